This design comes from an exercise in tuning for small area, a short achievable clock period and few clock cycles on the open sky130 flow, not from production work.
In this exercise RTL edits were held to simulation tests only and were not proved equivalent to the original.
Runs are listed by start time; runs that overlapped did not see each other's results, and the first one shown may already differ from the original design.
Some runs may be left out. An edit can pass the tests and still lose a function that they never use.
Power figures rest on the tool's default switching activity, not on a simulated workload.

==> flow/design.v <==
`default_nettype none
package ssdc_pkg;
	localparam int W = 260;           
	localparam int MW = 80;           
	localparam int QW = 49;           
	localparam int SUMW = 40;
	localparam int STEPW = 5;
	localparam int CNTW = 6;
	localparam logic [STEPW-1:0] LAST_STEP = 5'd22;
	localparam logic [CNTW-1:0] K_STEPS = 6'd49;
	localparam logic [CNTW-1:0] P_STEPS = 6'd32;
	localparam logic [31:0] THREE_PI_16 = 32'd2529944570;
	localparam logic [19:0] MEGA = 20'd1000000;
	localparam logic [W-1:0] COEF_BASE = W'(49'd3) << 46;
	typedef enum logic [0:0] {
		OP_MUL = 1'b0,
		OP_DIV = 1'b1
	} op_t;
	typedef enum logic [3:0] {
		A_T, A_TC, A_R1, A_R2, A_AG, A_DEN, A_D1, A_CF, A_AGSH
	} asel_t;
	typedef enum logic [3:0] {
		B_D1, B_D2, B_AG, B_DSUM, B_H, B_THREE, B_C32, B_E1, B_MEG,
		B_A1, B_A2, B_R1, B_R2, B_G, B_SUM
	} bsel_t;
	typedef enum logic [2:0] {
		D_NONE, D_DEN_SET, D_DEN_ADD, D_H, D_DV, D_G_SET, D_G_ADD
	} dst_t;
	typedef struct packed {
		asel_t a;
		bsel_t b;
		dst_t  d;
	} uop_t;
	typedef struct packed {
		logic            start;
		op_t             op;
		logic [CNTW-1:0] steps;
	} cmd_t;
endpackage
`default_nettype wire
`default_nettype none
module ssdc_cfg (
	input  wire logic        clk,
	input  wire logic        arst_n,
	input  wire logic        psel,
	input  wire logic        penable,
	input  wire logic        pwrite,
	input  wire logic [2:0]  paddr,
	input  wire logic [31:0] pwdata,
	output logic      [31:0] prdata,
	output logic             pready,
	output logic      [15:0] restitution_q,
	output logic      [15:0] friction_q
);
	logic wr;
	assign pready = 1'b1;
	assign wr = psel & penable & pwrite;
	always_ff @(posedge clk or negedge arst_n) begin
		if (!arst_n) begin
			restitution_q <= 16'd58982;
			friction_q <= 16'd0;
		end else if (wr) begin
			if (paddr[2]) friction_q <= pwdata[15:0];
			else restitution_q <= pwdata[15:0];
		end
	end
	assign prdata = paddr[2] ? {16'd0, friction_q} : {16'd0, restitution_q};
endmodule
`default_nettype wire
`default_nettype none
module ssdc_unit (
	input  wire logic                         clk,
	input  wire logic                         arst_n,
	input  wire ssdc_pkg::cmd_t               cmd,
	input  wire logic [ssdc_pkg::W-1:0]       opa,
	input  wire logic [ssdc_pkg::W-1:0]       opb,
	output logic                              busy,
	output logic [ssdc_pkg::W-1:0]            prod,
	output logic [ssdc_pkg::QW-1:0]           quot
);
	ssdc_pkg::op_t                mode_q;
	logic [ssdc_pkg::MW-1:0]      mp_q;
	logic [ssdc_pkg::CNTW-1:0]    cnt_q;
	logic [ssdc_pkg::W-1:0]       acc_q;
	logic [ssdc_pkg::W-1:0]       opr_q;
	logic [ssdc_pkg::QW-1:0]      q_q;
	logic [ssdc_pkg::W-1:0]       addsub;
	logic                         ge;
	assign busy = (mode_q == ssdc_pkg::OP_MUL) ? (|mp_q) : (|cnt_q);
	assign ge = acc_q >= opr_q;
	assign addsub = (mode_q == ssdc_pkg::OP_MUL) ? acc_q + opr_q : acc_q - opr_q;
	always_ff @(posedge clk or negedge arst_n) begin
		if (!arst_n) begin
			mode_q <= ssdc_pkg::OP_MUL;
			mp_q <= '0;
			cnt_q <= '0;
		end else if (cmd.start) begin
			mode_q <= cmd.op;
			mp_q <= (cmd.op == ssdc_pkg::OP_MUL) ? opb[ssdc_pkg::MW-1:0] : '0;
			cnt_q <= (cmd.op == ssdc_pkg::OP_DIV) ? cmd.steps : '0;
		end else if (busy) begin
			mp_q <= mp_q >> 1;
			if (mode_q == ssdc_pkg::OP_DIV) cnt_q <= cnt_q - 1'b1;
		end
	end
	always_ff @(posedge clk) begin
		if (cmd.start) begin
			if (cmd.op == ssdc_pkg::OP_MUL) begin
				acc_q <= '0;
				opr_q <= opa;
			end else begin
				acc_q <= opa;
				opr_q <= opb;
			end
			q_q <= '0;
		end else if (busy) begin
			if (mode_q == ssdc_pkg::OP_MUL) begin
				if (mp_q[0]) acc_q <= addsub;
				opr_q <= opr_q << 1;
			end else begin
				if (ge) acc_q <= addsub;
				q_q <= {q_q[ssdc_pkg::QW-2:0], ge};
				opr_q <= opr_q >> 1;
			end
		end
	end
	assign prod = acc_q;
	assign quot = q_q;
endmodule
`default_nettype wire
`default_nettype none
module solid_solid_drag_coefficient (
	input  wire logic        clk,
	input  wire logic        arst_n,
	input  wire logic        psel,
	input  wire logic        penable,
	input  wire logic        pwrite,
	input  wire logic [2:0]  paddr,
	input  wire logic [31:0] pwdata,
	output logic      [31:0] prdata,
	output logic             pready,
	input  wire logic        in_valid,
	output logic             in_ready,
	input  wire logic [15:0] alpha_gas,
	input  wire logic [15:0] alpha_first,
	input  wire logic [15:0] alpha_second,
	input  wire logic [15:0] diameter_first,
	input  wire logic [15:0] diameter_second,
	input  wire logic [15:0] density_first,
	input  wire logic [15:0] density_second,
	input  wire logic [15:0] phase_alpha,
	input  wire logic [15:0] phase_diameter,
	input  wire logic        phase_is_solid,
	input  wire logic        last_phase,
	output logic             out_valid,
	input  wire logic        out_ready,
	output logic      [47:0] drag_coeff,
	output logic             saturated
);
	typedef enum logic [4:0] {
		S_IDLE = 5'b00001,
		S_PDIV = 5'b00010,
		S_MUL  = 5'b00100,
		S_KDIV = 5'b01000,
		S_OUT  = 5'b10000
	} state_t;
	localparam int WD = ssdc_pkg::W;
	state_t state_q;
	logic   issued_q;
	logic [ssdc_pkg::STEPW-1:0] step_q;
	logic [ssdc_pkg::SUMW-1:0]  sum_q;
	logic   fault_q;
	logic [15:0] restitution_q, friction_q;
	logic [15:0] ag_q, a1_q, a2_q, d1_q, d2_q, r1_q, r2_q, pa_q, pd_q;
	logic        last_q;
	logic [80:0]  den_q;
	logic [48:0]  h_q;
	logic [129:0] dv_q;
	logic [74:0]  g_q;
	logic [47:0] drag_q;
	logic        sat_q;
	logic        out_valid_q;
	ssdc_pkg::cmd_t cmd;
	ssdc_pkg::uop_t u;
	logic [WD-1:0] opa, opb, prod;
	logic [ssdc_pkg::QW-1:0] quot;
	logic busy;
	logic done;
	logic accept;
	logic [16:0] dsum;
	logic [40:0] sum_next;
	logic k_sat;
	logic load_out;
	ssdc_cfg u_cfg (
		.clk(clk), .arst_n(arst_n), .psel(psel), .penable(penable), .pwrite(pwrite),
		.paddr(paddr), .pwdata(pwdata), .prdata(prdata), .pready(pready),
		.restitution_q(restitution_q), .friction_q(friction_q)
	);
	ssdc_unit u_unit (
		.clk(clk), .arst_n(arst_n), .cmd(cmd), .opa(opa), .opb(opb),
		.busy(busy), .prod(prod), .quot(quot)
	);
	assign in_ready = (state_q == S_IDLE);
	assign accept = in_valid & in_ready;
	assign dsum = {1'b0, d1_q} + {1'b0, d2_q};
	assign done = issued_q & ~busy;
	assign sum_next = {1'b0, sum_q} + {9'd0, quot[31:0]};
	assign k_sat = fault_q | (ag_q == 16'd0) | (dsum == 17'd0) | (den_q == 81'd0) |
		quot[ssdc_pkg::QW-1];
	assign load_out = (state_q == S_OUT) & (~out_valid_q | out_ready);
	always_comb begin
		u.a = ssdc_pkg::A_T; u.b = ssdc_pkg::B_D1; u.d = ssdc_pkg::D_NONE;
		unique case (step_q)
			5'd0:  begin u.a = ssdc_pkg::A_R1; u.b = ssdc_pkg::B_D1; u.d = ssdc_pkg::D_NONE; end
			5'd1:  begin u.a = ssdc_pkg::A_T; u.b = ssdc_pkg::B_D1; u.d = ssdc_pkg::D_NONE; end
			5'd2:  begin u.a = ssdc_pkg::A_T; u.b = ssdc_pkg::B_D1; u.d = ssdc_pkg::D_DEN_SET; end
			5'd3:  begin u.a = ssdc_pkg::A_R2; u.b = ssdc_pkg::B_D2; u.d = ssdc_pkg::D_NONE; end
			5'd4:  begin u.a = ssdc_pkg::A_T; u.b = ssdc_pkg::B_D2; u.d = ssdc_pkg::D_NONE; end
			5'd5:  begin u.a = ssdc_pkg::A_T; u.b = ssdc_pkg::B_D2; u.d = ssdc_pkg::D_DEN_ADD; end
			5'd6:  begin u.a = ssdc_pkg::A_AG; u.b = ssdc_pkg::B_AG; u.d = ssdc_pkg::D_NONE; end
			5'd7:  begin u.a = ssdc_pkg::A_T; u.b = ssdc_pkg::B_DSUM; u.d = ssdc_pkg::D_H; end
			5'd8:  begin u.a = ssdc_pkg::A_DEN; u.b = ssdc_pkg::B_H; u.d = ssdc_pkg::D_DV; end
			5'd9:  begin u.a = ssdc_pkg::A_D1; u.b = ssdc_pkg::B_D2; u.d = ssdc_pkg::D_NONE; end
			5'd10: begin u.a = ssdc_pkg::A_T; u.b = ssdc_pkg::B_THREE; u.d = ssdc_pkg::D_NONE; end
			5'd11: begin u.a = ssdc_pkg::A_T; u.b = ssdc_pkg::B_SUM; u.d = ssdc_pkg::D_G_SET; end
			5'd12: begin u.a = ssdc_pkg::A_AGSH; u.b = ssdc_pkg::B_DSUM; u.d = ssdc_pkg::D_G_ADD; end
			5'd13: begin u.a = ssdc_pkg::A_CF; u.b = ssdc_pkg::B_C32; u.d = ssdc_pkg::D_NONE; end
			5'd14: begin u.a = ssdc_pkg::A_TC; u.b = ssdc_pkg::B_E1; u.d = ssdc_pkg::D_NONE; end
			5'd15: begin u.a = ssdc_pkg::A_T; u.b = ssdc_pkg::B_MEG; u.d = ssdc_pkg::D_NONE; end
			5'd16: begin u.a = ssdc_pkg::A_T; u.b = ssdc_pkg::B_A1; u.d = ssdc_pkg::D_NONE; end
			5'd17: begin u.a = ssdc_pkg::A_T; u.b = ssdc_pkg::B_A2; u.d = ssdc_pkg::D_NONE; end
			5'd18: begin u.a = ssdc_pkg::A_T; u.b = ssdc_pkg::B_R1; u.d = ssdc_pkg::D_NONE; end
			5'd19: begin u.a = ssdc_pkg::A_T; u.b = ssdc_pkg::B_R2; u.d = ssdc_pkg::D_NONE; end
			5'd20: begin u.a = ssdc_pkg::A_T; u.b = ssdc_pkg::B_DSUM; u.d = ssdc_pkg::D_NONE; end
			5'd21: begin u.a = ssdc_pkg::A_T; u.b = ssdc_pkg::B_DSUM; u.d = ssdc_pkg::D_NONE; end
			5'd22: begin u.a = ssdc_pkg::A_T; u.b = ssdc_pkg::B_G; u.d = ssdc_pkg::D_NONE; end
			default: begin u.a = ssdc_pkg::A_T; u.b = ssdc_pkg::B_D1; u.d = ssdc_pkg::D_NONE; end
		endcase
	end
	always_comb begin
		cmd.start = ~issued_q & ((state_q == S_PDIV) | (state_q == S_MUL) |
			(state_q == S_KDIV));
		cmd.op = ssdc_pkg::OP_MUL;
		cmd.steps = ssdc_pkg::K_STEPS;
		opa = '0;
		opb = '0;
		unique case (state_q)
			S_PDIV: begin
				cmd.op = ssdc_pkg::OP_DIV;
				cmd.steps = ssdc_pkg::P_STEPS;
				opa = WD'({pa_q, 16'd0});
				opb = WD'({pd_q, 31'd0});
			end
			S_KDIV: begin
				cmd.op = ssdc_pkg::OP_DIV;
				cmd.steps = ssdc_pkg::K_STEPS;
				opa = prod;
				opb = WD'({dv_q, 128'd0});
			end
			default: begin
				unique case (u.a)
					ssdc_pkg::A_T:    opa = prod;
					ssdc_pkg::A_TC:   opa = prod + ssdc_pkg::COEF_BASE;
					ssdc_pkg::A_R1:   opa = WD'(r1_q);
					ssdc_pkg::A_R2:   opa = WD'(r2_q);
					ssdc_pkg::A_AG:   opa = WD'(ag_q);
					ssdc_pkg::A_DEN:  opa = WD'(den_q);
					ssdc_pkg::A_D1:   opa = WD'(d1_q);
					ssdc_pkg::A_CF:   opa = WD'(friction_q);
					ssdc_pkg::A_AGSH: opa = WD'({ag_q, 16'd0});
					default:          opa = prod;
				endcase
				unique case (u.b)
					ssdc_pkg::B_D1:    opb = WD'(d1_q);
					ssdc_pkg::B_D2:    opb = WD'(d2_q);
					ssdc_pkg::B_AG:    opb = WD'(ag_q);
					ssdc_pkg::B_DSUM:  opb = WD'(dsum);
					ssdc_pkg::B_H:     opb = WD'(h_q);
					ssdc_pkg::B_THREE: opb = WD'(2'd3);
					ssdc_pkg::B_C32:   opb = WD'(ssdc_pkg::THREE_PI_16);
					ssdc_pkg::B_E1:    opb = WD'({1'b1, restitution_q});
					ssdc_pkg::B_MEG:   opb = WD'(ssdc_pkg::MEGA);
					ssdc_pkg::B_A1:    opb = WD'(a1_q);
					ssdc_pkg::B_A2:    opb = WD'(a2_q);
					ssdc_pkg::B_R1:    opb = WD'(r1_q);
					ssdc_pkg::B_R2:    opb = WD'(r2_q);
					ssdc_pkg::B_G:     opb = WD'(g_q);
					ssdc_pkg::B_SUM:   opb = WD'(sum_q);
					default:           opb = '0;
				endcase
			end
		endcase
	end
	always_ff @(posedge clk or negedge arst_n) begin
		if (!arst_n) begin
			state_q <= S_IDLE;
			issued_q <= 1'b0;
			step_q <= '0;
			sum_q <= '0;
			fault_q <= 1'b0;
			out_valid_q <= 1'b0;
		end else begin
			if (cmd.start) issued_q <= 1'b1;
			if (out_valid_q & out_ready & ~load_out) out_valid_q <= 1'b0;
			unique case (state_q)
				S_IDLE: begin
					if (accept) begin
						step_q <= '0;
						if (phase_is_solid & (phase_diameter != 16'd0)) begin
							state_q <= S_PDIV;
						end else begin
							if (phase_is_solid) fault_q <= 1'b1;
							if (last_phase) state_q <= S_MUL;
						end
					end
				end
				S_PDIV: begin
					if (done) begin
						issued_q <= 1'b0;
						if (sum_next[40]) begin
							sum_q <= '1;
							fault_q <= 1'b1;
						end else begin
							sum_q <= sum_next[39:0];
						end
						state_q <= last_q ? S_MUL : S_IDLE;
					end
				end
				S_MUL: begin
					if (done) begin
						issued_q <= 1'b0;
						if (step_q == ssdc_pkg::LAST_STEP) state_q <= S_KDIV;
						else step_q <= step_q + 1'b1;
					end
				end
				S_KDIV: begin
					if (done) begin
						issued_q <= 1'b0;
						state_q <= S_OUT;
					end
				end
				S_OUT: begin
					if (load_out) begin
						out_valid_q <= 1'b1;
						sum_q <= '0;
						fault_q <= 1'b0;
						state_q <= S_IDLE;
					end
				end
				default: state_q <= S_IDLE;
			endcase
		end
	end
	always_ff @(posedge clk) begin
		if (accept) begin
			ag_q <= alpha_gas;
			a1_q <= alpha_first;
			a2_q <= alpha_second;
			d1_q <= diameter_first;
			d2_q <= diameter_second;
			r1_q <= density_first;
			r2_q <= density_second;
			pa_q <= phase_alpha;
			pd_q <= phase_diameter;
			last_q <= last_phase;
		end
		if ((state_q == S_MUL) & done) begin
			unique case (u.d)
				ssdc_pkg::D_DEN_SET: den_q <= prod[80:0];
				ssdc_pkg::D_DEN_ADD: den_q <= den_q + prod[80:0];
				ssdc_pkg::D_H:       h_q <= prod[48:0];
				ssdc_pkg::D_DV:      dv_q <= prod[129:0];
				ssdc_pkg::D_G_SET:   g_q <= prod[74:0];
				ssdc_pkg::D_G_ADD:   g_q <= g_q + prod[74:0];
				default: ;
			endcase
		end
		if (load_out) begin
			drag_q <= k_sat ? '1 : quot[47:0];
			sat_q <= k_sat;
		end
	end
	assign out_valid = out_valid_q;
	assign drag_coeff = drag_q;
	assign saturated = sat_q;
endmodule
`default_nettype wire
==> flow/run.sh <==
#!/bin/bash
# synth_recipe.tcl (not shown) runs the flow's synth.tcl, then flattens the netlist and writes it again
# the make line also repeats each setting of config.mk as NAME=value (left out here)
make -C /OpenROAD-flow-scripts/flow DESIGN_CONFIG=/design/flow/config.mk WORK_HOME=/design/flow/orfs CLKGATE_MAP_FILE= SYNTH_SCRIPT=/design/flow/synth_recipe.tcl finish
==> flow/config.mk <==
export PLATFORM = sky130hd
export DESIGN_NAME = solid_solid_drag_coefficient
export DESIGN_NICKNAME = solid_solid_drag_coefficient
export VERILOG_FILES = /design/flow/design.v
export SDC_FILE = /design/flow/constraint.sdc
export NUM_CORES = 4
export LEC_CHECK = 0
export CAP_MARGIN = 20
export CORE_MARGIN = 2
export CORE_UTILIZATION = 40
export SLEW_MARGIN = 20
==> flow/constraint.sdc <==
create_clock -name core_clock -period 10.0 [get_ports {clk}]
set_input_delay 2.0000 -clock core_clock [delete_from_list [all_inputs] [get_ports {clk}]]
set_output_delay 2.0000 -clock core_clock [all_outputs]
set_load 0.01 [all_outputs]
==> results of run 1 <==
[through the flow]
stage	setup WS [ps]	util (%)	cells
floorplan	786	-	13600
global placement	1750	42.7	17100
detailed placement	1670	42.7	17100
CTS	1640	44.7	17400
global route	1530	44.7	17400
finish	1170	44.7	17500
[sequential cells by signal, indices dropped and copies added, names as in the netlist, 40 cells and up, named ones only]
register	count
u_unit.acc_q	260
u_unit.opr_q	260
dv_q	130
den_q	81
g_q	75
u_unit.mp_q	75
h_q	49
u_unit.q_q	49
drag_q	48
sum_q	40
[Yosys cell counts (all sizes together) (81+ instances only)]
cell type / n
o21bai: 263
o21a: 134
nand4: 373
inv: 656
dfrtp: 157
ha: 730
a21o: 259
buf: 114
nor2b: 85
nand2b: 94
and3: 107
nand3: 303
nand2: 1635
nor2: 983
a22oi: 99
xnor2: 415
edfxtp: 1049
clkbuf: 608
o22ai: 141
or2: 106
o21ai: 1240
o31ai: 189
nor3: 239
o221ai: 201
mux2i: 302
nor4: 294
xor2: 206
a31oi: 81
a21oi: 1548
[cells by family (layout without fill, tap and decap cells)]
family / after synthesis / in the layout / share of synthesized area, %
adder cells (fa/ha/maj): 736 / 736 / 8.32
AND/OR/NAND/NOR: 4459 / 4459 / 18.9
multiplexers: 370 / 370 / 3.49
flip-flops: 1265 / 1265 / 33.0
XOR/XNOR: 621 / 621 / 4.90
other: 2 / 48 / 0.00675
buffers and inverters: 1387 / 1478 / 4.80
AO/OA/AOI/OAI: 4779 / 4779 / 26.6
[critical path, cell delays in order, from the launching register on]
cell and delay [ps]:
sky130_fd_sc_hd__edfxtp_1 640, sky130_fd_sc_hd__ha_1 610, sky130_fd_sc_hd__nor4_1 670, sky130_fd_sc_hd__nand3b_1 280
sky130_fd_sc_hd__o311a_1 450, sky130_fd_sc_hd__o311ai_1 980, sky130_fd_sc_hd__nand4b_1 320, sky130_fd_sc_hd__a21oi_1 380
sky130_fd_sc_hd__o311ai_2 400, sky130_fd_sc_hd__o31ai_2 870, sky130_fd_sc_hd__a21oi_1 550, sky130_fd_sc_hd__o21ai_2 260
sky130_fd_sc_hd__buf_4 250, sky130_fd_sc_hd__nand3_1 550, sky130_fd_sc_hd__a31oi_1 360, sky130_fd_sc_hd__o21ai_1 490
sky130_fd_sc_hd__xnor2_1 320, sky130_fd_sc_hd__o21ai_0 100
[per-layer routing]
metal	part of all wire (%)	up-vias	global-route usage [%]
li1	-	50900	-
met1	36	56700	48.4
met2	45	6069	67.4
met3	8.1	1689	8.68
met4	11	18	38.3
met5	0.057	-	0.641
[cell type report]
type / count / area, um2
Antenna cell: 31 / 77.6
Clock buffer: 203 / 4450
Clock inverter: 92 / 855
Fill cell: 28300 / 153000
Inverter: 665 / 2510
Multi-Input combinational cell: 11000 / 69900
Sequential cell: 1265 / 36700
Tap cell: 3705 / 4640
Timing Repair Buffer: 518 / 4660
[worst paths after layout]
| check | depth (start not counted) | to |
|---|---|---|
| worst max-delay path | 17 | u_unit.acc_q[222] |
| min in group asynchronous | 1 | u_unit.mp_q[1] |
| worst min register to register | 0 | dv_q[62] |
| worst min-delay path | 0 | dv_q[62] |
| worst max register to register | 17 | u_unit.acc_q[222] |
| max in group asynchronous | 2 | u_unit.mp_q[68] |
==> summary.txt, run 1 <==
Critical path
  – Critical setup path kind: flop to flop
  – Required time reported for the critical path endpoint: 10580 ps
  – Element type at the critical path start: flop
  – Critical path startpoint: u_unit.acc_q[12]
  – Arrival time at the worst endpoint: 9410 ps
  – Slack of the worst reg-to-reg path: around 1200 ps
  – Max FO, Critical Path: 13
  – Critical path capture point type: flop
  – Reg-to-reg critical path startpoint: u_unit.acc_q[12]

Hold path
  – Worst min path class: flop to flop
  – Hold path startpoint: u_unit.acc_q[62]

Logic synthesis
  – Cell Area, Synth: about 110000 um2
  – Distinct cell type count after synthesis: ~110
  – Number of warning messages in the yosys log: 3
  – Avg Inst Size Synth: approximately 8.2 um2
  – Area contributors post-synth: sky130_fd_sc_hd__edfxtp_1, sky130_fd_sc_hd__ha_1, sky130_fd_sc_hd__a21oi_1, sky130_fd_sc_hd__nand2_1, sky130_fd_sc_hd__o21ai_0
  – Total of flip-flops plus latches after synthesis: between 1k and 1.5k
  – Sequential share of the synthesized area: roughly 33%
  – Primary FF master, synth: sky130_fd_sc_hd__edfxtp_1
  – Number of instances in the synthesized netlist: between 10k and 15k
  – Fraction of registers with async set or reset after synthesis: 13.2%
  – Top cell type's share of synthesized area: 28.3%
  – Biggest area consumer among synthesized cells: sky130_fd_sc_hd__edfxtp_1
  – Number of flops mapped to enable cells by yosys: 1049

Clock tree
  – Clock latency on the worst-skew pair: 900 ps
  – Number of H-tree levels: 4
  – Number of instances resized during post-cts repair: 0
  – Number of clock sinks seen by CTS: 1265
  – Cts-stage hold buffer count: 0
  – Clock Tree Root: sky130_fd_sc_hd__clkbuf_16
  – Number of buffers on the longest clock path: 4
  – Worst-path clk slew: 70 ps
  – Clock tree from TritonCTS: built
  – Post-CTS setup buffer count: 0
  – Number of clock buffers inserted by TritonCTS: about 160

Route
  – DRC violation count after routing: 0
  – Per-cell via count in the routed design: 6.60
  – Initial detailed-routing violation count: ~14k
  – Total length of routed wires: approximately 630000 um
  – Drt first pass iters: 9
  – Vias after detailed routing: 115k
  – Count of antenna-violating nets left after detailed routing: 0
  – DR WL/cell: 35.9 um

Cells and area
  – Area added between synthesis and finish: 11.2%
  – Area of all placed cells without fillers: around 120000 um2
  – Commonest cells after routing, fill and taps aside: sky130_fd_sc_hd__nand2_1, sky130_fd_sc_hd__a21oi_1, sky130_fd_sc_hd__o21ai_0
  – Most common cell after layout, fill and taps aside: sky130_fd_sc_hd__nand2_1
  – Fraction of final layout cells with drive strength greater than 1: 6.47%
  – Total number of nets in the final design: 14.5k

STA
  – Period Utilization, post-route: 88.3%
  – Slew headroom: 6.74%
  – Final number of max-transition violations: 0
  – Slew at the pin closest to its max-slew limit: 1380 ps
  – Min Clock Period, post-route: 8830 ps
  – Post-Route Hold Slack: 455 ps
  – Highest achievable clock rate: 113 MHz
  – Layout Skew: about 70 ps
  – Endpoints failing setup: 0
  – Hold violation count in the final report: 0
  – Unrepaired setup endpoints after global routing: false
  – Final-layout setup total negative slack: 0 ps

GRT
  – First-pass GRT wire length: 861000 um
  – Total global routing overflow: 0
  – Maximum number of pins on one net before global-route repair: between 150 and 200
  – Via count of the first global-routing pass: 110k
  – GRT Util Overall: 42.5%
  – Antenna violations before repair: 37

Die
  – Die Span X: 531 um
  – Placeable core region: approximately 280000 um2
  – Rows: 193
  – Total Die Area: 282000 um2
  – Count of pins on the block boundary: between 200 and 300
  – Die H: 531 um
  – Initial standard-cell utilization of the core: roughly two fifths

Status
  – Status: no timing/DRC/antenna violations

Placement
  – Post-DP HPWL: 504000 um
  – Weighted congestion reported at the end of routability-driven placement: 1.10
  – Count of input and output buffers: roughly 240
  – Cell area after placement: 118000 um2

Job
  – Max-capacitance violation count: 0
Testbench counts, summed over its fixed seeds: cycles 188,788.
Power of run 1 is not shown: the default activity estimate is doubtful for this run.
==> run 2, diff against run 1 <==
==> flow/design.v (replaced) <==
`default_nettype none
package ssdc_pkg;
	localparam logic [16:0] K1 = 17'd25990;
	localparam logic [16:0] K2 = 17'd97343;
	localparam logic [16:0] C3_2_14 = 17'd49152;     
	localparam logic [16:0] C15625 = 17'd15625;      
endpackage
`default_nettype wire
`default_nettype none
module ssdc_cfg (
	input  wire logic        clk,
	input  wire logic        arst_n,
	input  wire logic        psel,
	input  wire logic        penable,
	input  wire logic        pwrite,
	input  wire logic [2:0]  paddr,
	input  wire logic [31:0] pwdata,
	output logic      [31:0] prdata,
	output logic             pready,
	output logic      [15:0] restitution_q,
	output logic      [15:0] friction_q
);
	logic wr;
	assign pready = 1'b1;
	assign wr = psel & penable & pwrite;
	always_ff @(posedge clk or negedge arst_n) begin
		if (!arst_n) begin
			restitution_q <= 16'd58982;
			friction_q <= 16'd0;
		end else if (wr) begin
			if (paddr[2]) friction_q <= pwdata[15:0];
			else restitution_q <= pwdata[15:0];
		end
	end
	assign prdata = paddr[2] ? {16'd0, friction_q} : {16'd0, restitution_q};
endmodule
`default_nettype wire
`default_nettype none
module ssdc_unit (
	input  wire logic         clk,
	input  wire logic         arst_n,
	input  wire logic         start,
	input  wire logic [96:0]  r0,        
	input  wire logic [47:0]  l0,        
	input  wire logic         sat0,      
	input  wire logic [96:0]  dvs,       
	input  wire logic         out_ready,
	output logic              busy,
	output logic              out_valid,
	output logic [47:0]       drag,
	output logic              sat
);
	logic        first_q;
	logic [5:0]  cnt_q;
	logic [96:0] r_q;
	logic [47:0] l_q;
	logic [97:0] rp;
	logic [98:0] diff;
	logic        ge;
	assign rp = first_q ? {1'b0, r_q} : {r_q, l_q[47]};
	assign diff = {1'b0, rp} - {2'b0, dvs};
	assign ge = ~diff[98];
	always_ff @(posedge clk or negedge arst_n) begin
		if (!arst_n) begin
			busy <= 1'b0;
			out_valid <= 1'b0;
			first_q <= 1'b0;
			cnt_q <= '0;
		end else begin
			if (out_valid & out_ready) out_valid <= 1'b0;
			if (start) begin
				busy <= 1'b1;
				first_q <= 1'b1;
				cnt_q <= '0;
			end else if (busy) begin
				if (first_q) begin
					first_q <= 1'b0;
					if (sat | ge) begin
						busy <= 1'b0;
						out_valid <= 1'b1;
					end
				end else begin
					cnt_q <= cnt_q + 1'b1;
					if (cnt_q == 6'd47) begin
						busy <= 1'b0;
						out_valid <= 1'b1;
					end
				end
			end
		end
	end
	always_ff @(posedge clk) begin
		if (start) begin
			r_q <= r0;
			l_q <= l0;
			sat <= sat0;
		end else if (busy) begin
			if (first_q) begin
				if (sat | ge) begin
					sat <= 1'b1;
					l_q <= '1;
				end
			end else begin
				r_q <= ge ? diff[96:0] : rp[96:0];
				l_q <= {l_q[46:0], ge};
			end
		end
	end
	assign drag = l_q;
endmodule
`default_nettype wire
`default_nettype none
module solid_solid_drag_coefficient (
	input  wire logic        clk,
	input  wire logic        arst_n,
	input  wire logic        psel,
	input  wire logic        penable,
	input  wire logic        pwrite,
	input  wire logic [2:0]  paddr,
	input  wire logic [31:0] pwdata,
	output logic      [31:0] prdata,
	output logic             pready,
	input  wire logic        in_valid,
	output logic             in_ready,
	input  wire logic [15:0] alpha_gas,
	input  wire logic [15:0] alpha_first,
	input  wire logic [15:0] alpha_second,
	input  wire logic [15:0] diameter_first,
	input  wire logic [15:0] diameter_second,
	input  wire logic [15:0] density_first,
	input  wire logic [15:0] density_second,
	input  wire logic [15:0] phase_alpha,
	input  wire logic [15:0] phase_diameter,
	input  wire logic        phase_is_solid,
	input  wire logic        last_phase,
	output logic             out_valid,
	input  wire logic        out_ready,
	output logic      [47:0] drag_coeff,
	output logic             saturated
);
	logic [15:0] restitution_q, friction_q;
	ssdc_cfg u_cfg (
		.clk(clk), .arst_n(arst_n), .psel(psel), .penable(penable), .pwrite(pwrite),
		.paddr(paddr), .pwdata(pwdata), .prdata(prdata), .pready(pready),
		.restitution_q(restitution_q), .friction_q(friction_q)
	);
	localparam logic [1:0] PU_IDLE = 2'd0, PU_DIV = 2'd1, PU_ACC = 2'd2, PU_FIN = 2'd3;
	logic [1:0]  pu_q;
	logic [39:0] sum_q;
	logic        fault_q;
	logic        plast_q;
	logic [3:0]  pcnt_q;
	logic [15:0] prem_q, pdv_q;
	logic [31:0] pdq_q;
	logic        accept;
	logic        s_done;           
	logic [16:0] pr1, pr2;
	logic [16:0] pd1, pd2;
	logic        pge1, pge2;
	logic [15:0] prn1, prn2;
	logic [40:0] sum_next;
	logic [15:0] ag_f, a1_f, a2_f, d1_f, d2_f, r1_f, r2_f;
	assign in_ready = (pu_q == PU_IDLE);
	assign accept = in_valid & in_ready;
	assign pr1 = {prem_q, pdq_q[31]};
	assign pd1 = pr1 - {1'b0, pdv_q};
	assign pge1 = ~pd1[16] | pr1[16];
	assign prn1 = pge1 ? pd1[15:0] : pr1[15:0];
	assign pr2 = {prn1, pdq_q[30]};
	assign pd2 = pr2 - {1'b0, pdv_q};
	assign pge2 = ~pd2[16] | pr2[16];
	assign prn2 = pge2 ? pd2[15:0] : pr2[15:0];
	assign sum_next = {1'b0, sum_q} + {9'd0, pdq_q};
	always_ff @(posedge clk or negedge arst_n) begin
		if (!arst_n) begin
			pu_q <= PU_IDLE;
			sum_q <= '0;
			fault_q <= 1'b0;
			plast_q <= 1'b0;
			pcnt_q <= '0;
		end else begin
			unique case (pu_q)
				PU_IDLE: begin
					if (accept) begin
						plast_q <= last_phase;
						pcnt_q <= '0;
						if (phase_is_solid & (phase_diameter != 16'd0)) begin
							pu_q <= PU_DIV;
						end else begin
							if (phase_is_solid) fault_q <= 1'b1;
							if (last_phase) pu_q <= PU_FIN;
						end
					end
				end
				PU_DIV: begin
					pcnt_q <= pcnt_q + 1'b1;
					if (pcnt_q == 4'd15) pu_q <= PU_ACC;
				end
				PU_ACC: begin
					if (sum_next[40]) begin
						sum_q <= '1;
						fault_q <= 1'b1;
					end else begin
						sum_q <= sum_next[39:0];
					end
					pu_q <= plast_q ? PU_FIN : PU_IDLE;
				end
				PU_FIN: begin
					if (s_done) begin
						sum_q <= '0;
						fault_q <= 1'b0;
						pu_q <= PU_IDLE;
					end
				end
				default: pu_q <= PU_IDLE;
			endcase
		end
	end
	always_ff @(posedge clk) begin
		if (accept) begin
			prem_q <= '0;
			pdq_q <= {phase_alpha, 16'd0};
			pdv_q <= phase_diameter;
			ag_f <= alpha_gas;
			a1_f <= alpha_first;
			a2_f <= alpha_second;
			d1_f <= diameter_first;
			d2_f <= diameter_second;
			r1_f <= density_first;
			r2_f <= density_second;
		end else if (pu_q == PU_DIV) begin
			prem_q <= prn2;
			pdq_q <= {pdq_q[29:0], pge1, pge2};
		end
	end
	localparam logic [1:0] MU_IDLE = 2'd0, MU_RUN = 2'd1, MU_COPY = 2'd2, MU_WDIV = 2'd3;
	localparam logic [2:0] S_P = 3'd0, S_T = 3'd1, S_S = 3'd2, S_D1 = 3'd3, S_D2 = 3'd4,
		S_AG = 3'd5;
	localparam logic [3:0] Z_D1 = 4'd0, Z_D2 = 4'd1, Z_R1 = 4'd2, Z_R2 = 4'd3, Z_AG = 4'd4,
		Z_DS = 4'd5, Z_E = 4'd6, Z_FR = 4'd7, Z_ONE = 4'd8, Z_3 = 4'd9, Z_C46 = 4'd10,
		Z_K1 = 4'd11, Z_K2 = 4'd12, Z_MEG = 4'd13, Z_A1 = 4'd14, Z_A2 = 4'd15;
	logic [1:0]  mu_q;
	logic [4:0]  u_q;
	logic [2:0]  i_q;
	logic [17:0] cin_q;
	logic        kf_q;
	logic [15:0] ag_b, a1_b, a2_b, d1_b, d2_b, r1_b, r2_b;
	logic [16:0] dsum_b;
	logic [31:0] p_q [0:7];
	logic [31:0] t_q [0:3];
	logic [96:0] dvs_q;
	logic        u_dst;         
	logic [2:0]  u_dbase;
	logic [2:0]  u_len;         
	logic [2:0]  u_src;
	logic [2:0]  u_sbase;
	logic [2:0]  u_slen;        
	logic        u_sh;          
	logic        u_acc;
	logic [3:0]  u_z;
	always_comb begin
		u_dst = 1'b0; u_dbase = 3'd0; u_len = 3'd0; u_src = S_P; u_sbase = 3'd0;
		u_slen = 3'd1; u_sh = 1'b0; u_acc = 1'b0; u_z = Z_ONE;
		unique case (u_q)
			5'd0:  begin u_dst = 1'b1; u_dbase = 3'd0; u_len = 3'd1; u_src = S_S;  u_sbase = 3'd0; u_slen = 3'd2; u_z = Z_D1; end
			5'd1:  begin u_dst = 1'b0; u_dbase = 3'd4; u_len = 3'd0; u_src = S_D1; u_sbase = 3'd0; u_slen = 3'd1; u_z = Z_D1; end
			5'd2:  begin u_dst = 1'b0; u_dbase = 3'd4; u_len = 3'd1; u_src = S_P;  u_sbase = 3'd4; u_slen = 3'd1; u_z = Z_D1; end
			5'd3:  begin u_dst = 1'b0; u_dbase = 3'd4; u_len = 3'd2; u_src = S_P;  u_sbase = 3'd4; u_slen = 3'd2; u_z = Z_R1; end
			5'd4:  begin u_dst = 1'b1; u_dbase = 3'd2; u_len = 3'd0; u_src = S_D2; u_sbase = 3'd0; u_slen = 3'd1; u_z = Z_D2; end
			5'd5:  begin u_dst = 1'b1; u_dbase = 3'd2; u_len = 3'd1; u_src = S_T;  u_sbase = 3'd2; u_slen = 3'd1; u_z = Z_D2; end
			5'd6:  begin u_dst = 1'b1; u_dbase = 3'd2; u_len = 3'd1; u_src = S_T;  u_sbase = 3'd2; u_slen = 3'd2; u_z = Z_R2; end
			5'd7:  begin u_dst = 1'b0; u_dbase = 3'd4; u_len = 3'd2; u_src = S_T;  u_sbase = 3'd2; u_slen = 3'd2; u_acc = 1'b1; u_z = Z_ONE; end
			5'd8:  begin u_dst = 1'b0; u_dbase = 3'd4; u_len = 3'd2; u_src = S_P;  u_sbase = 3'd4; u_slen = 3'd3; u_z = Z_AG; end
			5'd9:  begin u_dst = 1'b0; u_dbase = 3'd4; u_len = 3'd3; u_src = S_P;  u_sbase = 3'd4; u_slen = 3'd3; u_z = Z_AG; end
			5'd10: begin u_dst = 1'b1; u_dbase = 3'd0; u_len = 3'd2; u_src = S_T;  u_sbase = 3'd0; u_slen = 3'd2; u_z = Z_D2; end
			5'd11: begin u_dst = 1'b1; u_dbase = 3'd0; u_len = 3'd2; u_src = S_T;  u_sbase = 3'd0; u_slen = 3'd3; u_z = Z_3; end
			5'd12: begin u_dst = 1'b1; u_dbase = 3'd0; u_len = 3'd2; u_src = S_AG; u_sbase = 3'd0; u_slen = 3'd1; u_acc = 1'b1; u_z = Z_DS; end
			5'd13: begin u_dst = 1'b0; u_dbase = 3'd0; u_len = 3'd3; u_src = S_T;  u_sbase = 3'd0; u_slen = 3'd3; u_sh = 1'b1; u_z = Z_C46; end
			5'd14: begin u_dst = 1'b1; u_dbase = 3'd0; u_len = 3'd2; u_src = S_T;  u_sbase = 3'd0; u_slen = 3'd3; u_z = Z_FR; end
			5'd15: begin u_dst = 1'b1; u_dbase = 3'd0; u_len = 3'd3; u_src = S_T;  u_sbase = 3'd0; u_slen = 3'd3; u_z = Z_K1; end
			5'd16: begin u_dst = 1'b1; u_dbase = 3'd0; u_len = 3'd3; u_src = S_T;  u_sbase = 3'd0; u_slen = 3'd4; u_z = Z_K2; end
			5'd17: begin u_dst = 1'b0; u_dbase = 3'd0; u_len = 3'd3; u_src = S_T;  u_sbase = 3'd0; u_slen = 3'd4; u_acc = 1'b1; u_z = Z_ONE; end
			5'd18: begin u_dst = 1'b0; u_dbase = 3'd0; u_len = 3'd4; u_src = S_P;  u_sbase = 3'd0; u_slen = 3'd4; u_z = Z_E; end
			5'd19: begin u_dst = 1'b0; u_dbase = 3'd0; u_len = 3'd4; u_src = S_P;  u_sbase = 3'd0; u_slen = 3'd5; u_z = Z_MEG; end
			5'd20: begin u_dst = 1'b0; u_dbase = 3'd0; u_len = 3'd5; u_src = S_P;  u_sbase = 3'd0; u_slen = 3'd5; u_z = Z_A1; end
			5'd21: begin u_dst = 1'b0; u_dbase = 3'd0; u_len = 3'd5; u_src = S_P;  u_sbase = 3'd0; u_slen = 3'd6; u_z = Z_A2; end
			5'd22: begin u_dst = 1'b0; u_dbase = 3'd0; u_len = 3'd6; u_src = S_P;  u_sbase = 3'd0; u_slen = 3'd6; u_z = Z_R1; end
			5'd23: begin u_dst = 1'b0; u_dbase = 3'd0; u_len = 3'd6; u_src = S_P;  u_sbase = 3'd0; u_slen = 3'd7; u_z = Z_R2; end
			5'd24: begin u_dst = 1'b0; u_dbase = 3'd0; u_len = 3'd7; u_src = S_P;  u_sbase = 3'd0; u_slen = 3'd7; u_z = Z_DS; end
			default: ;
		endcase
	end
	logic [3:0]  sj;            
	logic        xvalid;
	logic [2:0]  pidx, tidx;
	logic [31:0] prd, trd, xw, yw, scal;
	logic [16:0] zv;
	logic [49:0] macc;
	logic        last_word;
	logic        mu_step;
	logic        mu_take;
	logic        dv_start;
	logic        dv_busy, dv_valid;
	assign sj = {1'b0, i_q} - {3'b0, u_sh};
	assign xvalid = ~sj[3] & (sj[2:0] < u_slen);
	assign pidx = (u_src == S_P) ? (u_sbase + sj[2:0]) : (u_dbase + i_q);
	assign tidx = (u_src == S_T) ? (u_sbase[1:0] + sj[1:0]) : (u_dbase[1:0] + i_q[1:0]);
	assign prd = p_q[pidx];
	assign trd = t_q[tidx[1:0]];
	always_comb begin
		unique case (u_src)
			S_P:  scal = prd;
			S_T:  scal = trd;
			S_S:  scal = sj[0] ? {24'd0, sum_q[39:32]} : sum_q[31:0];
			S_D1: scal = {16'd0, d1_b};
			S_D2: scal = {16'd0, d2_b};
			S_AG: scal = {ag_b, 16'd0};
			default: scal = '0;
		endcase
	end
	assign xw = xvalid ? scal : 32'd0;
	assign yw = u_acc ? (u_dst ? trd : prd) : 32'd0;
	always_comb begin
		unique case (u_z)
			Z_D1:  zv = {1'b0, d1_b};
			Z_D2:  zv = {1'b0, d2_b};
			Z_R1:  zv = {1'b0, r1_b};
			Z_R2:  zv = {1'b0, r2_b};
			Z_AG:  zv = {1'b0, ag_b};
			Z_DS:  zv = dsum_b;
			Z_E:   zv = {1'b1, restitution_q};
			Z_FR:  zv = {1'b0, friction_q};
			Z_ONE: zv = 17'd1;
			Z_3:   zv = 17'd3;
			Z_C46: zv = ssdc_pkg::C3_2_14;
			Z_K1:  zv = ssdc_pkg::K1;
			Z_K2:  zv = ssdc_pkg::K2;
			Z_MEG: zv = ssdc_pkg::C15625;
			Z_A1:  zv = {1'b0, a1_b};
			Z_A2:  zv = {1'b0, a2_b};
			default: zv = '0;
		endcase
	end
	assign macc = {18'd0, xw} * {33'd0, zv} + {18'd0, yw} + {32'd0, cin_q};
	assign last_word = (i_q == u_len);
	assign mu_step = (mu_q == MU_RUN);
	assign s_done = mu_step & (u_q == 5'd0) & last_word;
	assign dv_start = (mu_q == MU_WDIV) & ~dv_busy & ~dv_valid;
	assign mu_take = (pu_q == PU_FIN) & ((mu_q == MU_IDLE) | dv_start);
	always_ff @(posedge clk or negedge arst_n) begin
		if (!arst_n) begin
			mu_q <= MU_IDLE;
			u_q <= '0;
			i_q <= '0;
		end else begin
			if (mu_take) begin
				mu_q <= MU_RUN;
				u_q <= '0;
				i_q <= '0;
			end else begin
				unique case (mu_q)
					MU_RUN: begin
						if (last_word) begin
							i_q <= '0;
							if (u_q == 5'd17) mu_q <= MU_COPY;
							else if (u_q == 5'd24) mu_q <= MU_WDIV;
							u_q <= u_q + 1'b1;
						end else begin
							i_q <= i_q + 1'b1;
						end
					end
					MU_COPY: if (~dv_busy) mu_q <= MU_RUN;
					MU_WDIV: if (dv_start) mu_q <= MU_IDLE;
					default: ;
				endcase
			end
		end
	end
	always_ff @(posedge clk) begin
		if (mu_take) begin
			ag_b <= ag_f;
			a1_b <= a1_f;
			a2_b <= a2_f;
			d1_b <= d1_f;
			d2_b <= d2_f;
			r1_b <= r1_f;
			r2_b <= r2_f;
			dsum_b <= {1'b0, d1_f} + {1'b0, d2_f};
			kf_q <= fault_q;
			cin_q <= '0;
		end else if (mu_step) begin
			cin_q <= last_word ? 18'd0 : macc[49:32];
		end
		if ((mu_q == MU_COPY) & ~dv_busy) dvs_q <= {p_q[7][0], p_q[6], p_q[5], p_q[4]};
	end
	genvar gw;
	generate
		for (gw = 0; gw < 8; gw++) begin : g_p
			always_ff @(posedge clk) begin
				if (mu_step & ~u_dst & (u_dbase + i_q == gw)) p_q[gw] <= macc[31:0];
			end
		end
		for (gw = 0; gw < 4; gw++) begin : g_t
			always_ff @(posedge clk) begin
				if (mu_step & u_dst & (u_dbase[1:0] + i_q[1:0] == gw)) t_q[gw] <= macc[31:0];
			end
		end
	endgenerate
	logic [255:0] mv;
	assign mv = {p_q[7], p_q[6], p_q[5], p_q[4], p_q[3], p_q[2], p_q[1], p_q[0]};
	ssdc_unit u_div (
		.clk(clk), .arst_n(arst_n), .start(dv_start),
		.r0(mv[218:122]), .l0(mv[121:74]), .sat0(kf_q | (|mv[255:219])),
		.dvs(dvs_q), .out_ready(out_ready),
		.busy(dv_busy), .out_valid(dv_valid), .drag(drag_coeff), .sat(saturated)
	);
	assign out_valid = dv_valid;
endmodule
`default_nettype wire
==> run 2 against run 1 <==
Compared with the run above:
- now fails the layout checks on setup timing
- register-to-register slack worse by 1400 ps
- sequential share of layout area rose by 4.6 points
- worst setup slack worse by 1400 ps
==> summary.txt, run 2 <==
STA
  – Endpoints failing setup: 39
  – Slew at the pin closest to its max-slew limit: 1140 ps
  – Min Clock Period, post-route: 10180 ps
  – Slew headroom: approximately 23%
  – Hold violation count in the final report: 0
  – Layout Skew: 51.6 ps
  – Post-layout worst setup margin: -179 ps
  – Highest achievable clock rate: 98.2 MHz
  – Unrepaired setup endpoints after global routing: true
  – Period Utilization, post-route: 102%
  – Final number of max-transition violations: 0

Die
  – Die H: 433 um
  – Count of pins on the block boundary: 272
  – Initial standard-cell utilization of the core: 40.3%
  – Die Span X: roughly 430 um
  – Rows: around 160
  – Placeable core region: 183000 um2
  – Total Die Area: between 150000 and 200000 um2

Critical path
  – Max FO, Critical Path: 7
  – Slowest cell on the critical path: sky130_fd_sc_hd__fa_1
  – Critical setup path kind: flop to flop
  – Largest stage delay on the critical path: around 560 ps
  – Arrival time at the worst endpoint: 10670 ps
  – Cell mode on critical path: sky130_fd_sc_hd__fa_1
  – Required time reported for the critical path endpoint: 10490 ps
  – Element type at the critical path start: flop
  – Critical path capture point type: flop

Route
  – Total length of routed wires: 253000 um
  – Drt first pass iters: 9
  – Per-cell via count in the routed design: 5.56
  – DR WL/cell: 24.3 um
  – DRC violation count after routing: 0
  – Count of antenna-violating nets left after detailed routing: 0
  – Initial detailed-routing violation count: 5851
  – Vias after detailed routing: between 50k and 60k

Cells and area
  – Area of all placed cells without fillers: 89200 um2
  – Area added between synthesis and finish: 21.1%
  – Flip-flop count of the largest register after layout: 256
  – Total number of nets in the final design: 8870
  – Fraction of final layout cells with drive strength greater than 1: approximately 18%
  – Filler cell count in the final layout: between 15k and 20k
  – Commonest cells after routing, fill and taps aside: sky130_fd_sc_hd__edfxtp_1, sky130_fd_sc_hd__nand2_1, sky130_fd_sc_hd__inv_1
  – Reg with most FFs: p_q
  – Leading registers by flop count: p_q x256, t_q x128
  – Most common cell after layout, fill and taps aside: sky130_fd_sc_hd__edfxtp_1

Logic synthesis
  – Top cell type's share of synthesized area: between 30% and 40%
  – Distinct cell type count after synthesis: 101
  – Primary FF master, synth: sky130_fd_sc_hd__edfxtp_1
  – Most numerous cell types in the synthesized netlist: sky130_fd_sc_hd__edfxtp_1, sky130_fd_sc_hd__inv_1, sky130_fd_sc_hd__nand2_1
  – Avg Inst Size Synth: 10.3 um2
  – Biggest area consumer among synthesized cells: sky130_fd_sc_hd__edfxtp_1
  – Sequential share of the synthesized area: 41.5%
  – Total of flip-flops plus latches after synthesis: 1050
  – Area contributors post-synth: sky130_fd_sc_hd__edfxtp_1, sky130_fd_sc_hd__fa_1, sky130_fd_sc_hd__ha_1, sky130_fd_sc_hd__inv_1, sky130_fd_sc_hd__nand2_1
  – Fraction of registers with async set or reset after synthesis: 9.43%
  – Number of instances in the synthesized netlist: around 7k
  – Number of warning messages in the yosys log: 5
  – Cell Area, Synth: between 70000 and 80000 um2
  – Number of flops mapped to enable cells by yosys: 901
  – Most used standard cell by instance count after synthesis: sky130_fd_sc_hd__edfxtp_1

Clock tree
  – Worst-path clk slew: 60 ps
  – Number of clock buffers inserted by TritonCTS: 113
  – Cts-stage hold buffer count: 0
  – Clock latency on the worst-skew pair: just under 800 ps
  – Clock Tree Root: sky130_fd_sc_hd__clkbuf_16
  – Number of H-tree levels: 3
  – Number of clock sinks seen by CTS: 1050
  – Number of buffers on the longest clock path: 3
  – Clock tree from TritonCTS: built

Placement
  – Post-DP HPWL: 194000 um
  – Cell area after placement: around 83000 um2
  – Count of input and output buffers: 236
  – Weighted congestion reported at the end of routability-driven placement: between 0.9 and 1

Status
  – Status: failed layout checks
  – Layout checks that failed: setup timing

GRT
  – Maximum number of pins on one net before global-route repair: 127
  – First-pass GRT wire length: 369000 um
  – Via count of the first global-routing pass: roughly 57k
  – GRT Util Overall: approximately a quarter
  – Total global routing overflow: 0
  – Antenna violations before repair: 9

Job
  – Max-capacitance violation count: 0

Hold path
  – Worst min path class: flop to flop
## run 2: cell count changes in the layout (fill, tap and decap cells not counted), sizes merged, moves of 194 or more
cell,change
a21oi,-1108
buf,+397
fa,+499
ha,-383
inv,+196
mux2i,-248
nand2,-784
nand4,-305
nor2,-371
nor4,-267
o21ai,-853
o21bai,-215
o221ai,-194
xnor2,-282
## run 2: layout make-up
class                   count  area (um2)  area share [%]
flip-flops and latches   1050       30600            34.3
repair buffers            915        8530            9.56
diodes                      7        17.5          0.0196
well taps                2464        3080            3.46
multi-input cells        4894       39900            44.8
inverters                 856        3220            3.61
clock buffers             142        3050            3.42
clock inverters            73         823           0.923
## run 2: path summary, 6_finish.rpt
kind	from	endpoint	slack (ps)	depth (start not counted)
hold / removal	a1_f[5]	a1_b[5]	390	0
setup reg to reg	u_q[1]	t_q[2][25]	-180	46
min in group asynchronous	arst_n	u_cfg.friction_q[7]	1140	1
hold reg to reg	a1_f[5]	a1_b[5]	390	0
max in group asynchronous	arst_n	u_div.first_q	7770	2
setup / recovery	u_q[1]	t_q[2][25]	-180	46
## run 2: critical path: cells and delay by family (launching register included)
family | cells | cell delay, ps
buffers and inverters | 14 | 1670
XOR/XNOR | 1 | 230
AO/OA/AOI/OAI | 14 | 2600
flip-flops | 1 | 420
AND/OR/NAND/NOR | 6 | 950
multiplexers | 2 | 550
adder cells (fa/ha/maj) | 9 | 3460
## run 2: routing by layer
| metal | vias up | GRT usage, % | part of all wire [%] |
|---|---|---|---|
| li1 | 26200 | - | - |
| met1 | 28900 | 35.1 | 41 |
| met2 | 2302 | 42.4 | 46 |
| met3 | 470 | 3.36 | 6.8 |
| met4 | 0 | 13.6 | 6.0 |
| met5 | - | 0 | 0 |
## run 2: stage by stage
stage / setup slack, ps / cells / util (%) / hold slack [ps] / TNS, ps
finish: -179 / 10400 / 48.8 / 392 / -4810
detailed placement: -890 / 10100 / 45.5 / 405 / -50640
floorplan: -13.0 / 7173 / - / 400 / -13.0
CTS: -354 / 10300 / 47.9 / 382 / -12410
global route: -464 / 10400 / 48.8 / 401 / -24270
global placement: -775 / 10100 / 45.5 / 404 / -40320
## run 2: cell families after synthesis
group / count (synthesis) / share of synthesized area (%)
simple gates: 2021 / 12.1
compound gates: 1533 / 13.7
buf+inv: 1229 / 6.63
flops: 1050 / 41.5
fa+ha+maj: 852 / 19.6
mux: 270 / 4.10
xor+xnor: 201 / 2.39
other cells: 2 / 0.0102
## run 2: timing repair
item | CTS | global route
setup endpoints to repair | 134 | 186
cloned | 2 | 4
resized for setup | 93 | 206
pin swaps | 9 | 101
setup buffers | 13 | 42
Testbench counts for the RTL of run 2, summed over its fixed seeds: cycles 31,739.
Power of run 2 is not shown: default switching activity piles up to over one toggle a cycle in this logic, so the estimate is an artifact.
==> run 3, diff against run 2 <==
--- a/flow/design.v
+++ b/flow/design.v
@@ -6,2 +6,7 @@
 	localparam logic [16:0] C15625 = 17'd15625;      
+	localparam logic [2:0] S_P = 3'd0, S_T = 3'd1, S_S = 3'd2, S_D1 = 3'd3, S_D2 = 3'd4,
+		S_AG = 3'd5;
+	localparam logic [3:0] Z_D1 = 4'd0, Z_D2 = 4'd1, Z_R1 = 4'd2, Z_R2 = 4'd3, Z_AG = 4'd4,
+		Z_DS = 4'd5, Z_E = 4'd6, Z_FR = 4'd7, Z_ONE = 4'd8, Z_3 = 4'd9, Z_C46 = 4'd10,
+		Z_K1 = 4'd11, Z_K2 = 4'd12, Z_MEG = 4'd13, Z_A1 = 4'd14, Z_A2 = 4'd15;
 endpackage
@@ -34,3 +39,5 @@
 	end
-	assign prdata = paddr[2] ? {16'd0, friction_q} : {16'd0, restitution_q};
+	logic sel_q;
+	always_ff @(posedge clk) sel_q <= paddr[2];
+	assign prdata = sel_q ? {16'd0, friction_q} : {16'd0, restitution_q};
 endmodule
@@ -112,2 +119,101 @@
 `default_nettype none
+module ssdc_csa #(parameter int W = 50) (
+	input  wire logic [W-1:0] a,
+	input  wire logic [W-1:0] b,
+	input  wire logic [W-1:0] c,
+	output logic      [W-1:0] s,
+	output logic      [W-1:0] co
+);
+	assign s = a ^ b ^ c;
+	assign co = {((a[W-2:0] & b[W-2:0]) | (a[W-2:0] & c[W-2:0]) | (b[W-2:0] & c[W-2:0])), 1'b0};
+endmodule
+module ssdc_mac (
+	input  wire logic [31:0] x,
+	input  wire logic [16:0] z,
+	input  wire logic [31:0] y,
+	output logic      [49:0] ps,
+	output logic      [49:0] pc
+);
+	logic [49:0] r [0:17];
+	logic [49:0] l1 [0:11];
+	logic [49:0] l2 [0:7];
+	logic [49:0] l3 [0:5];
+	logic [49:0] l4 [0:3];
+	logic [49:0] l5 [0:2];
+	genvar k;
+	generate
+		for (k = 0; k < 17; k++) begin : g_pp
+			assign r[k] = {18'd0, x & {32{z[k]}}} << k;
+		end
+	endgenerate
+	assign r[17] = {18'd0, y};
+	generate
+		for (k = 0; k < 6; k++) begin : g_l1
+			ssdc_csa u (.a(r[3*k]), .b(r[3*k+1]), .c(r[3*k+2]), .s(l1[2*k]), .co(l1[2*k+1]));
+		end
+		for (k = 0; k < 4; k++) begin : g_l2
+			ssdc_csa u (.a(l1[3*k]), .b(l1[3*k+1]), .c(l1[3*k+2]), .s(l2[2*k]), .co(l2[2*k+1]));
+		end
+		for (k = 0; k < 2; k++) begin : g_l3
+			ssdc_csa u (.a(l2[3*k]), .b(l2[3*k+1]), .c(l2[3*k+2]), .s(l3[2*k]), .co(l3[2*k+1]));
+		end
+		for (k = 0; k < 2; k++) begin : g_l4
+			ssdc_csa u (.a(l3[3*k]), .b(l3[3*k+1]), .c(l3[3*k+2]), .s(l4[2*k]), .co(l4[2*k+1]));
+		end
+	endgenerate
+	assign l3[4] = l2[6];
+	assign l3[5] = l2[7];
+	ssdc_csa u_l5 (.a(l4[0]), .b(l4[1]), .c(l4[2]), .s(l5[0]), .co(l5[1]));
+	assign l5[2] = l4[3];
+	ssdc_csa u_l6 (.a(l5[0]), .b(l5[1]), .c(l5[2]), .s(ps), .co(pc));
+endmodule
+`default_nettype wire
+`default_nettype none
+module ssdc_dec (
+	input  wire logic [4:0] u,
+	output logic            dst,       
+	output logic [2:0]      dbase,
+	output logic [2:0]      len,       
+	output logic [2:0]      src,
+	output logic [2:0]      sbase,
+	output logic [2:0]      slen,      
+	output logic            sh,        
+	output logic            acc,
+	output logic [3:0]      z
+);
+	always_comb begin
+		dst = 1'b0; dbase = 3'd0; len = 3'd0; src = ssdc_pkg::S_P; sbase = 3'd0;
+		slen = 3'd1; sh = 1'b0; acc = 1'b0; z = ssdc_pkg::Z_ONE;
+		unique case (u)
+			5'd0:  begin dst = 1'b0; dbase = 3'd4; len = 3'd0; src = ssdc_pkg::S_D1; sbase = 3'd0; slen = 3'd1; z = ssdc_pkg::Z_D1; end
+			5'd1:  begin dst = 1'b1; dbase = 3'd0; len = 3'd1; src = ssdc_pkg::S_S;  sbase = 3'd0; slen = 3'd2; z = ssdc_pkg::Z_D1; end
+			5'd2:  begin dst = 1'b1; dbase = 3'd2; len = 3'd0; src = ssdc_pkg::S_D2; sbase = 3'd0; slen = 3'd1; z = ssdc_pkg::Z_D2; end
+			5'd3:  begin dst = 1'b0; dbase = 3'd4; len = 3'd1; src = ssdc_pkg::S_P;  sbase = 3'd4; slen = 3'd1; z = ssdc_pkg::Z_D1; end
+			5'd4:  begin dst = 1'b1; dbase = 3'd2; len = 3'd1; src = ssdc_pkg::S_T;  sbase = 3'd2; slen = 3'd1; z = ssdc_pkg::Z_D2; end
+			5'd5:  begin dst = 1'b0; dbase = 3'd4; len = 3'd2; src = ssdc_pkg::S_P;  sbase = 3'd4; slen = 3'd2; z = ssdc_pkg::Z_R1; end
+			5'd6:  begin dst = 1'b1; dbase = 3'd2; len = 3'd1; src = ssdc_pkg::S_T;  sbase = 3'd2; slen = 3'd2; z = ssdc_pkg::Z_R2; end
+			5'd7:  begin dst = 1'b0; dbase = 3'd4; len = 3'd2; src = ssdc_pkg::S_T;  sbase = 3'd2; slen = 3'd2; acc = 1'b1; z = ssdc_pkg::Z_ONE; end
+			5'd8:  begin dst = 1'b0; dbase = 3'd4; len = 3'd2; src = ssdc_pkg::S_P;  sbase = 3'd4; slen = 3'd3; z = ssdc_pkg::Z_AG; end
+			5'd9:  begin dst = 1'b0; dbase = 3'd4; len = 3'd3; src = ssdc_pkg::S_P;  sbase = 3'd4; slen = 3'd3; z = ssdc_pkg::Z_AG; end
+			5'd10: begin dst = 1'b1; dbase = 3'd0; len = 3'd2; src = ssdc_pkg::S_T;  sbase = 3'd0; slen = 3'd2; z = ssdc_pkg::Z_D2; end
+			5'd11: begin dst = 1'b1; dbase = 3'd0; len = 3'd2; src = ssdc_pkg::S_T;  sbase = 3'd0; slen = 3'd3; z = ssdc_pkg::Z_3; end
+			5'd12: begin dst = 1'b1; dbase = 3'd0; len = 3'd2; src = ssdc_pkg::S_AG; sbase = 3'd0; slen = 3'd1; acc = 1'b1; z = ssdc_pkg::Z_DS; end
+			5'd13: begin dst = 1'b0; dbase = 3'd0; len = 3'd3; src = ssdc_pkg::S_T;  sbase = 3'd0; slen = 3'd3; sh = 1'b1; z = ssdc_pkg::Z_C46; end
+			5'd14: begin dst = 1'b1; dbase = 3'd0; len = 3'd2; src = ssdc_pkg::S_T;  sbase = 3'd0; slen = 3'd3; z = ssdc_pkg::Z_FR; end
+			5'd15: begin dst = 1'b1; dbase = 3'd0; len = 3'd3; src = ssdc_pkg::S_T;  sbase = 3'd0; slen = 3'd3; z = ssdc_pkg::Z_K1; end
+			5'd16: begin dst = 1'b1; dbase = 3'd0; len = 3'd3; src = ssdc_pkg::S_T;  sbase = 3'd0; slen = 3'd4; z = ssdc_pkg::Z_K2; end
+			5'd17: begin dst = 1'b0; dbase = 3'd0; len = 3'd3; src = ssdc_pkg::S_T;  sbase = 3'd0; slen = 3'd4; acc = 1'b1; z = ssdc_pkg::Z_ONE; end
+			5'd18: begin dst = 1'b0; dbase = 3'd0; len = 3'd4; src = ssdc_pkg::S_P;  sbase = 3'd0; slen = 3'd4; z = ssdc_pkg::Z_E; end
+			5'd19: begin dst = 1'b0; dbase = 3'd0; len = 3'd4; src = ssdc_pkg::S_P;  sbase = 3'd0; slen = 3'd5; z = ssdc_pkg::Z_MEG; end
+			5'd20: begin dst = 1'b0; dbase = 3'd0; len = 3'd5; src = ssdc_pkg::S_P;  sbase = 3'd0; slen = 3'd5; z = ssdc_pkg::Z_A1; end
+			5'd21: begin dst = 1'b0; dbase = 3'd0; len = 3'd5; src = ssdc_pkg::S_P;  sbase = 3'd0; slen = 3'd6; z = ssdc_pkg::Z_A2; end
+			5'd22: begin dst = 1'b0; dbase = 3'd0; len = 3'd6; src = ssdc_pkg::S_P;  sbase = 3'd0; slen = 3'd6; z = ssdc_pkg::Z_R1; end
+			5'd23: begin dst = 1'b0; dbase = 3'd0; len = 3'd6; src = ssdc_pkg::S_P;  sbase = 3'd0; slen = 3'd7; z = ssdc_pkg::Z_R2; end
+			5'd24: begin dst = 1'b0; dbase = 3'd0; len = 3'd7; src = ssdc_pkg::S_P;  sbase = 3'd0; slen = 3'd7; z = ssdc_pkg::Z_DS; end
+			default: ;
+		endcase
+	end
+endmodule
+`default_nettype wire
+`default_nettype none
 module solid_solid_drag_coefficient (
@@ -235,12 +341,7 @@
 	end
-	localparam logic [1:0] MU_IDLE = 2'd0, MU_RUN = 2'd1, MU_COPY = 2'd2, MU_WDIV = 2'd3;
-	localparam logic [2:0] S_P = 3'd0, S_T = 3'd1, S_S = 3'd2, S_D1 = 3'd3, S_D2 = 3'd4,
-		S_AG = 3'd5;
-	localparam logic [3:0] Z_D1 = 4'd0, Z_D2 = 4'd1, Z_R1 = 4'd2, Z_R2 = 4'd3, Z_AG = 4'd4,
-		Z_DS = 4'd5, Z_E = 4'd6, Z_FR = 4'd7, Z_ONE = 4'd8, Z_3 = 4'd9, Z_C46 = 4'd10,
-		Z_K1 = 4'd11, Z_K2 = 4'd12, Z_MEG = 4'd13, Z_A1 = 4'd14, Z_A2 = 4'd15;
-	logic [1:0]  mu_q;
+	localparam logic [2:0] MU_IDLE = 3'd0, MU_RUN = 3'd1, MU_BUB = 3'd2, MU_COPY = 3'd3,
+		MU_DR1 = 3'd4, MU_DR2 = 3'd5, MU_WDIV = 3'd6;
+	logic [2:0]  mu_q;
 	logic [4:0]  u_q;
 	logic [2:0]  i_q;
-	logic [17:0] cin_q;
 	logic        kf_q;
@@ -251,51 +352,3 @@
 	logic [96:0] dvs_q;
-	logic        u_dst;         
-	logic [2:0]  u_dbase;
-	logic [2:0]  u_len;         
-	logic [2:0]  u_src;
-	logic [2:0]  u_sbase;
-	logic [2:0]  u_slen;        
-	logic        u_sh;          
-	logic        u_acc;
-	logic [3:0]  u_z;
-	always_comb begin
-		u_dst = 1'b0; u_dbase = 3'd0; u_len = 3'd0; u_src = S_P; u_sbase = 3'd0;
-		u_slen = 3'd1; u_sh = 1'b0; u_acc = 1'b0; u_z = Z_ONE;
-		unique case (u_q)
-			5'd0:  begin u_dst = 1'b1; u_dbase = 3'd0; u_len = 3'd1; u_src = S_S;  u_sbase = 3'd0; u_slen = 3'd2; u_z = Z_D1; end
-			5'd1:  begin u_dst = 1'b0; u_dbase = 3'd4; u_len = 3'd0; u_src = S_D1; u_sbase = 3'd0; u_slen = 3'd1; u_z = Z_D1; end
-			5'd2:  begin u_dst = 1'b0; u_dbase = 3'd4; u_len = 3'd1; u_src = S_P;  u_sbase = 3'd4; u_slen = 3'd1; u_z = Z_D1; end
-			5'd3:  begin u_dst = 1'b0; u_dbase = 3'd4; u_len = 3'd2; u_src = S_P;  u_sbase = 3'd4; u_slen = 3'd2; u_z = Z_R1; end
-			5'd4:  begin u_dst = 1'b1; u_dbase = 3'd2; u_len = 3'd0; u_src = S_D2; u_sbase = 3'd0; u_slen = 3'd1; u_z = Z_D2; end
-			5'd5:  begin u_dst = 1'b1; u_dbase = 3'd2; u_len = 3'd1; u_src = S_T;  u_sbase = 3'd2; u_slen = 3'd1; u_z = Z_D2; end
-			5'd6:  begin u_dst = 1'b1; u_dbase = 3'd2; u_len = 3'd1; u_src = S_T;  u_sbase = 3'd2; u_slen = 3'd2; u_z = Z_R2; end
-			5'd7:  begin u_dst = 1'b0; u_dbase = 3'd4; u_len = 3'd2; u_src = S_T;  u_sbase = 3'd2; u_slen = 3'd2; u_acc = 1'b1; u_z = Z_ONE; end
-			5'd8:  begin u_dst = 1'b0; u_dbase = 3'd4; u_len = 3'd2; u_src = S_P;  u_sbase = 3'd4; u_slen = 3'd3; u_z = Z_AG; end
-			5'd9:  begin u_dst = 1'b0; u_dbase = 3'd4; u_len = 3'd3; u_src = S_P;  u_sbase = 3'd4; u_slen = 3'd3; u_z = Z_AG; end
-			5'd10: begin u_dst = 1'b1; u_dbase = 3'd0; u_len = 3'd2; u_src = S_T;  u_sbase = 3'd0; u_slen = 3'd2; u_z = Z_D2; end
-			5'd11: begin u_dst = 1'b1; u_dbase = 3'd0; u_len = 3'd2; u_src = S_T;  u_sbase = 3'd0; u_slen = 3'd3; u_z = Z_3; end
-			5'd12: begin u_dst = 1'b1; u_dbase = 3'd0; u_len = 3'd2; u_src = S_AG; u_sbase = 3'd0; u_slen = 3'd1; u_acc = 1'b1; u_z = Z_DS; end
-			5'd13: begin u_dst = 1'b0; u_dbase = 3'd0; u_len = 3'd3; u_src = S_T;  u_sbase = 3'd0; u_slen = 3'd3; u_sh = 1'b1; u_z = Z_C46; end
-			5'd14: begin u_dst = 1'b1; u_dbase = 3'd0; u_len = 3'd2; u_src = S_T;  u_sbase = 3'd0; u_slen = 3'd3; u_z = Z_FR; end
-			5'd15: begin u_dst = 1'b1; u_dbase = 3'd0; u_len = 3'd3; u_src = S_T;  u_sbase = 3'd0; u_slen = 3'd3; u_z = Z_K1; end
-			5'd16: begin u_dst = 1'b1; u_dbase = 3'd0; u_len = 3'd3; u_src = S_T;  u_sbase = 3'd0; u_slen = 3'd4; u_z = Z_K2; end
-			5'd17: begin u_dst = 1'b0; u_dbase = 3'd0; u_len = 3'd3; u_src = S_T;  u_sbase = 3'd0; u_slen = 3'd4; u_acc = 1'b1; u_z = Z_ONE; end
-			5'd18: begin u_dst = 1'b0; u_dbase = 3'd0; u_len = 3'd4; u_src = S_P;  u_sbase = 3'd0; u_slen = 3'd4; u_z = Z_E; end
-			5'd19: begin u_dst = 1'b0; u_dbase = 3'd0; u_len = 3'd4; u_src = S_P;  u_sbase = 3'd0; u_slen = 3'd5; u_z = Z_MEG; end
-			5'd20: begin u_dst = 1'b0; u_dbase = 3'd0; u_len = 3'd5; u_src = S_P;  u_sbase = 3'd0; u_slen = 3'd5; u_z = Z_A1; end
-			5'd21: begin u_dst = 1'b0; u_dbase = 3'd0; u_len = 3'd5; u_src = S_P;  u_sbase = 3'd0; u_slen = 3'd6; u_z = Z_A2; end
-			5'd22: begin u_dst = 1'b0; u_dbase = 3'd0; u_len = 3'd6; u_src = S_P;  u_sbase = 3'd0; u_slen = 3'd6; u_z = Z_R1; end
-			5'd23: begin u_dst = 1'b0; u_dbase = 3'd0; u_len = 3'd6; u_src = S_P;  u_sbase = 3'd0; u_slen = 3'd7; u_z = Z_R2; end
-			5'd24: begin u_dst = 1'b0; u_dbase = 3'd0; u_len = 3'd7; u_src = S_P;  u_sbase = 3'd0; u_slen = 3'd7; u_z = Z_DS; end
-			default: ;
-		endcase
-	end
-	logic [3:0]  sj;            
-	logic        xvalid;
-	logic [2:0]  pidx, tidx;
-	logic [31:0] prd, trd, xw, yw, scal;
-	logic [16:0] zv;
-	logic [49:0] macc;
-	logic        last_word;
-	logic        mu_step;
+	logic        issue;
 	logic        mu_take;
@@ -303,6 +356,47 @@
 	logic        dv_busy, dv_valid;
-	assign sj = {1'b0, i_q} - {3'b0, u_sh};
-	assign xvalid = ~sj[3] & (sj[2:0] < u_slen);
-	assign pidx = (u_src == S_P) ? (u_sbase + sj[2:0]) : (u_dbase + i_q);
-	assign tidx = (u_src == S_T) ? (u_sbase[1:0] + sj[1:0]) : (u_dbase[1:0] + i_q[1:0]);
+	logic        copy_d;
+	logic [4:0]  u_n;
+	logic [2:0]  i_n;
+	logic        n_dst, n_sh, n_acc;
+	logic [2:0]  n_dbase, n_len, n_src, n_sbase, n_slen;
+	logic [3:0]  n_z;
+	logic [3:0]  n_sj;
+	logic        u_dst, u_acc, xvalid, last_word, sj0, u_first;
+	logic [2:0]  u_src, pidx, tidx, u_waddr;
+	logic [3:0]  u_z;
+	logic [31:0] prd, trd, xw, yw, scal;
+	logic [16:0] zv;
+	ssdc_dec u_dec (
+		.u(u_n), .dst(n_dst), .dbase(n_dbase), .len(n_len), .src(n_src), .sbase(n_sbase),
+		.slen(n_slen), .sh(n_sh), .acc(n_acc), .z(n_z)
+	);
+	always_comb begin
+		u_n = u_q;
+		i_n = i_q;
+		if (mu_take) begin
+			u_n = '0;
+			i_n = '0;
+		end else if (issue) begin
+			if (last_word) begin
+				u_n = u_q + 1'b1;
+				i_n = '0;
+			end else begin
+				i_n = i_q + 1'b1;
+			end
+		end
+	end
+	assign n_sj = {1'b0, i_n} - {3'b0, n_sh};
+	always_ff @(posedge clk) begin
+		u_dst <= n_dst;
+		u_acc <= n_acc;
+		u_src <= n_src;
+		u_z <= n_z;
+		xvalid <= ~n_sj[3] & (n_sj[2:0] < n_slen);
+		last_word <= (i_n == n_len);
+		sj0 <= n_sj[0];
+		u_first <= (i_n == 3'd0);
+		pidx <= (n_src == ssdc_pkg::S_P) ? (n_sbase + n_sj[2:0]) : (n_dbase + i_n);
+		tidx <= (n_src == ssdc_pkg::S_T) ? (n_sbase + n_sj[2:0]) : (n_dbase + i_n);
+		u_waddr <= n_dbase + i_n;
+	end
 	assign prd = p_q[pidx];
@@ -311,8 +405,8 @@
 		unique case (u_src)
-			S_P:  scal = prd;
-			S_T:  scal = trd;
-			S_S:  scal = sj[0] ? {24'd0, sum_q[39:32]} : sum_q[31:0];
-			S_D1: scal = {16'd0, d1_b};
-			S_D2: scal = {16'd0, d2_b};
-			S_AG: scal = {ag_b, 16'd0};
+			ssdc_pkg::S_P:  scal = prd;
+			ssdc_pkg::S_T:  scal = trd;
+			ssdc_pkg::S_S:  scal = sj0 ? {24'd0, sum_q[39:32]} : sum_q[31:0];
+			ssdc_pkg::S_D1: scal = {16'd0, d1_b};
+			ssdc_pkg::S_D2: scal = {16'd0, d2_b};
+			ssdc_pkg::S_AG: scal = {ag_b, 16'd0};
 			default: scal = '0;
@@ -324,18 +418,18 @@
 		unique case (u_z)
-			Z_D1:  zv = {1'b0, d1_b};
-			Z_D2:  zv = {1'b0, d2_b};
-			Z_R1:  zv = {1'b0, r1_b};
-			Z_R2:  zv = {1'b0, r2_b};
-			Z_AG:  zv = {1'b0, ag_b};
-			Z_DS:  zv = dsum_b;
-			Z_E:   zv = {1'b1, restitution_q};
-			Z_FR:  zv = {1'b0, friction_q};
-			Z_ONE: zv = 17'd1;
-			Z_3:   zv = 17'd3;
-			Z_C46: zv = ssdc_pkg::C3_2_14;
-			Z_K1:  zv = ssdc_pkg::K1;
-			Z_K2:  zv = ssdc_pkg::K2;
-			Z_MEG: zv = ssdc_pkg::C15625;
-			Z_A1:  zv = {1'b0, a1_b};
-			Z_A2:  zv = {1'b0, a2_b};
+			ssdc_pkg::Z_D1:  zv = {1'b0, d1_b};
+			ssdc_pkg::Z_D2:  zv = {1'b0, d2_b};
+			ssdc_pkg::Z_R1:  zv = {1'b0, r1_b};
+			ssdc_pkg::Z_R2:  zv = {1'b0, r2_b};
+			ssdc_pkg::Z_AG:  zv = {1'b0, ag_b};
+			ssdc_pkg::Z_DS:  zv = dsum_b;
+			ssdc_pkg::Z_E:   zv = {1'b1, restitution_q};
+			ssdc_pkg::Z_FR:  zv = {1'b0, friction_q};
+			ssdc_pkg::Z_ONE: zv = 17'd1;
+			ssdc_pkg::Z_3:   zv = 17'd3;
+			ssdc_pkg::Z_C46: zv = ssdc_pkg::C3_2_14;
+			ssdc_pkg::Z_K1:  zv = ssdc_pkg::K1;
+			ssdc_pkg::Z_K2:  zv = ssdc_pkg::K2;
+			ssdc_pkg::Z_MEG: zv = ssdc_pkg::C15625;
+			ssdc_pkg::Z_A1:  zv = {1'b0, a1_b};
+			ssdc_pkg::Z_A2:  zv = {1'b0, a2_b};
 			default: zv = '0;
@@ -343,8 +437,7 @@
 	end
-	assign macc = {18'd0, xw} * {33'd0, zv} + {18'd0, yw} + {32'd0, cin_q};
-	assign last_word = (i_q == u_len);
-	assign mu_step = (mu_q == MU_RUN);
-	assign s_done = mu_step & (u_q == 5'd0) & last_word;
+	assign issue = (mu_q == MU_RUN);
+	assign s_done = issue & (u_q == 5'd1) & last_word;
 	assign dv_start = (mu_q == MU_WDIV) & ~dv_busy & ~dv_valid;
 	assign mu_take = (pu_q == PU_FIN) & ((mu_q == MU_IDLE) | dv_start);
+	assign copy_d = ~dv_busy & (((mu_q == MU_RUN) & (u_q == 5'd17) & last_word) | (mu_q == MU_COPY));
 	always_ff @(posedge clk or negedge arst_n) begin
@@ -355,6 +448,6 @@
 		end else begin
+			u_q <= u_n;
+			i_q <= i_n;
 			if (mu_take) begin
 				mu_q <= MU_RUN;
-				u_q <= '0;
-				i_q <= '0;
 			end else begin
@@ -363,13 +456,13 @@
 						if (last_word) begin
-							i_q <= '0;
-							if (u_q == 5'd17) mu_q <= MU_COPY;
-							else if (u_q == 5'd24) mu_q <= MU_WDIV;
-							u_q <= u_q + 1'b1;
-						end else begin
-							i_q <= i_q + 1'b1;
+							if (u_q == 5'd6) mu_q <= MU_BUB;
+							else if ((u_q == 5'd17) & ~copy_d) mu_q <= MU_COPY;
+							else if (u_q == 5'd24) mu_q <= MU_DR1;
 						end
 					end
-					MU_COPY: if (~dv_busy) mu_q <= MU_RUN;
+					MU_BUB:  mu_q <= MU_RUN;
+					MU_COPY: if (copy_d) mu_q <= MU_RUN;
+					MU_DR1:  mu_q <= MU_DR2;
+					MU_DR2:  mu_q <= MU_WDIV;
 					MU_WDIV: if (dv_start) mu_q <= MU_IDLE;
-					default: ;
+					default: mu_q <= MU_IDLE;
 				endcase
@@ -378,2 +471,21 @@
 	end
+	logic        v1_q, v2_q;
+	logic        f1_q, f2_q;        
+	logic        w1_q, w2_q;        
+	logic [2:0]  a1_q, a2_q;        
+	logic [31:0] x1_q, y1_q;
+	logic [16:0] z1_q;
+	logic [49:0] s2_q, c2_q;
+	logic [17:0] cin_q;
+	logic [49:0] ps, pc;
+	logic [49:0] wsum;
+	always_ff @(posedge clk or negedge arst_n) begin
+		if (!arst_n) begin
+			v1_q <= 1'b0;
+			v2_q <= 1'b0;
+		end else begin
+			v1_q <= issue;
+			v2_q <= v1_q;
+		end
+	end
 	always_ff @(posedge clk) begin
@@ -389,8 +501,19 @@
 			kf_q <= fault_q;
-			cin_q <= '0;
-		end else if (mu_step) begin
-			cin_q <= last_word ? 18'd0 : macc[49:32];
 		end
-		if ((mu_q == MU_COPY) & ~dv_busy) dvs_q <= {p_q[7][0], p_q[6], p_q[5], p_q[4]};
+		x1_q <= xw;
+		y1_q <= yw;
+		z1_q <= zv;
+		f1_q <= u_first;
+		w1_q <= u_dst;
+		a1_q <= u_waddr;
+		s2_q <= ps;
+		c2_q <= pc;
+		f2_q <= f1_q;
+		w2_q <= w1_q;
+		a2_q <= a1_q;
+		cin_q <= wsum[49:32];
+		if (copy_d) dvs_q <= {p_q[7][0], p_q[6], p_q[5], p_q[4]};
 	end
+	ssdc_mac u_mac (.x(x1_q), .z(z1_q), .y(y1_q), .ps(ps), .pc(pc));
+	assign wsum = s2_q + c2_q + {32'd0, (f2_q ? 18'd0 : cin_q)};
 	genvar gw;
@@ -399,3 +522,3 @@
 			always_ff @(posedge clk) begin
-				if (mu_step & ~u_dst & (u_dbase + i_q == gw)) p_q[gw] <= macc[31:0];
+				if (v2_q & ~w2_q & (a2_q == gw)) p_q[gw] <= wsum[31:0];
 			end
@@ -404,3 +527,3 @@
 			always_ff @(posedge clk) begin
-				if (mu_step & u_dst & (u_dbase[1:0] + i_q[1:0] == gw)) t_q[gw] <= macc[31:0];
+				if (v2_q & w2_q & (a2_q[1:0] == gw)) t_q[gw] <= wsum[31:0];
 			end
--- a/flow/config.mk
+++ b/flow/config.mk
@@ -9,3 +9,4 @@
 export CORE_MARGIN = 2
-export CORE_UTILIZATION = 40
+export CORE_UTILIZATION = 55
+export SETUP_SLACK_MARGIN = 5
 export SLEW_MARGIN = 20
==> run 3 against run 2 <==
Compared with the run above:
- area after synthesis rose by 4.5%
- sequential cell count up 213
- non-clock buffer count decreased by 537
- die area fell by 24%
- the run now finishes clean
- routed wire length is 7.2% lower
- worst hold slack worse by 70 ps
- largest cell class unchanged
- first-iteration DRC count up 2.8%
- via count shrank 4.6%
- register-to-register slack improved by 4800 ps
==> summary.txt, run 3 <==
Logic synthesis
  – Most numerous cell types in the synthesized netlist: sky130_fd_sc_hd__edfxtp_1, sky130_fd_sc_hd__nand2_1, sky130_fd_sc_hd__inv_1
  – Fraction of registers with async set or reset after synthesis: under 10%
  – Avg Inst Size Synth: 11.0 um2
  – Xor and xnor fraction of the mapped netlist area: 2.41%
  – Number of warning messages in the yosys log: 16
  – Simple-gate share of the synthesized area: 11.9%
  – Sequential share of the synthesized area: 45.3%
  – Portion of netlist area occupied by mux cells: under 10%
  – Post-synthesis compound-gate area fraction: 11.6%
  – Biggest area consumer among synthesized cells: sky130_fd_sc_hd__edfxtp_1
  – Total of flip-flops plus latches after synthesis: 1263
  – Arithmetic-cell share of the synthesized area counting full adders, half adders and majority gates: 18.9%
  – Number of flops mapped to enable cells by yosys: 901
  – Top cell type's share of synthesized area: 35.2%
  – Distinct cell type count after synthesis: 93
  – Primary FF master, synth: sky130_fd_sc_hd__edfxtp_1
  – Number of instances in the synthesized netlist: between 7k and 8k
  – Cell Area, Synth: 76900 um2
  – Combinational family with the most area after synthesis: adder cells
  – Area contributors post-synth: sky130_fd_sc_hd__edfxtp_1, sky130_fd_sc_hd__fa_1, sky130_fd_sc_hd__dfxtp_1, sky130_fd_sc_hd__ha_1, sky130_fd_sc_hd__nand2_1
  – Most used standard cell by instance count after synthesis: sky130_fd_sc_hd__edfxtp_1

Critical path
  – Element type at the critical path start: flop
  – Worst Setup EP: prem_q[15]
  – Critical setup path kind: flop to flop
  – Arrival time at the worst endpoint: 6070 ps
  – Critical path startpoint: pdq_q[31]
  – Reg-to-reg critical path startpoint: pdq_q[31]
  – R2r worst-path depth: 27
  – Max FO, Critical Path: 4
  – Worst R2R End: prem_q[15]
  – Slack of the worst reg-to-reg path: 4630 ps
  – Critical path capture point type: flop
  – Required time reported for the critical path endpoint: ~11000 ps

STA
  – Layout Skew: 35.7 ps
  – Hold violation count in the final report: 0
  – Slew at the pin closest to its max-slew limit: 1220 ps
  – Period Utilization, post-route: 53.7%
  – Final number of max-transition violations: 0
  – Final-layout setup total negative slack: 0 ps
  – Highest achievable clock rate: 186 MHz
  – Slew headroom: 18.0%
  – Endpoints failing setup: 0
  – Unrepaired setup endpoints after global routing: true
  – Post-Route Hold Slack: ~320 ps
  – Min Clock Period, post-route: 5370 ps

Die
  – Placeable core region: 139000 um2
  – Die H: 378 um
  – Initial standard-cell utilization of the core: 55.3%
  – Total Die Area: roughly 140000 um2
  – Die Span X: 378 um
  – Count of pins on the block boundary: 272
  – Rows: 137

GRT
  – Via count of the first global-routing pass: between 50k and 60k
  – Maximum number of pins on one net before global-route repair: 96
  – Antenna violations before repair: 14
  – First-pass GRT wire length: 345000 um
  – Total global routing overflow: 0
  – GRT Util Overall: between 30% and 40%

Power and ir drop
  – Maximum resistive drop on vdd: 0.000254 V
  – Total Power: ~14 mW
  – Power per standard cell area: 164 nW/um2
  – Leakage power: 34.8 nW

Clock tree
  – Number of buffers on the longest clock path: 3
  – Worst-path clk slew: 60 ps
  – Number of clock sinks seen by CTS: roughly 1.3k
  – Number of H-tree levels: 4
  – Clock latency on the worst-skew pair: roughly 800 ps
  – Clock tree from TritonCTS: built
  – Clock Tree Root: sky130_fd_sc_hd__clkbuf_16
  – Number of clock buffers inserted by TritonCTS: 140

Cells and area
  – Reg with most FFs: p_q
  – Flip-flop count of the largest register after layout: around 260
  – Final cell count without fillers: slightly above 9k
  – Area of all placed cells without fillers: 87000 um2
  – Fraction of final layout cells with drive strength greater than 1: 9.98%
  – Leading registers by flop count: p_q x256, t_q x128
  – Most common cell after layout, fill and taps aside: sky130_fd_sc_hd__edfxtp_1
  – Total number of nets in the final design: 8223
  – Commonest cells after routing, fill and taps aside: sky130_fd_sc_hd__edfxtp_1, sky130_fd_sc_hd__nand2_1, sky130_fd_sc_hd__inv_1
  – Area added between synthesis and finish: 13.1%

Route
  – Drt first pass iters: 7
  – Total length of routed wires: 234000 um
  – DR WL/cell: 25.6 um
  – Count of antenna-violating nets left after detailed routing: 0
  – DRC violation count after routing: 0
  – Per-cell via count in the routed design: 6.03
  – Initial detailed-routing violation count: around 6k
  – Vias after detailed routing: ~55k

Status
  – Status: no timing/DRC/antenna violations

Placement
  – Placed Cells incl. Taps: 8861
  – Post-DP HPWL: about 170000 um
  – Cell area after placement: ~81000 um2
  – Count of input and output buffers: 236
  – Weighted congestion reported at the end of routability-driven placement: approximately 0.93

Hold path
  – Worst min path class: flop to flop

Job
  – Max-capacitance violation count: 0
-- run 3: cell count changes after synthesis, moves of 37 or more --
cell and change:
sky130_fd_sc_hd__and2_1 +253, sky130_fd_sc_hd__buf_2 -66, sky130_fd_sc_hd__clkbuf_1 +76, sky130_fd_sc_hd__dfxtp_1 +210, sky130_fd_sc_hd__inv_1 -211, sky130_fd_sc_hd__mux2_2 -44, sky130_fd_sc_hd__mux4_2 +42, sky130_fd_sc_hd__nand3_1 -37
sky130_fd_sc_hd__nor2_1 -267
-- run 3: cells by family after synthesis --
kind of cell / count (synthesis)
buffers and inverters: 1021
xor gates and xnor gates: 212
DFF: 1263
other: 2
adders and majority gates: 863
and+or+nand+nor: 1947
muxes: 285
AOI/OAI and AO/OA: 1419
-- run 3: per-stage QoR --
stage | utilization [%] | worst slack [ps]
final | 62.5 | 4630
after global routing | 62.5 | 4350
after CTS | 62.2 | 4710
after detailed placement | 58.4 | 3690
after global placement | 58.4 | 3690
after floorplan | - | 5010
-- run 3: timing repair --
action / 4_1_cts / 5_1_grt
hold buffers: 0 / 0
gates cloned: 5 / 6
setup buffers: 19 / 13
resized for setup: 58 / 41
endpoints found under the setup margin: 188 / 171
pin swaps: 13 / 12
-- run 3: worst min-delay path by stage --
stage | from | endpoint | slack [ps] | cells past startpoint
final | a1_q[2] | a2_q[2] | 320 | 0
after global routing | u_waddr[0] | a1_q[0] | 330 | 0
after CTS | u_waddr[0] | a1_q[0] | 320 | 0
after detailed placement | a1_q[0] | a2_q[0] | 310 | 0
after global placement | u_waddr[2] | a1_q[2] | 310 | 0
after floorplan | u_waddr[0] | a1_q[0] | 310 | 0
-- run 3: layout make-up --
type	instances	area, um2
Fill cell	11300	52200
Multi-Input combinational cell	4745	38800
Sequential cell	1263	34900
Clock buffer	172	3750
Timing Repair Buffer	378	3740
Inverter	644	2420
Tap cell	1876	2350
Clock inverter	84	1090
Antenna cell	3	7.51
-- run 3: report_power, final --
group	switching [mW]	total, mW	leakage (nW)	internal, mW
clock network	2.27	5.43	2.34	3.16
registers	0.246	6.13	11.6	5.89
logic	1.48	2.70	20.8	1.22
total	4.00	14.3	34.8	10.3
-- run 3: layer usage --
metal / track usage, % / share of wire (%) / up-vias
met2: 50.1 / 45 / 2449
met4: 11.5 / 3.8 / 0
met5: 0 / 0 / -
li1: - / - / 24700
met3: 5.51 / 8.9 / 401
met1: 47.1 / 42 / 27600
-- run 3: worst max-delay path, cell delays in order, from the launching register on --
cell                        delay (ps)
sky130_fd_sc_hd__edfxtp_1          480
sky130_fd_sc_hd__inv_1             100
sky130_fd_sc_hd__ha_2              190
sky130_fd_sc_hd__inv_2              40
sky130_fd_sc_hd__fa_2              330
sky130_fd_sc_hd__a21o_1            170
sky130_fd_sc_hd__a21oi_2           150
sky130_fd_sc_hd__o21ai_1            80
sky130_fd_sc_hd__o2111ai_1         110
sky130_fd_sc_hd__nand3_1           130
sky130_fd_sc_hd__o41a_1            380
sky130_fd_sc_hd__nand3_2           120
sky130_fd_sc_hd__nand3_4           100
sky130_fd_sc_hd__mux2_4            360
sky130_fd_sc_hd__ha_4              220
sky130_fd_sc_hd__nor2b_4           120
sky130_fd_sc_hd__o21ai_2           110
sky130_fd_sc_hd__nand2_1            80
sky130_fd_sc_hd__and2_4            170
sky130_fd_sc_hd__o41ai_4           360
sky130_fd_sc_hd__o2111ai_2         150
sky130_fd_sc_hd__o211ai_1          180
sky130_fd_sc_hd__o2111ai_1         180
sky130_fd_sc_hd__a21oi_1           160
sky130_fd_sc_hd__o211ai_1          220
sky130_fd_sc_hd__buf_4             220
sky130_fd_sc_hd__and3_1            180
sky130_fd_sc_hd__nor4_1            170
Testbench counts for the RTL of run 3, summed over its fixed seeds: cycles 32,379.
==> run 4, diff against run 3 <==
--- a/flow/design.v
+++ b/flow/design.v
@@ -52,3 +52,3 @@
 	input  wire logic         sat0,      
-	input  wire logic [96:0]  dvs,       
+	input  wire logic [96:0]  dvs_in,    
 	input  wire logic         out_ready,
@@ -63,2 +63,3 @@
 	logic [47:0] l_q;
+	logic [96:0] dvs;
 	logic [97:0] rp;
@@ -103,2 +104,3 @@
 			sat <= sat0;
+			dvs <= dvs_in;
 		end else if (busy) begin
@@ -117,5 +119,3 @@
 endmodule
-`default_nettype wire
-`default_nettype none
-module ssdc_csa #(parameter int W = 50) (
+module ssdc_csa #(parameter int W = 82) (
 	input  wire logic [W-1:0] a,
@@ -130,14 +130,14 @@
 module ssdc_mac (
-	input  wire logic [31:0] x,
+	input  wire logic [63:0] x,
 	input  wire logic [16:0] z,
-	input  wire logic [31:0] y,
-	output logic      [49:0] ps,
-	output logic      [49:0] pc
+	input  wire logic [63:0] y,
+	output logic      [81:0] ps,
+	output logic      [81:0] pc
 );
-	logic [49:0] r [0:17];
-	logic [49:0] l1 [0:11];
-	logic [49:0] l2 [0:7];
-	logic [49:0] l3 [0:5];
-	logic [49:0] l4 [0:3];
-	logic [49:0] l5 [0:2];
+	logic [81:0] r [0:17];
+	logic [81:0] l1 [0:11];
+	logic [81:0] l2 [0:7];
+	logic [81:0] l3 [0:5];
+	logic [81:0] l4 [0:3];
+	logic [81:0] l5 [0:2];
 	genvar k;
@@ -145,3 +145,3 @@
 		for (k = 0; k < 17; k++) begin : g_pp
-			assign r[k] = {18'd0, x & {32{z[k]}}} << k;
+			assign r[k] = {18'd0, x & {64{z[k]}}} << k;
 		end
@@ -169,4 +169,2 @@
 endmodule
-`default_nettype wire
-`default_nettype none
 module ssdc_dec (
@@ -174,8 +172,8 @@
 	output logic            dst,       
-	output logic [2:0]      dbase,
-	output logic [2:0]      len,       
+	output logic [1:0]      dbase,
+	output logic [1:0]      len,       
 	output logic [2:0]      src,
-	output logic [2:0]      sbase,
+	output logic [1:0]      sbase,
 	output logic [2:0]      slen,      
-	output logic            sh,        
+	output logic            sh,
 	output logic            acc,
@@ -184,30 +182,30 @@
 	always_comb begin
-		dst = 1'b0; dbase = 3'd0; len = 3'd0; src = ssdc_pkg::S_P; sbase = 3'd0;
+		dst = 1'b0; dbase = 2'd0; len = 2'd0; src = ssdc_pkg::S_P; sbase = 2'd0;
 		slen = 3'd1; sh = 1'b0; acc = 1'b0; z = ssdc_pkg::Z_ONE;
 		unique case (u)
-			5'd0:  begin dst = 1'b0; dbase = 3'd4; len = 3'd0; src = ssdc_pkg::S_D1; sbase = 3'd0; slen = 3'd1; z = ssdc_pkg::Z_D1; end
-			5'd1:  begin dst = 1'b1; dbase = 3'd0; len = 3'd1; src = ssdc_pkg::S_S;  sbase = 3'd0; slen = 3'd2; z = ssdc_pkg::Z_D1; end
-			5'd2:  begin dst = 1'b1; dbase = 3'd2; len = 3'd0; src = ssdc_pkg::S_D2; sbase = 3'd0; slen = 3'd1; z = ssdc_pkg::Z_D2; end
-			5'd3:  begin dst = 1'b0; dbase = 3'd4; len = 3'd1; src = ssdc_pkg::S_P;  sbase = 3'd4; slen = 3'd1; z = ssdc_pkg::Z_D1; end
-			5'd4:  begin dst = 1'b1; dbase = 3'd2; len = 3'd1; src = ssdc_pkg::S_T;  sbase = 3'd2; slen = 3'd1; z = ssdc_pkg::Z_D2; end
-			5'd5:  begin dst = 1'b0; dbase = 3'd4; len = 3'd2; src = ssdc_pkg::S_P;  sbase = 3'd4; slen = 3'd2; z = ssdc_pkg::Z_R1; end
-			5'd6:  begin dst = 1'b1; dbase = 3'd2; len = 3'd1; src = ssdc_pkg::S_T;  sbase = 3'd2; slen = 3'd2; z = ssdc_pkg::Z_R2; end
-			5'd7:  begin dst = 1'b0; dbase = 3'd4; len = 3'd2; src = ssdc_pkg::S_T;  sbase = 3'd2; slen = 3'd2; acc = 1'b1; z = ssdc_pkg::Z_ONE; end
-			5'd8:  begin dst = 1'b0; dbase = 3'd4; len = 3'd2; src = ssdc_pkg::S_P;  sbase = 3'd4; slen = 3'd3; z = ssdc_pkg::Z_AG; end
-			5'd9:  begin dst = 1'b0; dbase = 3'd4; len = 3'd3; src = ssdc_pkg::S_P;  sbase = 3'd4; slen = 3'd3; z = ssdc_pkg::Z_AG; end
-			5'd10: begin dst = 1'b1; dbase = 3'd0; len = 3'd2; src = ssdc_pkg::S_T;  sbase = 3'd0; slen = 3'd2; z = ssdc_pkg::Z_D2; end
-			5'd11: begin dst = 1'b1; dbase = 3'd0; len = 3'd2; src = ssdc_pkg::S_T;  sbase = 3'd0; slen = 3'd3; z = ssdc_pkg::Z_3; end
-			5'd12: begin dst = 1'b1; dbase = 3'd0; len = 3'd2; src = ssdc_pkg::S_AG; sbase = 3'd0; slen = 3'd1; acc = 1'b1; z = ssdc_pkg::Z_DS; end
-			5'd13: begin dst = 1'b0; dbase = 3'd0; len = 3'd3; src = ssdc_pkg::S_T;  sbase = 3'd0; slen = 3'd3; sh = 1'b1; z = ssdc_pkg::Z_C46; end
-			5'd14: begin dst = 1'b1; dbase = 3'd0; len = 3'd2; src = ssdc_pkg::S_T;  sbase = 3'd0; slen = 3'd3; z = ssdc_pkg::Z_FR; end
-			5'd15: begin dst = 1'b1; dbase = 3'd0; len = 3'd3; src = ssdc_pkg::S_T;  sbase = 3'd0; slen = 3'd3; z = ssdc_pkg::Z_K1; end
-			5'd16: begin dst = 1'b1; dbase = 3'd0; len = 3'd3; src = ssdc_pkg::S_T;  sbase = 3'd0; slen = 3'd4; z = ssdc_pkg::Z_K2; end
-			5'd17: begin dst = 1'b0; dbase = 3'd0; len = 3'd3; src = ssdc_pkg::S_T;  sbase = 3'd0; slen = 3'd4; acc = 1'b1; z = ssdc_pkg::Z_ONE; end
-			5'd18: begin dst = 1'b0; dbase = 3'd0; len = 3'd4; src = ssdc_pkg::S_P;  sbase = 3'd0; slen = 3'd4; z = ssdc_pkg::Z_E; end
-			5'd19: begin dst = 1'b0; dbase = 3'd0; len = 3'd4; src = ssdc_pkg::S_P;  sbase = 3'd0; slen = 3'd5; z = ssdc_pkg::Z_MEG; end
-			5'd20: begin dst = 1'b0; dbase = 3'd0; len = 3'd5; src = ssdc_pkg::S_P;  sbase = 3'd0; slen = 3'd5; z = ssdc_pkg::Z_A1; end
-			5'd21: begin dst = 1'b0; dbase = 3'd0; len = 3'd5; src = ssdc_pkg::S_P;  sbase = 3'd0; slen = 3'd6; z = ssdc_pkg::Z_A2; end
-			5'd22: begin dst = 1'b0; dbase = 3'd0; len = 3'd6; src = ssdc_pkg::S_P;  sbase = 3'd0; slen = 3'd6; z = ssdc_pkg::Z_R1; end
-			5'd23: begin dst = 1'b0; dbase = 3'd0; len = 3'd6; src = ssdc_pkg::S_P;  sbase = 3'd0; slen = 3'd7; z = ssdc_pkg::Z_R2; end
-			5'd24: begin dst = 1'b0; dbase = 3'd0; len = 3'd7; src = ssdc_pkg::S_P;  sbase = 3'd0; slen = 3'd7; z = ssdc_pkg::Z_DS; end
+			5'd0:  begin dst = 1'b1; dbase = 2'd0; len = 2'd0; src = ssdc_pkg::S_S;  sbase = 2'd0; slen = 3'd1; z = ssdc_pkg::Z_3; end
+			5'd1:  begin dst = 1'b0; dbase = 2'd2; len = 2'd0; src = ssdc_pkg::S_D1; sbase = 2'd0; slen = 3'd1; z = ssdc_pkg::Z_D1; end
+			5'd2:  begin dst = 1'b1; dbase = 2'd2; len = 2'd0; src = ssdc_pkg::S_D2; sbase = 2'd0; slen = 3'd1; z = ssdc_pkg::Z_D2; end
+			5'd3:  begin dst = 1'b1; dbase = 2'd0; len = 2'd0; src = ssdc_pkg::S_T;  sbase = 2'd0; slen = 3'd1; z = ssdc_pkg::Z_D1; end
+			5'd4:  begin dst = 1'b0; dbase = 2'd2; len = 2'd0; src = ssdc_pkg::S_P;  sbase = 2'd2; slen = 3'd1; z = ssdc_pkg::Z_D1; end
+			5'd5:  begin dst = 1'b1; dbase = 2'd2; len = 2'd0; src = ssdc_pkg::S_T;  sbase = 2'd2; slen = 3'd1; z = ssdc_pkg::Z_D2; end
+			5'd6:  begin dst = 1'b1; dbase = 2'd0; len = 2'd1; src = ssdc_pkg::S_T;  sbase = 2'd0; slen = 3'd1; z = ssdc_pkg::Z_D2; end
+			5'd7:  begin dst = 1'b1; dbase = 2'd2; len = 2'd0; src = ssdc_pkg::S_T;  sbase = 2'd2; slen = 3'd1; z = ssdc_pkg::Z_R2; end
+			5'd8:  begin dst = 1'b1; dbase = 2'd0; len = 2'd1; src = ssdc_pkg::S_AG; sbase = 2'd0; slen = 3'd1; acc = 1'b1; z = ssdc_pkg::Z_DS; end
+			5'd9:  begin dst = 1'b0; dbase = 2'd2; len = 2'd1; src = ssdc_pkg::S_P;  sbase = 2'd2; slen = 3'd1; z = ssdc_pkg::Z_R1; end
+			5'd10: begin dst = 1'b0; dbase = 2'd0; len = 2'd1; src = ssdc_pkg::S_T;  sbase = 2'd0; slen = 3'd2; sh = 1'b1; z = ssdc_pkg::Z_C46; end
+			5'd11: begin dst = 1'b1; dbase = 2'd0; len = 2'd1; src = ssdc_pkg::S_T;  sbase = 2'd0; slen = 3'd2; z = ssdc_pkg::Z_FR; end
+			5'd12: begin dst = 1'b0; dbase = 2'd2; len = 2'd1; src = ssdc_pkg::S_T;  sbase = 2'd2; slen = 3'd1; acc = 1'b1; z = ssdc_pkg::Z_ONE; end
+			5'd13: begin dst = 1'b1; dbase = 2'd0; len = 2'd1; src = ssdc_pkg::S_T;  sbase = 2'd0; slen = 3'd2; z = ssdc_pkg::Z_K1; end
+			5'd14: begin dst = 1'b0; dbase = 2'd2; len = 2'd1; src = ssdc_pkg::S_P;  sbase = 2'd2; slen = 3'd2; z = ssdc_pkg::Z_AG; end
+			5'd15: begin dst = 1'b1; dbase = 2'd0; len = 2'd1; src = ssdc_pkg::S_T;  sbase = 2'd0; slen = 3'd2; z = ssdc_pkg::Z_K2; end
+			5'd16: begin dst = 1'b0; dbase = 2'd2; len = 2'd1; src = ssdc_pkg::S_P;  sbase = 2'd2; slen = 3'd2; z = ssdc_pkg::Z_AG; end
+			5'd17: begin dst = 1'b0; dbase = 2'd0; len = 2'd1; src = ssdc_pkg::S_T;  sbase = 2'd0; slen = 3'd2; acc = 1'b1; z = ssdc_pkg::Z_ONE; end
+			5'd18: begin dst = 1'b0; dbase = 2'd0; len = 2'd2; src = ssdc_pkg::S_P;  sbase = 2'd0; slen = 3'd2; z = ssdc_pkg::Z_E; end
+			5'd19: begin dst = 1'b0; dbase = 2'd0; len = 2'd2; src = ssdc_pkg::S_P;  sbase = 2'd0; slen = 3'd3; z = ssdc_pkg::Z_MEG; end
+			5'd20: begin dst = 1'b0; dbase = 2'd0; len = 2'd2; src = ssdc_pkg::S_P;  sbase = 2'd0; slen = 3'd3; z = ssdc_pkg::Z_A1; end
+			5'd21: begin dst = 1'b0; dbase = 2'd0; len = 2'd2; src = ssdc_pkg::S_P;  sbase = 2'd0; slen = 3'd3; z = ssdc_pkg::Z_A2; end
+			5'd22: begin dst = 1'b0; dbase = 2'd0; len = 2'd3; src = ssdc_pkg::S_P;  sbase = 2'd0; slen = 3'd3; z = ssdc_pkg::Z_R1; end
+			5'd23: begin dst = 1'b0; dbase = 2'd0; len = 2'd3; src = ssdc_pkg::S_P;  sbase = 2'd0; slen = 3'd4; z = ssdc_pkg::Z_R2; end
+			5'd24: begin dst = 1'b0; dbase = 2'd0; len = 2'd3; src = ssdc_pkg::S_P;  sbase = 2'd0; slen = 3'd4; z = ssdc_pkg::Z_DS; end
 			default: ;
@@ -257,4 +255,5 @@
 	logic        plast_q;
-	logic [3:0]  pcnt_q;
+	logic [4:0]  pcnt_q;
 	logic [15:0] prem_q, pdv_q;
+	logic [17:0] p3d_q;
 	logic [31:0] pdq_q;
@@ -262,6 +261,6 @@
 	logic        s_done;           
-	logic [16:0] pr1, pr2;
-	logic [16:0] pd1, pd2;
-	logic        pge1, pge2;
-	logic [15:0] prn1, prn2;
+	logic [17:0] pr4;
+	logic [18:0] pt1, pt2, pt3;
+	logic [1:0]  pqd;
+	logic [15:0] prn;
 	logic [40:0] sum_next;
@@ -270,10 +269,17 @@
 	assign accept = in_valid & in_ready;
-	assign pr1 = {prem_q, pdq_q[31]};
-	assign pd1 = pr1 - {1'b0, pdv_q};
-	assign pge1 = ~pd1[16] | pr1[16];
-	assign prn1 = pge1 ? pd1[15:0] : pr1[15:0];
-	assign pr2 = {prn1, pdq_q[30]};
-	assign pd2 = pr2 - {1'b0, pdv_q};
-	assign pge2 = ~pd2[16] | pr2[16];
-	assign prn2 = pge2 ? pd2[15:0] : pr2[15:0];
+	assign pr4 = {prem_q, pdq_q[31:30]};
+	assign pt1 = {1'b0, pr4} - {3'b0, pdv_q};
+	assign pt2 = {1'b0, pr4} - {2'b0, pdv_q, 1'b0};
+	assign pt3 = {1'b0, pr4} - {1'b0, p3d_q};
+	always_comb begin
+		if (~pt3[18]) begin
+			pqd = 2'd3; prn = pt3[15:0];
+		end else if (~pt2[18]) begin
+			pqd = 2'd2; prn = pt2[15:0];
+		end else if (~pt1[18]) begin
+			pqd = 2'd1; prn = pt1[15:0];
+		end else begin
+			pqd = 2'd0; prn = pr4[15:0];
+		end
+	end
 	assign sum_next = {1'b0, sum_q} + {9'd0, pdq_q};
@@ -302,3 +308,3 @@
 					pcnt_q <= pcnt_q + 1'b1;
-					if (pcnt_q == 4'd15) pu_q <= PU_ACC;
+					if (pcnt_q == 5'd16) pu_q <= PU_ACC;
 				end
@@ -337,11 +343,14 @@
 		end else if (pu_q == PU_DIV) begin
-			prem_q <= prn2;
-			pdq_q <= {pdq_q[29:0], pge1, pge2};
+			if (pcnt_q == 5'd0) begin
+				p3d_q <= {1'b0, pdv_q, 1'b0} + {2'b0, pdv_q};
+			end else begin
+				prem_q <= prn;
+				pdq_q <= {pdq_q[29:0], pqd};
+			end
 		end
 	end
-	localparam logic [2:0] MU_IDLE = 3'd0, MU_RUN = 3'd1, MU_BUB = 3'd2, MU_COPY = 3'd3,
-		MU_DR1 = 3'd4, MU_DR2 = 3'd5, MU_WDIV = 3'd6;
-	logic [2:0]  mu_q;
+	localparam logic [1:0] MU_IDLE = 2'd0, MU_RUN = 2'd1, MU_BUB = 2'd2, MU_WDIV = 2'd3;
+	logic [1:0]  mu_q;
 	logic [4:0]  u_q;
-	logic [2:0]  i_q;
+	logic [1:0]  i_q;
 	logic        kf_q;
@@ -349,20 +358,23 @@
 	logic [16:0] dsum_b;
-	logic [31:0] p_q [0:7];
-	logic [31:0] t_q [0:3];
-	logic [96:0] dvs_q;
+	logic [63:0] p_q [0:3];
+	logic [63:0] t_q [0:2];
+	logic [96:0] dnx_q;         
+	logic        dsat_q;
 	logic        issue;
 	logic        mu_take;
-	logic        dv_start;
+	logic        div_free, m_end;
 	logic        dv_busy, dv_valid;
-	logic        copy_d;
+	logic        ml1_q, ml2_q;        
 	logic [4:0]  u_n;
-	logic [2:0]  i_n;
+	logic [1:0]  i_n;
 	logic        n_dst, n_sh, n_acc;
-	logic [2:0]  n_dbase, n_len, n_src, n_sbase, n_slen;
+	logic [1:0]  n_dbase, n_len, n_sbase;
+	logic [2:0]  n_src, n_slen;
 	logic [3:0]  n_z;
-	logic [3:0]  n_sj;
-	logic        u_dst, u_acc, xvalid, last_word, sj0, u_first;
-	logic [2:0]  u_src, pidx, tidx, u_waddr;
+	logic        u_dst, u_acc, u_sh, xvalid, last_word, u_first;
+	logic [2:0]  u_src;
+	logic [1:0]  pidx, tidx, u_waddr;
 	logic [3:0]  u_z;
-	logic [31:0] prd, trd, xw, yw, scal;
+	logic [63:0] prd, trd, xr, xw, yw;
+	logic [31:0] hi_q;
 	logic [16:0] zv;
@@ -387,3 +399,2 @@
 	end
-	assign n_sj = {1'b0, i_n} - {3'b0, n_sh};
 	always_ff @(posedge clk) begin
@@ -391,10 +402,10 @@
 		u_acc <= n_acc;
+		u_sh <= n_sh;
 		u_src <= n_src;
 		u_z <= n_z;
-		xvalid <= ~n_sj[3] & (n_sj[2:0] < n_slen);
+		xvalid <= ({1'b0, i_n} < n_slen);
 		last_word <= (i_n == n_len);
-		sj0 <= n_sj[0];
-		u_first <= (i_n == 3'd0);
-		pidx <= (n_src == ssdc_pkg::S_P) ? (n_sbase + n_sj[2:0]) : (n_dbase + i_n);
-		tidx <= (n_src == ssdc_pkg::S_T) ? (n_sbase + n_sj[2:0]) : (n_dbase + i_n);
+		u_first <= (i_n == 2'd0);
+		pidx <= (n_src == ssdc_pkg::S_P) ? (n_sbase + i_n) : (n_dbase + i_n);
+		tidx <= (n_src == ssdc_pkg::S_T) ? (n_sbase + i_n) : (n_dbase + i_n);
 		u_waddr <= n_dbase + i_n;
@@ -402,16 +413,16 @@
 	assign prd = p_q[pidx];
-	assign trd = t_q[tidx[1:0]];
+	assign trd = t_q[tidx];
 	always_comb begin
 		unique case (u_src)
-			ssdc_pkg::S_P:  scal = prd;
-			ssdc_pkg::S_T:  scal = trd;
-			ssdc_pkg::S_S:  scal = sj0 ? {24'd0, sum_q[39:32]} : sum_q[31:0];
-			ssdc_pkg::S_D1: scal = {16'd0, d1_b};
-			ssdc_pkg::S_D2: scal = {16'd0, d2_b};
-			ssdc_pkg::S_AG: scal = {ag_b, 16'd0};
-			default: scal = '0;
+			ssdc_pkg::S_P:  xr = prd;
+			ssdc_pkg::S_T:  xr = trd;
+			ssdc_pkg::S_S:  xr = {24'd0, sum_q};
+			ssdc_pkg::S_D1: xr = {48'd0, d1_b};
+			ssdc_pkg::S_D2: xr = {48'd0, d2_b};
+			ssdc_pkg::S_AG: xr = {32'd0, ag_b, 16'd0};
+			default: xr = '0;
 		endcase
 	end
-	assign xw = xvalid ? scal : 32'd0;
-	assign yw = u_acc ? (u_dst ? trd : prd) : 32'd0;
+	assign xw = ~xvalid ? 64'd0 : u_sh ? {xr[31:0], (u_first ? 32'd0 : hi_q)} : xr;
+	assign yw = u_acc ? (u_dst ? trd : prd) : 64'd0;
 	always_comb begin
@@ -438,6 +449,6 @@
 	assign issue = (mu_q == MU_RUN);
-	assign s_done = issue & (u_q == 5'd1) & last_word;
-	assign dv_start = (mu_q == MU_WDIV) & ~dv_busy & ~dv_valid;
-	assign mu_take = (pu_q == PU_FIN) & ((mu_q == MU_IDLE) | dv_start);
-	assign copy_d = ~dv_busy & (((mu_q == MU_RUN) & (u_q == 5'd17) & last_word) | (mu_q == MU_COPY));
+	assign s_done = issue & (u_q == 5'd0) & last_word;
+	assign div_free = ~dv_busy & ~dv_valid;
+	assign m_end = issue & (u_q == 5'd24) & last_word;
+	assign mu_take = (pu_q == PU_FIN) & ((mu_q == MU_IDLE) | m_end);
 	always_ff @(posedge clk or negedge arst_n) begin
@@ -456,5 +467,5 @@
 						if (last_word) begin
-							if (u_q == 5'd6) mu_q <= MU_BUB;
-							else if ((u_q == 5'd17) & ~copy_d) mu_q <= MU_COPY;
-							else if (u_q == 5'd24) mu_q <= MU_DR1;
+							if (u_q == 5'd17) mu_q <= MU_BUB;
+							else if ((u_q == 5'd23) & ~div_free) mu_q <= MU_WDIV;
+							else if (u_q == 5'd24) mu_q <= MU_IDLE;
 						end
@@ -462,6 +473,3 @@
 					MU_BUB:  mu_q <= MU_RUN;
-					MU_COPY: if (copy_d) mu_q <= MU_RUN;
-					MU_DR1:  mu_q <= MU_DR2;
-					MU_DR2:  mu_q <= MU_WDIV;
-					MU_WDIV: if (dv_start) mu_q <= MU_IDLE;
+					MU_WDIV: if (div_free) mu_q <= MU_RUN;
 					default: mu_q <= MU_IDLE;
@@ -474,9 +482,9 @@
 	logic        w1_q, w2_q;        
-	logic [2:0]  a1_q, a2_q;        
-	logic [31:0] x1_q, y1_q;
+	logic [1:0]  a1_q, a2_q;        
+	logic [63:0] x1_q, y1_q;
 	logic [16:0] z1_q;
-	logic [49:0] s2_q, c2_q;
+	logic [81:0] s2_q, c2_q;
 	logic [17:0] cin_q;
-	logic [49:0] ps, pc;
-	logic [49:0] wsum;
+	logic [81:0] ps, pc;
+	logic [81:0] wsum;
 	always_ff @(posedge clk or negedge arst_n) begin
@@ -485,2 +493,4 @@
 			v2_q <= 1'b0;
+			ml1_q <= 1'b0;
+			ml2_q <= 1'b0;
 		end else begin
@@ -488,2 +498,4 @@
 			v2_q <= v1_q;
+			ml1_q <= m_end;
+			ml2_q <= ml1_q;
 		end
@@ -502,2 +514,3 @@
 		end
+		hi_q <= xr[63:32];
 		x1_q <= xw;
@@ -513,17 +526,20 @@
 		a2_q <= a1_q;
-		cin_q <= wsum[49:32];
-		if (copy_d) dvs_q <= {p_q[7][0], p_q[6], p_q[5], p_q[4]};
+		cin_q <= wsum[81:64];
+		if (issue & (u_q == 5'd18) & u_first) begin
+			dnx_q <= {p_q[3][32:0], p_q[2]};
+			dsat_q <= kf_q;
+		end
 	end
 	ssdc_mac u_mac (.x(x1_q), .z(z1_q), .y(y1_q), .ps(ps), .pc(pc));
-	assign wsum = s2_q + c2_q + {32'd0, (f2_q ? 18'd0 : cin_q)};
+	assign wsum = s2_q + c2_q + {64'd0, (f2_q ? 18'd0 : cin_q)};
 	genvar gw;
 	generate
-		for (gw = 0; gw < 8; gw++) begin : g_p
+		for (gw = 0; gw < 4; gw++) begin : g_p
 			always_ff @(posedge clk) begin
-				if (v2_q & ~w2_q & (a2_q == gw)) p_q[gw] <= wsum[31:0];
+				if (v2_q & ~w2_q & (a2_q == gw)) p_q[gw] <= wsum[63:0];
 			end
 		end
-		for (gw = 0; gw < 4; gw++) begin : g_t
+		for (gw = 0; gw < 3; gw++) begin : g_t
 			always_ff @(posedge clk) begin
-				if (v2_q & w2_q & (a2_q[1:0] == gw)) t_q[gw] <= wsum[31:0];
+				if (v2_q & w2_q & (a2_q == gw)) t_q[gw] <= wsum[63:0];
 			end
@@ -532,7 +548,7 @@
 	logic [255:0] mv;
-	assign mv = {p_q[7], p_q[6], p_q[5], p_q[4], p_q[3], p_q[2], p_q[1], p_q[0]};
+	assign mv = {wsum[63:0], p_q[2], p_q[1], p_q[0]};
 	ssdc_unit u_div (
-		.clk(clk), .arst_n(arst_n), .start(dv_start),
-		.r0(mv[218:122]), .l0(mv[121:74]), .sat0(kf_q | (|mv[255:219])),
-		.dvs(dvs_q), .out_ready(out_ready),
+		.clk(clk), .arst_n(arst_n), .start(ml2_q),
+		.r0(mv[218:122]), .l0(mv[121:74]), .sat0(dsat_q | (|mv[255:219])),
+		.dvs_in(dnx_q), .out_ready(out_ready),
 		.busy(dv_busy), .out_valid(dv_valid), .drag(drag_coeff), .sat(saturated)
==> run 4 against run 3 <==
Compared with the run above:
- sequential power is 28% higher
- global-route usage down 0.42 points
- combinational power decreased by 4%
- utilization is 0.35 points lower
- synthesized cell count rose by 41%
- die area grew 38%
- first-iteration DRC count increased by 12%
- non-clock buffer count increased by 63
- clock skew rose by 65 ps
- largest cell class unchanged
- highest routed layer is now met5
==> summary.txt, run 4 <==
Clock tree
  – Worst-path clk slew: 60 ps
  – Clock Tree Root: sky130_fd_sc_hd__clkbuf_16
  – Clock tree from TritonCTS: built
  – Clock latency on the worst-skew pair: 860 ps
  – Number of clock buffers inserted by TritonCTS: ~170
  – Cts-stage hold buffer count: 0
  – Number of clock sinks seen by CTS: 1598
  – Number of H-tree levels: 4
  – Number of buffers on the longest clock path: 3

Route
  – Per-cell via count in the routed design: slightly below 6
  – Vias after detailed routing: 74.4k
  – Drt first pass iters: 6
  – Count of antenna-violating nets left after detailed routing: 0
  – Total length of routed wires: 320000 um
  – DR WL/cell: approximately 25 um
  – DRC violation count after routing: 0
  – Initial detailed-routing violation count: approximately 6.7k

Cells and area
  – Commonest cells after routing, fill and taps aside: sky130_fd_sc_hd__inv_1, sky130_fd_sc_hd__edfxtp_1, sky130_fd_sc_hd__fa_1
  – Fraction of final layout cells with drive strength greater than 1: under 10%
  – Reg with most FFs: p_q
  – Flip-flop count of the largest register after layout: approximately 260
  – Leading registers by flop count: p_q x256, t_q x192
  – Most common cell after layout, fill and taps aside: sky130_fd_sc_hd__inv_1
  – Total number of nets in the final design: 11.6k
  – Area added between synthesis and finish: 12.1%

Critical path
  – Element type at the critical path start: flop
  – Required time reported for the critical path endpoint: about 10000 ps
  – Max FO, Critical Path: 7
  – Arrival time at the worst endpoint: approximately 5800 ps
  – Critical path capture point type: flop
  – Critical setup path kind: flop to flop

Power and ir drop
  – Total Power: between 15 and 20 mW
  – Internal Pwr Total: 12.3 mW
  – Net load switching power: 4.68 mW
  – Maximum resistive drop on vdd: approximately 0.00018 V
  – Share of power burned in registers: 46.3%
  – Power per standard cell area: 142 nW/um2
  – Leakage power: 49.2 nW
  – Switching share of power: 27.6%
  – Clock group share of total power: 38.5%
  – Fraction of power consumed by combinational cells: 15.2%

Logic synthesis
  – Number of flops mapped to enable cells by yosys: 1081
  – Most numerous cell types in the synthesized netlist: sky130_fd_sc_hd__inv_1, sky130_fd_sc_hd__edfxtp_1, sky130_fd_sc_hd__fa_1
  – Number of instances in the synthesized netlist: 9861
  – Number of warning messages in the yosys log: 16
  – Most used standard cell by instance count after synthesis: sky130_fd_sc_hd__inv_1
  – Biggest area consumer among synthesized cells: sky130_fd_sc_hd__edfxtp_1
  – Area contributors post-synth: sky130_fd_sc_hd__edfxtp_1, sky130_fd_sc_hd__fa_1, sky130_fd_sc_hd__dfxtp_1, sky130_fd_sc_hd__ha_1, sky130_fd_sc_hd__and2_1
  – Sequential share of the synthesized area: 40.5%
  – Fraction of registers with async set or reset after synthesis: 6.45%
  – Total of flip-flops plus latches after synthesis: roughly 1.6k
  – Top cell type's share of synthesized area: 30.4%
  – Distinct cell type count after synthesis: 103
  – Cell Area, Synth: between 100000 and 150000 um2
  – Avg Inst Size Synth: 10.8 um2
  – Primary FF master, synth: sky130_fd_sc_hd__edfxtp_1

Placement
  – Weighted congestion reported at the end of routability-driven placement: around 0.93
  – Post-DP HPWL: 233000 um
  – Count of input and output buffers: 236

GRT
  – GRT Util Overall: 32.3%
  – Maximum number of pins on one net before global-route repair: 105
  – Antenna violations before repair: 12
  – First-pass GRT wire length: 478000 um
  – Via count of the first global-routing pass: 75.8k
  – Total global routing overflow: 0

STA
  – Endpoints failing setup: 0
  – Layout Skew: 101 ps
  – Unrepaired setup endpoints after global routing: true
  – Final-layout setup total negative slack: 0 ps
  – Slew headroom: between 10% and 20%
  – Period Utilization, post-route: 53.9%
  – Hold violation count in the final report: 0
  – Min Clock Period, post-route: 5390 ps
  – Highest achievable clock rate: about 190 MHz
  – Final number of max-transition violations: 0
  – Slew at the pin closest to its max-slew limit: 1270 ps

Job
  – Max-capacitance violation count: 0

Status
  – Status: no timing/DRC/antenna violations

Die
  – Count of pins on the block boundary: 272
  – Initial standard-cell utilization of the core: 55.4%
  – Die H: 445 um
  – Rows: 161
  – Total Die Area: 198000 um2
  – Placeable core region: ~190000 um2
  – Die Span X: 445 um

Hold path
  – Worst min path class: flop to flop
-- run 4: routing by layer --
| layer | part of all wire (%) | GRT usage, % | vias to the layer above |
|---|---|---|---|
| met5 | 0.0041 | 0 | - |
| met4 | 4.2 | 12.3 | 2 |
| met3 | 7.3 | 4.89 | 474 |
| met2 | 46 | 50.4 | 2894 |
| met1 | 43 | 45.8 | 38000 |
| li1 | - | - | 33100 |
-- run 4: cell type report --
class	count	area [um2]
fill	15700	73000
multi-input combinational	6425	57900
sequential	1598	43400
inverter	1343	5050
clock buffer	220	4610
timing repair buffer	441	4530
tap	2526	3160
clock inverter	94	1170
antenna	7	17.5
-- run 4: power by group through the flow --
stage	Combinational, mW	Sequential [mW]	Clock, mW
2_1_floorplan	1.94	7.78	0
5_1_grt	2.90	7.88	6.89
3_3_place_gp	2.50	7.98	0
4_1_cts	2.59	7.85	6.63
3_5_place_dp	2.56	7.99	0
6_report	2.58	7.86	6.54
-- run 4: metrics by stage --
stage	instance area (um2)	util (%)	cells	hold slack, ps	setup slack [ps]
after global placement	111000	57.8	12200	311	3340
after detailed placement	111000	57.8	12200	312	3300
after global routing	120000	62.1	12600	331	4600
final	120000	62.2	12700	322	4610
after CTS	119000	61.6	12600	326	4790
after floorplan	107000	-	9876	310	5020
-- run 4: worst paths after layout --
kind	startpoint	end	slack [ps]	cells after the start
worst max register to register	f2_q	u_div.sat	4610	17
max in group asynchronous	arst_n	ml2_q	7460	2
worst min register to register	a1_q[0]	a2_q[0]	320	0
worst max-delay path	f2_q	u_div.sat	4610	17
worst min-delay path	a1_q[0]	a2_q[0]	320	0
min in group asynchronous	arst_n	sum_q[4]	1260	1
-- run 4: cells by family after synthesis --
group	after synthesis	synth area share [%]
AOI/OAI and AO/OA	1695	10.1
xor gates and xnor gates	267	2.19
adders and majority gates	1473	24.4
buffers and inverters	1853	6.61
DFF	1598	40.5
muxes	285	3.60
other	2	0.00703
and+or+nand+nor	2688	12.5
-- run 4: timing repair --
action | 4_1_cts | 5_1_grt
setup endpoints to repair | 210 | 151
resized for setup | 170 | 110
pin swaps | 57 | 34
cloned | 8 | 14
setup buffers | 45 | 28
-- run 4: worst max-delay path: stages (launching register included) --
cell	delay, ps
sky130_fd_sc_hd__dfxtp_4	420
sky130_fd_sc_hd__buf_8	160
sky130_fd_sc_hd__nor2b_4	50
sky130_fd_sc_hd__fa_1	510
sky130_fd_sc_hd__ha_4	300
sky130_fd_sc_hd__o21ai_2	50
sky130_fd_sc_hd__o21ai_1	170
sky130_fd_sc_hd__o221ai_2	140
sky130_fd_sc_hd__or3_4	430
sky130_fd_sc_hd__a41o_4	340
sky130_fd_sc_hd__o31ai_4	380
sky130_fd_sc_hd__buf_6	180
sky130_fd_sc_hd__a211oi_2	80
sky130_fd_sc_hd__xnor2_2	160
sky130_fd_sc_hd__a211o_1	280
sky130_fd_sc_hd__or3_4	340
sky130_fd_sc_hd__nor4_4	260
sky130_fd_sc_hd__nand4b_1	620
Testbench counts for the RTL of run 4, summed over its fixed seeds: cycles 19,366.
==> run 5, diff against run 4 <==
--- a/flow/design.v
+++ b/flow/design.v
@@ -39,5 +39,5 @@
 	end
-	logic sel_q;
-	always_ff @(posedge clk) sel_q <= paddr[2];
-	assign prdata = sel_q ? {16'd0, friction_q} : {16'd0, restitution_q};
+	logic [15:0] rd_q;
+	always_ff @(posedge clk) rd_q <= paddr[2] ? friction_q : restitution_q;
+	assign prdata = {16'd0, rd_q};
 endmodule
@@ -49,4 +49,4 @@
 	input  wire logic         start,
-	input  wire logic [96:0]  r0,        
-	input  wire logic [47:0]  l0,        
+	input  wire logic [95:0]  r0,        
+	input  wire logic [48:0]  l0,        
 	input  wire logic         sat0,      
@@ -59,6 +59,6 @@
 );
-	logic        first_q;
 	logic [5:0]  cnt_q;
 	logic [96:0] r_q;
-	logic [47:0] l_q;
+	logic [48:0] l_q;
+	logic        sat_q;
 	logic [96:0] dvs;
@@ -67,5 +67,9 @@
 	logic        ge;
-	assign rp = first_q ? {1'b0, r_q} : {r_q, l_q[47]};
+	logic        fin;
+	logic        satf;
+	assign rp = {r_q, l_q[48]};
 	assign diff = {1'b0, rp} - {2'b0, dvs};
 	assign ge = ~diff[98];
+	assign fin = (cnt_q == 6'd48);
+	assign satf = sat_q | l_q[47];       
 	always_ff @(posedge clk or negedge arst_n) begin
@@ -74,3 +78,2 @@
 			out_valid <= 1'b0;
-			first_q <= 1'b0;
 			cnt_q <= '0;
@@ -80,17 +83,8 @@
 				busy <= 1'b1;
-				first_q <= 1'b1;
 				cnt_q <= '0;
 			end else if (busy) begin
-				if (first_q) begin
-					first_q <= 1'b0;
-					if (sat | ge) begin
-						busy <= 1'b0;
-						out_valid <= 1'b1;
-					end
-				end else begin
-					cnt_q <= cnt_q + 1'b1;
-					if (cnt_q == 6'd47) begin
-						busy <= 1'b0;
-						out_valid <= 1'b1;
-					end
+				cnt_q <= cnt_q + 1'b1;
+				if (fin) begin
+					busy <= 1'b0;
+					out_valid <= 1'b1;
 				end
@@ -101,15 +95,13 @@
 		if (start) begin
-			r_q <= r0;
+			r_q <= {1'b0, r0};
 			l_q <= l0;
-			sat <= sat0;
+			sat_q <= sat0;
 			dvs <= dvs_in;
 		end else if (busy) begin
-			if (first_q) begin
-				if (sat | ge) begin
-					sat <= 1'b1;
-					l_q <= '1;
-				end
+			r_q <= ge ? diff[96:0] : rp[96:0];
+			if (fin) begin
+				sat_q <= satf;
+				l_q <= satf ? '1 : {l_q[47:0], ge};
 			end else begin
-				r_q <= ge ? diff[96:0] : rp[96:0];
-				l_q <= {l_q[46:0], ge};
+				l_q <= {l_q[47:0], ge};
 			end
@@ -117,3 +109,4 @@
 	end
-	assign drag = l_q;
+	assign drag = l_q[47:0];
+	assign sat = sat_q;
 endmodule
@@ -267,4 +260,5 @@
 	logic [15:0] ag_f, a1_f, a2_f, d1_f, d2_f, r1_f, r2_f;
-	assign in_ready = (pu_q == PU_IDLE);
-	assign accept = in_valid & in_ready;
+	logic        rdy_q;
+	assign in_ready = rdy_q;
+	assign accept = in_valid & rdy_q;
 	assign pr4 = {prem_q, pdq_q[31:30]};
@@ -285,2 +279,22 @@
 	assign sum_next = {1'b0, sum_q} + {9'd0, pdq_q};
+	logic [1:0]  pu_n;
+	always_comb begin
+		pu_n = pu_q;
+		unique case (pu_q)
+			PU_IDLE: begin
+				if (accept) begin
+					if (phase_is_solid & (phase_diameter != 16'd0)) pu_n = PU_DIV;
+					else if (last_phase) pu_n = PU_FIN;
+				end
+			end
+			PU_DIV:  if (pcnt_q == 5'd16) pu_n = PU_ACC;
+			PU_ACC:  pu_n = plast_q ? PU_FIN : PU_IDLE;
+			PU_FIN:  if (s_done) pu_n = PU_IDLE;
+			default: pu_n = PU_IDLE;
+		endcase
+	end
+	always_ff @(posedge clk or negedge arst_n) begin
+		if (!arst_n) rdy_q <= 1'b1;
+		else rdy_q <= (pu_n == PU_IDLE);
+	end
 	always_ff @(posedge clk or negedge arst_n) begin
@@ -380,6 +394,14 @@
 	logic [16:0] zv;
+	logic        c_dst, c_sh, c_acc;
+	logic [1:0]  c_dbase, c_len, c_sbase;
+	logic [2:0]  c_slen;
+	logic [3:0]  c_z;
+	logic [4:0]  u_nx;
+	logic        adv;
+	assign u_nx = u_q + 1'b1;
 	ssdc_dec u_dec (
-		.u(u_n), .dst(n_dst), .dbase(n_dbase), .len(n_len), .src(n_src), .sbase(n_sbase),
+		.u(u_nx), .dst(n_dst), .dbase(n_dbase), .len(n_len), .src(n_src), .sbase(n_sbase),
 		.slen(n_slen), .sh(n_sh), .acc(n_acc), .z(n_z)
 	);
+	assign adv = issue & last_word;
 	always_comb begin
@@ -392,3 +414,3 @@
 			if (last_word) begin
-				u_n = u_q + 1'b1;
+				u_n = u_nx;
 				i_n = '0;
@@ -400,14 +422,30 @@
 	always_ff @(posedge clk) begin
-		u_dst <= n_dst;
-		u_acc <= n_acc;
-		u_sh <= n_sh;
-		u_src <= n_src;
-		u_z <= n_z;
-		xvalid <= ({1'b0, i_n} < n_slen);
-		last_word <= (i_n == n_len);
-		u_first <= (i_n == 2'd0);
-		pidx <= (n_src == ssdc_pkg::S_P) ? (n_sbase + i_n) : (n_dbase + i_n);
-		tidx <= (n_src == ssdc_pkg::S_T) ? (n_sbase + i_n) : (n_dbase + i_n);
-		u_waddr <= n_dbase + i_n;
+		if (mu_take) begin
+			c_dst <= 1'b1; c_dbase <= 2'd0; c_len <= 2'd0; u_src <= ssdc_pkg::S_S;
+			c_sbase <= 2'd0; c_slen <= 3'd1; u_sh <= 1'b0; u_acc <= 1'b0; u_z <= ssdc_pkg::Z_3;
+			xvalid <= 1'b1;
+			last_word <= 1'b1;
+			u_first <= 1'b1;
+			pidx <= 2'd0;
+			tidx <= 2'd0;
+			u_waddr <= 2'd0;
+		end else if (adv) begin
+			c_dst <= n_dst; c_dbase <= n_dbase; c_len <= n_len; u_src <= n_src;
+			c_sbase <= n_sbase; c_slen <= n_slen; u_sh <= n_sh; u_acc <= n_acc; u_z <= n_z;
+			xvalid <= 1'b1;
+			last_word <= (n_len == 2'd0);
+			u_first <= 1'b1;
+			pidx <= (n_src == ssdc_pkg::S_P) ? n_sbase : n_dbase;
+			tidx <= (n_src == ssdc_pkg::S_T) ? n_sbase : n_dbase;
+			u_waddr <= n_dbase;
+		end else if (issue) begin
+			xvalid <= ({1'b0, i_q} + 3'd1 < c_slen);
+			last_word <= (i_q + 2'd1 == c_len);
+			u_first <= 1'b0;
+			pidx <= pidx + 1'b1;
+			tidx <= tidx + 1'b1;
+			u_waddr <= u_waddr + 1'b1;
+		end
 	end
+	assign u_dst = c_dst;
 	assign prd = p_q[pidx];
@@ -533,3 +571,5 @@
 	ssdc_mac u_mac (.x(x1_q), .z(z1_q), .y(y1_q), .ps(ps), .pc(pc));
-	assign wsum = s2_q + c2_q + {64'd0, (f2_q ? 18'd0 : cin_q)};
+	logic [81:0] ws, wc;
+	ssdc_csa u_wb (.a(s2_q), .b(c2_q), .c({64'd0, (f2_q ? 18'd0 : cin_q)}), .s(ws), .co(wc));
+	assign wsum = ws + wc;
 	genvar gw;
@@ -551,3 +591,3 @@
 		.clk(clk), .arst_n(arst_n), .start(ml2_q),
-		.r0(mv[218:122]), .l0(mv[121:74]), .sat0(dsat_q | (|mv[255:219])),
+		.r0(mv[218:123]), .l0(mv[122:74]), .sat0(dsat_q | (|mv[255:219])),
 		.dvs_in(dnx_q), .out_ready(out_ready),
==> run 5 against run 4 <==
Compared with the run above:
- still clean on timing, DRC and antenna
- register-to-register slack gained 60 ps
- global-route usage grew 0.64 points
- sequential cell count grew 23
- critical path type unchanged
- critical endpoint is now u_div.sat_q
- largest power group unchanged
==> summary.txt, run 5 <==
Cells and area
  – Most common cell after layout, fill and taps aside: sky130_fd_sc_hd__inv_1
  – Area of all placed cells without fillers: 118000 um2
  – Commonest cells after routing, fill and taps aside: sky130_fd_sc_hd__inv_1, sky130_fd_sc_hd__edfxtp_1, sky130_fd_sc_hd__fa_1
  – Reg with most FFs: p_q
  – Leading registers by flop count: p_q x256, t_q x192
  – Total number of nets in the final design: 11.7k
  – Flip-flop count of the largest register after layout: around 260
  – Area added between synthesis and finish: 10.6%
  – Fraction of final layout cells with drive strength greater than 1: under 10%

Die
  – Count of pins on the block boundary: 272
  – Initial standard-cell utilization of the core: 55.4%
  – Placeable core region: 193000 um2
  – Die H: 445 um
  – Rows: ~160
  – Total Die Area: 198000 um2
  – Die Span X: 445 um

Critical path
  – Required time reported for the critical path endpoint: 10550 ps
  – Element type at the critical path start: flop
  – Critical path capture point type: flop
  – Critical setup path kind: flop to flop
  – Arrival time at the worst endpoint: around 5900 ps
  – Max FO, Critical Path: 8

GRT
  – Antenna violations before repair: 18
  – Total global routing overflow: 0
  – GRT Util Overall: 32.9%
  – First-pass GRT wire length: roughly 490000 um
  – Maximum number of pins on one net before global-route repair: 97
  – Via count of the first global-routing pass: 75.7k

Logic synthesis
  – Most used standard cell by instance count after synthesis: sky130_fd_sc_hd__inv_1
  – Most numerous cell types in the synthesized netlist: sky130_fd_sc_hd__inv_1, sky130_fd_sc_hd__edfxtp_1, sky130_fd_sc_hd__fa_1
  – Number of instances in the synthesized netlist: 9966
  – Avg Inst Size Synth: 10.7 um2
  – Top cell type's share of synthesized area: 30.3%
  – Number of warning messages in the yosys log: 13
  – Distinct cell type count after synthesis: 95
  – Sequential share of the synthesized area: 40.9%
  – Biggest area consumer among synthesized cells: sky130_fd_sc_hd__edfxtp_1
  – Area contributors post-synth: sky130_fd_sc_hd__edfxtp_1, sky130_fd_sc_hd__fa_1, sky130_fd_sc_hd__dfxtp_1, sky130_fd_sc_hd__ha_1, sky130_fd_sc_hd__and2_1
  – Cell Area, Synth: 107000 um2
  – Fraction of registers with async set or reset after synthesis: approximately 6.4%
  – Number of flops mapped to enable cells by yosys: 1081
  – Primary FF master, synth: sky130_fd_sc_hd__edfxtp_1
  – Total of flip-flops plus latches after synthesis: between 1.5k and 2k

STA
  – Period Utilization, post-route: 53.4%
  – Final-layout setup total negative slack: 0 ps
  – Slew at the pin closest to its max-slew limit: approximately 1300 ps
  – Endpoints failing setup: 0
  – Highest achievable clock rate: ~190 MHz
  – Min Clock Period, post-route: about 5300 ps
  – Post-layout worst setup margin: 4660 ps
  – Slew headroom: approximately 12%
  – Layout Skew: 32.8 ps
  – Hold violation count in the final report: 0
  – Final number of max-transition violations: 0
  – Unrepaired setup endpoints after global routing: true

Route
  – Count of antenna-violating nets left after detailed routing: 0
  – Per-cell via count in the routed design: 5.91
  – Vias after detailed routing: 75.0k
  – DR WL/cell: 25.6 um
  – Initial detailed-routing violation count: 7927
  – DRC violation count after routing: 0
  – Total length of routed wires: 325000 um
  – Drt first pass iters: 9

Clock tree
  – Clock Tree Root: sky130_fd_sc_hd__clkbuf_16
  – Number of clock sinks seen by CTS: around 1.6k
  – Number of clock buffers inserted by TritonCTS: 172
  – Clock tree from TritonCTS: built
  – Number of H-tree levels: 4
  – Worst-path clk slew: 60 ps
  – Clock latency on the worst-skew pair: 830 ps
  – Number of buffers on the longest clock path: 3

Power and ir drop
  – Leakage power: 49.1 nW
  – Total Power: between 15 and 20 mW
  – Power per standard cell area: 142 nW/um2
  – Maximum resistive drop on vdd: 0.000214 V

Hold path
  – Worst min path class: flop to flop

Placement
  – Cell area after placement: 112000 um2
  – Post-DP HPWL: 240000 um
  – Weighted congestion reported at the end of routability-driven placement: 0.960
  – Count of input and output buffers: 236
  – Worst setup slack after placement: 3430 ps

Job
  – Max-capacitance violation count: 0

Status
  – Status: no timing/DRC/antenna violations
## run 5: critical path, stage by stage (launching register included)
cell	delay [ps]
sky130_fd_sc_hd__dfxtp_4	370
sky130_fd_sc_hd__buf_4	170
sky130_fd_sc_hd__nand2b_1	150
sky130_fd_sc_hd__fa_1	480
sky130_fd_sc_hd__inv_1	70
sky130_fd_sc_hd__ha_4	260
sky130_fd_sc_hd__a21o_1	200
sky130_fd_sc_hd__a21o_1	220
sky130_fd_sc_hd__a2111oi_4	360
sky130_fd_sc_hd__o211ai_4	200
sky130_fd_sc_hd__a21oi_4	260
sky130_fd_sc_hd__buf_4	200
sky130_fd_sc_hd__o21ai_1	110
sky130_fd_sc_hd__a21bo_2	210
sky130_fd_sc_hd__xor2_1	160
sky130_fd_sc_hd__buf_4	210
sky130_fd_sc_hd__or3_1	350
sky130_fd_sc_hd__or4_4	440
sky130_fd_sc_hd__nor4_4	530
sky130_fd_sc_hd__nor2_1	110
## run 5: per-stage QoR
step,util (%),instances,hold slack [ps]
2_1_floorplan,-,9981,310
3_3_place_gp,57.8,12300,311
3_5_place_dp,57.8,12300,315
4_1_cts,61.0,12700,336
5_1_grt,61.3,12700,341
6_report,61.3,12700,334
## run 5: logic make-up (layout without fill, tap and decap cells)
| family | Yosys count | in the layout | share of synthesized area (%) |
|---|---|---|---|
| AOI/OAI and AO/OA | 1809 | 1809 | 11.1 |
| xor gates and xnor gates | 261 | 261 | 2.14 |
| adders and majority gates | 1480 | 1480 | 24.4 |
| buffers and inverters | 1932 | 2117 | 7.02 |
| DFF | 1621 | 1621 | 40.9 |
| muxes | 182 | 182 | 1.84 |
| other | 2 | 27 | 0.00702 |
| and+or+nand+nor | 2679 | 2679 | 12.5 |
## run 5: final timing paths
path	startpoint	cells past startpoint	to	slack, ps
min in group asynchronous	arst_n	1	u_cfg.friction_q[4]	1160
max in group asynchronous	arst_n	2	ml2_q	7420
worst min-delay path	a1_q[1]	0	a2_q[1]	330
worst min register to register	a1_q[1]	0	a2_q[1]	330
worst max-delay path	f2_q	19	u_div.sat_q	4660
worst max register to register	f2_q	19	u_div.sat_q	4660
## run 5: metal layers
| metal | routed length (um) | vias up | track usage [%] | part of all wire (%) |
|---|---|---|---|---|
| li1 | - | 33400 | - | - |
| met1 | 140000 | 38100 | 47.1 | 43 |
| met2 | 149000 | 3123 | 51.3 | 46 |
| met3 | 24900 | 468 | 5.59 | 7.7 |
| met4 | 11400 | 12 | 10.8 | 3.5 |
| met5 | 75 | - | 0 | 0.023 |
## run 5: final cells by class
class	instances	area [um2]
tap	2526	3160
multi-input combinational	6428	56600
inverter	1374	5170
timing repair buffer	423	3820
clock buffer	236	4820
fill	16100	74700
clock inverter	84	882
antenna	10	25.0
sequential	1621	43900
## run 5: where the power goes
part	internal, mW	switching, mW
clock network	3.74	2.78
registers	7.50	0.346
logic	1.03	1.39
total	12.3	4.51
## run 5: what timing repair did
action	CTS	global route
pin swaps	23	40
setup buffers	14	28
setup endpoints to repair	112	145
resized for setup	54	68
hold buffers	0	0
Testbench counts for the RTL of run 5, summed over its fixed seeds: cycles 19,370.
==> run 6, diff against run 5 <==
--- a/flow/design.v
+++ b/flow/design.v
@@ -129,22 +129,55 @@
 );
-	logic [81:0] r [0:17];
-	logic [81:0] l1 [0:11];
-	logic [81:0] l2 [0:7];
-	logic [81:0] l3 [0:5];
-	logic [81:0] l4 [0:3];
-	logic [81:0] l5 [0:2];
+	localparam logic [81:0] CSIGN = 82'h2aaac0000000000000000;
+	logic [18:0] zz;
+	logic [81:0] r [0:10];
+	logic [8:0]  neg;
+	assign zz = {2'b00, z};
 	genvar k;
 	generate
-		for (k = 0; k < 17; k++) begin : g_pp
-			assign r[k] = {18'd0, x & {64{z[k]}}} << k;
+		for (k = 0; k < 9; k++) begin : g_pp
+			logic b2, b1, b0, one, two;
+			logic [64:0] m;
+			logic [65:0] bb;
+			logic [81:0] row;
+			assign b2 = zz[2*k+1];
+			assign b1 = zz[2*k];
+			if (k == 0) begin : g_b0
+				assign b0 = 1'b0;
+			end else begin : g_bk
+				assign b0 = zz[2*k-1];
+			end
+			assign neg[k] = b2 & ~(b1 & b0);
+			assign one = b1 ^ b0;
+			assign two = (b2 & ~b1 & ~b0) | (~b2 & b1 & b0);
+			assign m = ({65{one}} & {1'b0, x}) | ({65{two}} & {x, 1'b0});
+			assign bb = {1'b0, m} ^ {66{neg[k]}};
+			assign row = {15'd0, ~neg[k], bb} << (2 * k);
+			if (k == 0) begin : g_r0
+				assign r[k] = row;
+			end else begin : g_rk
+				assign r[k] = row | ({81'd0, neg[k-1]} << (2 * k - 2));
+			end
 		end
 	endgenerate
-	assign r[17] = {18'd0, y};
+	assign r[9] = {18'd0, y};
+	assign r[10] = CSIGN;
+	logic [81:0] l1 [0:7];
+	logic [81:0] l2 [0:5];
+	logic [81:0] l3 [0:3];
+	logic [81:0] l4 [0:2];
 	generate
-		for (k = 0; k < 6; k++) begin : g_l1
+		for (k = 0; k < 3; k++) begin : g_l1
 			ssdc_csa u (.a(r[3*k]), .b(r[3*k+1]), .c(r[3*k+2]), .s(l1[2*k]), .co(l1[2*k+1]));
 		end
-		for (k = 0; k < 4; k++) begin : g_l2
+	endgenerate
+	assign l1[6] = r[9];
+	assign l1[7] = r[10];
+	generate
+		for (k = 0; k < 2; k++) begin : g_l2
 			ssdc_csa u (.a(l1[3*k]), .b(l1[3*k+1]), .c(l1[3*k+2]), .s(l2[2*k]), .co(l2[2*k+1]));
 		end
+	endgenerate
+	assign l2[4] = l1[6];
+	assign l2[5] = l1[7];
+	generate
 		for (k = 0; k < 2; k++) begin : g_l3
@@ -152,11 +185,6 @@
 		end
-		for (k = 0; k < 2; k++) begin : g_l4
-			ssdc_csa u (.a(l3[3*k]), .b(l3[3*k+1]), .c(l3[3*k+2]), .s(l4[2*k]), .co(l4[2*k+1]));
-		end
 	endgenerate
-	assign l3[4] = l2[6];
-	assign l3[5] = l2[7];
-	ssdc_csa u_l5 (.a(l4[0]), .b(l4[1]), .c(l4[2]), .s(l5[0]), .co(l5[1]));
-	assign l5[2] = l4[3];
-	ssdc_csa u_l6 (.a(l5[0]), .b(l5[1]), .c(l5[2]), .s(ps), .co(pc));
+	ssdc_csa u_l4 (.a(l3[0]), .b(l3[1]), .c(l3[2]), .s(l4[0]), .co(l4[1]));
+	assign l4[2] = l3[3];
+	ssdc_csa u_l5 (.a(l4[0]), .b(l4[1]), .c(l4[2]), .s(ps), .co(pc));
 endmodule
@@ -194,4 +222,4 @@
 			5'd15: begin dst = 1'b1; dbase = 2'd0; len = 2'd1; src = ssdc_pkg::S_T;  sbase = 2'd0; slen = 3'd2; z = ssdc_pkg::Z_K2; end
-			5'd16: begin dst = 1'b0; dbase = 2'd2; len = 2'd1; src = ssdc_pkg::S_P;  sbase = 2'd2; slen = 3'd2; z = ssdc_pkg::Z_AG; end
-			5'd17: begin dst = 1'b0; dbase = 2'd0; len = 2'd1; src = ssdc_pkg::S_T;  sbase = 2'd0; slen = 3'd2; acc = 1'b1; z = ssdc_pkg::Z_ONE; end
+			5'd16: begin dst = 1'b0; dbase = 2'd0; len = 2'd1; src = ssdc_pkg::S_T;  sbase = 2'd0; slen = 3'd2; acc = 1'b1; z = ssdc_pkg::Z_ONE; end
+			5'd17: begin dst = 1'b1; dbase = 2'd0; len = 2'd1; src = ssdc_pkg::S_P;  sbase = 2'd2; slen = 3'd2; z = ssdc_pkg::Z_AG; end
 			5'd18: begin dst = 1'b0; dbase = 2'd0; len = 2'd2; src = ssdc_pkg::S_P;  sbase = 2'd0; slen = 3'd2; z = ssdc_pkg::Z_E; end
@@ -345,3 +373,3 @@
 	always_ff @(posedge clk) begin
-		if (accept) begin
+		if (rdy_q) begin
 			prem_q <= '0;
@@ -365,3 +393,3 @@
 	end
-	localparam logic [1:0] MU_IDLE = 2'd0, MU_RUN = 2'd1, MU_BUB = 2'd2, MU_WDIV = 2'd3;
+	localparam logic [1:0] MU_IDLE = 2'd0, MU_RUN = 2'd1, MU_BUB = 2'd2, MU_PEND = 2'd3;
 	logic [1:0]  mu_q;
@@ -374,4 +402,5 @@
 	logic [63:0] t_q [0:2];
-	logic [96:0] dnx_q;         
 	logic        dsat_q;
+	logic        dv_go, pend_ok;
+	logic [1:0]  pend_q;
 	logic        issue;
@@ -380,3 +409,3 @@
 	logic        dv_busy, dv_valid;
-	logic        ml1_q, ml2_q;        
+	logic        ml1_q, ml2_q, ml3_q;   
 	logic [4:0]  u_n;
@@ -490,3 +519,5 @@
 	assign m_end = issue & (u_q == 5'd24) & last_word;
-	assign mu_take = (pu_q == PU_FIN) & ((mu_q == MU_IDLE) | m_end);
+	assign pend_ok = (mu_q == MU_PEND) & (pend_q == 2'd0) & div_free;
+	assign dv_go = ml3_q | pend_ok;
+	assign mu_take = (pu_q == PU_FIN) & ((mu_q == MU_IDLE) | (m_end & div_free) | pend_ok);
 	always_ff @(posedge clk or negedge arst_n) begin
@@ -505,5 +536,4 @@
 						if (last_word) begin
-							if (u_q == 5'd17) mu_q <= MU_BUB;
-							else if ((u_q == 5'd23) & ~div_free) mu_q <= MU_WDIV;
-							else if (u_q == 5'd24) mu_q <= MU_IDLE;
+							if (u_q == 5'd15) mu_q <= MU_BUB;
+							else if (u_q == 5'd24) mu_q <= div_free ? MU_IDLE : MU_PEND;
 						end
@@ -511,3 +541,3 @@
 					MU_BUB:  mu_q <= MU_RUN;
-					MU_WDIV: if (div_free) mu_q <= MU_RUN;
+					MU_PEND: if (pend_ok) mu_q <= MU_IDLE;
 					default: mu_q <= MU_IDLE;
@@ -533,2 +563,4 @@
 			ml2_q <= 1'b0;
+			ml3_q <= 1'b0;
+			pend_q <= '0;
 		end else begin
@@ -536,4 +568,6 @@
 			v2_q <= v1_q;
-			ml1_q <= m_end;
+			ml1_q <= m_end & div_free;
 			ml2_q <= ml1_q;
+			ml3_q <= ml2_q;
+			pend_q <= m_end ? 2'd3 : (pend_q != 2'd0) ? pend_q - 2'd1 : 2'd0;
 		end
@@ -565,6 +599,3 @@
 		cin_q <= wsum[81:64];
-		if (issue & (u_q == 5'd18) & u_first) begin
-			dnx_q <= {p_q[3][32:0], p_q[2]};
-			dsat_q <= kf_q;
-		end
+		if (m_end) dsat_q <= kf_q;
 	end
@@ -588,7 +619,7 @@
 	logic [255:0] mv;
-	assign mv = {wsum[63:0], p_q[2], p_q[1], p_q[0]};
+	assign mv = {p_q[3], p_q[2], p_q[1], p_q[0]};
 	ssdc_unit u_div (
-		.clk(clk), .arst_n(arst_n), .start(ml2_q),
+		.clk(clk), .arst_n(arst_n), .start(dv_go),
 		.r0(mv[218:123]), .l0(mv[122:74]), .sat0(dsat_q | (|mv[255:219])),
-		.dvs_in(dnx_q), .out_ready(out_ready),
+		.dvs_in({t_q[1][32:0], t_q[0]}), .out_ready(out_ready),
 		.busy(dv_busy), .out_valid(dv_valid), .drag(drag_coeff), .sat(saturated)
==> run 6 against run 5 <==
Compared with the run above:
- still clean
- clock skew shrank 1.6 ps
- worst setup slack improved by 370 ps
- die area shrank 9.3%
- count of clock-buffer cells in the layout decreased by 14
- synthesized cell count is 7.5% lower
- critical endpoint is now p_q[2][61]
- largest power group unchanged
- highest routed layer unchanged
==> summary.txt, run 6 <==
Die
  – Count of pins on the block boundary: 272
  – Placeable core region: 176000 um2
  – Die H: 424 um
  – Die Span X: 424 um
  – Initial standard-cell utilization of the core: between 50% and 60%
  – Rows: 154
  – Total Die Area: ~180000 um2

Cells and area
  – Reg with most FFs: p_q
  – Total number of nets in the final design: 10.3k
  – Area of all placed cells without fillers: 107000 um2
  – Leading registers by flop count: p_q x256, t_q x192
  – Final cell count without fillers: 11.6k
  – Fraction of final layout cells with drive strength greater than 1: 7.23%
  – Flip-flop count of the largest register after layout: 256
  – Most common cell after layout, fill and taps aside: sky130_fd_sc_hd__edfxtp_1
  – Finished Core Util: 61.0%
  – Commonest cells after routing, fill and taps aside: sky130_fd_sc_hd__edfxtp_1, sky130_fd_sc_hd__nand2_1, sky130_fd_sc_hd__inv_1
  – Area added between synthesis and finish: 10.5%

STA
  – Final number of max-transition violations: 0
  – Min Clock Period, post-route: 4960 ps
  – Slew headroom: 13.0%
  – Endpoints failing setup: 0
  – Post-layout worst setup margin: roughly 5000 ps
  – Highest achievable clock rate: 201 MHz
  – Period Utilization, post-route: a little under 50%
  – Hold violation count in the final report: 0
  – Layout Skew: 31.1 ps
  – Post-Route Hold Slack: 326 ps
  – Slew at the pin closest to its max-slew limit: 1290 ps
  – Unrepaired setup endpoints after global routing: true
  – Final-layout setup total negative slack: 0 ps

Logic synthesis
  – Area contributors post-synth: sky130_fd_sc_hd__edfxtp_1, sky130_fd_sc_hd__fa_1, sky130_fd_sc_hd__dfxtp_1, sky130_fd_sc_hd__ha_1, sky130_fd_sc_hd__a22oi_1
  – Arithmetic-cell share of the synthesized area counting full adders, half adders and majority gates: 17.6%
  – Top cell type's share of synthesized area: 30.5%
  – Distinct cell type count after synthesis: 91
  – Cell Area, Synth: 97000 um2
  – Avg Inst Size Synth: 10.5 um2
  – Most numerous cell types in the synthesized netlist: sky130_fd_sc_hd__edfxtp_1, sky130_fd_sc_hd__nand2_1, sky130_fd_sc_hd__inv_1
  – Total of flip-flops plus latches after synthesis: 1528
  – Portion of netlist area occupied by mux cells: 1.75%
  – Most used standard cell by instance count after synthesis: sky130_fd_sc_hd__edfxtp_1
  – Fraction of registers with async set or reset after synthesis: 6.94%
  – Primary FF master, synth: sky130_fd_sc_hd__edfxtp_1
  – Post-synthesis compound-gate area fraction: 16.9%
  – Number of instances in the synthesized netlist: just over 9k
  – Simple-gate share of the synthesized area: 8.69%
  – Biggest area consumer among synthesized cells: sky130_fd_sc_hd__edfxtp_1
  – Number of flops mapped to enable cells by yosys: 984
  – Combinational family with the most area after synthesis: adder cells
  – Number of warning messages in the yosys log: 12
  – Sequential share of the synthesized area: 42.3%
  – Xor and xnor fraction of the mapped netlist area: 6.85%

Clock tree
  – Number of clock buffers inserted by TritonCTS: 165
  – Number of clock sinks seen by CTS: 1528
  – Number of H-tree levels: 4
  – Clock Tree Root: sky130_fd_sc_hd__clkbuf_16
  – Worst-path clk slew: about 60 ps
  – Cts-stage hold buffer count: 0
  – Clock latency on the worst-skew pair: 840 ps
  – Clock tree from TritonCTS: built
  – Number of buffers on the longest clock path: 3

Placement
  – Placed Cells incl. Taps: 11.2k
  – Worst setup slack after placement: 3400 ps
  – Weighted congestion reported at the end of routability-driven placement: 1.00
  – Cell area after placement: 101000 um2
  – Post-DP HPWL: 235000 um
  – Count of input and output buffers: roughly 240

Route
  – Vias after detailed routing: 73.6k
  – DR WL/cell: 28.1 um
  – Drt first pass iters: 9
  – Initial detailed-routing violation count: 8942
  – Total length of routed wires: between 300000 and 400000 um
  – Count of antenna-violating nets left after detailed routing: 0
  – DRC violation count after routing: 0
  – Per-cell via count in the routed design: 6.36

Critical path
  – Cell mode on critical path: sky130_fd_sc_hd__buf_4
  – Element type at the critical path start: flop
  – Category of cells accounting for the largest share of critical-path delay: simple AND/OR/NAND/NOR gates
  – List of cells traversed by the critical path: nand2b_1 > fa_1 > inv_1 > ha_1 > nand4_1 > nor3_4 > o311ai_4 > buf_4 > a21bo_2 > a21oi_2 > o2111ai_2 > a211oi_2 > buf_4 > or2_2 > xor2_2
  – Max FO, Critical Path: 18
  – Slowest cell on the critical path: sky130_fd_sc_hd__fa_1
  – Critical setup path kind: flop to flop
  – Arrival time at the worst endpoint: ~5500 ps
  – Crit path buf inv count: 3
  – Required time reported for the critical path endpoint: 10580 ps
  – Largest stage delay on the critical path: ~610 ps
  – Critical path capture point type: flop

Power and ir drop
  – Leakage power: 43.0 nW
  – Power per standard cell area: 156 nW/um2
  – Total Power: 16.7 mW
  – Maximum resistive drop on vdd: about 0.00025 V

Job
  – Max-capacitance violation count: 0

Status
  – Status: no timing/DRC/antenna violations

GRT
  – Antenna violations before repair: 12
  – Maximum number of pins on one net before global-route repair: 98
  – First-pass GRT wire length: 474000 um
  – Via count of the first global-routing pass: between 70k and 80k
  – GRT Util Overall: 35.5%
  – Total global routing overflow: 0

Hold path
  – Worst min path class: flop to flop
run 6: layer usage:
metal	routed length (um)	vias up	global-route usage [%]	share of wire, %
li1	-	32400	-	-
met1	131000	36800	48.0	40
met2	149000	3682	55.8	46
met3	28700	644	6.76	8.8
met4	16600	4	15.6	5.1
met5	26	-	0	0.0080
run 6: final cells by class:
type	count	area, um2
Fill cell	14600	68600
Tap cell	2340	2930
Clock buffer	222	4600
Inverter	751	2840
Clock inverter	83	936
Multi-Input combinational cell	6246	51200
Timing Repair Buffer	392	3660
Sequential cell	1528	41000
Antenna cell	5	12.5
run 6: path summary, 6_finish.rpt:
path / depth (start not counted) / startpoint / slack, ps / endpoint
setup / recovery: 15 / f2_q / 5040 / p_q[2][61]
hold / removal: 0 / a1_q[1] / 330 / a2_q[1]
setup reg to reg: 15 / f2_q / 5040 / p_q[2][61]
min in group asynchronous: 1 / arst_n / 1250 / u_div.out_valid
max in group asynchronous: 2 / arst_n / 7370 / u_cfg.restitution_q[4]
hold reg to reg: 0 / a1_q[1] / 330 / a2_q[1]
run 6: kinds of logic after synthesis:
group,count (synthesis)
compound gates,2412
simple gates,1855
flops,1528
buf+inv,1458
fa+ha+maj,1042
xor+xnor,758
mux,160
other cells,2
run 6: report_power, final:
part           switching (mW)  leakage, nW  internal, mW
combinational            1.60         26.4          1.15
clock                    2.71         2.70          3.60
sequential              0.391         14.0          7.23
total                    4.71         43.0          12.0
run 6: repair_timing:
action                                  CTS  global route
pin swaps                                 6            14
endpoints found under the setup margin  462           254
gates cloned                              1             3
setup buffers                             3            14
gates resized for setup                  55            44
Testbench counts for the RTL of run 6, summed over its fixed seeds: cycles 18,867.
==> run 7, diff against run 6 <==
--- a/flow/design.v
+++ b/flow/design.v
@@ -373,3 +373,3 @@
 	always_ff @(posedge clk) begin
-		if (rdy_q) begin
+		if (pu_q == PU_IDLE) begin
 			prem_q <= '0;
--- a/flow/config.mk
+++ b/flow/config.mk
@@ -10,2 +10,5 @@
 export CORE_UTILIZATION = 55
+export CTS_BUF_LIST = sky130_fd_sc_hd__clkbuf_8 sky130_fd_sc_hd__clkbuf_16
+export CTS_CLUSTER_DIAMETER = 45
+export CTS_CLUSTER_SIZE = 16
 export SETUP_SLACK_MARGIN = 5
==> run 7 against run 6 <==
Compared with the run above:
- worst hold slack gained 11 ps
- die area is essentially flat
- power grew 8.8%
- still clean on timing, DRC and antenna
- critical path type unchanged
- combinational power is 8.7% higher
- via count down 0.52%
- register-to-register slack worse by 30 ps
- routed wire length down 0.93%
- global-route usage shrank 0.39 points
- final cell count is 0.64% lower
- sequential cell count unchanged
==> summary.txt, run 7 <==
Status
  – Status: no timing/DRC/antenna violations

Power and ir drop
  – Net load switching power: 5.43 mW
  – Power per standard cell area: 168 nW/um2
  – Leakage power: between 40 and 50 nW
  – Share of power burned in registers: 42.2%
  – Switching share of power: 29.9%
  – Clock group share of total power: slightly above 40%
  – Maximum resistive drop on vdd: 0.000200 V
  – Fraction of power consumed by combinational cells: between 10% and 20%
  – Internal Pwr Total: 12.7 mW

STA
  – Highest achievable clock rate: ~200 MHz
  – Min Clock Period, post-route: roughly 5000 ps
  – Endpoints failing setup: 0
  – Hold violation count in the final report: 0
  – Slew at the pin closest to its max-slew limit: 1220 ps
  – Layout Skew: approximately 66 ps
  – Period Utilization, post-route: 49.9%
  – Unrepaired setup endpoints after global routing: true
  – Final number of max-transition violations: 0
  – Final-layout setup total negative slack: 0 ps
  – Slew headroom: 18.4%

Cells and area
  – Leading registers by flop count: p_q x256, t_q x192
  – Commonest cells after routing, fill and taps aside: sky130_fd_sc_hd__edfxtp_1, sky130_fd_sc_hd__inv_1, sky130_fd_sc_hd__nand2_1
  – Sequential cell area: roughly 41000 um2
  – Area added between synthesis and finish: 11.4%
  – Final cell count without fillers: 11.5k
  – Finished Core Util: between 60% and 70%
  – Flip-flop count of the largest register after layout: 256
  – Most common cell after layout, fill and taps aside: sky130_fd_sc_hd__edfxtp_1
  – Fraction of final layout cells with drive strength greater than 1: 7.49%
  – Reg with most FFs: p_q
  – Total area of multi-input combinational cells: 51000 um2
  – Total number of nets in the final design: 10.2k
  – Filler cell count in the final layout: 14.4k

Route
  – Length of routed met3 wiring: 25300 um
  – DRC violation count after routing: 0
  – Met2 wire length: 148000 um
  – Routed metal-1 wirelength: 131000 um
  – DR WL/cell: about 28 um
  – Highest signal layer in the routed design: met5
  – Vias after detailed routing: 73.2k
  – Initial detailed-routing violation count: approximately 9.2k
  – Count of antenna-violating nets left after detailed routing: 0
  – Per-cell via count in the routed design: approximately 6.4
  – Total length of routed wires: 323000 um
  – Drt first pass iters: 9

Clock tree
  – Clock tree from TritonCTS: built
  – Number of buffers on the longest clock path: 3
  – Worst-path clk slew: 60 ps
  – Number of H-tree levels: 4
  – Number of clock buffers inserted by TritonCTS: 203
  – Clock latency on the worst-skew pair: 870 ps
  – Number of clock sinks seen by CTS: 1528
  – Cts-stage hold buffer count: 0
  – Clock Tree Root: sky130_fd_sc_hd__clkbuf_16

Logic synthesis
  – Xor and xnor fraction of the mapped netlist area: 7.06%
  – Cell Area, Synth: around 97000 um2
  – Arithmetic-cell share of the synthesized area counting full adders, half adders and majority gates: between 15 and 20%
  – Fraction of registers with async set or reset after synthesis: 6.94%
  – Biggest area consumer among synthesized cells: sky130_fd_sc_hd__edfxtp_1
  – Primary FF master, synth: sky130_fd_sc_hd__edfxtp_1
  – Combinational family with the most area after synthesis: adder cells
  – Area contributors post-synth: sky130_fd_sc_hd__edfxtp_1, sky130_fd_sc_hd__fa_1, sky130_fd_sc_hd__dfxtp_1, sky130_fd_sc_hd__ha_1, sky130_fd_sc_hd__a22oi_1
  – Top cell type's share of synthesized area: between 30% and 40%
  – Most used standard cell by instance count after synthesis: sky130_fd_sc_hd__edfxtp_1
  – Distinct cell type count after synthesis: 96
  – Number of warning messages in the yosys log: 12
  – Simple-gate share of the synthesized area: 8.03%
  – Most numerous cell types in the synthesized netlist: sky130_fd_sc_hd__edfxtp_1, sky130_fd_sc_hd__inv_1, sky130_fd_sc_hd__nand2_1
  – Number of instances in the synthesized netlist: 9124
  – Number of flops mapped to enable cells by yosys: 984
  – Avg Inst Size Synth: 10.6 um2
  – Sequential share of the synthesized area: between 40% and 50%
  – Post-synthesis compound-gate area fraction: 16.7%
  – Total of flip-flops plus latches after synthesis: 1528
  – Portion of netlist area occupied by mux cells: 2.43%

Die
  – Initial standard-cell utilization of the core: 55.2%
  – Count of pins on the block boundary: 272
  – Placeable core region: approximately 180000 um2
  – Total Die Area: 180000 um2
  – Rows: ~150
  – Die H: 424 um
  – Die Span X: 424 um

GRT
  – Maximum number of pins on one net before global-route repair: 112
  – Antenna violations before repair: 9
  – GRT Util Overall: 35.1%
  – Via count of the first global-routing pass: 71.6k
  – Total global routing overflow: 0
  – First-pass GRT wire length: ~470000 um

Job
  – Max-capacitance violation count: 0

Critical path
  – Element type at the critical path start: flop
  – Critical setup path kind: flop to flop
  – Cell count along the critical path: 14
  – Required time reported for the critical path endpoint: roughly 11000 ps
  – Category of cells accounting for the largest share of critical-path delay: compound AO/OA/AOI/OAI gates
  – Cell mode on critical path: sky130_fd_sc_hd__nand3_1
  – R2r worst-path depth: 14
  – Slack of the worst reg-to-reg path: 5010 ps
  – Slowest cell on the critical path: sky130_fd_sc_hd__or4_1
  – Arrival time at the worst endpoint: around 5700 ps
  – Critical path startpoint: u_div.dvs[0]
  – Reg-to-reg critical path startpoint: u_div.dvs[0]
  – Critical path capture point type: flop
  – List of cells traversed by the critical path: ha_1 > fa_1 > nand2b_1 > a21o_1 > a2111o_1 > nand3_1 > nand2_1 > o31ai_4 > a21oi_2 > o211ai_4 > a31oi_4 > clkbuf_16 > or4_1 > nand3_1
  – Crit path buf inv count: 1
  – Worst R2R End: u_div.r_q[73]
  – Worst Setup EP: u_div.r_q[73]
  – Max FO, Critical Path: 29
  – Largest stage delay on the critical path: approximately 600 ps

Placement
  – Count of input and output buffers: approximately 240
  – Post-DP HPWL: 236000 um
  – Weighted congestion reported at the end of routability-driven placement: a little under 1
  – Placed Cells incl. Taps: 11.1k

Hold path
  – Worst min path class: flop to flop
==> run 7: cell count changes after synthesis, sizes merged, moves of 20 or more <==
cell    delta
a21o      -27
nor2      -80
a211oi    -34
inv       -20
nand2     -51
a31oi     -63
nor3      -20
mux2i     +70
o21ai     +84
a22o      +22
==> run 7: kinds of logic after synthesis <==
group	after synthesis
buffers and inverters	1449
adder cells (fa/ha/maj)	1042
other	2
XOR/XNOR	782
flip-flops	1528
AND/OR/NAND/NOR	1696
AO/OA/AOI/OAI	2399
multiplexers	226
==> run 7: worst min-delay path by stage <==
stage / from / to / slack, ps / cells after the start
floorplan: a1_q[0] / a2_q[0] / 310 / 0
finish: a1_q[1] / a2_q[1] / 340 / 0
detailed placement: a1_q[0] / a2_q[0] / 320 / 0
global placement: a1_q[0] / a2_q[0] / 310 / 0
CTS: a1_q[1] / a2_q[1] / 340 / 0
global route: a1_q[0] / a2_q[0] / 350 / 0
==> run 7: worst reg2reg max path, delay by kind of cell (launching register included) <==
kind	cells	cell delay [ps]
fa+ha+maj	2	650
simple gates	5	1360
flops	1	370
compound gates	6	2140
buf+inv	1	340
==> run 7: per-stage QoR <==
stage,cell area (um2),setup WS [ps],hold WS [ps],power [mW]
global placement,101000,4250,313,10.6
finish,108000,5010,338,18.1
global route,108000,4900,352,18.9
floorplan,97100,5270,310,9.82
detailed placement,101000,4240,318,10.7
CTS,108000,5000,341,18.2
==> run 7: cell type report <==
type	instances	area share, %
tap	2340	2.71
multi-input combinational	6163	47.2
antenna	6	0.0139
timing repair buffer	340	3.01
clock buffer	209	4.81
sequential	1528	37.9
clock inverter	175	1.78
inverter	732	2.56
==> run 7: what timing repair did <==
action                                  CTS  global route
gates resized for setup                  21            33
endpoints found under the setup margin  297           128
pin swaps                                 2             3
setup buffers                             2             3
cloned                                    0             3
==> run 7: power groups by stage <==
stage | clock [mW] | sequential, mW | combinational, mW
after floorplan | 0 | 7.58 | 2.25
after global placement | 0 | 7.78 | 2.87
after detailed placement | 0 | 7.79 | 2.96
after CTS | 7.57 | 7.66 | 2.98
after global routing | 7.83 | 7.70 | 3.33
final | 7.50 | 7.66 | 2.99
==> run 7: layer usage <==
| layer | vias to the layer above | track usage, % |
|---|---|---|
| met1 | 36600 | 47.7 |
| met3 | 743 | 5.65 |
| met5 | - | 0 |
| met2 | 3692 | 55.1 |
| li1 | 32200 | - |
| met4 | 2 | 16.6 |
Testbench counts for the RTL of run 7, summed over its fixed seeds: cycles 18,867.
==> run 8, diff against run 7 <==
--- a/flow/config.mk
+++ b/flow/config.mk
@@ -9,6 +9,3 @@
 export CORE_MARGIN = 2
-export CORE_UTILIZATION = 55
-export CTS_BUF_LIST = sky130_fd_sc_hd__clkbuf_8 sky130_fd_sc_hd__clkbuf_16
-export CTS_CLUSTER_DIAMETER = 45
-export CTS_CLUSTER_SIZE = 16
+export CORE_UTILIZATION = 65
 export SETUP_SLACK_MARGIN = 5
==> run 8 against run 7 <==
Compared with the run above:
- critical path type unchanged
- register-to-register slack got worse by 70 ps
- largest power group unchanged
- count of clock-buffer cells in the layout decreased by 13
- synthesized cell count unchanged
- power decreased by 8.6%
- still clean
==> summary.txt, run 8 <==
Cells and area
  – Fraction of final layout cells with drive strength greater than 1: 6.53%
  – Reg with most FFs: p_q
  – Flip-flop count of the largest register after layout: 256
  – Leading registers by flop count: p_q x256, t_q x192
  – Total number of nets in the final design: 10.2k
  – Final cell count without fillers: 11.0k
  – Area added between synthesis and finish: 9.11%
  – Commonest cells after routing, fill and taps aside: sky130_fd_sc_hd__edfxtp_1, sky130_fd_sc_hd__inv_1, sky130_fd_sc_hd__nand2_1
  – Most common cell after layout, fill and taps aside: sky130_fd_sc_hd__edfxtp_1

STA
  – Slew at the pin closest to its max-slew limit: 1300 ps
  – Unrepaired setup endpoints after global routing: true
  – Final number of max-transition violations: 0
  – Layout Skew: 45.4 ps
  – Hold violation count in the final report: 0
  – Endpoints failing setup: 0
  – Final-layout setup total negative slack: 0 ps
  – Min Clock Period, post-route: 5060 ps
  – Slew headroom: 12.6%
  – Period Utilization, post-route: 50.6%
  – Highest achievable clock rate: 197 MHz

Clock tree
  – Number of clock buffers inserted by TritonCTS: approximately 160
  – Worst-path clk slew: 60 ps
  – Number of buffers on the longest clock path: 3
  – Number of clock sinks seen by CTS: 1528
  – Cts-stage hold buffer count: 0
  – Number of H-tree levels: 4
  – Clock Tree Root: sky130_fd_sc_hd__clkbuf_16
  – Clock tree from TritonCTS: built
  – Clock latency on the worst-skew pair: 810 ps

Logic synthesis
  – Most used standard cell by instance count after synthesis: sky130_fd_sc_hd__edfxtp_1
  – Avg Inst Size Synth: between 10 and 15 um2
  – Sequential share of the synthesized area: 42.2%
  – Total of flip-flops plus latches after synthesis: 1528
  – Number of flops mapped to enable cells by yosys: 984
  – Top cell type's share of synthesized area: 30.5%
  – Number of instances in the synthesized netlist: 9124
  – Most numerous cell types in the synthesized netlist: sky130_fd_sc_hd__edfxtp_1, sky130_fd_sc_hd__inv_1, sky130_fd_sc_hd__nand2_1
  – Area contributors post-synth: sky130_fd_sc_hd__edfxtp_1, sky130_fd_sc_hd__fa_1, sky130_fd_sc_hd__dfxtp_1, sky130_fd_sc_hd__ha_1, sky130_fd_sc_hd__a22oi_1
  – Number of warning messages in the yosys log: 12
  – Primary FF master, synth: sky130_fd_sc_hd__edfxtp_1
  – Distinct cell type count after synthesis: 96
  – Fraction of registers with async set or reset after synthesis: 6.94%
  – Biggest area consumer among synthesized cells: sky130_fd_sc_hd__edfxtp_1
  – Cell Area, Synth: 97000 um2

Placement
  – Placed Cells incl. Taps: 10.7k
  – Count of input and output buffers: 236
  – Weighted congestion reported at the end of routability-driven placement: around 1.0
  – Post-DP HPWL: 225000 um

Critical path
  – R2r worst-path depth: 14
  – Arrival time at the worst endpoint: 5730 ps
  – List of cells traversed by the critical path: ha_1 > fa_1 > nand2b_1 > a21o_1 > a2111o_1 > nand3_1 > nand2_1 > o31ai_4 > a21oi_2 > o211ai_4 > a31oi_4 > buf_4 > or4_1 > nand3_1
  – Slowest cell on the critical path: sky130_fd_sc_hd__or4_1
  – Required time reported for the critical path endpoint: 10670 ps
  – Critical path capture point type: flop
  – Crit path buf inv count: 1
  – Max FO, Critical Path: 51
  – Category of cells accounting for the largest share of critical-path delay: compound AO/OA/AOI/OAI gates
  – Slack of the worst reg-to-reg path: 4940 ps
  – Largest stage delay on the critical path: 620 ps
  – Worst R2R End: u_div.r_q[3]
  – Critical setup path kind: flop to flop
  – Cell mode on critical path: sky130_fd_sc_hd__nand3_1
  – Reg-to-reg critical path startpoint: u_div.dvs[0]
  – Element type at the critical path start: flop

Hold path
  – Worst Hold Depth: 0
  – Worst min path class: flop to flop
  – Hold path startpoint: f1_q
  – Endpoint of the worst hold-timing path: f2_q

GRT
  – Antenna violations before repair: 15
  – First-pass GRT wire length: between 400000 and 500000 um
  – Via count of the first global-routing pass: 71.9k
  – Total global routing overflow: 0
  – GRT Util Overall: 40.1%
  – Maximum number of pins on one net before global-route repair: 118

Power and ir drop
  – Fraction of power consumed by combinational cells: 18.1%
  – Clock group share of total power: between 30% and 40%
  – Share of power burned in registers: 46.0%
  – Power per standard cell area: 157 nW/um2
  – Internal Pwr Total: 11.8 mW
  – Switching share of power: 28.6%
  – Leakage power: around 42 nW
  – Net load switching power: 4.74 mW
  – Total Power: roughly 17 mW
  – Maximum resistive drop on vdd: 0.000191 V

Die
  – Rows: roughly 140
  – Initial standard-cell utilization of the core: 65.5%
  – Placeable core region: 148000 um2
  – Count of pins on the block boundary: 272
  – Die Span X: between 300 and 400 um
  – Total Die Area: ~150000 um2
  – Die H: 390 um

Route
  – Vias after detailed routing: 74.0k
  – DR WL/cell: 28.0 um
  – Count of antenna-violating nets left after detailed routing: 0
  – Drt first pass iters: 10
  – Initial detailed-routing violation count: 10.1k
  – DRC violation count after routing: 0
  – Per-cell via count in the routed design: 6.72
  – Total length of routed wires: 309000 um

Job
  – Max-capacitance violation count: 0

Status
  – Status: no timing/DRC/antenna violations
## run 8: cell type report
type	instances	area (um2)
Antenna cell	3	7.51
Clock buffer	196	4200
Clock inverter	97	991
Fill cell	10700	42200
Inverter	732	2780
Multi-Input combinational cell	6164	51000
Sequential cell	1528	41000
Tap cell	1930	2410
Timing Repair Buffer	371	3460
## run 8: cells by family after synthesis
logic type / count (synthesis) / share of synthesized area (%)
flip-flops: 1528 / 42.2
adder cells (fa/ha/maj): 1042 / 17.6
buffers and inverters: 1449 / 5.88
AND/OR/NAND/NOR: 1696 / 8.03
XOR/XNOR: 782 / 7.06
other: 2 / 0.00774
AO/OA/AOI/OAI: 2399 / 16.7
multiplexers: 226 / 2.43
## run 8: repair_timing
item / in CTS / in global routing
hold endpoints to repair: 0 / 0
gates cloned: 1 / 1
pin swaps: 4 / 10
endpoints found under the setup margin: 220 / 261
resized for setup: 24 / 37
setup buffers: 4 / 10
## run 8: how the worst max path moves through the flow
stage | startpoint | to | cells past startpoint
floorplan | u_div.out_valid | u_div.dvs[0] | 7
global placement | f2_q | cin_q[12] | 15
detailed placement | f2_q | cin_q[12] | 15
CTS | f2_q | cin_q[17] | 17
global route | u_div.l_q[48] | u_div.r_q[3] | 15
finish | u_div.dvs[0] | u_div.r_q[3] | 14
## run 8: metrics by stage
stage | utilization (%) | setup slack, ps | instance area (um2) | hold slack, ps
after global routing | 71.5 | 4870 | 106000 | 342
after global placement | 67.6 | 4280 | 100000 | 311
final | 71.5 | 4940 | 106000 | 329
after detailed placement | 67.7 | 4260 | 100000 | 314
after CTS | 71.3 | 5000 | 106000 | 329
after floorplan | - | 5270 | 97100 | 310
## run 8: worst reg2reg max path: cells and delay by family (launching register included)
kind	cells	cell delay (ps)
compound gates	6	2090
simple gates	5	1400
fa+ha+maj	2	660
buf+inv	1	400
flops	1	380
## run 8: layer usage
layer  GRT usage [%]  wire, um  vias up
met1            53.9    116000    36200
met4            22.9     21300       16
met5               0       114        -
met3            9.19     35200      913
met2            60.2    136000     4816
li1                -         -    32100
## run 8: power groups by stage
stage	sequential (mW)	clock (mW)	combinational, mW
4_1_cts	7.63	6.00	2.97
5_1_grt	7.67	6.24	3.34
3_5_place_dp	7.76	0	2.94
6_report	7.64	5.96	3.00
2_1_floorplan	7.58	0	2.25
3_3_place_gp	7.74	0	2.84
==> run 9, diff against run 8 <==
--- a/flow/design.v
+++ b/flow/design.v
@@ -548,3 +548,3 @@
 	logic        v1_q, v2_q;
-	logic        f1_q, f2_q;        
+	logic        f1_q;              
 	logic        w1_q, w2_q;        
@@ -595,6 +595,5 @@
 		c2_q <= pc;
-		f2_q <= f1_q;
 		w2_q <= w1_q;
 		a2_q <= a1_q;
-		cin_q <= wsum[81:64];
+		cin_q <= f1_q ? 18'd0 : wsum[81:64];
 		if (m_end) dsat_q <= kf_q;
@@ -603,3 +602,3 @@
 	logic [81:0] ws, wc;
-	ssdc_csa u_wb (.a(s2_q), .b(c2_q), .c({64'd0, (f2_q ? 18'd0 : cin_q)}), .s(ws), .co(wc));
+	ssdc_csa u_wb (.a(s2_q), .b(c2_q), .c({64'd0, cin_q}), .s(ws), .co(wc));
 	assign wsum = ws + wc;
--- a/flow/config.mk
+++ b/flow/config.mk
@@ -9,3 +9,3 @@
 export CORE_MARGIN = 2
-export CORE_UTILIZATION = 65
+export CORE_UTILIZATION = 55
 export SETUP_SLACK_MARGIN = 5
==> run 9 against run 8 <==
Compared with the run above:
- critical path type unchanged
- area after synthesis fell by 1.2%
- largest cell class unchanged
- non-clock buffer count is 12 lower
- worst hold slack got worse by 4.8 ps
- critical path depth unchanged
- critical endpoint is now u_div.r_q[4]
- utilization shrank 11 points
- via count is 3.4% lower
- still clean on timing, DRC and antenna
==> summary.txt, run 9 <==
Status
  – Status: no timing/DRC/antenna violations

Clock tree
  – Number of buffers on the longest clock path: 3
  – Clock tree from TritonCTS: built
  – Cts-stage hold buffer count: 0
  – Number of clock buffers inserted by TritonCTS: 168
  – Clock Tree Root: sky130_fd_sc_hd__clkbuf_16
  – Clock latency on the worst-skew pair: 850 ps
  – Worst-path clk slew: 60 ps
  – Number of H-tree levels: 4
  – Number of clock sinks seen by CTS: 1527

Placement
  – Count of input and output buffers: ~240
  – Weighted congestion reported at the end of routability-driven placement: 0.979
  – Post-DP HPWL: approximately 230000 um

Die
  – Rows: 153
  – Placeable core region: roughly 170000 um2
  – Total Die Area: 178000 um2
  – Die H: 422 um
  – Initial standard-cell utilization of the core: a little under three fifths
  – Die Span X: 422 um
  – Count of pins on the block boundary: 272

GRT
  – Via count of the first global-routing pass: 69.6k
  – Total global routing overflow: 0
  – GRT Util Overall: around a third
  – Antenna violations before repair: 8
  – First-pass GRT wire length: approximately 460000 um
  – Maximum number of pins on one net before global-route repair: roughly 110

STA
  – Hold violation count in the final report: 0
  – Unrepaired setup endpoints after global routing: true
  – Period Utilization, post-route: roughly half
  – Final-layout setup total negative slack: 0 ps
  – Layout Skew: between 70 and 80 ps
  – Min Clock Period, post-route: 4970 ps
  – Endpoints failing setup: 0
  – Slew at the pin closest to its max-slew limit: around 1400 ps
  – Slew headroom: 7.45%
  – Highest achievable clock rate: 201 MHz
  – Final number of max-transition violations: 0

Cells and area
  – Reg with most FFs: p_q
  – Finished Core Util: 60.8%
  – Flip-flop count of the largest register after layout: 256
  – Area added between synthesis and finish: 10.1%
  – Commonest cells after routing, fill and taps aside: sky130_fd_sc_hd__edfxtp_1, sky130_fd_sc_hd__nand2_1, sky130_fd_sc_hd__inv_1
  – Most common cell after layout, fill and taps aside: sky130_fd_sc_hd__edfxtp_1
  – Total number of nets in the final design: 10.1k
  – Fraction of final layout cells with drive strength greater than 1: 6.63%
  – Leading registers by flop count: p_q x256, t_q x192

Power and ir drop
  – Maximum resistive drop on vdd: 0.000227 V
  – Power per standard cell area: 161 nW/um2
  – Leakage power: ~42 nW

Route
  – Vias after detailed routing: 71.5k
  – Drt first pass iters: 9
  – Total length of routed wires: 310000 um
  – DRC violation count after routing: 0
  – DR WL/cell: about 27 um
  – Initial detailed-routing violation count: 8606
  – Per-cell via count in the routed design: 6.32
  – Count of antenna-violating nets left after detailed routing: 0

Logic synthesis
  – Cell Area, Synth: about 96000 um2
  – Avg Inst Size Synth: 10.7 um2
  – Most numerous cell types in the synthesized netlist: sky130_fd_sc_hd__edfxtp_1, sky130_fd_sc_hd__nand2_1, sky130_fd_sc_hd__inv_1
  – Biggest area consumer among synthesized cells: sky130_fd_sc_hd__edfxtp_1
  – Primary FF master, synth: sky130_fd_sc_hd__edfxtp_1
  – Number of flops mapped to enable cells by yosys: 984
  – Total of flip-flops plus latches after synthesis: between 1.5k and 2k
  – Area contributors post-synth: sky130_fd_sc_hd__edfxtp_1, sky130_fd_sc_hd__fa_1, sky130_fd_sc_hd__dfxtp_1, sky130_fd_sc_hd__ha_1, sky130_fd_sc_hd__a22oi_1
  – Fraction of registers with async set or reset after synthesis: 6.94%
  – Number of instances in the synthesized netlist: 8999
  – Number of warning messages in the yosys log: 12
  – Distinct cell type count after synthesis: 103
  – Sequential share of the synthesized area: about 43%
  – Top cell type's share of synthesized area: 30.8%
  – Most used standard cell by instance count after synthesis: sky130_fd_sc_hd__edfxtp_1

Critical path
  – Slack of the worst reg-to-reg path: 5030 ps
  – Worst Setup EP: u_div.r_q[4]
  – Max FO, Critical Path: 42
  – Reg-to-reg critical path startpoint: u_div.dvs[27]
  – Critical setup path kind: flop to flop
  – Required time reported for the critical path endpoint: 10560 ps
  – Element type at the critical path start: flop
  – Critical path startpoint: u_div.dvs[27]
  – Arrival time at the worst endpoint: 5530 ps
  – R2r worst-path depth: 14
  – Critical path capture point type: flop
  – Worst R2R End: u_div.r_q[4]

Hold path
  – Worst min path class: flop to flop

Job
  – Max-capacitance violation count: 0
run 9: per-layer routing:
layer  part of all wire, %  track usage [%]  up-vias
li1                      -                -    31600
met1                    41             46.9    35900
met2                    46             54.2     3372
met3                   7.6             5.17      619
met4                   5.0             15.2        6
met5                 0.015                0        -
run 9: worst min-delay path by stage:
stage                        from      end  slack, ps  cells after the start
after floorplan           a1_q[0]  a2_q[0]        310                      0
after global placement       w1_q     w2_q        320                      0
after detailed placement     w1_q     w2_q        310                      0
after CTS                 a1_q[1]  a2_q[1]        330                      0
after global routing      a1_q[1]  a2_q[1]        330                      0
final                     a1_q[1]  a2_q[1]        320                      0
run 9: per-stage QoR:
stage / power [mW] / std cells / worst slack [ps] / hold slack [ps] / cell area, um2
after floorplan: 9.86 / 9014 / 5590 / 310 / 96000
after global placement: 10.7 / 11000 / 4280 / 316 / 99600
after detailed placement: 10.8 / 11000 / 4230 / 313 / 99600
after CTS: 17.0 / 11300 / 5010 / 325 / 105000
after global routing: 17.7 / 11300 / 4940 / 332 / 106000
final: 17.0 / 11300 / 5030 / 324 / 106000
run 9: power by group:
part	internal, mW	total (mW)	switching, mW
logic	1.25	2.98	1.73
registers	7.28	7.68	0.398
clock network	3.58	6.31	2.73
run 9: repair_timing:
action	CTS	global route
resized for setup	22	30
hold endpoints to repair	0	0
setup buffers	2	4
pin swaps	2	3
setup endpoints to repair	259	161
run 9: kinds of logic after synthesis:
kind of cell / count (synthesis) / synth area share (%)
xor gates and xnor gates: 781 / 7.13
adders and majority gates: 1042 / 17.8
and+or+nand+nor: 1698 / 7.97
muxes: 154 / 1.69
DFF: 1527 / 42.7
other: 2 / 0.00783
buffers and inverters: 1375 / 5.69
AOI/OAI and AO/OA: 2420 / 17.0
run 9: layout make-up:
type | count | area, um2
diodes | 3 | 7.51
repair buffers | 359 | 3380
well taps | 2325 | 2910
clock buffers | 215 | 4510
fillers | 14500 | 68100
flip-flops and latches | 1527 | 41000
multi-input cells | 6112 | 50100
clock inverters | 99 | 1110
inverters | 672 | 2540
run 9: worst max-delay path, cell delays in order, from the launching register on:
cell,delay [ps]
sky130_fd_sc_hd__edfxtp_1,450
sky130_fd_sc_hd__inv_1,80
sky130_fd_sc_hd__ha_1,470
sky130_fd_sc_hd__nand4_2,180
sky130_fd_sc_hd__or4_1,620
sky130_fd_sc_hd__or2_0,310
sky130_fd_sc_hd__o32ai_4,320
sky130_fd_sc_hd__o21ai_2,170
sky130_fd_sc_hd__a21oi_4,340
sky130_fd_sc_hd__a21oi_2,190
sky130_fd_sc_hd__o41a_4,700
sky130_fd_sc_hd__buf_4,350
sky130_fd_sc_hd__and2_0,230
sky130_fd_sc_hd__a31oi_1,140
sky130_fd_sc_hd__o21ai_1,80
Testbench counts for the RTL of run 9, summed over its fixed seeds: cycles 18,867.
==> run 10, diff against run 9 <==
--- a/flow/config.mk
+++ b/flow/config.mk
@@ -9,3 +9,3 @@
 export CORE_MARGIN = 2
-export CORE_UTILIZATION = 55
+export CORE_UTILIZATION = 65
 export SETUP_SLACK_MARGIN = 5
==> run 10 against run 9 <==
Compared with the run above:
- count of clock-buffer cells in the layout shrank 17
- routed wire length shrank 1.4%
- global-route usage grew 5.9 points
- fmax shrank 1.2%
- clock skew shrank 12 ps
- still clean
==> summary.txt, run 10 <==
Critical path
  – Critical path startpoint: u_div.dvs[40]
  – Arrival time at the worst endpoint: 5610 ps
  – Category of cells accounting for the largest share of critical-path delay: compound AO/OA/AOI/OAI gates
  – Critical path capture point type: flop
  – Element type at the critical path start: flop
  – List of cells traversed by the critical path: inv_1 > ha_1 > nand2_1 > o21ai_0 > a31oi_1 > o21ai_0 > o32ai_1 > or3_1 > o21a_1 > o211ai_1 > a311oi_1 > o21ai_0 > mux2i_1 > nand3_1
  – Critical setup path kind: flop to flop
  – Crit path buf inv count: 1
  – R2r worst-path depth: 14
  – Cell count along the critical path: 14
  – Reg-to-reg critical path startpoint: u_div.dvs[40]
  – Slowest cell on the critical path: sky130_fd_sc_hd__o211ai_1
  – Max FO, Critical Path: 8
  – Worst R2R End: u_div.r_q[93]
  – Slack of the worst reg-to-reg path: 4960 ps
  – Required time reported for the critical path endpoint: between 10000 and 15000 ps
  – Cell mode on critical path: sky130_fd_sc_hd__o21ai_0
  – Largest stage delay on the critical path: 770 ps
  – Worst Setup EP: u_div.r_q[93]

STA
  – Slew headroom: under 10%
  – Layout Skew: 58.5 ps
  – Unrepaired setup endpoints after global routing: false
  – Post-Route Hold Slack: 327 ps
  – Final number of max-transition violations: 0
  – Endpoints failing setup: 0
  – Min Clock Period, post-route: 5040 ps
  – Slew at the pin closest to its max-slew limit: 1420 ps
  – Final-layout setup total negative slack: 0 ps
  – Period Utilization, post-route: roughly 50%
  – Hold violation count in the final report: 0
  – Highest achievable clock rate: 199 MHz
  – Post-layout worst setup margin: just under 5000 ps

Power and ir drop
  – Power per standard cell area: 162 nW/um2
  – Internal Pwr Total: 12.1 mW
  – Net load switching power: about 4.8 mW
  – Switching share of power: between 20% and 30%
  – Maximum resistive drop on vdd: approximately 0.00037 V
  – Leakage power: 42.0 nW
  – Fraction of power consumed by combinational cells: 17.8%
  – Share of power burned in registers: a little under half
  – Clock group share of total power: around 37%

Cells and area
  – Final cell count without fillers: between 10k and 15k
  – Total number of nets in the final design: 10.0k
  – Filler cell count in the final layout: 10.6k
  – Area added between synthesis and finish: 9.55%
  – Finished Core Util: 71.9%
  – Commonest cells after routing, fill and taps aside: sky130_fd_sc_hd__edfxtp_1, sky130_fd_sc_hd__nand2_1, sky130_fd_sc_hd__inv_1
  – Leading registers by flop count: p_q x256, t_q x192
  – Flip-flop count of the largest register after layout: 256
  – Fraction of final layout cells with drive strength greater than 1: 6.78%
  – Reg with most FFs: p_q
  – Most common cell after layout, fill and taps aside: sky130_fd_sc_hd__edfxtp_1

Clock tree
  – Number of clock sinks seen by CTS: around 1.5k
  – Clock latency on the worst-skew pair: around 840 ps
  – Clock Tree Root: sky130_fd_sc_hd__clkbuf_16
  – Number of H-tree levels: 4
  – Clock tree from TritonCTS: built
  – Worst-path clk slew: roughly 60 ps
  – Number of buffers on the longest clock path: 3
  – Number of clock buffers inserted by TritonCTS: between 150 and 200

Hold path
  – Worst Hold Depth: 0
  – Worst min path class: flop to flop

Route
  – Initial detailed-routing violation count: roughly 9.9k
  – Total length of routed wires: 306000 um
  – DR WL/cell: 28.2 um
  – Count of antenna-violating nets left after detailed routing: 0
  – Vias after detailed routing: 72.9k
  – Per-cell via count in the routed design: 6.71
  – Drt first pass iters: 10
  – DRC violation count after routing: 0

Placement
  – Worst setup slack after placement: 4130 ps
  – Count of input and output buffers: 236
  – Placed Cells incl. Taps: 10.6k
  – Post-DP HPWL: 218000 um
  – Weighted congestion reported at the end of routability-driven placement: 1.04

Logic synthesis
  – Area contributors post-synth: sky130_fd_sc_hd__edfxtp_1, sky130_fd_sc_hd__fa_1, sky130_fd_sc_hd__dfxtp_1, sky130_fd_sc_hd__ha_1, sky130_fd_sc_hd__a22oi_1
  – Number of flops mapped to enable cells by yosys: approximately 980
  – Primary FF master, synth: sky130_fd_sc_hd__edfxtp_1
  – Biggest area consumer among synthesized cells: sky130_fd_sc_hd__edfxtp_1
  – Number of warning messages in the yosys log: 12
  – Distinct cell type count after synthesis: 103
  – Most used standard cell by instance count after synthesis: sky130_fd_sc_hd__edfxtp_1
  – Most numerous cell types in the synthesized netlist: sky130_fd_sc_hd__edfxtp_1, sky130_fd_sc_hd__nand2_1, sky130_fd_sc_hd__inv_1
  – Fraction of registers with async set or reset after synthesis: a little under 7%
  – Top cell type's share of synthesized area: between 30% and 40%
  – Avg Inst Size Synth: 10.7 um2
  – Cell Area, Synth: 95900 um2
  – Sequential share of the synthesized area: 42.7%
  – Total of flip-flops plus latches after synthesis: 1527
  – Number of instances in the synthesized netlist: 8999

Die
  – Count of pins on the block boundary: between 200 and 300
  – Die Span X: about 390 um
  – Rows: 140
  – Total Die Area: 151000 um2
  – Die H: just under 400 um
  – Placeable core region: 146000 um2
  – Initial standard-cell utilization of the core: between 60 and 70%

GRT
  – Via count of the first global-routing pass: 71.8k
  – Antenna violations before repair: 9
  – Total global routing overflow: 0
  – First-pass GRT wire length: between 400000 and 500000 um
  – Maximum number of pins on one net before global-route repair: roughly 120
  – GRT Util Overall: 40.1%

Status
  – Status: no timing/DRC/antenna violations

Job
  – Max-capacitance violation count: 0
## run 10: metrics by stage
step | cell area, um2 | total power [mW]
floorplan | 96000 | 9.86
CTS | 105000 | 17.0
detailed placement | 99000 | 10.8
global route | 105000 | 17.6
global placement | 99000 | 10.6
finish | 105000 | 17.0
## run 10: kinds of logic (layout without fill, tap and decap cells)
family                     Yosys count  after routing  synth area share [%]
AOI/OAI and AO/OA                 2420           2420                  17.0
and+or+nand+nor                   1698           1698                  7.97
DFF                               1527           1527                  42.7
buffers and inverters             1375           1309                  5.69
adders and majority gates         1042           1042                  17.8
xor gates and xnor gates           781            781                  7.13
muxes                              154            154                  1.69
other                                2             19               0.00783
## run 10: how the worst min path moves through the flow
stage	start	endpoint	slack (ps)
5_1_grt	a1_q[1]	a2_q[1]	330
3_3_place_gp	a1_q[0]	a2_q[0]	310
3_5_place_dp	a1_q[1]	a2_q[1]	310
6_report	a1_q[1]	a2_q[1]	330
2_1_floorplan	a1_q[0]	a2_q[0]	310
4_1_cts	a1_q[1]	a2_q[1]	330
## run 10: layer usage
| layer | vias up | part of all wire [%] | GRT usage [%] |
|---|---|---|---|
| li1 | 31500 | - | - |
| met5 | - | 0.016 | 0 |
| met3 | 978 | 12 | 10.3 |
| met2 | 4689 | 45 | 61.4 |
| met1 | 35700 | 36 | 51.6 |
| met4 | 8 | 7.3 | 24.3 |
## run 10: repair_timing
item / CTS / global route
setup endpoints to repair: 337 / 246
hold buffers: 0 / 0
setup buffers: 5 / 2
resized for setup: 33 / 37
pin swaps: 6 / 2
## run 10: final cells by class
| class | instances | area, um2 | share of cell area (%) |
|---|---|---|---|
| Antenna cell | 2 | 5.00 | 0.00476 |
| Clock buffer | 198 | 4330 | 4.12 |
| Clock inverter | 96 | 1250 | 1.19 |
| Inverter | 672 | 2540 | 2.42 |
| Multi-Input combinational cell | 6112 | 50300 | 47.8 |
| Sequential cell | 1527 | 41000 | 39.0 |
| Tap cell | 1917 | 2400 | 2.28 |
| Timing Repair Buffer | 343 | 3290 | 3.13 |
## run 10: worst register-to-register path, cell delays in order (launching register included)
cell and delay (ps):
sky130_fd_sc_hd__edfxtp_1 450, sky130_fd_sc_hd__inv_1 80, sky130_fd_sc_hd__ha_1 450, sky130_fd_sc_hd__nand2_1 140
sky130_fd_sc_hd__o21ai_0 190, sky130_fd_sc_hd__a31oi_1 130, sky130_fd_sc_hd__o21ai_0 590, sky130_fd_sc_hd__o32ai_1 280
sky130_fd_sc_hd__or3_1 400, sky130_fd_sc_hd__o21a_1 240, sky130_fd_sc_hd__o211ai_1 780, sky130_fd_sc_hd__a311oi_1 350
sky130_fd_sc_hd__o21ai_0 390, sky130_fd_sc_hd__mux2i_1 220, sky130_fd_sc_hd__nand3_1 90
## run 10: power by group through the flow
stage	combinational, mW	clock, mW	sequential [mW]
finish	3.02	6.28	7.68
global route	3.35	6.56	7.72
CTS	3.00	6.31	7.67
detailed placement	2.96	0	7.80
global placement	2.85	0	7.78
floorplan	2.24	0	7.62
==> run 11, diff against run 10 <==
--- a/flow/design.v
+++ b/flow/design.v
@@ -39,5 +39,3 @@
 	end
-	logic [15:0] rd_q;
-	always_ff @(posedge clk) rd_q <= paddr[2] ? friction_q : restitution_q;
-	assign prdata = {16'd0, rd_q};
+	assign prdata = paddr[2] ? {16'd0, friction_q} : {16'd0, restitution_q};
 endmodule
--- a/flow/config.mk
+++ b/flow/config.mk
@@ -9,3 +9,3 @@
 export CORE_MARGIN = 2
-export CORE_UTILIZATION = 65
+export CORE_UTILIZATION = 55
 export SETUP_SLACK_MARGIN = 5
==> run 11 against run 10 <==
Compared with the run above:
- utilization fell by 11 points
- cell area up 0.28%
- sequential share of layout area shrank 0.42 points
- critical path type unchanged
- sequential power fell by 2%
- still clean
- count of clock-buffer cells in the layout increased by 34
- synthesized cell count down 0.10%
- routed wire length increased by 2.9%
- first-iteration DRC count down 15%
- register-to-register slack better by 30 ps
- die area grew 18%
- highest routed layer unchanged
- non-clock buffer count up 16
==> summary.txt, run 11 <==
Die
  – Die Span X: roughly 420 um
  – Die H: about 420 um
  – Initial standard-cell utilization of the core: 55.2%
  – Placeable core region: 173000 um2
  – Rows: about 150
  – Total Die Area: 177000 um2
  – Count of pins on the block boundary: 272

Clock tree
  – Number of clock buffers inserted by TritonCTS: 170
  – Number of H-tree levels: 4
  – Worst-path clk slew: approximately 60 ps
  – Clock latency on the worst-skew pair: 840 ps
  – Clock Tree Root: sky130_fd_sc_hd__clkbuf_16
  – Clock tree from TritonCTS: built
  – Number of buffers on the longest clock path: 3
  – Number of clock sinks seen by CTS: 1511

Logic synthesis
  – Number of warning messages in the yosys log: 12
  – Cell Area, Synth: between 90000 and 100000 um2
  – Total of flip-flops plus latches after synthesis: 1511
  – Number of instances in the synthesized netlist: around 9.0k
  – Primary FF master, synth: sky130_fd_sc_hd__edfxtp_1
  – Number of flops mapped to enable cells by yosys: between 900 and 1k
  – Area contributors post-synth: sky130_fd_sc_hd__edfxtp_1, sky130_fd_sc_hd__fa_1, sky130_fd_sc_hd__dfxtp_1, sky130_fd_sc_hd__ha_1, sky130_fd_sc_hd__a22oi_1
  – Most used standard cell by instance count after synthesis: sky130_fd_sc_hd__edfxtp_1
  – Top cell type's share of synthesized area: 30.9%
  – Most numerous cell types in the synthesized netlist: sky130_fd_sc_hd__edfxtp_1, sky130_fd_sc_hd__nand2_1, sky130_fd_sc_hd__inv_1
  – Biggest area consumer among synthesized cells: sky130_fd_sc_hd__edfxtp_1
  – Distinct cell type count after synthesis: between 90 and 100
  – Fraction of registers with async set or reset after synthesis: 7.02%
  – Sequential share of the synthesized area: 42.5%
  – Avg Inst Size Synth: 10.6 um2

GRT
  – Total global routing overflow: 0
  – GRT Util Overall: 34.8%
  – Antenna violations before repair: 7
  – Maximum number of pins on one net before global-route repair: 130
  – Via count of the first global-routing pass: 69.8k
  – First-pass GRT wire length: 461000 um

Cells and area
  – Filler cell count in the final layout: approximately 14k
  – Fraction of final layout cells with drive strength greater than 1: ~7.1%
  – Flip-flop count of the largest register after layout: 256
  – Commonest cells after routing, fill and taps aside: sky130_fd_sc_hd__edfxtp_1, sky130_fd_sc_hd__nand2_1, sky130_fd_sc_hd__inv_1
  – Reg with most FFs: p_q
  – Most common cell after layout, fill and taps aside: sky130_fd_sc_hd__edfxtp_1
  – Total number of nets in the final design: 10.1k
  – Leading registers by flop count: p_q x256, t_q x192
  – Area of all placed cells without fillers: 105000 um2
  – Area added between synthesis and finish: 10.2%

STA
  – Endpoints failing setup: 0
  – Slew at the pin closest to its max-slew limit: ~1300 ps
  – Slew headroom: 15.5%
  – Unrepaired setup endpoints after global routing: true
  – Min Clock Period, post-route: about 5000 ps
  – Final number of max-transition violations: 0
  – Post-layout worst setup margin: ~5000 ps
  – Final-layout setup total negative slack: 0 ps
  – Layout Skew: 29.8 ps
  – Hold violation count in the final report: 0
  – Period Utilization, post-route: between 50% and 60%
  – Highest achievable clock rate: roughly 200 MHz

Route
  – Count of antenna-violating nets left after detailed routing: 0
  – DR WL/cell: around 28 um
  – Per-cell via count in the routed design: 6.31
  – Drt first pass iters: 7
  – DRC violation count after routing: 0
  – Vias after detailed routing: around 71k
  – Total length of routed wires: 315000 um
  – Initial detailed-routing violation count: 8460

Critical path
  – Element type at the critical path start: flop
  – Critical setup path kind: flop to flop
  – Slack of the worst reg-to-reg path: 5000 ps
  – Critical path capture point type: flop
  – Arrival time at the worst endpoint: 5570 ps
  – Max FO, Critical Path: 5
  – Required time reported for the critical path endpoint: between 10000 and 15000 ps

Power and ir drop
  – Maximum resistive drop on vdd: 0.000315 V
  – Power per standard cell area: 156 nW/um2
  – Share of power burned in registers: 45.7%
  – Clock group share of total power: 37.6%
  – Switching share of power: 28.3%
  – Leakage power: 41.8 nW
  – Fraction of power consumed by combinational cells: 16.6%
  – Net load switching power: 4.66 mW
  – Internal Pwr Total: 11.8 mW

Placement
  – Post-DP HPWL: roughly 230000 um
  – Cell area after placement: 99400 um2
  – Worst setup slack after placement: 3920 ps
  – Count of input and output buffers: between 200 and 250
  – Weighted congestion reported at the end of routability-driven placement: 0.963

Hold path
  – Worst min path class: flop to flop

Job
  – Max-capacitance violation count: 0

Status
  – Status: no timing/DRC/antenna violations
-- run 11: path summary, 6_finish.rpt --
check	startpoint	to	cells past startpoint
setup reg to reg	u_div.r_q[7]	u_div.r_q[95]	13
hold reg to reg	a1_q[0]	a2_q[0]	0
setup / recovery	u_div.r_q[7]	u_div.r_q[95]	13
hold / removal	a1_q[0]	a2_q[0]	0
max in group asynchronous	arst_n	u_cfg.friction_q[15]	2
min in group asynchronous	arst_n	u_div.cnt_q[3]	1
-- run 11: kinds of logic after synthesis --
kind of cell	share of synthesized area, %
mux	1.95
compound gates	17.2
simple gates	7.74
xor+xnor	7.07
fa+ha+maj	17.9
buf+inv	5.70
flops	42.5
other cells	0.00785
-- run 11: cell type report --
| class | instances | area [um2] | area share, % |
|---|---|---|---|
| multi-input cells | 6117 | 50200 | 47.7 |
| flip-flops and latches | 1511 | 40700 | 38.6 |
| clock buffers | 232 | 4620 | 4.38 |
| repair buffers | 359 | 3440 | 3.27 |
| well taps | 2325 | 2910 | 2.76 |
| inverters | 686 | 2600 | 2.47 |
| clock inverters | 86 | 877 | 0.833 |
| diodes | 7 | 17.5 | 0.0166 |
-- run 11: power groups by stage --
stage / clock network, mW / logic [mW] / registers (mW)
2_1_floorplan: 0 / 2.07 / 7.46
3_3_place_gp: 0 / 2.65 / 7.64
3_5_place_dp: 0 / 2.72 / 7.65
4_1_cts: 6.25 / 2.74 / 7.52
5_1_grt: 6.51 / 3.06 / 7.56
6_report: 6.19 / 2.73 / 7.52
-- run 11: timing repair --
item / in CTS / in global routing
setup endpoints to repair: 250 / 191
hold buffers: 0 / 0
setup buffers: 3 / 4
pin swaps: 3 / 5
resized for setup: 41 / 38
cloned: 1 / 1
-- run 11: metal layers --
metal	part of all wire (%)	track usage, %	wire length (um)
met2	45	54.4	143000
met3	8.4	6.39	26600
met5	0.010	0	32
met1	40	46.8	127000
met4	5.7	17.0	18000
-- run 11: critical path, cell delays in order (launching register included) --
cell and delay [ps]:
sky130_fd_sc_hd__edfxtp_1 410, sky130_fd_sc_hd__ha_1 400, sky130_fd_sc_hd__nand3_1 220, sky130_fd_sc_hd__o22ai_1 490, sky130_fd_sc_hd__nor3_1 120, sky130_fd_sc_hd__a21o_1 290
sky130_fd_sc_hd__a211oi_1 390, sky130_fd_sc_hd__o21ai_1 320, sky130_fd_sc_hd__a21oi_2 540, sky130_fd_sc_hd__a31oi_1 320, sky130_fd_sc_hd__o41ai_1 730, sky130_fd_sc_hd__a221oi_1 210
sky130_fd_sc_hd__xor2_1 200, sky130_fd_sc_hd__o21ai_0 90
-- run 11: metrics by stage --
stage / hold slack, ps / cells / utilization, % / power, mW
3_3_place_gp: 312 / 11000 / 57.4 / 10.3
2_1_floorplan: 310 / 9005 / - / 9.53
3_5_place_dp: 312 / 11000 / 57.4 / 10.4
5_1_grt: 329 / 11300 / 60.8 / 17.1
4_1_cts: 323 / 11300 / 60.6 / 16.5
6_report: 312 / 11300 / 60.8 / 16.4
Testbench counts for the RTL of run 11, summed over its fixed seeds: cycles 18,867.

[static timing again, ports no longer ideal]
In the flow no input, the clock included, has a driving cell. The finished layouts below were timed again as built, in two steps. Step 1 assumes that a clkbuf_16 drives the clock port and a buf_2 every other input. Step 2 times the ports against the registers' clock, not the clock port: input delays grow and output delays shrink by t, the midpoint of the rising clock arrivals with the driver on. Three values: ideal, step 1, step 2; two values: the first two.
run | t, ns | setup slack, ns | worst register clock-pin slew, ns
run 1 | 0.965 | 1.172 / 1.172 / 1.172 | 0.07 / 0.07
run 2 | 0.849 | -0.179 / -0.179 / -0.179 | 0.07 / 0.07
run 3 | 0.873 | 4.629 / 4.629 / 4.629 | 0.07 / 0.07
run 4 | 0.909 | 4.606 / 4.606 / 4.606 | 0.07 / 0.07
run 5 | 0.919 | 4.663 / 4.663 / 4.607 | 0.07 / 0.07
run 6 | 0.923 | 5.037 / 5.037 / 5.037 | 0.07 / 0.07
run 7 | 0.923 | 5.005 / 5.005 / 5.005 | 0.07 / 0.07
run 8 | 0.887 | 4.936 / 4.936 / 4.936 | 0.07 / 0.07
run 9 | 0.915 | 5.027 / 5.027 / 5.027 | 0.07 / 0.07
run 10 | 0.894 | 4.965 / 4.965 / 4.965 | 0.07 / 0.07
run 11 | 0.917 | 4.999 / 4.943 / 4.943 | 0.07 / 0.07
